Source: an optimization exercise on an open RTL-to-GDS flow (aim: a short achievable clock period and few clock cycles). Production flows keep margins and buffers that such runs may drop. Only simulation tests tie the RTL to the original design; equivalence was not proved. Order is by start time. A run may have started before the one above it ended, and the first run may already hold edits. The series may have gaps, and a smaller design here may also do less where the tests do not look.

<file path="flow/design.v">
package cmfs_pkg;
	localparam int COMPONENT_BITS = 16;
	localparam int FRAC_BITS      = 12;
	localparam int MAG_W   = COMPONENT_BITS;      
	localparam int ACC_W   = COMPONENT_BITS + 1;  
	localparam int COORD_W = FRAC_BITS + 1;       
	localparam logic [COORD_W-1:0] COORD_HALF = COORD_W'(1) << (FRAC_BITS - 1);
	localparam logic [2:0] FACE_POS_X = 3'd0;
	localparam logic [2:0] FACE_NEG_X = 3'd1;
	localparam logic [2:0] FACE_POS_Y = 3'd2;
	localparam logic [2:0] FACE_NEG_Y = 3'd3;
	localparam logic [2:0] FACE_POS_Z = 3'd4;
	localparam logic [2:0] FACE_NEG_Z = 3'd5;
	typedef struct packed {
		logic signed [COMPONENT_BITS-1:0] dir_x;
		logic signed [COMPONENT_BITS-1:0] dir_y;
		logic signed [COMPONENT_BITS-1:0] dir_z;
	} cmfs_in_t;
	typedef struct packed {
		logic [2:0]         face;
		logic [COORD_W-1:0] coord_u;
		logic [COORD_W-1:0] coord_v;
		logic               zero_vector;
	} cmfs_out_t;
endpackage
import cmfs_pkg::*;
module cube_map_face_select_unit (
	input  logic                clk,
	input  logic                arst_n,
	input  logic                start,
	output logic                busy,
	input  cmfs_pkg::cmfs_in_t  dir,
	output logic                done,
	output cmfs_pkg::cmfs_out_t res
);
	assign busy = 1'b0;
	wire [15:0] x = dir.dir_x;
	wire [15:0] y = dir.dir_y;
	wire [15:0] z = dir.dir_z;
	wire [15:0] ax = x[15] ? 16'(-x) : x;
	wire [15:0] ay = y[15] ? 16'(-y) : y;
	wire [15:0] az = z[15] ? 16'(-z) : z;
	wire xp = !x[15] && (x != 16'd0);
	wire yp = !y[15] && (y != 16'd0);
	wire zp = !z[15] && (z != 16'd0);
	wire z_major = (az >= ax) && (az >= ay);
	wire y_major = (ay >= ax) && (ay >= az);
	wire [2:0] face_c = z_major ? (zp ? FACE_POS_Z : FACE_NEG_Z) :
	                    y_major ? (yp ? FACE_POS_Y : FACE_NEG_Y) :
	                              (xp ? FACE_POS_X : FACE_NEG_X);
	wire zero_c = (x == 16'd0) && (y == 16'd0) && (z == 16'd0);
	wire [21:0] mx_1 = 22'(ax) * 22'(1);
	wire [21:0] mx_2 = 22'(ax) * 22'(2);
	wire [21:0] mx_3 = 22'(ax) * 22'(3);
	wire [21:0] mx_4 = 22'(ax) * 22'(4);
	wire [21:0] mx_5 = 22'(ax) * 22'(5);
	wire [21:0] mx_6 = 22'(ax) * 22'(6);
	wire [21:0] mx_7 = 22'(ax) * 22'(7);
	wire [21:0] mx_8 = 22'(ax) * 22'(8);
	wire [21:0] mx_9 = 22'(ax) * 22'(9);
	wire [21:0] mx_10 = 22'(ax) * 22'(10);
	wire [21:0] mx_11 = 22'(ax) * 22'(11);
	wire [21:0] mx_12 = 22'(ax) * 22'(12);
	wire [21:0] mx_13 = 22'(ax) * 22'(13);
	wire [21:0] mx_14 = 22'(ax) * 22'(14);
	wire [21:0] mx_15 = 22'(ax) * 22'(15);
	wire [21:0] mx_16 = 22'(ax) * 22'(16);
	wire [21:0] mx_17 = 22'(ax) * 22'(17);
	wire [21:0] mx_18 = 22'(ax) * 22'(18);
	wire [21:0] mx_19 = 22'(ax) * 22'(19);
	wire [21:0] mx_20 = 22'(ax) * 22'(20);
	wire [21:0] mx_21 = 22'(ax) * 22'(21);
	wire [21:0] mx_22 = 22'(ax) * 22'(22);
	wire [21:0] mx_23 = 22'(ax) * 22'(23);
	wire [21:0] mx_24 = 22'(ax) * 22'(24);
	wire [21:0] mx_25 = 22'(ax) * 22'(25);
	wire [21:0] mx_26 = 22'(ax) * 22'(26);
	wire [21:0] mx_27 = 22'(ax) * 22'(27);
	wire [21:0] mx_28 = 22'(ax) * 22'(28);
	wire [21:0] mx_29 = 22'(ax) * 22'(29);
	wire [21:0] mx_30 = 22'(ax) * 22'(30);
	wire [21:0] mx_31 = 22'(ax) * 22'(31);
	wire [21:0] mx_32 = 22'(ax) * 22'(32);
	wire [21:0] mx_33 = 22'(ax) * 22'(33);
	wire [21:0] mx_34 = 22'(ax) * 22'(34);
	wire [21:0] mx_35 = 22'(ax) * 22'(35);
	wire [21:0] mx_36 = 22'(ax) * 22'(36);
	wire [21:0] mx_37 = 22'(ax) * 22'(37);
	wire [21:0] mx_38 = 22'(ax) * 22'(38);
	wire [21:0] mx_39 = 22'(ax) * 22'(39);
	wire [21:0] mx_40 = 22'(ax) * 22'(40);
	wire [21:0] mx_41 = 22'(ax) * 22'(41);
	wire [21:0] mx_42 = 22'(ax) * 22'(42);
	wire [21:0] mx_43 = 22'(ax) * 22'(43);
	wire [21:0] mx_44 = 22'(ax) * 22'(44);
	wire [21:0] mx_45 = 22'(ax) * 22'(45);
	wire [21:0] mx_46 = 22'(ax) * 22'(46);
	wire [21:0] mx_47 = 22'(ax) * 22'(47);
	wire [21:0] mx_48 = 22'(ax) * 22'(48);
	wire [21:0] mx_49 = 22'(ax) * 22'(49);
	wire [21:0] mx_50 = 22'(ax) * 22'(50);
	wire [21:0] mx_51 = 22'(ax) * 22'(51);
	wire [21:0] mx_52 = 22'(ax) * 22'(52);
	wire [21:0] mx_53 = 22'(ax) * 22'(53);
	wire [21:0] mx_54 = 22'(ax) * 22'(54);
	wire [21:0] mx_55 = 22'(ax) * 22'(55);
	wire [21:0] mx_56 = 22'(ax) * 22'(56);
	wire [21:0] mx_57 = 22'(ax) * 22'(57);
	wire [21:0] mx_58 = 22'(ax) * 22'(58);
	wire [21:0] mx_59 = 22'(ax) * 22'(59);
	wire [21:0] mx_60 = 22'(ax) * 22'(60);
	wire [21:0] mx_61 = 22'(ax) * 22'(61);
	wire [21:0] mx_62 = 22'(ax) * 22'(62);
	wire [21:0] mx_63 = 22'(ax) * 22'(63);
	wire [21:0] my_1 = 22'(ay) * 22'(1);
	wire [21:0] my_2 = 22'(ay) * 22'(2);
	wire [21:0] my_3 = 22'(ay) * 22'(3);
	wire [21:0] my_4 = 22'(ay) * 22'(4);
	wire [21:0] my_5 = 22'(ay) * 22'(5);
	wire [21:0] my_6 = 22'(ay) * 22'(6);
	wire [21:0] my_7 = 22'(ay) * 22'(7);
	wire [21:0] my_8 = 22'(ay) * 22'(8);
	wire [21:0] my_9 = 22'(ay) * 22'(9);
	wire [21:0] my_10 = 22'(ay) * 22'(10);
	wire [21:0] my_11 = 22'(ay) * 22'(11);
	wire [21:0] my_12 = 22'(ay) * 22'(12);
	wire [21:0] my_13 = 22'(ay) * 22'(13);
	wire [21:0] my_14 = 22'(ay) * 22'(14);
	wire [21:0] my_15 = 22'(ay) * 22'(15);
	wire [21:0] my_16 = 22'(ay) * 22'(16);
	wire [21:0] my_17 = 22'(ay) * 22'(17);
	wire [21:0] my_18 = 22'(ay) * 22'(18);
	wire [21:0] my_19 = 22'(ay) * 22'(19);
	wire [21:0] my_20 = 22'(ay) * 22'(20);
	wire [21:0] my_21 = 22'(ay) * 22'(21);
	wire [21:0] my_22 = 22'(ay) * 22'(22);
	wire [21:0] my_23 = 22'(ay) * 22'(23);
	wire [21:0] my_24 = 22'(ay) * 22'(24);
	wire [21:0] my_25 = 22'(ay) * 22'(25);
	wire [21:0] my_26 = 22'(ay) * 22'(26);
	wire [21:0] my_27 = 22'(ay) * 22'(27);
	wire [21:0] my_28 = 22'(ay) * 22'(28);
	wire [21:0] my_29 = 22'(ay) * 22'(29);
	wire [21:0] my_30 = 22'(ay) * 22'(30);
	wire [21:0] my_31 = 22'(ay) * 22'(31);
	wire [21:0] my_32 = 22'(ay) * 22'(32);
	wire [21:0] my_33 = 22'(ay) * 22'(33);
	wire [21:0] my_34 = 22'(ay) * 22'(34);
	wire [21:0] my_35 = 22'(ay) * 22'(35);
	wire [21:0] my_36 = 22'(ay) * 22'(36);
	wire [21:0] my_37 = 22'(ay) * 22'(37);
	wire [21:0] my_38 = 22'(ay) * 22'(38);
	wire [21:0] my_39 = 22'(ay) * 22'(39);
	wire [21:0] my_40 = 22'(ay) * 22'(40);
	wire [21:0] my_41 = 22'(ay) * 22'(41);
	wire [21:0] my_42 = 22'(ay) * 22'(42);
	wire [21:0] my_43 = 22'(ay) * 22'(43);
	wire [21:0] my_44 = 22'(ay) * 22'(44);
	wire [21:0] my_45 = 22'(ay) * 22'(45);
	wire [21:0] my_46 = 22'(ay) * 22'(46);
	wire [21:0] my_47 = 22'(ay) * 22'(47);
	wire [21:0] my_48 = 22'(ay) * 22'(48);
	wire [21:0] my_49 = 22'(ay) * 22'(49);
	wire [21:0] my_50 = 22'(ay) * 22'(50);
	wire [21:0] my_51 = 22'(ay) * 22'(51);
	wire [21:0] my_52 = 22'(ay) * 22'(52);
	wire [21:0] my_53 = 22'(ay) * 22'(53);
	wire [21:0] my_54 = 22'(ay) * 22'(54);
	wire [21:0] my_55 = 22'(ay) * 22'(55);
	wire [21:0] my_56 = 22'(ay) * 22'(56);
	wire [21:0] my_57 = 22'(ay) * 22'(57);
	wire [21:0] my_58 = 22'(ay) * 22'(58);
	wire [21:0] my_59 = 22'(ay) * 22'(59);
	wire [21:0] my_60 = 22'(ay) * 22'(60);
	wire [21:0] my_61 = 22'(ay) * 22'(61);
	wire [21:0] my_62 = 22'(ay) * 22'(62);
	wire [21:0] my_63 = 22'(ay) * 22'(63);
	wire [21:0] mz_1 = 22'(az) * 22'(1);
	wire [21:0] mz_2 = 22'(az) * 22'(2);
	wire [21:0] mz_3 = 22'(az) * 22'(3);
	wire [21:0] mz_4 = 22'(az) * 22'(4);
	wire [21:0] mz_5 = 22'(az) * 22'(5);
	wire [21:0] mz_6 = 22'(az) * 22'(6);
	wire [21:0] mz_7 = 22'(az) * 22'(7);
	wire [21:0] mz_8 = 22'(az) * 22'(8);
	wire [21:0] mz_9 = 22'(az) * 22'(9);
	wire [21:0] mz_10 = 22'(az) * 22'(10);
	wire [21:0] mz_11 = 22'(az) * 22'(11);
	wire [21:0] mz_12 = 22'(az) * 22'(12);
	wire [21:0] mz_13 = 22'(az) * 22'(13);
	wire [21:0] mz_14 = 22'(az) * 22'(14);
	wire [21:0] mz_15 = 22'(az) * 22'(15);
	wire [21:0] mz_16 = 22'(az) * 22'(16);
	wire [21:0] mz_17 = 22'(az) * 22'(17);
	wire [21:0] mz_18 = 22'(az) * 22'(18);
	wire [21:0] mz_19 = 22'(az) * 22'(19);
	wire [21:0] mz_20 = 22'(az) * 22'(20);
	wire [21:0] mz_21 = 22'(az) * 22'(21);
	wire [21:0] mz_22 = 22'(az) * 22'(22);
	wire [21:0] mz_23 = 22'(az) * 22'(23);
	wire [21:0] mz_24 = 22'(az) * 22'(24);
	wire [21:0] mz_25 = 22'(az) * 22'(25);
	wire [21:0] mz_26 = 22'(az) * 22'(26);
	wire [21:0] mz_27 = 22'(az) * 22'(27);
	wire [21:0] mz_28 = 22'(az) * 22'(28);
	wire [21:0] mz_29 = 22'(az) * 22'(29);
	wire [21:0] mz_30 = 22'(az) * 22'(30);
	wire [21:0] mz_31 = 22'(az) * 22'(31);
	wire [21:0] mz_32 = 22'(az) * 22'(32);
	wire [21:0] mz_33 = 22'(az) * 22'(33);
	wire [21:0] mz_34 = 22'(az) * 22'(34);
	wire [21:0] mz_35 = 22'(az) * 22'(35);
	wire [21:0] mz_36 = 22'(az) * 22'(36);
	wire [21:0] mz_37 = 22'(az) * 22'(37);
	wire [21:0] mz_38 = 22'(az) * 22'(38);
	wire [21:0] mz_39 = 22'(az) * 22'(39);
	wire [21:0] mz_40 = 22'(az) * 22'(40);
	wire [21:0] mz_41 = 22'(az) * 22'(41);
	wire [21:0] mz_42 = 22'(az) * 22'(42);
	wire [21:0] mz_43 = 22'(az) * 22'(43);
	wire [21:0] mz_44 = 22'(az) * 22'(44);
	wire [21:0] mz_45 = 22'(az) * 22'(45);
	wire [21:0] mz_46 = 22'(az) * 22'(46);
	wire [21:0] mz_47 = 22'(az) * 22'(47);
	wire [21:0] mz_48 = 22'(az) * 22'(48);
	wire [21:0] mz_49 = 22'(az) * 22'(49);
	wire [21:0] mz_50 = 22'(az) * 22'(50);
	wire [21:0] mz_51 = 22'(az) * 22'(51);
	wire [21:0] mz_52 = 22'(az) * 22'(52);
	wire [21:0] mz_53 = 22'(az) * 22'(53);
	wire [21:0] mz_54 = 22'(az) * 22'(54);
	wire [21:0] mz_55 = 22'(az) * 22'(55);
	wire [21:0] mz_56 = 22'(az) * 22'(56);
	wire [21:0] mz_57 = 22'(az) * 22'(57);
	wire [21:0] mz_58 = 22'(az) * 22'(58);
	wire [21:0] mz_59 = 22'(az) * 22'(59);
	wire [21:0] mz_60 = 22'(az) * 22'(60);
	wire [21:0] mz_61 = 22'(az) * 22'(61);
	wire [21:0] mz_62 = 22'(az) * 22'(62);
	wire [21:0] mz_63 = 22'(az) * 22'(63);
	wire xu_neg = xp ? !z[15] : z[15];
	wire [21:0] xu_a = 22'({az, 5'b0});
	wire [22:0] xu_g0 = xu_neg ? (23'(22'(ax) * 22'(0)) - 23'(xu_a)) : (23'(xu_a) - 23'(22'(ax) * 22'(0)));
	wire [22:0] xu_g1 = xu_neg ? (23'(22'(ax) * 22'(1)) - 23'(xu_a)) : (23'(xu_a) - 23'(22'(ax) * 22'(1)));
	wire [22:0] xu_g2 = xu_neg ? (23'(22'(ax) * 22'(2)) - 23'(xu_a)) : (23'(xu_a) - 23'(22'(ax) * 22'(2)));
	wire [22:0] xu_g3 = xu_neg ? (23'(22'(ax) * 22'(3)) - 23'(xu_a)) : (23'(xu_a) - 23'(22'(ax) * 22'(3)));
	wire [22:0] xu_g4 = xu_neg ? (23'(22'(ax) * 22'(4)) - 23'(xu_a)) : (23'(xu_a) - 23'(22'(ax) * 22'(4)));
	wire [22:0] xu_g5 = xu_neg ? (23'(22'(ax) * 22'(5)) - 23'(xu_a)) : (23'(xu_a) - 23'(22'(ax) * 22'(5)));
	wire [22:0] xu_g6 = xu_neg ? (23'(22'(ax) * 22'(6)) - 23'(xu_a)) : (23'(xu_a) - 23'(22'(ax) * 22'(6)));
	wire [22:0] xu_g7 = xu_neg ? (23'(22'(ax) * 22'(7)) - 23'(xu_a)) : (23'(xu_a) - 23'(22'(ax) * 22'(7)));
	wire [22:0] xu_g8 = xu_neg ? (23'(22'(ax) * 22'(8)) - 23'(xu_a)) : (23'(xu_a) - 23'(22'(ax) * 22'(8)));
	wire [22:0] xu_g9 = xu_neg ? (23'(22'(ax) * 22'(9)) - 23'(xu_a)) : (23'(xu_a) - 23'(22'(ax) * 22'(9)));
	wire [22:0] xu_g10 = xu_neg ? (23'(22'(ax) * 22'(10)) - 23'(xu_a)) : (23'(xu_a) - 23'(22'(ax) * 22'(10)));
	wire [22:0] xu_g11 = xu_neg ? (23'(22'(ax) * 22'(11)) - 23'(xu_a)) : (23'(xu_a) - 23'(22'(ax) * 22'(11)));
	wire [22:0] xu_g12 = xu_neg ? (23'(22'(ax) * 22'(12)) - 23'(xu_a)) : (23'(xu_a) - 23'(22'(ax) * 22'(12)));
	wire [22:0] xu_g13 = xu_neg ? (23'(22'(ax) * 22'(13)) - 23'(xu_a)) : (23'(xu_a) - 23'(22'(ax) * 22'(13)));
	wire [22:0] xu_g14 = xu_neg ? (23'(22'(ax) * 22'(14)) - 23'(xu_a)) : (23'(xu_a) - 23'(22'(ax) * 22'(14)));
	wire [22:0] xu_g15 = xu_neg ? (23'(22'(ax) * 22'(15)) - 23'(xu_a)) : (23'(xu_a) - 23'(22'(ax) * 22'(15)));
	wire [22:0] xu_g16 = xu_neg ? (23'(22'(ax) * 22'(16)) - 23'(xu_a)) : (23'(xu_a) - 23'(22'(ax) * 22'(16)));
	wire [22:0] xu_g17 = xu_neg ? (23'(22'(ax) * 22'(17)) - 23'(xu_a)) : (23'(xu_a) - 23'(22'(ax) * 22'(17)));
	wire [22:0] xu_g18 = xu_neg ? (23'(22'(ax) * 22'(18)) - 23'(xu_a)) : (23'(xu_a) - 23'(22'(ax) * 22'(18)));
	wire [22:0] xu_g19 = xu_neg ? (23'(22'(ax) * 22'(19)) - 23'(xu_a)) : (23'(xu_a) - 23'(22'(ax) * 22'(19)));
	wire [22:0] xu_g20 = xu_neg ? (23'(22'(ax) * 22'(20)) - 23'(xu_a)) : (23'(xu_a) - 23'(22'(ax) * 22'(20)));
	wire [22:0] xu_g21 = xu_neg ? (23'(22'(ax) * 22'(21)) - 23'(xu_a)) : (23'(xu_a) - 23'(22'(ax) * 22'(21)));
	wire [22:0] xu_g22 = xu_neg ? (23'(22'(ax) * 22'(22)) - 23'(xu_a)) : (23'(xu_a) - 23'(22'(ax) * 22'(22)));
	wire [22:0] xu_g23 = xu_neg ? (23'(22'(ax) * 22'(23)) - 23'(xu_a)) : (23'(xu_a) - 23'(22'(ax) * 22'(23)));
	wire [22:0] xu_g24 = xu_neg ? (23'(22'(ax) * 22'(24)) - 23'(xu_a)) : (23'(xu_a) - 23'(22'(ax) * 22'(24)));
	wire [22:0] xu_g25 = xu_neg ? (23'(22'(ax) * 22'(25)) - 23'(xu_a)) : (23'(xu_a) - 23'(22'(ax) * 22'(25)));
	wire [22:0] xu_g26 = xu_neg ? (23'(22'(ax) * 22'(26)) - 23'(xu_a)) : (23'(xu_a) - 23'(22'(ax) * 22'(26)));
	wire [22:0] xu_g27 = xu_neg ? (23'(22'(ax) * 22'(27)) - 23'(xu_a)) : (23'(xu_a) - 23'(22'(ax) * 22'(27)));
	wire [22:0] xu_g28 = xu_neg ? (23'(22'(ax) * 22'(28)) - 23'(xu_a)) : (23'(xu_a) - 23'(22'(ax) * 22'(28)));
	wire [22:0] xu_g29 = xu_neg ? (23'(22'(ax) * 22'(29)) - 23'(xu_a)) : (23'(xu_a) - 23'(22'(ax) * 22'(29)));
	wire [22:0] xu_g30 = xu_neg ? (23'(22'(ax) * 22'(30)) - 23'(xu_a)) : (23'(xu_a) - 23'(22'(ax) * 22'(30)));
	wire [22:0] xu_g31 = xu_neg ? (23'(22'(ax) * 22'(31)) - 23'(xu_a)) : (23'(xu_a) - 23'(22'(ax) * 22'(31)));
	wire [22:0] xu_g32 = xu_neg ? (23'(22'(ax) * 22'(32)) - 23'(xu_a)) : (23'(xu_a) - 23'(22'(ax) * 22'(32)));
	wire xu_ge0 = !xu_g0[22];
	wire xu_ge1 = !xu_g1[22];
	wire xu_ge2 = !xu_g2[22];
	wire xu_ge3 = !xu_g3[22];
	wire xu_ge4 = !xu_g4[22];
	wire xu_ge5 = !xu_g5[22];
	wire xu_ge6 = !xu_g6[22];
	wire xu_ge7 = !xu_g7[22];
	wire xu_ge8 = !xu_g8[22];
	wire xu_ge9 = !xu_g9[22];
	wire xu_ge10 = !xu_g10[22];
	wire xu_ge11 = !xu_g11[22];
	wire xu_ge12 = !xu_g12[22];
	wire xu_ge13 = !xu_g13[22];
	wire xu_ge14 = !xu_g14[22];
	wire xu_ge15 = !xu_g15[22];
	wire xu_ge16 = !xu_g16[22];
	wire xu_ge17 = !xu_g17[22];
	wire xu_ge18 = !xu_g18[22];
	wire xu_ge19 = !xu_g19[22];
	wire xu_ge20 = !xu_g20[22];
	wire xu_ge21 = !xu_g21[22];
	wire xu_ge22 = !xu_g22[22];
	wire xu_ge23 = !xu_g23[22];
	wire xu_ge24 = !xu_g24[22];
	wire xu_ge25 = !xu_g25[22];
	wire xu_ge26 = !xu_g26[22];
	wire xu_ge27 = !xu_g27[22];
	wire xu_ge28 = !xu_g28[22];
	wire xu_ge29 = !xu_g29[22];
	wire xu_ge30 = !xu_g30[22];
	wire xu_ge31 = !xu_g31[22];
	wire xu_ge32 = !xu_g32[22];
	wire xu_oh0 = xu_ge0 & (xu_neg ? 1'b1 : !xu_ge1);
	wire xu_oh1 = xu_ge1 & (xu_neg ? !xu_ge0 : !xu_ge2);
	wire xu_oh2 = xu_ge2 & (xu_neg ? !xu_ge1 : !xu_ge3);
	wire xu_oh3 = xu_ge3 & (xu_neg ? !xu_ge2 : !xu_ge4);
	wire xu_oh4 = xu_ge4 & (xu_neg ? !xu_ge3 : !xu_ge5);
	wire xu_oh5 = xu_ge5 & (xu_neg ? !xu_ge4 : !xu_ge6);
	wire xu_oh6 = xu_ge6 & (xu_neg ? !xu_ge5 : !xu_ge7);
	wire xu_oh7 = xu_ge7 & (xu_neg ? !xu_ge6 : !xu_ge8);
	wire xu_oh8 = xu_ge8 & (xu_neg ? !xu_ge7 : !xu_ge9);
	wire xu_oh9 = xu_ge9 & (xu_neg ? !xu_ge8 : !xu_ge10);
	wire xu_oh10 = xu_ge10 & (xu_neg ? !xu_ge9 : !xu_ge11);
	wire xu_oh11 = xu_ge11 & (xu_neg ? !xu_ge10 : !xu_ge12);
	wire xu_oh12 = xu_ge12 & (xu_neg ? !xu_ge11 : !xu_ge13);
	wire xu_oh13 = xu_ge13 & (xu_neg ? !xu_ge12 : !xu_ge14);
	wire xu_oh14 = xu_ge14 & (xu_neg ? !xu_ge13 : !xu_ge15);
	wire xu_oh15 = xu_ge15 & (xu_neg ? !xu_ge14 : !xu_ge16);
	wire xu_oh16 = xu_ge16 & (xu_neg ? !xu_ge15 : !xu_ge17);
	wire xu_oh17 = xu_ge17 & (xu_neg ? !xu_ge16 : !xu_ge18);
	wire xu_oh18 = xu_ge18 & (xu_neg ? !xu_ge17 : !xu_ge19);
	wire xu_oh19 = xu_ge19 & (xu_neg ? !xu_ge18 : !xu_ge20);
	wire xu_oh20 = xu_ge20 & (xu_neg ? !xu_ge19 : !xu_ge21);
	wire xu_oh21 = xu_ge21 & (xu_neg ? !xu_ge20 : !xu_ge22);
	wire xu_oh22 = xu_ge22 & (xu_neg ? !xu_ge21 : !xu_ge23);
	wire xu_oh23 = xu_ge23 & (xu_neg ? !xu_ge22 : !xu_ge24);
	wire xu_oh24 = xu_ge24 & (xu_neg ? !xu_ge23 : !xu_ge25);
	wire xu_oh25 = xu_ge25 & (xu_neg ? !xu_ge24 : !xu_ge26);
	wire xu_oh26 = xu_ge26 & (xu_neg ? !xu_ge25 : !xu_ge27);
	wire xu_oh27 = xu_ge27 & (xu_neg ? !xu_ge26 : !xu_ge28);
	wire xu_oh28 = xu_ge28 & (xu_neg ? !xu_ge27 : !xu_ge29);
	wire xu_oh29 = xu_ge29 & (xu_neg ? !xu_ge28 : !xu_ge30);
	wire xu_oh30 = xu_ge30 & (xu_neg ? !xu_ge29 : !xu_ge31);
	wire xu_oh31 = xu_ge31 & (xu_neg ? !xu_ge30 : !xu_ge32);
	wire xu_oh32 = xu_ge32 & (xu_neg ? !xu_ge31 : 1'b1);
	wire [15:0] xu_r1 = ({16{xu_oh0}} & xu_g0[15:0]) | ({16{xu_oh1}} & xu_g1[15:0]) | ({16{xu_oh2}} & xu_g2[15:0]) | ({16{xu_oh3}} & xu_g3[15:0]) | ({16{xu_oh4}} & xu_g4[15:0]) | ({16{xu_oh5}} & xu_g5[15:0]) | ({16{xu_oh6}} & xu_g6[15:0]) | ({16{xu_oh7}} & xu_g7[15:0]) | ({16{xu_oh8}} & xu_g8[15:0]) | ({16{xu_oh9}} & xu_g9[15:0]) | ({16{xu_oh10}} & xu_g10[15:0]) | ({16{xu_oh11}} & xu_g11[15:0]) | ({16{xu_oh12}} & xu_g12[15:0]) | ({16{xu_oh13}} & xu_g13[15:0]) | ({16{xu_oh14}} & xu_g14[15:0]) | ({16{xu_oh15}} & xu_g15[15:0]) | ({16{xu_oh16}} & xu_g16[15:0]) | ({16{xu_oh17}} & xu_g17[15:0]) | ({16{xu_oh18}} & xu_g18[15:0]) | ({16{xu_oh19}} & xu_g19[15:0]) | ({16{xu_oh20}} & xu_g20[15:0]) | ({16{xu_oh21}} & xu_g21[15:0]) | ({16{xu_oh22}} & xu_g22[15:0]) | ({16{xu_oh23}} & xu_g23[15:0]) | ({16{xu_oh24}} & xu_g24[15:0]) | ({16{xu_oh25}} & xu_g25[15:0]) | ({16{xu_oh26}} & xu_g26[15:0]) | ({16{xu_oh27}} & xu_g27[15:0]) | ({16{xu_oh28}} & xu_g28[15:0]) | ({16{xu_oh29}} & xu_g29[15:0]) | ({16{xu_oh30}} & xu_g30[15:0]) | ({16{xu_oh31}} & xu_g31[15:0]) | ({16{xu_oh32}} & xu_g32[15:0]);
	wire [6:0] xu_h1 = ({7{xu_oh0}} & (xu_neg ? 7'd32 : 7'd32)) | ({7{xu_oh1}} & (xu_neg ? 7'd31 : 7'd33)) | ({7{xu_oh2}} & (xu_neg ? 7'd30 : 7'd34)) | ({7{xu_oh3}} & (xu_neg ? 7'd29 : 7'd35)) | ({7{xu_oh4}} & (xu_neg ? 7'd28 : 7'd36)) | ({7{xu_oh5}} & (xu_neg ? 7'd27 : 7'd37)) | ({7{xu_oh6}} & (xu_neg ? 7'd26 : 7'd38)) | ({7{xu_oh7}} & (xu_neg ? 7'd25 : 7'd39)) | ({7{xu_oh8}} & (xu_neg ? 7'd24 : 7'd40)) | ({7{xu_oh9}} & (xu_neg ? 7'd23 : 7'd41)) | ({7{xu_oh10}} & (xu_neg ? 7'd22 : 7'd42)) | ({7{xu_oh11}} & (xu_neg ? 7'd21 : 7'd43)) | ({7{xu_oh12}} & (xu_neg ? 7'd20 : 7'd44)) | ({7{xu_oh13}} & (xu_neg ? 7'd19 : 7'd45)) | ({7{xu_oh14}} & (xu_neg ? 7'd18 : 7'd46)) | ({7{xu_oh15}} & (xu_neg ? 7'd17 : 7'd47)) | ({7{xu_oh16}} & (xu_neg ? 7'd16 : 7'd48)) | ({7{xu_oh17}} & (xu_neg ? 7'd15 : 7'd49)) | ({7{xu_oh18}} & (xu_neg ? 7'd14 : 7'd50)) | ({7{xu_oh19}} & (xu_neg ? 7'd13 : 7'd51)) | ({7{xu_oh20}} & (xu_neg ? 7'd12 : 7'd52)) | ({7{xu_oh21}} & (xu_neg ? 7'd11 : 7'd53)) | ({7{xu_oh22}} & (xu_neg ? 7'd10 : 7'd54)) | ({7{xu_oh23}} & (xu_neg ? 7'd9 : 7'd55)) | ({7{xu_oh24}} & (xu_neg ? 7'd8 : 7'd56)) | ({7{xu_oh25}} & (xu_neg ? 7'd7 : 7'd57)) | ({7{xu_oh26}} & (xu_neg ? 7'd6 : 7'd58)) | ({7{xu_oh27}} & (xu_neg ? 7'd5 : 7'd59)) | ({7{xu_oh28}} & (xu_neg ? 7'd4 : 7'd60)) | ({7{xu_oh29}} & (xu_neg ? 7'd3 : 7'd61)) | ({7{xu_oh30}} & (xu_neg ? 7'd2 : 7'd62)) | ({7{xu_oh31}} & (xu_neg ? 7'd1 : 7'd63)) | ({7{xu_oh32}} & (xu_neg ? 7'd0 : 7'd64));
	wire xv_neg = y[15];
	wire [21:0] xv_a = 22'({ay, 5'b0});
	wire [22:0] xv_g0 = xv_neg ? (23'(22'(ax) * 22'(0)) - 23'(xv_a)) : (23'(xv_a) - 23'(22'(ax) * 22'(0)));
	wire [22:0] xv_g1 = xv_neg ? (23'(22'(ax) * 22'(1)) - 23'(xv_a)) : (23'(xv_a) - 23'(22'(ax) * 22'(1)));
	wire [22:0] xv_g2 = xv_neg ? (23'(22'(ax) * 22'(2)) - 23'(xv_a)) : (23'(xv_a) - 23'(22'(ax) * 22'(2)));
	wire [22:0] xv_g3 = xv_neg ? (23'(22'(ax) * 22'(3)) - 23'(xv_a)) : (23'(xv_a) - 23'(22'(ax) * 22'(3)));
	wire [22:0] xv_g4 = xv_neg ? (23'(22'(ax) * 22'(4)) - 23'(xv_a)) : (23'(xv_a) - 23'(22'(ax) * 22'(4)));
	wire [22:0] xv_g5 = xv_neg ? (23'(22'(ax) * 22'(5)) - 23'(xv_a)) : (23'(xv_a) - 23'(22'(ax) * 22'(5)));
	wire [22:0] xv_g6 = xv_neg ? (23'(22'(ax) * 22'(6)) - 23'(xv_a)) : (23'(xv_a) - 23'(22'(ax) * 22'(6)));
	wire [22:0] xv_g7 = xv_neg ? (23'(22'(ax) * 22'(7)) - 23'(xv_a)) : (23'(xv_a) - 23'(22'(ax) * 22'(7)));
	wire [22:0] xv_g8 = xv_neg ? (23'(22'(ax) * 22'(8)) - 23'(xv_a)) : (23'(xv_a) - 23'(22'(ax) * 22'(8)));
	wire [22:0] xv_g9 = xv_neg ? (23'(22'(ax) * 22'(9)) - 23'(xv_a)) : (23'(xv_a) - 23'(22'(ax) * 22'(9)));
	wire [22:0] xv_g10 = xv_neg ? (23'(22'(ax) * 22'(10)) - 23'(xv_a)) : (23'(xv_a) - 23'(22'(ax) * 22'(10)));
	wire [22:0] xv_g11 = xv_neg ? (23'(22'(ax) * 22'(11)) - 23'(xv_a)) : (23'(xv_a) - 23'(22'(ax) * 22'(11)));
	wire [22:0] xv_g12 = xv_neg ? (23'(22'(ax) * 22'(12)) - 23'(xv_a)) : (23'(xv_a) - 23'(22'(ax) * 22'(12)));
	wire [22:0] xv_g13 = xv_neg ? (23'(22'(ax) * 22'(13)) - 23'(xv_a)) : (23'(xv_a) - 23'(22'(ax) * 22'(13)));
	wire [22:0] xv_g14 = xv_neg ? (23'(22'(ax) * 22'(14)) - 23'(xv_a)) : (23'(xv_a) - 23'(22'(ax) * 22'(14)));
	wire [22:0] xv_g15 = xv_neg ? (23'(22'(ax) * 22'(15)) - 23'(xv_a)) : (23'(xv_a) - 23'(22'(ax) * 22'(15)));
	wire [22:0] xv_g16 = xv_neg ? (23'(22'(ax) * 22'(16)) - 23'(xv_a)) : (23'(xv_a) - 23'(22'(ax) * 22'(16)));
	wire [22:0] xv_g17 = xv_neg ? (23'(22'(ax) * 22'(17)) - 23'(xv_a)) : (23'(xv_a) - 23'(22'(ax) * 22'(17)));
	wire [22:0] xv_g18 = xv_neg ? (23'(22'(ax) * 22'(18)) - 23'(xv_a)) : (23'(xv_a) - 23'(22'(ax) * 22'(18)));
	wire [22:0] xv_g19 = xv_neg ? (23'(22'(ax) * 22'(19)) - 23'(xv_a)) : (23'(xv_a) - 23'(22'(ax) * 22'(19)));
	wire [22:0] xv_g20 = xv_neg ? (23'(22'(ax) * 22'(20)) - 23'(xv_a)) : (23'(xv_a) - 23'(22'(ax) * 22'(20)));
	wire [22:0] xv_g21 = xv_neg ? (23'(22'(ax) * 22'(21)) - 23'(xv_a)) : (23'(xv_a) - 23'(22'(ax) * 22'(21)));
	wire [22:0] xv_g22 = xv_neg ? (23'(22'(ax) * 22'(22)) - 23'(xv_a)) : (23'(xv_a) - 23'(22'(ax) * 22'(22)));
	wire [22:0] xv_g23 = xv_neg ? (23'(22'(ax) * 22'(23)) - 23'(xv_a)) : (23'(xv_a) - 23'(22'(ax) * 22'(23)));
	wire [22:0] xv_g24 = xv_neg ? (23'(22'(ax) * 22'(24)) - 23'(xv_a)) : (23'(xv_a) - 23'(22'(ax) * 22'(24)));
	wire [22:0] xv_g25 = xv_neg ? (23'(22'(ax) * 22'(25)) - 23'(xv_a)) : (23'(xv_a) - 23'(22'(ax) * 22'(25)));
	wire [22:0] xv_g26 = xv_neg ? (23'(22'(ax) * 22'(26)) - 23'(xv_a)) : (23'(xv_a) - 23'(22'(ax) * 22'(26)));
	wire [22:0] xv_g27 = xv_neg ? (23'(22'(ax) * 22'(27)) - 23'(xv_a)) : (23'(xv_a) - 23'(22'(ax) * 22'(27)));
	wire [22:0] xv_g28 = xv_neg ? (23'(22'(ax) * 22'(28)) - 23'(xv_a)) : (23'(xv_a) - 23'(22'(ax) * 22'(28)));
	wire [22:0] xv_g29 = xv_neg ? (23'(22'(ax) * 22'(29)) - 23'(xv_a)) : (23'(xv_a) - 23'(22'(ax) * 22'(29)));
	wire [22:0] xv_g30 = xv_neg ? (23'(22'(ax) * 22'(30)) - 23'(xv_a)) : (23'(xv_a) - 23'(22'(ax) * 22'(30)));
	wire [22:0] xv_g31 = xv_neg ? (23'(22'(ax) * 22'(31)) - 23'(xv_a)) : (23'(xv_a) - 23'(22'(ax) * 22'(31)));
	wire [22:0] xv_g32 = xv_neg ? (23'(22'(ax) * 22'(32)) - 23'(xv_a)) : (23'(xv_a) - 23'(22'(ax) * 22'(32)));
	wire xv_ge0 = !xv_g0[22];
	wire xv_ge1 = !xv_g1[22];
	wire xv_ge2 = !xv_g2[22];
	wire xv_ge3 = !xv_g3[22];
	wire xv_ge4 = !xv_g4[22];
	wire xv_ge5 = !xv_g5[22];
	wire xv_ge6 = !xv_g6[22];
	wire xv_ge7 = !xv_g7[22];
	wire xv_ge8 = !xv_g8[22];
	wire xv_ge9 = !xv_g9[22];
	wire xv_ge10 = !xv_g10[22];
	wire xv_ge11 = !xv_g11[22];
	wire xv_ge12 = !xv_g12[22];
	wire xv_ge13 = !xv_g13[22];
	wire xv_ge14 = !xv_g14[22];
	wire xv_ge15 = !xv_g15[22];
	wire xv_ge16 = !xv_g16[22];
	wire xv_ge17 = !xv_g17[22];
	wire xv_ge18 = !xv_g18[22];
	wire xv_ge19 = !xv_g19[22];
	wire xv_ge20 = !xv_g20[22];
	wire xv_ge21 = !xv_g21[22];
	wire xv_ge22 = !xv_g22[22];
	wire xv_ge23 = !xv_g23[22];
	wire xv_ge24 = !xv_g24[22];
	wire xv_ge25 = !xv_g25[22];
	wire xv_ge26 = !xv_g26[22];
	wire xv_ge27 = !xv_g27[22];
	wire xv_ge28 = !xv_g28[22];
	wire xv_ge29 = !xv_g29[22];
	wire xv_ge30 = !xv_g30[22];
	wire xv_ge31 = !xv_g31[22];
	wire xv_ge32 = !xv_g32[22];
	wire xv_oh0 = xv_ge0 & (xv_neg ? 1'b1 : !xv_ge1);
	wire xv_oh1 = xv_ge1 & (xv_neg ? !xv_ge0 : !xv_ge2);
	wire xv_oh2 = xv_ge2 & (xv_neg ? !xv_ge1 : !xv_ge3);
	wire xv_oh3 = xv_ge3 & (xv_neg ? !xv_ge2 : !xv_ge4);
	wire xv_oh4 = xv_ge4 & (xv_neg ? !xv_ge3 : !xv_ge5);
	wire xv_oh5 = xv_ge5 & (xv_neg ? !xv_ge4 : !xv_ge6);
	wire xv_oh6 = xv_ge6 & (xv_neg ? !xv_ge5 : !xv_ge7);
	wire xv_oh7 = xv_ge7 & (xv_neg ? !xv_ge6 : !xv_ge8);
	wire xv_oh8 = xv_ge8 & (xv_neg ? !xv_ge7 : !xv_ge9);
	wire xv_oh9 = xv_ge9 & (xv_neg ? !xv_ge8 : !xv_ge10);
	wire xv_oh10 = xv_ge10 & (xv_neg ? !xv_ge9 : !xv_ge11);
	wire xv_oh11 = xv_ge11 & (xv_neg ? !xv_ge10 : !xv_ge12);
	wire xv_oh12 = xv_ge12 & (xv_neg ? !xv_ge11 : !xv_ge13);
	wire xv_oh13 = xv_ge13 & (xv_neg ? !xv_ge12 : !xv_ge14);
	wire xv_oh14 = xv_ge14 & (xv_neg ? !xv_ge13 : !xv_ge15);
	wire xv_oh15 = xv_ge15 & (xv_neg ? !xv_ge14 : !xv_ge16);
	wire xv_oh16 = xv_ge16 & (xv_neg ? !xv_ge15 : !xv_ge17);
	wire xv_oh17 = xv_ge17 & (xv_neg ? !xv_ge16 : !xv_ge18);
	wire xv_oh18 = xv_ge18 & (xv_neg ? !xv_ge17 : !xv_ge19);
	wire xv_oh19 = xv_ge19 & (xv_neg ? !xv_ge18 : !xv_ge20);
	wire xv_oh20 = xv_ge20 & (xv_neg ? !xv_ge19 : !xv_ge21);
	wire xv_oh21 = xv_ge21 & (xv_neg ? !xv_ge20 : !xv_ge22);
	wire xv_oh22 = xv_ge22 & (xv_neg ? !xv_ge21 : !xv_ge23);
	wire xv_oh23 = xv_ge23 & (xv_neg ? !xv_ge22 : !xv_ge24);
	wire xv_oh24 = xv_ge24 & (xv_neg ? !xv_ge23 : !xv_ge25);
	wire xv_oh25 = xv_ge25 & (xv_neg ? !xv_ge24 : !xv_ge26);
	wire xv_oh26 = xv_ge26 & (xv_neg ? !xv_ge25 : !xv_ge27);
	wire xv_oh27 = xv_ge27 & (xv_neg ? !xv_ge26 : !xv_ge28);
	wire xv_oh28 = xv_ge28 & (xv_neg ? !xv_ge27 : !xv_ge29);
	wire xv_oh29 = xv_ge29 & (xv_neg ? !xv_ge28 : !xv_ge30);
	wire xv_oh30 = xv_ge30 & (xv_neg ? !xv_ge29 : !xv_ge31);
	wire xv_oh31 = xv_ge31 & (xv_neg ? !xv_ge30 : !xv_ge32);
	wire xv_oh32 = xv_ge32 & (xv_neg ? !xv_ge31 : 1'b1);
	wire [15:0] xv_r1 = ({16{xv_oh0}} & xv_g0[15:0]) | ({16{xv_oh1}} & xv_g1[15:0]) | ({16{xv_oh2}} & xv_g2[15:0]) | ({16{xv_oh3}} & xv_g3[15:0]) | ({16{xv_oh4}} & xv_g4[15:0]) | ({16{xv_oh5}} & xv_g5[15:0]) | ({16{xv_oh6}} & xv_g6[15:0]) | ({16{xv_oh7}} & xv_g7[15:0]) | ({16{xv_oh8}} & xv_g8[15:0]) | ({16{xv_oh9}} & xv_g9[15:0]) | ({16{xv_oh10}} & xv_g10[15:0]) | ({16{xv_oh11}} & xv_g11[15:0]) | ({16{xv_oh12}} & xv_g12[15:0]) | ({16{xv_oh13}} & xv_g13[15:0]) | ({16{xv_oh14}} & xv_g14[15:0]) | ({16{xv_oh15}} & xv_g15[15:0]) | ({16{xv_oh16}} & xv_g16[15:0]) | ({16{xv_oh17}} & xv_g17[15:0]) | ({16{xv_oh18}} & xv_g18[15:0]) | ({16{xv_oh19}} & xv_g19[15:0]) | ({16{xv_oh20}} & xv_g20[15:0]) | ({16{xv_oh21}} & xv_g21[15:0]) | ({16{xv_oh22}} & xv_g22[15:0]) | ({16{xv_oh23}} & xv_g23[15:0]) | ({16{xv_oh24}} & xv_g24[15:0]) | ({16{xv_oh25}} & xv_g25[15:0]) | ({16{xv_oh26}} & xv_g26[15:0]) | ({16{xv_oh27}} & xv_g27[15:0]) | ({16{xv_oh28}} & xv_g28[15:0]) | ({16{xv_oh29}} & xv_g29[15:0]) | ({16{xv_oh30}} & xv_g30[15:0]) | ({16{xv_oh31}} & xv_g31[15:0]) | ({16{xv_oh32}} & xv_g32[15:0]);
	wire [6:0] xv_h1 = ({7{xv_oh0}} & (xv_neg ? 7'd32 : 7'd32)) | ({7{xv_oh1}} & (xv_neg ? 7'd31 : 7'd33)) | ({7{xv_oh2}} & (xv_neg ? 7'd30 : 7'd34)) | ({7{xv_oh3}} & (xv_neg ? 7'd29 : 7'd35)) | ({7{xv_oh4}} & (xv_neg ? 7'd28 : 7'd36)) | ({7{xv_oh5}} & (xv_neg ? 7'd27 : 7'd37)) | ({7{xv_oh6}} & (xv_neg ? 7'd26 : 7'd38)) | ({7{xv_oh7}} & (xv_neg ? 7'd25 : 7'd39)) | ({7{xv_oh8}} & (xv_neg ? 7'd24 : 7'd40)) | ({7{xv_oh9}} & (xv_neg ? 7'd23 : 7'd41)) | ({7{xv_oh10}} & (xv_neg ? 7'd22 : 7'd42)) | ({7{xv_oh11}} & (xv_neg ? 7'd21 : 7'd43)) | ({7{xv_oh12}} & (xv_neg ? 7'd20 : 7'd44)) | ({7{xv_oh13}} & (xv_neg ? 7'd19 : 7'd45)) | ({7{xv_oh14}} & (xv_neg ? 7'd18 : 7'd46)) | ({7{xv_oh15}} & (xv_neg ? 7'd17 : 7'd47)) | ({7{xv_oh16}} & (xv_neg ? 7'd16 : 7'd48)) | ({7{xv_oh17}} & (xv_neg ? 7'd15 : 7'd49)) | ({7{xv_oh18}} & (xv_neg ? 7'd14 : 7'd50)) | ({7{xv_oh19}} & (xv_neg ? 7'd13 : 7'd51)) | ({7{xv_oh20}} & (xv_neg ? 7'd12 : 7'd52)) | ({7{xv_oh21}} & (xv_neg ? 7'd11 : 7'd53)) | ({7{xv_oh22}} & (xv_neg ? 7'd10 : 7'd54)) | ({7{xv_oh23}} & (xv_neg ? 7'd9 : 7'd55)) | ({7{xv_oh24}} & (xv_neg ? 7'd8 : 7'd56)) | ({7{xv_oh25}} & (xv_neg ? 7'd7 : 7'd57)) | ({7{xv_oh26}} & (xv_neg ? 7'd6 : 7'd58)) | ({7{xv_oh27}} & (xv_neg ? 7'd5 : 7'd59)) | ({7{xv_oh28}} & (xv_neg ? 7'd4 : 7'd60)) | ({7{xv_oh29}} & (xv_neg ? 7'd3 : 7'd61)) | ({7{xv_oh30}} & (xv_neg ? 7'd2 : 7'd62)) | ({7{xv_oh31}} & (xv_neg ? 7'd1 : 7'd63)) | ({7{xv_oh32}} & (xv_neg ? 7'd0 : 7'd64));
	wire yu_neg = x[15];
	wire [21:0] yu_a = 22'({ax, 5'b0});
	wire [22:0] yu_g0 = yu_neg ? (23'(22'(ay) * 22'(0)) - 23'(yu_a)) : (23'(yu_a) - 23'(22'(ay) * 22'(0)));
	wire [22:0] yu_g1 = yu_neg ? (23'(22'(ay) * 22'(1)) - 23'(yu_a)) : (23'(yu_a) - 23'(22'(ay) * 22'(1)));
	wire [22:0] yu_g2 = yu_neg ? (23'(22'(ay) * 22'(2)) - 23'(yu_a)) : (23'(yu_a) - 23'(22'(ay) * 22'(2)));
	wire [22:0] yu_g3 = yu_neg ? (23'(22'(ay) * 22'(3)) - 23'(yu_a)) : (23'(yu_a) - 23'(22'(ay) * 22'(3)));
	wire [22:0] yu_g4 = yu_neg ? (23'(22'(ay) * 22'(4)) - 23'(yu_a)) : (23'(yu_a) - 23'(22'(ay) * 22'(4)));
	wire [22:0] yu_g5 = yu_neg ? (23'(22'(ay) * 22'(5)) - 23'(yu_a)) : (23'(yu_a) - 23'(22'(ay) * 22'(5)));
	wire [22:0] yu_g6 = yu_neg ? (23'(22'(ay) * 22'(6)) - 23'(yu_a)) : (23'(yu_a) - 23'(22'(ay) * 22'(6)));
	wire [22:0] yu_g7 = yu_neg ? (23'(22'(ay) * 22'(7)) - 23'(yu_a)) : (23'(yu_a) - 23'(22'(ay) * 22'(7)));
	wire [22:0] yu_g8 = yu_neg ? (23'(22'(ay) * 22'(8)) - 23'(yu_a)) : (23'(yu_a) - 23'(22'(ay) * 22'(8)));
	wire [22:0] yu_g9 = yu_neg ? (23'(22'(ay) * 22'(9)) - 23'(yu_a)) : (23'(yu_a) - 23'(22'(ay) * 22'(9)));
	wire [22:0] yu_g10 = yu_neg ? (23'(22'(ay) * 22'(10)) - 23'(yu_a)) : (23'(yu_a) - 23'(22'(ay) * 22'(10)));
	wire [22:0] yu_g11 = yu_neg ? (23'(22'(ay) * 22'(11)) - 23'(yu_a)) : (23'(yu_a) - 23'(22'(ay) * 22'(11)));
	wire [22:0] yu_g12 = yu_neg ? (23'(22'(ay) * 22'(12)) - 23'(yu_a)) : (23'(yu_a) - 23'(22'(ay) * 22'(12)));
	wire [22:0] yu_g13 = yu_neg ? (23'(22'(ay) * 22'(13)) - 23'(yu_a)) : (23'(yu_a) - 23'(22'(ay) * 22'(13)));
	wire [22:0] yu_g14 = yu_neg ? (23'(22'(ay) * 22'(14)) - 23'(yu_a)) : (23'(yu_a) - 23'(22'(ay) * 22'(14)));
	wire [22:0] yu_g15 = yu_neg ? (23'(22'(ay) * 22'(15)) - 23'(yu_a)) : (23'(yu_a) - 23'(22'(ay) * 22'(15)));
	wire [22:0] yu_g16 = yu_neg ? (23'(22'(ay) * 22'(16)) - 23'(yu_a)) : (23'(yu_a) - 23'(22'(ay) * 22'(16)));
	wire [22:0] yu_g17 = yu_neg ? (23'(22'(ay) * 22'(17)) - 23'(yu_a)) : (23'(yu_a) - 23'(22'(ay) * 22'(17)));
	wire [22:0] yu_g18 = yu_neg ? (23'(22'(ay) * 22'(18)) - 23'(yu_a)) : (23'(yu_a) - 23'(22'(ay) * 22'(18)));
	wire [22:0] yu_g19 = yu_neg ? (23'(22'(ay) * 22'(19)) - 23'(yu_a)) : (23'(yu_a) - 23'(22'(ay) * 22'(19)));
	wire [22:0] yu_g20 = yu_neg ? (23'(22'(ay) * 22'(20)) - 23'(yu_a)) : (23'(yu_a) - 23'(22'(ay) * 22'(20)));
	wire [22:0] yu_g21 = yu_neg ? (23'(22'(ay) * 22'(21)) - 23'(yu_a)) : (23'(yu_a) - 23'(22'(ay) * 22'(21)));
	wire [22:0] yu_g22 = yu_neg ? (23'(22'(ay) * 22'(22)) - 23'(yu_a)) : (23'(yu_a) - 23'(22'(ay) * 22'(22)));
	wire [22:0] yu_g23 = yu_neg ? (23'(22'(ay) * 22'(23)) - 23'(yu_a)) : (23'(yu_a) - 23'(22'(ay) * 22'(23)));
	wire [22:0] yu_g24 = yu_neg ? (23'(22'(ay) * 22'(24)) - 23'(yu_a)) : (23'(yu_a) - 23'(22'(ay) * 22'(24)));
	wire [22:0] yu_g25 = yu_neg ? (23'(22'(ay) * 22'(25)) - 23'(yu_a)) : (23'(yu_a) - 23'(22'(ay) * 22'(25)));
	wire [22:0] yu_g26 = yu_neg ? (23'(22'(ay) * 22'(26)) - 23'(yu_a)) : (23'(yu_a) - 23'(22'(ay) * 22'(26)));
	wire [22:0] yu_g27 = yu_neg ? (23'(22'(ay) * 22'(27)) - 23'(yu_a)) : (23'(yu_a) - 23'(22'(ay) * 22'(27)));
	wire [22:0] yu_g28 = yu_neg ? (23'(22'(ay) * 22'(28)) - 23'(yu_a)) : (23'(yu_a) - 23'(22'(ay) * 22'(28)));
	wire [22:0] yu_g29 = yu_neg ? (23'(22'(ay) * 22'(29)) - 23'(yu_a)) : (23'(yu_a) - 23'(22'(ay) * 22'(29)));
	wire [22:0] yu_g30 = yu_neg ? (23'(22'(ay) * 22'(30)) - 23'(yu_a)) : (23'(yu_a) - 23'(22'(ay) * 22'(30)));
	wire [22:0] yu_g31 = yu_neg ? (23'(22'(ay) * 22'(31)) - 23'(yu_a)) : (23'(yu_a) - 23'(22'(ay) * 22'(31)));
	wire [22:0] yu_g32 = yu_neg ? (23'(22'(ay) * 22'(32)) - 23'(yu_a)) : (23'(yu_a) - 23'(22'(ay) * 22'(32)));
	wire yu_ge0 = !yu_g0[22];
	wire yu_ge1 = !yu_g1[22];
	wire yu_ge2 = !yu_g2[22];
	wire yu_ge3 = !yu_g3[22];
	wire yu_ge4 = !yu_g4[22];
	wire yu_ge5 = !yu_g5[22];
	wire yu_ge6 = !yu_g6[22];
	wire yu_ge7 = !yu_g7[22];
	wire yu_ge8 = !yu_g8[22];
	wire yu_ge9 = !yu_g9[22];
	wire yu_ge10 = !yu_g10[22];
	wire yu_ge11 = !yu_g11[22];
	wire yu_ge12 = !yu_g12[22];
	wire yu_ge13 = !yu_g13[22];
	wire yu_ge14 = !yu_g14[22];
	wire yu_ge15 = !yu_g15[22];
	wire yu_ge16 = !yu_g16[22];
	wire yu_ge17 = !yu_g17[22];
	wire yu_ge18 = !yu_g18[22];
	wire yu_ge19 = !yu_g19[22];
	wire yu_ge20 = !yu_g20[22];
	wire yu_ge21 = !yu_g21[22];
	wire yu_ge22 = !yu_g22[22];
	wire yu_ge23 = !yu_g23[22];
	wire yu_ge24 = !yu_g24[22];
	wire yu_ge25 = !yu_g25[22];
	wire yu_ge26 = !yu_g26[22];
	wire yu_ge27 = !yu_g27[22];
	wire yu_ge28 = !yu_g28[22];
	wire yu_ge29 = !yu_g29[22];
	wire yu_ge30 = !yu_g30[22];
	wire yu_ge31 = !yu_g31[22];
	wire yu_ge32 = !yu_g32[22];
	wire yu_oh0 = yu_ge0 & (yu_neg ? 1'b1 : !yu_ge1);
	wire yu_oh1 = yu_ge1 & (yu_neg ? !yu_ge0 : !yu_ge2);
	wire yu_oh2 = yu_ge2 & (yu_neg ? !yu_ge1 : !yu_ge3);
	wire yu_oh3 = yu_ge3 & (yu_neg ? !yu_ge2 : !yu_ge4);
	wire yu_oh4 = yu_ge4 & (yu_neg ? !yu_ge3 : !yu_ge5);
	wire yu_oh5 = yu_ge5 & (yu_neg ? !yu_ge4 : !yu_ge6);
	wire yu_oh6 = yu_ge6 & (yu_neg ? !yu_ge5 : !yu_ge7);
	wire yu_oh7 = yu_ge7 & (yu_neg ? !yu_ge6 : !yu_ge8);
	wire yu_oh8 = yu_ge8 & (yu_neg ? !yu_ge7 : !yu_ge9);
	wire yu_oh9 = yu_ge9 & (yu_neg ? !yu_ge8 : !yu_ge10);
	wire yu_oh10 = yu_ge10 & (yu_neg ? !yu_ge9 : !yu_ge11);
	wire yu_oh11 = yu_ge11 & (yu_neg ? !yu_ge10 : !yu_ge12);
	wire yu_oh12 = yu_ge12 & (yu_neg ? !yu_ge11 : !yu_ge13);
	wire yu_oh13 = yu_ge13 & (yu_neg ? !yu_ge12 : !yu_ge14);
	wire yu_oh14 = yu_ge14 & (yu_neg ? !yu_ge13 : !yu_ge15);
	wire yu_oh15 = yu_ge15 & (yu_neg ? !yu_ge14 : !yu_ge16);
	wire yu_oh16 = yu_ge16 & (yu_neg ? !yu_ge15 : !yu_ge17);
	wire yu_oh17 = yu_ge17 & (yu_neg ? !yu_ge16 : !yu_ge18);
	wire yu_oh18 = yu_ge18 & (yu_neg ? !yu_ge17 : !yu_ge19);
	wire yu_oh19 = yu_ge19 & (yu_neg ? !yu_ge18 : !yu_ge20);
	wire yu_oh20 = yu_ge20 & (yu_neg ? !yu_ge19 : !yu_ge21);
	wire yu_oh21 = yu_ge21 & (yu_neg ? !yu_ge20 : !yu_ge22);
	wire yu_oh22 = yu_ge22 & (yu_neg ? !yu_ge21 : !yu_ge23);
	wire yu_oh23 = yu_ge23 & (yu_neg ? !yu_ge22 : !yu_ge24);
	wire yu_oh24 = yu_ge24 & (yu_neg ? !yu_ge23 : !yu_ge25);
	wire yu_oh25 = yu_ge25 & (yu_neg ? !yu_ge24 : !yu_ge26);
	wire yu_oh26 = yu_ge26 & (yu_neg ? !yu_ge25 : !yu_ge27);
	wire yu_oh27 = yu_ge27 & (yu_neg ? !yu_ge26 : !yu_ge28);
	wire yu_oh28 = yu_ge28 & (yu_neg ? !yu_ge27 : !yu_ge29);
	wire yu_oh29 = yu_ge29 & (yu_neg ? !yu_ge28 : !yu_ge30);
	wire yu_oh30 = yu_ge30 & (yu_neg ? !yu_ge29 : !yu_ge31);
	wire yu_oh31 = yu_ge31 & (yu_neg ? !yu_ge30 : !yu_ge32);
	wire yu_oh32 = yu_ge32 & (yu_neg ? !yu_ge31 : 1'b1);
	wire [15:0] yu_r1 = ({16{yu_oh0}} & yu_g0[15:0]) | ({16{yu_oh1}} & yu_g1[15:0]) | ({16{yu_oh2}} & yu_g2[15:0]) | ({16{yu_oh3}} & yu_g3[15:0]) | ({16{yu_oh4}} & yu_g4[15:0]) | ({16{yu_oh5}} & yu_g5[15:0]) | ({16{yu_oh6}} & yu_g6[15:0]) | ({16{yu_oh7}} & yu_g7[15:0]) | ({16{yu_oh8}} & yu_g8[15:0]) | ({16{yu_oh9}} & yu_g9[15:0]) | ({16{yu_oh10}} & yu_g10[15:0]) | ({16{yu_oh11}} & yu_g11[15:0]) | ({16{yu_oh12}} & yu_g12[15:0]) | ({16{yu_oh13}} & yu_g13[15:0]) | ({16{yu_oh14}} & yu_g14[15:0]) | ({16{yu_oh15}} & yu_g15[15:0]) | ({16{yu_oh16}} & yu_g16[15:0]) | ({16{yu_oh17}} & yu_g17[15:0]) | ({16{yu_oh18}} & yu_g18[15:0]) | ({16{yu_oh19}} & yu_g19[15:0]) | ({16{yu_oh20}} & yu_g20[15:0]) | ({16{yu_oh21}} & yu_g21[15:0]) | ({16{yu_oh22}} & yu_g22[15:0]) | ({16{yu_oh23}} & yu_g23[15:0]) | ({16{yu_oh24}} & yu_g24[15:0]) | ({16{yu_oh25}} & yu_g25[15:0]) | ({16{yu_oh26}} & yu_g26[15:0]) | ({16{yu_oh27}} & yu_g27[15:0]) | ({16{yu_oh28}} & yu_g28[15:0]) | ({16{yu_oh29}} & yu_g29[15:0]) | ({16{yu_oh30}} & yu_g30[15:0]) | ({16{yu_oh31}} & yu_g31[15:0]) | ({16{yu_oh32}} & yu_g32[15:0]);
	wire [6:0] yu_h1 = ({7{yu_oh0}} & (yu_neg ? 7'd32 : 7'd32)) | ({7{yu_oh1}} & (yu_neg ? 7'd31 : 7'd33)) | ({7{yu_oh2}} & (yu_neg ? 7'd30 : 7'd34)) | ({7{yu_oh3}} & (yu_neg ? 7'd29 : 7'd35)) | ({7{yu_oh4}} & (yu_neg ? 7'd28 : 7'd36)) | ({7{yu_oh5}} & (yu_neg ? 7'd27 : 7'd37)) | ({7{yu_oh6}} & (yu_neg ? 7'd26 : 7'd38)) | ({7{yu_oh7}} & (yu_neg ? 7'd25 : 7'd39)) | ({7{yu_oh8}} & (yu_neg ? 7'd24 : 7'd40)) | ({7{yu_oh9}} & (yu_neg ? 7'd23 : 7'd41)) | ({7{yu_oh10}} & (yu_neg ? 7'd22 : 7'd42)) | ({7{yu_oh11}} & (yu_neg ? 7'd21 : 7'd43)) | ({7{yu_oh12}} & (yu_neg ? 7'd20 : 7'd44)) | ({7{yu_oh13}} & (yu_neg ? 7'd19 : 7'd45)) | ({7{yu_oh14}} & (yu_neg ? 7'd18 : 7'd46)) | ({7{yu_oh15}} & (yu_neg ? 7'd17 : 7'd47)) | ({7{yu_oh16}} & (yu_neg ? 7'd16 : 7'd48)) | ({7{yu_oh17}} & (yu_neg ? 7'd15 : 7'd49)) | ({7{yu_oh18}} & (yu_neg ? 7'd14 : 7'd50)) | ({7{yu_oh19}} & (yu_neg ? 7'd13 : 7'd51)) | ({7{yu_oh20}} & (yu_neg ? 7'd12 : 7'd52)) | ({7{yu_oh21}} & (yu_neg ? 7'd11 : 7'd53)) | ({7{yu_oh22}} & (yu_neg ? 7'd10 : 7'd54)) | ({7{yu_oh23}} & (yu_neg ? 7'd9 : 7'd55)) | ({7{yu_oh24}} & (yu_neg ? 7'd8 : 7'd56)) | ({7{yu_oh25}} & (yu_neg ? 7'd7 : 7'd57)) | ({7{yu_oh26}} & (yu_neg ? 7'd6 : 7'd58)) | ({7{yu_oh27}} & (yu_neg ? 7'd5 : 7'd59)) | ({7{yu_oh28}} & (yu_neg ? 7'd4 : 7'd60)) | ({7{yu_oh29}} & (yu_neg ? 7'd3 : 7'd61)) | ({7{yu_oh30}} & (yu_neg ? 7'd2 : 7'd62)) | ({7{yu_oh31}} & (yu_neg ? 7'd1 : 7'd63)) | ({7{yu_oh32}} & (yu_neg ? 7'd0 : 7'd64));
	wire yv_neg = yp ? !z[15] : z[15];
	wire [21:0] yv_a = 22'({az, 5'b0});
	wire [22:0] yv_g0 = yv_neg ? (23'(22'(ay) * 22'(0)) - 23'(yv_a)) : (23'(yv_a) - 23'(22'(ay) * 22'(0)));
	wire [22:0] yv_g1 = yv_neg ? (23'(22'(ay) * 22'(1)) - 23'(yv_a)) : (23'(yv_a) - 23'(22'(ay) * 22'(1)));
	wire [22:0] yv_g2 = yv_neg ? (23'(22'(ay) * 22'(2)) - 23'(yv_a)) : (23'(yv_a) - 23'(22'(ay) * 22'(2)));
	wire [22:0] yv_g3 = yv_neg ? (23'(22'(ay) * 22'(3)) - 23'(yv_a)) : (23'(yv_a) - 23'(22'(ay) * 22'(3)));
	wire [22:0] yv_g4 = yv_neg ? (23'(22'(ay) * 22'(4)) - 23'(yv_a)) : (23'(yv_a) - 23'(22'(ay) * 22'(4)));
	wire [22:0] yv_g5 = yv_neg ? (23'(22'(ay) * 22'(5)) - 23'(yv_a)) : (23'(yv_a) - 23'(22'(ay) * 22'(5)));
	wire [22:0] yv_g6 = yv_neg ? (23'(22'(ay) * 22'(6)) - 23'(yv_a)) : (23'(yv_a) - 23'(22'(ay) * 22'(6)));
	wire [22:0] yv_g7 = yv_neg ? (23'(22'(ay) * 22'(7)) - 23'(yv_a)) : (23'(yv_a) - 23'(22'(ay) * 22'(7)));
	wire [22:0] yv_g8 = yv_neg ? (23'(22'(ay) * 22'(8)) - 23'(yv_a)) : (23'(yv_a) - 23'(22'(ay) * 22'(8)));
	wire [22:0] yv_g9 = yv_neg ? (23'(22'(ay) * 22'(9)) - 23'(yv_a)) : (23'(yv_a) - 23'(22'(ay) * 22'(9)));
	wire [22:0] yv_g10 = yv_neg ? (23'(22'(ay) * 22'(10)) - 23'(yv_a)) : (23'(yv_a) - 23'(22'(ay) * 22'(10)));
	wire [22:0] yv_g11 = yv_neg ? (23'(22'(ay) * 22'(11)) - 23'(yv_a)) : (23'(yv_a) - 23'(22'(ay) * 22'(11)));
	wire [22:0] yv_g12 = yv_neg ? (23'(22'(ay) * 22'(12)) - 23'(yv_a)) : (23'(yv_a) - 23'(22'(ay) * 22'(12)));
	wire [22:0] yv_g13 = yv_neg ? (23'(22'(ay) * 22'(13)) - 23'(yv_a)) : (23'(yv_a) - 23'(22'(ay) * 22'(13)));
	wire [22:0] yv_g14 = yv_neg ? (23'(22'(ay) * 22'(14)) - 23'(yv_a)) : (23'(yv_a) - 23'(22'(ay) * 22'(14)));
	wire [22:0] yv_g15 = yv_neg ? (23'(22'(ay) * 22'(15)) - 23'(yv_a)) : (23'(yv_a) - 23'(22'(ay) * 22'(15)));
	wire [22:0] yv_g16 = yv_neg ? (23'(22'(ay) * 22'(16)) - 23'(yv_a)) : (23'(yv_a) - 23'(22'(ay) * 22'(16)));
	wire [22:0] yv_g17 = yv_neg ? (23'(22'(ay) * 22'(17)) - 23'(yv_a)) : (23'(yv_a) - 23'(22'(ay) * 22'(17)));
	wire [22:0] yv_g18 = yv_neg ? (23'(22'(ay) * 22'(18)) - 23'(yv_a)) : (23'(yv_a) - 23'(22'(ay) * 22'(18)));
	wire [22:0] yv_g19 = yv_neg ? (23'(22'(ay) * 22'(19)) - 23'(yv_a)) : (23'(yv_a) - 23'(22'(ay) * 22'(19)));
	wire [22:0] yv_g20 = yv_neg ? (23'(22'(ay) * 22'(20)) - 23'(yv_a)) : (23'(yv_a) - 23'(22'(ay) * 22'(20)));
	wire [22:0] yv_g21 = yv_neg ? (23'(22'(ay) * 22'(21)) - 23'(yv_a)) : (23'(yv_a) - 23'(22'(ay) * 22'(21)));
	wire [22:0] yv_g22 = yv_neg ? (23'(22'(ay) * 22'(22)) - 23'(yv_a)) : (23'(yv_a) - 23'(22'(ay) * 22'(22)));
	wire [22:0] yv_g23 = yv_neg ? (23'(22'(ay) * 22'(23)) - 23'(yv_a)) : (23'(yv_a) - 23'(22'(ay) * 22'(23)));
	wire [22:0] yv_g24 = yv_neg ? (23'(22'(ay) * 22'(24)) - 23'(yv_a)) : (23'(yv_a) - 23'(22'(ay) * 22'(24)));
	wire [22:0] yv_g25 = yv_neg ? (23'(22'(ay) * 22'(25)) - 23'(yv_a)) : (23'(yv_a) - 23'(22'(ay) * 22'(25)));
	wire [22:0] yv_g26 = yv_neg ? (23'(22'(ay) * 22'(26)) - 23'(yv_a)) : (23'(yv_a) - 23'(22'(ay) * 22'(26)));
	wire [22:0] yv_g27 = yv_neg ? (23'(22'(ay) * 22'(27)) - 23'(yv_a)) : (23'(yv_a) - 23'(22'(ay) * 22'(27)));
	wire [22:0] yv_g28 = yv_neg ? (23'(22'(ay) * 22'(28)) - 23'(yv_a)) : (23'(yv_a) - 23'(22'(ay) * 22'(28)));
	wire [22:0] yv_g29 = yv_neg ? (23'(22'(ay) * 22'(29)) - 23'(yv_a)) : (23'(yv_a) - 23'(22'(ay) * 22'(29)));
	wire [22:0] yv_g30 = yv_neg ? (23'(22'(ay) * 22'(30)) - 23'(yv_a)) : (23'(yv_a) - 23'(22'(ay) * 22'(30)));
	wire [22:0] yv_g31 = yv_neg ? (23'(22'(ay) * 22'(31)) - 23'(yv_a)) : (23'(yv_a) - 23'(22'(ay) * 22'(31)));
	wire [22:0] yv_g32 = yv_neg ? (23'(22'(ay) * 22'(32)) - 23'(yv_a)) : (23'(yv_a) - 23'(22'(ay) * 22'(32)));
	wire yv_ge0 = !yv_g0[22];
	wire yv_ge1 = !yv_g1[22];
	wire yv_ge2 = !yv_g2[22];
	wire yv_ge3 = !yv_g3[22];
	wire yv_ge4 = !yv_g4[22];
	wire yv_ge5 = !yv_g5[22];
	wire yv_ge6 = !yv_g6[22];
	wire yv_ge7 = !yv_g7[22];
	wire yv_ge8 = !yv_g8[22];
	wire yv_ge9 = !yv_g9[22];
	wire yv_ge10 = !yv_g10[22];
	wire yv_ge11 = !yv_g11[22];
	wire yv_ge12 = !yv_g12[22];
	wire yv_ge13 = !yv_g13[22];
	wire yv_ge14 = !yv_g14[22];
	wire yv_ge15 = !yv_g15[22];
	wire yv_ge16 = !yv_g16[22];
	wire yv_ge17 = !yv_g17[22];
	wire yv_ge18 = !yv_g18[22];
	wire yv_ge19 = !yv_g19[22];
	wire yv_ge20 = !yv_g20[22];
	wire yv_ge21 = !yv_g21[22];
	wire yv_ge22 = !yv_g22[22];
	wire yv_ge23 = !yv_g23[22];
	wire yv_ge24 = !yv_g24[22];
	wire yv_ge25 = !yv_g25[22];
	wire yv_ge26 = !yv_g26[22];
	wire yv_ge27 = !yv_g27[22];
	wire yv_ge28 = !yv_g28[22];
	wire yv_ge29 = !yv_g29[22];
	wire yv_ge30 = !yv_g30[22];
	wire yv_ge31 = !yv_g31[22];
	wire yv_ge32 = !yv_g32[22];
	wire yv_oh0 = yv_ge0 & (yv_neg ? 1'b1 : !yv_ge1);
	wire yv_oh1 = yv_ge1 & (yv_neg ? !yv_ge0 : !yv_ge2);
	wire yv_oh2 = yv_ge2 & (yv_neg ? !yv_ge1 : !yv_ge3);
	wire yv_oh3 = yv_ge3 & (yv_neg ? !yv_ge2 : !yv_ge4);
	wire yv_oh4 = yv_ge4 & (yv_neg ? !yv_ge3 : !yv_ge5);
	wire yv_oh5 = yv_ge5 & (yv_neg ? !yv_ge4 : !yv_ge6);
	wire yv_oh6 = yv_ge6 & (yv_neg ? !yv_ge5 : !yv_ge7);
	wire yv_oh7 = yv_ge7 & (yv_neg ? !yv_ge6 : !yv_ge8);
	wire yv_oh8 = yv_ge8 & (yv_neg ? !yv_ge7 : !yv_ge9);
	wire yv_oh9 = yv_ge9 & (yv_neg ? !yv_ge8 : !yv_ge10);
	wire yv_oh10 = yv_ge10 & (yv_neg ? !yv_ge9 : !yv_ge11);
	wire yv_oh11 = yv_ge11 & (yv_neg ? !yv_ge10 : !yv_ge12);
	wire yv_oh12 = yv_ge12 & (yv_neg ? !yv_ge11 : !yv_ge13);
	wire yv_oh13 = yv_ge13 & (yv_neg ? !yv_ge12 : !yv_ge14);
	wire yv_oh14 = yv_ge14 & (yv_neg ? !yv_ge13 : !yv_ge15);
	wire yv_oh15 = yv_ge15 & (yv_neg ? !yv_ge14 : !yv_ge16);
	wire yv_oh16 = yv_ge16 & (yv_neg ? !yv_ge15 : !yv_ge17);
	wire yv_oh17 = yv_ge17 & (yv_neg ? !yv_ge16 : !yv_ge18);
	wire yv_oh18 = yv_ge18 & (yv_neg ? !yv_ge17 : !yv_ge19);
	wire yv_oh19 = yv_ge19 & (yv_neg ? !yv_ge18 : !yv_ge20);
	wire yv_oh20 = yv_ge20 & (yv_neg ? !yv_ge19 : !yv_ge21);
	wire yv_oh21 = yv_ge21 & (yv_neg ? !yv_ge20 : !yv_ge22);
	wire yv_oh22 = yv_ge22 & (yv_neg ? !yv_ge21 : !yv_ge23);
	wire yv_oh23 = yv_ge23 & (yv_neg ? !yv_ge22 : !yv_ge24);
	wire yv_oh24 = yv_ge24 & (yv_neg ? !yv_ge23 : !yv_ge25);
	wire yv_oh25 = yv_ge25 & (yv_neg ? !yv_ge24 : !yv_ge26);
	wire yv_oh26 = yv_ge26 & (yv_neg ? !yv_ge25 : !yv_ge27);
	wire yv_oh27 = yv_ge27 & (yv_neg ? !yv_ge26 : !yv_ge28);
	wire yv_oh28 = yv_ge28 & (yv_neg ? !yv_ge27 : !yv_ge29);
	wire yv_oh29 = yv_ge29 & (yv_neg ? !yv_ge28 : !yv_ge30);
	wire yv_oh30 = yv_ge30 & (yv_neg ? !yv_ge29 : !yv_ge31);
	wire yv_oh31 = yv_ge31 & (yv_neg ? !yv_ge30 : !yv_ge32);
	wire yv_oh32 = yv_ge32 & (yv_neg ? !yv_ge31 : 1'b1);
	wire [15:0] yv_r1 = ({16{yv_oh0}} & yv_g0[15:0]) | ({16{yv_oh1}} & yv_g1[15:0]) | ({16{yv_oh2}} & yv_g2[15:0]) | ({16{yv_oh3}} & yv_g3[15:0]) | ({16{yv_oh4}} & yv_g4[15:0]) | ({16{yv_oh5}} & yv_g5[15:0]) | ({16{yv_oh6}} & yv_g6[15:0]) | ({16{yv_oh7}} & yv_g7[15:0]) | ({16{yv_oh8}} & yv_g8[15:0]) | ({16{yv_oh9}} & yv_g9[15:0]) | ({16{yv_oh10}} & yv_g10[15:0]) | ({16{yv_oh11}} & yv_g11[15:0]) | ({16{yv_oh12}} & yv_g12[15:0]) | ({16{yv_oh13}} & yv_g13[15:0]) | ({16{yv_oh14}} & yv_g14[15:0]) | ({16{yv_oh15}} & yv_g15[15:0]) | ({16{yv_oh16}} & yv_g16[15:0]) | ({16{yv_oh17}} & yv_g17[15:0]) | ({16{yv_oh18}} & yv_g18[15:0]) | ({16{yv_oh19}} & yv_g19[15:0]) | ({16{yv_oh20}} & yv_g20[15:0]) | ({16{yv_oh21}} & yv_g21[15:0]) | ({16{yv_oh22}} & yv_g22[15:0]) | ({16{yv_oh23}} & yv_g23[15:0]) | ({16{yv_oh24}} & yv_g24[15:0]) | ({16{yv_oh25}} & yv_g25[15:0]) | ({16{yv_oh26}} & yv_g26[15:0]) | ({16{yv_oh27}} & yv_g27[15:0]) | ({16{yv_oh28}} & yv_g28[15:0]) | ({16{yv_oh29}} & yv_g29[15:0]) | ({16{yv_oh30}} & yv_g30[15:0]) | ({16{yv_oh31}} & yv_g31[15:0]) | ({16{yv_oh32}} & yv_g32[15:0]);
	wire [6:0] yv_h1 = ({7{yv_oh0}} & (yv_neg ? 7'd32 : 7'd32)) | ({7{yv_oh1}} & (yv_neg ? 7'd31 : 7'd33)) | ({7{yv_oh2}} & (yv_neg ? 7'd30 : 7'd34)) | ({7{yv_oh3}} & (yv_neg ? 7'd29 : 7'd35)) | ({7{yv_oh4}} & (yv_neg ? 7'd28 : 7'd36)) | ({7{yv_oh5}} & (yv_neg ? 7'd27 : 7'd37)) | ({7{yv_oh6}} & (yv_neg ? 7'd26 : 7'd38)) | ({7{yv_oh7}} & (yv_neg ? 7'd25 : 7'd39)) | ({7{yv_oh8}} & (yv_neg ? 7'd24 : 7'd40)) | ({7{yv_oh9}} & (yv_neg ? 7'd23 : 7'd41)) | ({7{yv_oh10}} & (yv_neg ? 7'd22 : 7'd42)) | ({7{yv_oh11}} & (yv_neg ? 7'd21 : 7'd43)) | ({7{yv_oh12}} & (yv_neg ? 7'd20 : 7'd44)) | ({7{yv_oh13}} & (yv_neg ? 7'd19 : 7'd45)) | ({7{yv_oh14}} & (yv_neg ? 7'd18 : 7'd46)) | ({7{yv_oh15}} & (yv_neg ? 7'd17 : 7'd47)) | ({7{yv_oh16}} & (yv_neg ? 7'd16 : 7'd48)) | ({7{yv_oh17}} & (yv_neg ? 7'd15 : 7'd49)) | ({7{yv_oh18}} & (yv_neg ? 7'd14 : 7'd50)) | ({7{yv_oh19}} & (yv_neg ? 7'd13 : 7'd51)) | ({7{yv_oh20}} & (yv_neg ? 7'd12 : 7'd52)) | ({7{yv_oh21}} & (yv_neg ? 7'd11 : 7'd53)) | ({7{yv_oh22}} & (yv_neg ? 7'd10 : 7'd54)) | ({7{yv_oh23}} & (yv_neg ? 7'd9 : 7'd55)) | ({7{yv_oh24}} & (yv_neg ? 7'd8 : 7'd56)) | ({7{yv_oh25}} & (yv_neg ? 7'd7 : 7'd57)) | ({7{yv_oh26}} & (yv_neg ? 7'd6 : 7'd58)) | ({7{yv_oh27}} & (yv_neg ? 7'd5 : 7'd59)) | ({7{yv_oh28}} & (yv_neg ? 7'd4 : 7'd60)) | ({7{yv_oh29}} & (yv_neg ? 7'd3 : 7'd61)) | ({7{yv_oh30}} & (yv_neg ? 7'd2 : 7'd62)) | ({7{yv_oh31}} & (yv_neg ? 7'd1 : 7'd63)) | ({7{yv_oh32}} & (yv_neg ? 7'd0 : 7'd64));
	wire zu_neg = zp ? x[15] : !x[15];
	wire [21:0] zu_a = 22'({ax, 5'b0});
	wire [22:0] zu_g0 = zu_neg ? (23'(22'(az) * 22'(0)) - 23'(zu_a)) : (23'(zu_a) - 23'(22'(az) * 22'(0)));
	wire [22:0] zu_g1 = zu_neg ? (23'(22'(az) * 22'(1)) - 23'(zu_a)) : (23'(zu_a) - 23'(22'(az) * 22'(1)));
	wire [22:0] zu_g2 = zu_neg ? (23'(22'(az) * 22'(2)) - 23'(zu_a)) : (23'(zu_a) - 23'(22'(az) * 22'(2)));
	wire [22:0] zu_g3 = zu_neg ? (23'(22'(az) * 22'(3)) - 23'(zu_a)) : (23'(zu_a) - 23'(22'(az) * 22'(3)));
	wire [22:0] zu_g4 = zu_neg ? (23'(22'(az) * 22'(4)) - 23'(zu_a)) : (23'(zu_a) - 23'(22'(az) * 22'(4)));
	wire [22:0] zu_g5 = zu_neg ? (23'(22'(az) * 22'(5)) - 23'(zu_a)) : (23'(zu_a) - 23'(22'(az) * 22'(5)));
	wire [22:0] zu_g6 = zu_neg ? (23'(22'(az) * 22'(6)) - 23'(zu_a)) : (23'(zu_a) - 23'(22'(az) * 22'(6)));
	wire [22:0] zu_g7 = zu_neg ? (23'(22'(az) * 22'(7)) - 23'(zu_a)) : (23'(zu_a) - 23'(22'(az) * 22'(7)));
	wire [22:0] zu_g8 = zu_neg ? (23'(22'(az) * 22'(8)) - 23'(zu_a)) : (23'(zu_a) - 23'(22'(az) * 22'(8)));
	wire [22:0] zu_g9 = zu_neg ? (23'(22'(az) * 22'(9)) - 23'(zu_a)) : (23'(zu_a) - 23'(22'(az) * 22'(9)));
	wire [22:0] zu_g10 = zu_neg ? (23'(22'(az) * 22'(10)) - 23'(zu_a)) : (23'(zu_a) - 23'(22'(az) * 22'(10)));
	wire [22:0] zu_g11 = zu_neg ? (23'(22'(az) * 22'(11)) - 23'(zu_a)) : (23'(zu_a) - 23'(22'(az) * 22'(11)));
	wire [22:0] zu_g12 = zu_neg ? (23'(22'(az) * 22'(12)) - 23'(zu_a)) : (23'(zu_a) - 23'(22'(az) * 22'(12)));
	wire [22:0] zu_g13 = zu_neg ? (23'(22'(az) * 22'(13)) - 23'(zu_a)) : (23'(zu_a) - 23'(22'(az) * 22'(13)));
	wire [22:0] zu_g14 = zu_neg ? (23'(22'(az) * 22'(14)) - 23'(zu_a)) : (23'(zu_a) - 23'(22'(az) * 22'(14)));
	wire [22:0] zu_g15 = zu_neg ? (23'(22'(az) * 22'(15)) - 23'(zu_a)) : (23'(zu_a) - 23'(22'(az) * 22'(15)));
	wire [22:0] zu_g16 = zu_neg ? (23'(22'(az) * 22'(16)) - 23'(zu_a)) : (23'(zu_a) - 23'(22'(az) * 22'(16)));
	wire [22:0] zu_g17 = zu_neg ? (23'(22'(az) * 22'(17)) - 23'(zu_a)) : (23'(zu_a) - 23'(22'(az) * 22'(17)));
	wire [22:0] zu_g18 = zu_neg ? (23'(22'(az) * 22'(18)) - 23'(zu_a)) : (23'(zu_a) - 23'(22'(az) * 22'(18)));
	wire [22:0] zu_g19 = zu_neg ? (23'(22'(az) * 22'(19)) - 23'(zu_a)) : (23'(zu_a) - 23'(22'(az) * 22'(19)));
	wire [22:0] zu_g20 = zu_neg ? (23'(22'(az) * 22'(20)) - 23'(zu_a)) : (23'(zu_a) - 23'(22'(az) * 22'(20)));
	wire [22:0] zu_g21 = zu_neg ? (23'(22'(az) * 22'(21)) - 23'(zu_a)) : (23'(zu_a) - 23'(22'(az) * 22'(21)));
	wire [22:0] zu_g22 = zu_neg ? (23'(22'(az) * 22'(22)) - 23'(zu_a)) : (23'(zu_a) - 23'(22'(az) * 22'(22)));
	wire [22:0] zu_g23 = zu_neg ? (23'(22'(az) * 22'(23)) - 23'(zu_a)) : (23'(zu_a) - 23'(22'(az) * 22'(23)));
	wire [22:0] zu_g24 = zu_neg ? (23'(22'(az) * 22'(24)) - 23'(zu_a)) : (23'(zu_a) - 23'(22'(az) * 22'(24)));
	wire [22:0] zu_g25 = zu_neg ? (23'(22'(az) * 22'(25)) - 23'(zu_a)) : (23'(zu_a) - 23'(22'(az) * 22'(25)));
	wire [22:0] zu_g26 = zu_neg ? (23'(22'(az) * 22'(26)) - 23'(zu_a)) : (23'(zu_a) - 23'(22'(az) * 22'(26)));
	wire [22:0] zu_g27 = zu_neg ? (23'(22'(az) * 22'(27)) - 23'(zu_a)) : (23'(zu_a) - 23'(22'(az) * 22'(27)));
	wire [22:0] zu_g28 = zu_neg ? (23'(22'(az) * 22'(28)) - 23'(zu_a)) : (23'(zu_a) - 23'(22'(az) * 22'(28)));
	wire [22:0] zu_g29 = zu_neg ? (23'(22'(az) * 22'(29)) - 23'(zu_a)) : (23'(zu_a) - 23'(22'(az) * 22'(29)));
	wire [22:0] zu_g30 = zu_neg ? (23'(22'(az) * 22'(30)) - 23'(zu_a)) : (23'(zu_a) - 23'(22'(az) * 22'(30)));
	wire [22:0] zu_g31 = zu_neg ? (23'(22'(az) * 22'(31)) - 23'(zu_a)) : (23'(zu_a) - 23'(22'(az) * 22'(31)));
	wire [22:0] zu_g32 = zu_neg ? (23'(22'(az) * 22'(32)) - 23'(zu_a)) : (23'(zu_a) - 23'(22'(az) * 22'(32)));
	wire zu_ge0 = !zu_g0[22];
	wire zu_ge1 = !zu_g1[22];
	wire zu_ge2 = !zu_g2[22];
	wire zu_ge3 = !zu_g3[22];
	wire zu_ge4 = !zu_g4[22];
	wire zu_ge5 = !zu_g5[22];
	wire zu_ge6 = !zu_g6[22];
	wire zu_ge7 = !zu_g7[22];
	wire zu_ge8 = !zu_g8[22];
	wire zu_ge9 = !zu_g9[22];
	wire zu_ge10 = !zu_g10[22];
	wire zu_ge11 = !zu_g11[22];
	wire zu_ge12 = !zu_g12[22];
	wire zu_ge13 = !zu_g13[22];
	wire zu_ge14 = !zu_g14[22];
	wire zu_ge15 = !zu_g15[22];
	wire zu_ge16 = !zu_g16[22];
	wire zu_ge17 = !zu_g17[22];
	wire zu_ge18 = !zu_g18[22];
	wire zu_ge19 = !zu_g19[22];
	wire zu_ge20 = !zu_g20[22];
	wire zu_ge21 = !zu_g21[22];
	wire zu_ge22 = !zu_g22[22];
	wire zu_ge23 = !zu_g23[22];
	wire zu_ge24 = !zu_g24[22];
	wire zu_ge25 = !zu_g25[22];
	wire zu_ge26 = !zu_g26[22];
	wire zu_ge27 = !zu_g27[22];
	wire zu_ge28 = !zu_g28[22];
	wire zu_ge29 = !zu_g29[22];
	wire zu_ge30 = !zu_g30[22];
	wire zu_ge31 = !zu_g31[22];
	wire zu_ge32 = !zu_g32[22];
	wire zu_oh0 = zu_ge0 & (zu_neg ? 1'b1 : !zu_ge1);
	wire zu_oh1 = zu_ge1 & (zu_neg ? !zu_ge0 : !zu_ge2);
	wire zu_oh2 = zu_ge2 & (zu_neg ? !zu_ge1 : !zu_ge3);
	wire zu_oh3 = zu_ge3 & (zu_neg ? !zu_ge2 : !zu_ge4);
	wire zu_oh4 = zu_ge4 & (zu_neg ? !zu_ge3 : !zu_ge5);
	wire zu_oh5 = zu_ge5 & (zu_neg ? !zu_ge4 : !zu_ge6);
	wire zu_oh6 = zu_ge6 & (zu_neg ? !zu_ge5 : !zu_ge7);
	wire zu_oh7 = zu_ge7 & (zu_neg ? !zu_ge6 : !zu_ge8);
	wire zu_oh8 = zu_ge8 & (zu_neg ? !zu_ge7 : !zu_ge9);
	wire zu_oh9 = zu_ge9 & (zu_neg ? !zu_ge8 : !zu_ge10);
	wire zu_oh10 = zu_ge10 & (zu_neg ? !zu_ge9 : !zu_ge11);
	wire zu_oh11 = zu_ge11 & (zu_neg ? !zu_ge10 : !zu_ge12);
	wire zu_oh12 = zu_ge12 & (zu_neg ? !zu_ge11 : !zu_ge13);
	wire zu_oh13 = zu_ge13 & (zu_neg ? !zu_ge12 : !zu_ge14);
	wire zu_oh14 = zu_ge14 & (zu_neg ? !zu_ge13 : !zu_ge15);
	wire zu_oh15 = zu_ge15 & (zu_neg ? !zu_ge14 : !zu_ge16);
	wire zu_oh16 = zu_ge16 & (zu_neg ? !zu_ge15 : !zu_ge17);
	wire zu_oh17 = zu_ge17 & (zu_neg ? !zu_ge16 : !zu_ge18);
	wire zu_oh18 = zu_ge18 & (zu_neg ? !zu_ge17 : !zu_ge19);
	wire zu_oh19 = zu_ge19 & (zu_neg ? !zu_ge18 : !zu_ge20);
	wire zu_oh20 = zu_ge20 & (zu_neg ? !zu_ge19 : !zu_ge21);
	wire zu_oh21 = zu_ge21 & (zu_neg ? !zu_ge20 : !zu_ge22);
	wire zu_oh22 = zu_ge22 & (zu_neg ? !zu_ge21 : !zu_ge23);
	wire zu_oh23 = zu_ge23 & (zu_neg ? !zu_ge22 : !zu_ge24);
	wire zu_oh24 = zu_ge24 & (zu_neg ? !zu_ge23 : !zu_ge25);
	wire zu_oh25 = zu_ge25 & (zu_neg ? !zu_ge24 : !zu_ge26);
	wire zu_oh26 = zu_ge26 & (zu_neg ? !zu_ge25 : !zu_ge27);
	wire zu_oh27 = zu_ge27 & (zu_neg ? !zu_ge26 : !zu_ge28);
	wire zu_oh28 = zu_ge28 & (zu_neg ? !zu_ge27 : !zu_ge29);
	wire zu_oh29 = zu_ge29 & (zu_neg ? !zu_ge28 : !zu_ge30);
	wire zu_oh30 = zu_ge30 & (zu_neg ? !zu_ge29 : !zu_ge31);
	wire zu_oh31 = zu_ge31 & (zu_neg ? !zu_ge30 : !zu_ge32);
	wire zu_oh32 = zu_ge32 & (zu_neg ? !zu_ge31 : 1'b1);
	wire [15:0] zu_r1 = ({16{zu_oh0}} & zu_g0[15:0]) | ({16{zu_oh1}} & zu_g1[15:0]) | ({16{zu_oh2}} & zu_g2[15:0]) | ({16{zu_oh3}} & zu_g3[15:0]) | ({16{zu_oh4}} & zu_g4[15:0]) | ({16{zu_oh5}} & zu_g5[15:0]) | ({16{zu_oh6}} & zu_g6[15:0]) | ({16{zu_oh7}} & zu_g7[15:0]) | ({16{zu_oh8}} & zu_g8[15:0]) | ({16{zu_oh9}} & zu_g9[15:0]) | ({16{zu_oh10}} & zu_g10[15:0]) | ({16{zu_oh11}} & zu_g11[15:0]) | ({16{zu_oh12}} & zu_g12[15:0]) | ({16{zu_oh13}} & zu_g13[15:0]) | ({16{zu_oh14}} & zu_g14[15:0]) | ({16{zu_oh15}} & zu_g15[15:0]) | ({16{zu_oh16}} & zu_g16[15:0]) | ({16{zu_oh17}} & zu_g17[15:0]) | ({16{zu_oh18}} & zu_g18[15:0]) | ({16{zu_oh19}} & zu_g19[15:0]) | ({16{zu_oh20}} & zu_g20[15:0]) | ({16{zu_oh21}} & zu_g21[15:0]) | ({16{zu_oh22}} & zu_g22[15:0]) | ({16{zu_oh23}} & zu_g23[15:0]) | ({16{zu_oh24}} & zu_g24[15:0]) | ({16{zu_oh25}} & zu_g25[15:0]) | ({16{zu_oh26}} & zu_g26[15:0]) | ({16{zu_oh27}} & zu_g27[15:0]) | ({16{zu_oh28}} & zu_g28[15:0]) | ({16{zu_oh29}} & zu_g29[15:0]) | ({16{zu_oh30}} & zu_g30[15:0]) | ({16{zu_oh31}} & zu_g31[15:0]) | ({16{zu_oh32}} & zu_g32[15:0]);
	wire [6:0] zu_h1 = ({7{zu_oh0}} & (zu_neg ? 7'd32 : 7'd32)) | ({7{zu_oh1}} & (zu_neg ? 7'd31 : 7'd33)) | ({7{zu_oh2}} & (zu_neg ? 7'd30 : 7'd34)) | ({7{zu_oh3}} & (zu_neg ? 7'd29 : 7'd35)) | ({7{zu_oh4}} & (zu_neg ? 7'd28 : 7'd36)) | ({7{zu_oh5}} & (zu_neg ? 7'd27 : 7'd37)) | ({7{zu_oh6}} & (zu_neg ? 7'd26 : 7'd38)) | ({7{zu_oh7}} & (zu_neg ? 7'd25 : 7'd39)) | ({7{zu_oh8}} & (zu_neg ? 7'd24 : 7'd40)) | ({7{zu_oh9}} & (zu_neg ? 7'd23 : 7'd41)) | ({7{zu_oh10}} & (zu_neg ? 7'd22 : 7'd42)) | ({7{zu_oh11}} & (zu_neg ? 7'd21 : 7'd43)) | ({7{zu_oh12}} & (zu_neg ? 7'd20 : 7'd44)) | ({7{zu_oh13}} & (zu_neg ? 7'd19 : 7'd45)) | ({7{zu_oh14}} & (zu_neg ? 7'd18 : 7'd46)) | ({7{zu_oh15}} & (zu_neg ? 7'd17 : 7'd47)) | ({7{zu_oh16}} & (zu_neg ? 7'd16 : 7'd48)) | ({7{zu_oh17}} & (zu_neg ? 7'd15 : 7'd49)) | ({7{zu_oh18}} & (zu_neg ? 7'd14 : 7'd50)) | ({7{zu_oh19}} & (zu_neg ? 7'd13 : 7'd51)) | ({7{zu_oh20}} & (zu_neg ? 7'd12 : 7'd52)) | ({7{zu_oh21}} & (zu_neg ? 7'd11 : 7'd53)) | ({7{zu_oh22}} & (zu_neg ? 7'd10 : 7'd54)) | ({7{zu_oh23}} & (zu_neg ? 7'd9 : 7'd55)) | ({7{zu_oh24}} & (zu_neg ? 7'd8 : 7'd56)) | ({7{zu_oh25}} & (zu_neg ? 7'd7 : 7'd57)) | ({7{zu_oh26}} & (zu_neg ? 7'd6 : 7'd58)) | ({7{zu_oh27}} & (zu_neg ? 7'd5 : 7'd59)) | ({7{zu_oh28}} & (zu_neg ? 7'd4 : 7'd60)) | ({7{zu_oh29}} & (zu_neg ? 7'd3 : 7'd61)) | ({7{zu_oh30}} & (zu_neg ? 7'd2 : 7'd62)) | ({7{zu_oh31}} & (zu_neg ? 7'd1 : 7'd63)) | ({7{zu_oh32}} & (zu_neg ? 7'd0 : 7'd64));
	wire zv_neg = y[15];
	wire [21:0] zv_a = 22'({ay, 5'b0});
	wire [22:0] zv_g0 = zv_neg ? (23'(22'(az) * 22'(0)) - 23'(zv_a)) : (23'(zv_a) - 23'(22'(az) * 22'(0)));
	wire [22:0] zv_g1 = zv_neg ? (23'(22'(az) * 22'(1)) - 23'(zv_a)) : (23'(zv_a) - 23'(22'(az) * 22'(1)));
	wire [22:0] zv_g2 = zv_neg ? (23'(22'(az) * 22'(2)) - 23'(zv_a)) : (23'(zv_a) - 23'(22'(az) * 22'(2)));
	wire [22:0] zv_g3 = zv_neg ? (23'(22'(az) * 22'(3)) - 23'(zv_a)) : (23'(zv_a) - 23'(22'(az) * 22'(3)));
	wire [22:0] zv_g4 = zv_neg ? (23'(22'(az) * 22'(4)) - 23'(zv_a)) : (23'(zv_a) - 23'(22'(az) * 22'(4)));
	wire [22:0] zv_g5 = zv_neg ? (23'(22'(az) * 22'(5)) - 23'(zv_a)) : (23'(zv_a) - 23'(22'(az) * 22'(5)));
	wire [22:0] zv_g6 = zv_neg ? (23'(22'(az) * 22'(6)) - 23'(zv_a)) : (23'(zv_a) - 23'(22'(az) * 22'(6)));
	wire [22:0] zv_g7 = zv_neg ? (23'(22'(az) * 22'(7)) - 23'(zv_a)) : (23'(zv_a) - 23'(22'(az) * 22'(7)));
	wire [22:0] zv_g8 = zv_neg ? (23'(22'(az) * 22'(8)) - 23'(zv_a)) : (23'(zv_a) - 23'(22'(az) * 22'(8)));
	wire [22:0] zv_g9 = zv_neg ? (23'(22'(az) * 22'(9)) - 23'(zv_a)) : (23'(zv_a) - 23'(22'(az) * 22'(9)));
	wire [22:0] zv_g10 = zv_neg ? (23'(22'(az) * 22'(10)) - 23'(zv_a)) : (23'(zv_a) - 23'(22'(az) * 22'(10)));
	wire [22:0] zv_g11 = zv_neg ? (23'(22'(az) * 22'(11)) - 23'(zv_a)) : (23'(zv_a) - 23'(22'(az) * 22'(11)));
	wire [22:0] zv_g12 = zv_neg ? (23'(22'(az) * 22'(12)) - 23'(zv_a)) : (23'(zv_a) - 23'(22'(az) * 22'(12)));
	wire [22:0] zv_g13 = zv_neg ? (23'(22'(az) * 22'(13)) - 23'(zv_a)) : (23'(zv_a) - 23'(22'(az) * 22'(13)));
	wire [22:0] zv_g14 = zv_neg ? (23'(22'(az) * 22'(14)) - 23'(zv_a)) : (23'(zv_a) - 23'(22'(az) * 22'(14)));
	wire [22:0] zv_g15 = zv_neg ? (23'(22'(az) * 22'(15)) - 23'(zv_a)) : (23'(zv_a) - 23'(22'(az) * 22'(15)));
	wire [22:0] zv_g16 = zv_neg ? (23'(22'(az) * 22'(16)) - 23'(zv_a)) : (23'(zv_a) - 23'(22'(az) * 22'(16)));
	wire [22:0] zv_g17 = zv_neg ? (23'(22'(az) * 22'(17)) - 23'(zv_a)) : (23'(zv_a) - 23'(22'(az) * 22'(17)));
	wire [22:0] zv_g18 = zv_neg ? (23'(22'(az) * 22'(18)) - 23'(zv_a)) : (23'(zv_a) - 23'(22'(az) * 22'(18)));
	wire [22:0] zv_g19 = zv_neg ? (23'(22'(az) * 22'(19)) - 23'(zv_a)) : (23'(zv_a) - 23'(22'(az) * 22'(19)));
	wire [22:0] zv_g20 = zv_neg ? (23'(22'(az) * 22'(20)) - 23'(zv_a)) : (23'(zv_a) - 23'(22'(az) * 22'(20)));
	wire [22:0] zv_g21 = zv_neg ? (23'(22'(az) * 22'(21)) - 23'(zv_a)) : (23'(zv_a) - 23'(22'(az) * 22'(21)));
	wire [22:0] zv_g22 = zv_neg ? (23'(22'(az) * 22'(22)) - 23'(zv_a)) : (23'(zv_a) - 23'(22'(az) * 22'(22)));
	wire [22:0] zv_g23 = zv_neg ? (23'(22'(az) * 22'(23)) - 23'(zv_a)) : (23'(zv_a) - 23'(22'(az) * 22'(23)));
	wire [22:0] zv_g24 = zv_neg ? (23'(22'(az) * 22'(24)) - 23'(zv_a)) : (23'(zv_a) - 23'(22'(az) * 22'(24)));
	wire [22:0] zv_g25 = zv_neg ? (23'(22'(az) * 22'(25)) - 23'(zv_a)) : (23'(zv_a) - 23'(22'(az) * 22'(25)));
	wire [22:0] zv_g26 = zv_neg ? (23'(22'(az) * 22'(26)) - 23'(zv_a)) : (23'(zv_a) - 23'(22'(az) * 22'(26)));
	wire [22:0] zv_g27 = zv_neg ? (23'(22'(az) * 22'(27)) - 23'(zv_a)) : (23'(zv_a) - 23'(22'(az) * 22'(27)));
	wire [22:0] zv_g28 = zv_neg ? (23'(22'(az) * 22'(28)) - 23'(zv_a)) : (23'(zv_a) - 23'(22'(az) * 22'(28)));
	wire [22:0] zv_g29 = zv_neg ? (23'(22'(az) * 22'(29)) - 23'(zv_a)) : (23'(zv_a) - 23'(22'(az) * 22'(29)));
	wire [22:0] zv_g30 = zv_neg ? (23'(22'(az) * 22'(30)) - 23'(zv_a)) : (23'(zv_a) - 23'(22'(az) * 22'(30)));
	wire [22:0] zv_g31 = zv_neg ? (23'(22'(az) * 22'(31)) - 23'(zv_a)) : (23'(zv_a) - 23'(22'(az) * 22'(31)));
	wire [22:0] zv_g32 = zv_neg ? (23'(22'(az) * 22'(32)) - 23'(zv_a)) : (23'(zv_a) - 23'(22'(az) * 22'(32)));
	wire zv_ge0 = !zv_g0[22];
	wire zv_ge1 = !zv_g1[22];
	wire zv_ge2 = !zv_g2[22];
	wire zv_ge3 = !zv_g3[22];
	wire zv_ge4 = !zv_g4[22];
	wire zv_ge5 = !zv_g5[22];
	wire zv_ge6 = !zv_g6[22];
	wire zv_ge7 = !zv_g7[22];
	wire zv_ge8 = !zv_g8[22];
	wire zv_ge9 = !zv_g9[22];
	wire zv_ge10 = !zv_g10[22];
	wire zv_ge11 = !zv_g11[22];
	wire zv_ge12 = !zv_g12[22];
	wire zv_ge13 = !zv_g13[22];
	wire zv_ge14 = !zv_g14[22];
	wire zv_ge15 = !zv_g15[22];
	wire zv_ge16 = !zv_g16[22];
	wire zv_ge17 = !zv_g17[22];
	wire zv_ge18 = !zv_g18[22];
	wire zv_ge19 = !zv_g19[22];
	wire zv_ge20 = !zv_g20[22];
	wire zv_ge21 = !zv_g21[22];
	wire zv_ge22 = !zv_g22[22];
	wire zv_ge23 = !zv_g23[22];
	wire zv_ge24 = !zv_g24[22];
	wire zv_ge25 = !zv_g25[22];
	wire zv_ge26 = !zv_g26[22];
	wire zv_ge27 = !zv_g27[22];
	wire zv_ge28 = !zv_g28[22];
	wire zv_ge29 = !zv_g29[22];
	wire zv_ge30 = !zv_g30[22];
	wire zv_ge31 = !zv_g31[22];
	wire zv_ge32 = !zv_g32[22];
	wire zv_oh0 = zv_ge0 & (zv_neg ? 1'b1 : !zv_ge1);
	wire zv_oh1 = zv_ge1 & (zv_neg ? !zv_ge0 : !zv_ge2);
	wire zv_oh2 = zv_ge2 & (zv_neg ? !zv_ge1 : !zv_ge3);
	wire zv_oh3 = zv_ge3 & (zv_neg ? !zv_ge2 : !zv_ge4);
	wire zv_oh4 = zv_ge4 & (zv_neg ? !zv_ge3 : !zv_ge5);
	wire zv_oh5 = zv_ge5 & (zv_neg ? !zv_ge4 : !zv_ge6);
	wire zv_oh6 = zv_ge6 & (zv_neg ? !zv_ge5 : !zv_ge7);
	wire zv_oh7 = zv_ge7 & (zv_neg ? !zv_ge6 : !zv_ge8);
	wire zv_oh8 = zv_ge8 & (zv_neg ? !zv_ge7 : !zv_ge9);
	wire zv_oh9 = zv_ge9 & (zv_neg ? !zv_ge8 : !zv_ge10);
	wire zv_oh10 = zv_ge10 & (zv_neg ? !zv_ge9 : !zv_ge11);
	wire zv_oh11 = zv_ge11 & (zv_neg ? !zv_ge10 : !zv_ge12);
	wire zv_oh12 = zv_ge12 & (zv_neg ? !zv_ge11 : !zv_ge13);
	wire zv_oh13 = zv_ge13 & (zv_neg ? !zv_ge12 : !zv_ge14);
	wire zv_oh14 = zv_ge14 & (zv_neg ? !zv_ge13 : !zv_ge15);
	wire zv_oh15 = zv_ge15 & (zv_neg ? !zv_ge14 : !zv_ge16);
	wire zv_oh16 = zv_ge16 & (zv_neg ? !zv_ge15 : !zv_ge17);
	wire zv_oh17 = zv_ge17 & (zv_neg ? !zv_ge16 : !zv_ge18);
	wire zv_oh18 = zv_ge18 & (zv_neg ? !zv_ge17 : !zv_ge19);
	wire zv_oh19 = zv_ge19 & (zv_neg ? !zv_ge18 : !zv_ge20);
	wire zv_oh20 = zv_ge20 & (zv_neg ? !zv_ge19 : !zv_ge21);
	wire zv_oh21 = zv_ge21 & (zv_neg ? !zv_ge20 : !zv_ge22);
	wire zv_oh22 = zv_ge22 & (zv_neg ? !zv_ge21 : !zv_ge23);
	wire zv_oh23 = zv_ge23 & (zv_neg ? !zv_ge22 : !zv_ge24);
	wire zv_oh24 = zv_ge24 & (zv_neg ? !zv_ge23 : !zv_ge25);
	wire zv_oh25 = zv_ge25 & (zv_neg ? !zv_ge24 : !zv_ge26);
	wire zv_oh26 = zv_ge26 & (zv_neg ? !zv_ge25 : !zv_ge27);
	wire zv_oh27 = zv_ge27 & (zv_neg ? !zv_ge26 : !zv_ge28);
	wire zv_oh28 = zv_ge28 & (zv_neg ? !zv_ge27 : !zv_ge29);
	wire zv_oh29 = zv_ge29 & (zv_neg ? !zv_ge28 : !zv_ge30);
	wire zv_oh30 = zv_ge30 & (zv_neg ? !zv_ge29 : !zv_ge31);
	wire zv_oh31 = zv_ge31 & (zv_neg ? !zv_ge30 : !zv_ge32);
	wire zv_oh32 = zv_ge32 & (zv_neg ? !zv_ge31 : 1'b1);
	wire [15:0] zv_r1 = ({16{zv_oh0}} & zv_g0[15:0]) | ({16{zv_oh1}} & zv_g1[15:0]) | ({16{zv_oh2}} & zv_g2[15:0]) | ({16{zv_oh3}} & zv_g3[15:0]) | ({16{zv_oh4}} & zv_g4[15:0]) | ({16{zv_oh5}} & zv_g5[15:0]) | ({16{zv_oh6}} & zv_g6[15:0]) | ({16{zv_oh7}} & zv_g7[15:0]) | ({16{zv_oh8}} & zv_g8[15:0]) | ({16{zv_oh9}} & zv_g9[15:0]) | ({16{zv_oh10}} & zv_g10[15:0]) | ({16{zv_oh11}} & zv_g11[15:0]) | ({16{zv_oh12}} & zv_g12[15:0]) | ({16{zv_oh13}} & zv_g13[15:0]) | ({16{zv_oh14}} & zv_g14[15:0]) | ({16{zv_oh15}} & zv_g15[15:0]) | ({16{zv_oh16}} & zv_g16[15:0]) | ({16{zv_oh17}} & zv_g17[15:0]) | ({16{zv_oh18}} & zv_g18[15:0]) | ({16{zv_oh19}} & zv_g19[15:0]) | ({16{zv_oh20}} & zv_g20[15:0]) | ({16{zv_oh21}} & zv_g21[15:0]) | ({16{zv_oh22}} & zv_g22[15:0]) | ({16{zv_oh23}} & zv_g23[15:0]) | ({16{zv_oh24}} & zv_g24[15:0]) | ({16{zv_oh25}} & zv_g25[15:0]) | ({16{zv_oh26}} & zv_g26[15:0]) | ({16{zv_oh27}} & zv_g27[15:0]) | ({16{zv_oh28}} & zv_g28[15:0]) | ({16{zv_oh29}} & zv_g29[15:0]) | ({16{zv_oh30}} & zv_g30[15:0]) | ({16{zv_oh31}} & zv_g31[15:0]) | ({16{zv_oh32}} & zv_g32[15:0]);
	wire [6:0] zv_h1 = ({7{zv_oh0}} & (zv_neg ? 7'd32 : 7'd32)) | ({7{zv_oh1}} & (zv_neg ? 7'd31 : 7'd33)) | ({7{zv_oh2}} & (zv_neg ? 7'd30 : 7'd34)) | ({7{zv_oh3}} & (zv_neg ? 7'd29 : 7'd35)) | ({7{zv_oh4}} & (zv_neg ? 7'd28 : 7'd36)) | ({7{zv_oh5}} & (zv_neg ? 7'd27 : 7'd37)) | ({7{zv_oh6}} & (zv_neg ? 7'd26 : 7'd38)) | ({7{zv_oh7}} & (zv_neg ? 7'd25 : 7'd39)) | ({7{zv_oh8}} & (zv_neg ? 7'd24 : 7'd40)) | ({7{zv_oh9}} & (zv_neg ? 7'd23 : 7'd41)) | ({7{zv_oh10}} & (zv_neg ? 7'd22 : 7'd42)) | ({7{zv_oh11}} & (zv_neg ? 7'd21 : 7'd43)) | ({7{zv_oh12}} & (zv_neg ? 7'd20 : 7'd44)) | ({7{zv_oh13}} & (zv_neg ? 7'd19 : 7'd45)) | ({7{zv_oh14}} & (zv_neg ? 7'd18 : 7'd46)) | ({7{zv_oh15}} & (zv_neg ? 7'd17 : 7'd47)) | ({7{zv_oh16}} & (zv_neg ? 7'd16 : 7'd48)) | ({7{zv_oh17}} & (zv_neg ? 7'd15 : 7'd49)) | ({7{zv_oh18}} & (zv_neg ? 7'd14 : 7'd50)) | ({7{zv_oh19}} & (zv_neg ? 7'd13 : 7'd51)) | ({7{zv_oh20}} & (zv_neg ? 7'd12 : 7'd52)) | ({7{zv_oh21}} & (zv_neg ? 7'd11 : 7'd53)) | ({7{zv_oh22}} & (zv_neg ? 7'd10 : 7'd54)) | ({7{zv_oh23}} & (zv_neg ? 7'd9 : 7'd55)) | ({7{zv_oh24}} & (zv_neg ? 7'd8 : 7'd56)) | ({7{zv_oh25}} & (zv_neg ? 7'd7 : 7'd57)) | ({7{zv_oh26}} & (zv_neg ? 7'd6 : 7'd58)) | ({7{zv_oh27}} & (zv_neg ? 7'd5 : 7'd59)) | ({7{zv_oh28}} & (zv_neg ? 7'd4 : 7'd60)) | ({7{zv_oh29}} & (zv_neg ? 7'd3 : 7'd61)) | ({7{zv_oh30}} & (zv_neg ? 7'd2 : 7'd62)) | ({7{zv_oh31}} & (zv_neg ? 7'd1 : 7'd63)) | ({7{zv_oh32}} & (zv_neg ? 7'd0 : 7'd64));
	logic vld_q;
	always_ff @(posedge clk or negedge arst_n)
		if (!arst_n) vld_q <= 1'b0;
		else         vld_q <= start;
	logic [2:0] face_q;
	logic zero_q;
	logic [15:0] xu_r1_q;
	logic [6:0] xu_h1_q;
	logic [15:0] xv_r1_q;
	logic [6:0] xv_h1_q;
	logic [15:0] yu_r1_q;
	logic [6:0] yu_h1_q;
	logic [15:0] yv_r1_q;
	logic [6:0] yv_h1_q;
	logic [15:0] zu_r1_q;
	logic [6:0] zu_h1_q;
	logic [15:0] zv_r1_q;
	logic [6:0] zv_h1_q;
	logic [21:0] mx_1_q;
	logic [21:0] mx_2_q;
	logic [21:0] mx_3_q;
	logic [21:0] mx_4_q;
	logic [21:0] mx_5_q;
	logic [21:0] mx_6_q;
	logic [21:0] mx_7_q;
	logic [21:0] mx_8_q;
	logic [21:0] mx_9_q;
	logic [21:0] mx_10_q;
	logic [21:0] mx_11_q;
	logic [21:0] mx_12_q;
	logic [21:0] mx_13_q;
	logic [21:0] mx_14_q;
	logic [21:0] mx_15_q;
	logic [21:0] mx_16_q;
	logic [21:0] mx_17_q;
	logic [21:0] mx_18_q;
	logic [21:0] mx_19_q;
	logic [21:0] mx_20_q;
	logic [21:0] mx_21_q;
	logic [21:0] mx_22_q;
	logic [21:0] mx_23_q;
	logic [21:0] mx_24_q;
	logic [21:0] mx_25_q;
	logic [21:0] mx_26_q;
	logic [21:0] mx_27_q;
	logic [21:0] mx_28_q;
	logic [21:0] mx_29_q;
	logic [21:0] mx_30_q;
	logic [21:0] mx_31_q;
	logic [21:0] mx_32_q;
	logic [21:0] mx_33_q;
	logic [21:0] mx_34_q;
	logic [21:0] mx_35_q;
	logic [21:0] mx_36_q;
	logic [21:0] mx_37_q;
	logic [21:0] mx_38_q;
	logic [21:0] mx_39_q;
	logic [21:0] mx_40_q;
	logic [21:0] mx_41_q;
	logic [21:0] mx_42_q;
	logic [21:0] mx_43_q;
	logic [21:0] mx_44_q;
	logic [21:0] mx_45_q;
	logic [21:0] mx_46_q;
	logic [21:0] mx_47_q;
	logic [21:0] mx_48_q;
	logic [21:0] mx_49_q;
	logic [21:0] mx_50_q;
	logic [21:0] mx_51_q;
	logic [21:0] mx_52_q;
	logic [21:0] mx_53_q;
	logic [21:0] mx_54_q;
	logic [21:0] mx_55_q;
	logic [21:0] mx_56_q;
	logic [21:0] mx_57_q;
	logic [21:0] mx_58_q;
	logic [21:0] mx_59_q;
	logic [21:0] mx_60_q;
	logic [21:0] mx_61_q;
	logic [21:0] mx_62_q;
	logic [21:0] mx_63_q;
	logic [21:0] my_1_q;
	logic [21:0] my_2_q;
	logic [21:0] my_3_q;
	logic [21:0] my_4_q;
	logic [21:0] my_5_q;
	logic [21:0] my_6_q;
	logic [21:0] my_7_q;
	logic [21:0] my_8_q;
	logic [21:0] my_9_q;
	logic [21:0] my_10_q;
	logic [21:0] my_11_q;
	logic [21:0] my_12_q;
	logic [21:0] my_13_q;
	logic [21:0] my_14_q;
	logic [21:0] my_15_q;
	logic [21:0] my_16_q;
	logic [21:0] my_17_q;
	logic [21:0] my_18_q;
	logic [21:0] my_19_q;
	logic [21:0] my_20_q;
	logic [21:0] my_21_q;
	logic [21:0] my_22_q;
	logic [21:0] my_23_q;
	logic [21:0] my_24_q;
	logic [21:0] my_25_q;
	logic [21:0] my_26_q;
	logic [21:0] my_27_q;
	logic [21:0] my_28_q;
	logic [21:0] my_29_q;
	logic [21:0] my_30_q;
	logic [21:0] my_31_q;
	logic [21:0] my_32_q;
	logic [21:0] my_33_q;
	logic [21:0] my_34_q;
	logic [21:0] my_35_q;
	logic [21:0] my_36_q;
	logic [21:0] my_37_q;
	logic [21:0] my_38_q;
	logic [21:0] my_39_q;
	logic [21:0] my_40_q;
	logic [21:0] my_41_q;
	logic [21:0] my_42_q;
	logic [21:0] my_43_q;
	logic [21:0] my_44_q;
	logic [21:0] my_45_q;
	logic [21:0] my_46_q;
	logic [21:0] my_47_q;
	logic [21:0] my_48_q;
	logic [21:0] my_49_q;
	logic [21:0] my_50_q;
	logic [21:0] my_51_q;
	logic [21:0] my_52_q;
	logic [21:0] my_53_q;
	logic [21:0] my_54_q;
	logic [21:0] my_55_q;
	logic [21:0] my_56_q;
	logic [21:0] my_57_q;
	logic [21:0] my_58_q;
	logic [21:0] my_59_q;
	logic [21:0] my_60_q;
	logic [21:0] my_61_q;
	logic [21:0] my_62_q;
	logic [21:0] my_63_q;
	logic [21:0] mz_1_q;
	logic [21:0] mz_2_q;
	logic [21:0] mz_3_q;
	logic [21:0] mz_4_q;
	logic [21:0] mz_5_q;
	logic [21:0] mz_6_q;
	logic [21:0] mz_7_q;
	logic [21:0] mz_8_q;
	logic [21:0] mz_9_q;
	logic [21:0] mz_10_q;
	logic [21:0] mz_11_q;
	logic [21:0] mz_12_q;
	logic [21:0] mz_13_q;
	logic [21:0] mz_14_q;
	logic [21:0] mz_15_q;
	logic [21:0] mz_16_q;
	logic [21:0] mz_17_q;
	logic [21:0] mz_18_q;
	logic [21:0] mz_19_q;
	logic [21:0] mz_20_q;
	logic [21:0] mz_21_q;
	logic [21:0] mz_22_q;
	logic [21:0] mz_23_q;
	logic [21:0] mz_24_q;
	logic [21:0] mz_25_q;
	logic [21:0] mz_26_q;
	logic [21:0] mz_27_q;
	logic [21:0] mz_28_q;
	logic [21:0] mz_29_q;
	logic [21:0] mz_30_q;
	logic [21:0] mz_31_q;
	logic [21:0] mz_32_q;
	logic [21:0] mz_33_q;
	logic [21:0] mz_34_q;
	logic [21:0] mz_35_q;
	logic [21:0] mz_36_q;
	logic [21:0] mz_37_q;
	logic [21:0] mz_38_q;
	logic [21:0] mz_39_q;
	logic [21:0] mz_40_q;
	logic [21:0] mz_41_q;
	logic [21:0] mz_42_q;
	logic [21:0] mz_43_q;
	logic [21:0] mz_44_q;
	logic [21:0] mz_45_q;
	logic [21:0] mz_46_q;
	logic [21:0] mz_47_q;
	logic [21:0] mz_48_q;
	logic [21:0] mz_49_q;
	logic [21:0] mz_50_q;
	logic [21:0] mz_51_q;
	logic [21:0] mz_52_q;
	logic [21:0] mz_53_q;
	logic [21:0] mz_54_q;
	logic [21:0] mz_55_q;
	logic [21:0] mz_56_q;
	logic [21:0] mz_57_q;
	logic [21:0] mz_58_q;
	logic [21:0] mz_59_q;
	logic [21:0] mz_60_q;
	logic [21:0] mz_61_q;
	logic [21:0] mz_62_q;
	logic [21:0] mz_63_q;
	always_ff @(posedge clk) begin
		face_q <= face_c;
		zero_q <= zero_c;
		xu_r1_q <= xu_r1;
		xu_h1_q <= xu_h1;
		xv_r1_q <= xv_r1;
		xv_h1_q <= xv_h1;
		yu_r1_q <= yu_r1;
		yu_h1_q <= yu_h1;
		yv_r1_q <= yv_r1;
		yv_h1_q <= yv_h1;
		zu_r1_q <= zu_r1;
		zu_h1_q <= zu_h1;
		zv_r1_q <= zv_r1;
		zv_h1_q <= zv_h1;
		mx_1_q <= mx_1;
		mx_2_q <= mx_2;
		mx_3_q <= mx_3;
		mx_4_q <= mx_4;
		mx_5_q <= mx_5;
		mx_6_q <= mx_6;
		mx_7_q <= mx_7;
		mx_8_q <= mx_8;
		mx_9_q <= mx_9;
		mx_10_q <= mx_10;
		mx_11_q <= mx_11;
		mx_12_q <= mx_12;
		mx_13_q <= mx_13;
		mx_14_q <= mx_14;
		mx_15_q <= mx_15;
		mx_16_q <= mx_16;
		mx_17_q <= mx_17;
		mx_18_q <= mx_18;
		mx_19_q <= mx_19;
		mx_20_q <= mx_20;
		mx_21_q <= mx_21;
		mx_22_q <= mx_22;
		mx_23_q <= mx_23;
		mx_24_q <= mx_24;
		mx_25_q <= mx_25;
		mx_26_q <= mx_26;
		mx_27_q <= mx_27;
		mx_28_q <= mx_28;
		mx_29_q <= mx_29;
		mx_30_q <= mx_30;
		mx_31_q <= mx_31;
		mx_32_q <= mx_32;
		mx_33_q <= mx_33;
		mx_34_q <= mx_34;
		mx_35_q <= mx_35;
		mx_36_q <= mx_36;
		mx_37_q <= mx_37;
		mx_38_q <= mx_38;
		mx_39_q <= mx_39;
		mx_40_q <= mx_40;
		mx_41_q <= mx_41;
		mx_42_q <= mx_42;
		mx_43_q <= mx_43;
		mx_44_q <= mx_44;
		mx_45_q <= mx_45;
		mx_46_q <= mx_46;
		mx_47_q <= mx_47;
		mx_48_q <= mx_48;
		mx_49_q <= mx_49;
		mx_50_q <= mx_50;
		mx_51_q <= mx_51;
		mx_52_q <= mx_52;
		mx_53_q <= mx_53;
		mx_54_q <= mx_54;
		mx_55_q <= mx_55;
		mx_56_q <= mx_56;
		mx_57_q <= mx_57;
		mx_58_q <= mx_58;
		mx_59_q <= mx_59;
		mx_60_q <= mx_60;
		mx_61_q <= mx_61;
		mx_62_q <= mx_62;
		mx_63_q <= mx_63;
		my_1_q <= my_1;
		my_2_q <= my_2;
		my_3_q <= my_3;
		my_4_q <= my_4;
		my_5_q <= my_5;
		my_6_q <= my_6;
		my_7_q <= my_7;
		my_8_q <= my_8;
		my_9_q <= my_9;
		my_10_q <= my_10;
		my_11_q <= my_11;
		my_12_q <= my_12;
		my_13_q <= my_13;
		my_14_q <= my_14;
		my_15_q <= my_15;
		my_16_q <= my_16;
		my_17_q <= my_17;
		my_18_q <= my_18;
		my_19_q <= my_19;
		my_20_q <= my_20;
		my_21_q <= my_21;
		my_22_q <= my_22;
		my_23_q <= my_23;
		my_24_q <= my_24;
		my_25_q <= my_25;
		my_26_q <= my_26;
		my_27_q <= my_27;
		my_28_q <= my_28;
		my_29_q <= my_29;
		my_30_q <= my_30;
		my_31_q <= my_31;
		my_32_q <= my_32;
		my_33_q <= my_33;
		my_34_q <= my_34;
		my_35_q <= my_35;
		my_36_q <= my_36;
		my_37_q <= my_37;
		my_38_q <= my_38;
		my_39_q <= my_39;
		my_40_q <= my_40;
		my_41_q <= my_41;
		my_42_q <= my_42;
		my_43_q <= my_43;
		my_44_q <= my_44;
		my_45_q <= my_45;
		my_46_q <= my_46;
		my_47_q <= my_47;
		my_48_q <= my_48;
		my_49_q <= my_49;
		my_50_q <= my_50;
		my_51_q <= my_51;
		my_52_q <= my_52;
		my_53_q <= my_53;
		my_54_q <= my_54;
		my_55_q <= my_55;
		my_56_q <= my_56;
		my_57_q <= my_57;
		my_58_q <= my_58;
		my_59_q <= my_59;
		my_60_q <= my_60;
		my_61_q <= my_61;
		my_62_q <= my_62;
		my_63_q <= my_63;
		mz_1_q <= mz_1;
		mz_2_q <= mz_2;
		mz_3_q <= mz_3;
		mz_4_q <= mz_4;
		mz_5_q <= mz_5;
		mz_6_q <= mz_6;
		mz_7_q <= mz_7;
		mz_8_q <= mz_8;
		mz_9_q <= mz_9;
		mz_10_q <= mz_10;
		mz_11_q <= mz_11;
		mz_12_q <= mz_12;
		mz_13_q <= mz_13;
		mz_14_q <= mz_14;
		mz_15_q <= mz_15;
		mz_16_q <= mz_16;
		mz_17_q <= mz_17;
		mz_18_q <= mz_18;
		mz_19_q <= mz_19;
		mz_20_q <= mz_20;
		mz_21_q <= mz_21;
		mz_22_q <= mz_22;
		mz_23_q <= mz_23;
		mz_24_q <= mz_24;
		mz_25_q <= mz_25;
		mz_26_q <= mz_26;
		mz_27_q <= mz_27;
		mz_28_q <= mz_28;
		mz_29_q <= mz_29;
		mz_30_q <= mz_30;
		mz_31_q <= mz_31;
		mz_32_q <= mz_32;
		mz_33_q <= mz_33;
		mz_34_q <= mz_34;
		mz_35_q <= mz_35;
		mz_36_q <= mz_36;
		mz_37_q <= mz_37;
		mz_38_q <= mz_38;
		mz_39_q <= mz_39;
		mz_40_q <= mz_40;
		mz_41_q <= mz_41;
		mz_42_q <= mz_42;
		mz_43_q <= mz_43;
		mz_44_q <= mz_44;
		mz_45_q <= mz_45;
		mz_46_q <= mz_46;
		mz_47_q <= mz_47;
		mz_48_q <= mz_48;
		mz_49_q <= mz_49;
		mz_50_q <= mz_50;
		mz_51_q <= mz_51;
		mz_52_q <= mz_52;
		mz_53_q <= mz_53;
		mz_54_q <= mz_54;
		mz_55_q <= mz_55;
		mz_56_q <= mz_56;
		mz_57_q <= mz_57;
		mz_58_q <= mz_58;
		mz_59_q <= mz_59;
		mz_60_q <= mz_60;
		mz_61_q <= mz_61;
		mz_62_q <= mz_62;
		mz_63_q <= mz_63;
	end
	wire [21:0] xu_b = {xu_r1_q, 6'b0};
	wire xu_t0 = 1'b1;
	wire xu_t1 = xu_b >= mx_1_q;
	wire xu_t2 = xu_b >= mx_2_q;
	wire xu_t3 = xu_b >= mx_3_q;
	wire xu_t4 = xu_b >= mx_4_q;
	wire xu_t5 = xu_b >= mx_5_q;
	wire xu_t6 = xu_b >= mx_6_q;
	wire xu_t7 = xu_b >= mx_7_q;
	wire xu_t8 = xu_b >= mx_8_q;
	wire xu_t9 = xu_b >= mx_9_q;
	wire xu_t10 = xu_b >= mx_10_q;
	wire xu_t11 = xu_b >= mx_11_q;
	wire xu_t12 = xu_b >= mx_12_q;
	wire xu_t13 = xu_b >= mx_13_q;
	wire xu_t14 = xu_b >= mx_14_q;
	wire xu_t15 = xu_b >= mx_15_q;
	wire xu_t16 = xu_b >= mx_16_q;
	wire xu_t17 = xu_b >= mx_17_q;
	wire xu_t18 = xu_b >= mx_18_q;
	wire xu_t19 = xu_b >= mx_19_q;
	wire xu_t20 = xu_b >= mx_20_q;
	wire xu_t21 = xu_b >= mx_21_q;
	wire xu_t22 = xu_b >= mx_22_q;
	wire xu_t23 = xu_b >= mx_23_q;
	wire xu_t24 = xu_b >= mx_24_q;
	wire xu_t25 = xu_b >= mx_25_q;
	wire xu_t26 = xu_b >= mx_26_q;
	wire xu_t27 = xu_b >= mx_27_q;
	wire xu_t28 = xu_b >= mx_28_q;
	wire xu_t29 = xu_b >= mx_29_q;
	wire xu_t30 = xu_b >= mx_30_q;
	wire xu_t31 = xu_b >= mx_31_q;
	wire xu_t32 = xu_b >= mx_32_q;
	wire xu_t33 = xu_b >= mx_33_q;
	wire xu_t34 = xu_b >= mx_34_q;
	wire xu_t35 = xu_b >= mx_35_q;
	wire xu_t36 = xu_b >= mx_36_q;
	wire xu_t37 = xu_b >= mx_37_q;
	wire xu_t38 = xu_b >= mx_38_q;
	wire xu_t39 = xu_b >= mx_39_q;
	wire xu_t40 = xu_b >= mx_40_q;
	wire xu_t41 = xu_b >= mx_41_q;
	wire xu_t42 = xu_b >= mx_42_q;
	wire xu_t43 = xu_b >= mx_43_q;
	wire xu_t44 = xu_b >= mx_44_q;
	wire xu_t45 = xu_b >= mx_45_q;
	wire xu_t46 = xu_b >= mx_46_q;
	wire xu_t47 = xu_b >= mx_47_q;
	wire xu_t48 = xu_b >= mx_48_q;
	wire xu_t49 = xu_b >= mx_49_q;
	wire xu_t50 = xu_b >= mx_50_q;
	wire xu_t51 = xu_b >= mx_51_q;
	wire xu_t52 = xu_b >= mx_52_q;
	wire xu_t53 = xu_b >= mx_53_q;
	wire xu_t54 = xu_b >= mx_54_q;
	wire xu_t55 = xu_b >= mx_55_q;
	wire xu_t56 = xu_b >= mx_56_q;
	wire xu_t57 = xu_b >= mx_57_q;
	wire xu_t58 = xu_b >= mx_58_q;
	wire xu_t59 = xu_b >= mx_59_q;
	wire xu_t60 = xu_b >= mx_60_q;
	wire xu_t61 = xu_b >= mx_61_q;
	wire xu_t62 = xu_b >= mx_62_q;
	wire xu_t63 = xu_b >= mx_63_q;
	wire xu_t64 = 1'b0;
	wire xu_l0 = (xu_t1 & !xu_t2) | (xu_t3 & !xu_t4) | (xu_t5 & !xu_t6) | (xu_t7 & !xu_t8) | (xu_t9 & !xu_t10) | (xu_t11 & !xu_t12) | (xu_t13 & !xu_t14) | (xu_t15 & !xu_t16) | (xu_t17 & !xu_t18) | (xu_t19 & !xu_t20) | (xu_t21 & !xu_t22) | (xu_t23 & !xu_t24) | (xu_t25 & !xu_t26) | (xu_t27 & !xu_t28) | (xu_t29 & !xu_t30) | (xu_t31 & !xu_t32) | (xu_t33 & !xu_t34) | (xu_t35 & !xu_t36) | (xu_t37 & !xu_t38) | (xu_t39 & !xu_t40) | (xu_t41 & !xu_t42) | (xu_t43 & !xu_t44) | (xu_t45 & !xu_t46) | (xu_t47 & !xu_t48) | (xu_t49 & !xu_t50) | (xu_t51 & !xu_t52) | (xu_t53 & !xu_t54) | (xu_t55 & !xu_t56) | (xu_t57 & !xu_t58) | (xu_t59 & !xu_t60) | (xu_t61 & !xu_t62) | (xu_t63 & !xu_t64);
	wire xu_l1 = (xu_t2 & !xu_t4) | (xu_t6 & !xu_t8) | (xu_t10 & !xu_t12) | (xu_t14 & !xu_t16) | (xu_t18 & !xu_t20) | (xu_t22 & !xu_t24) | (xu_t26 & !xu_t28) | (xu_t30 & !xu_t32) | (xu_t34 & !xu_t36) | (xu_t38 & !xu_t40) | (xu_t42 & !xu_t44) | (xu_t46 & !xu_t48) | (xu_t50 & !xu_t52) | (xu_t54 & !xu_t56) | (xu_t58 & !xu_t60) | (xu_t62 & !xu_t64);
	wire xu_l2 = (xu_t4 & !xu_t8) | (xu_t12 & !xu_t16) | (xu_t20 & !xu_t24) | (xu_t28 & !xu_t32) | (xu_t36 & !xu_t40) | (xu_t44 & !xu_t48) | (xu_t52 & !xu_t56) | (xu_t60 & !xu_t64);
	wire xu_l3 = (xu_t8 & !xu_t16) | (xu_t24 & !xu_t32) | (xu_t40 & !xu_t48) | (xu_t56 & !xu_t64);
	wire xu_l4 = (xu_t16 & !xu_t32) | (xu_t48 & !xu_t64);
	wire xu_l5 = (xu_t32 & !xu_t64);
	wire [12:0] xu_q = {xu_h1_q, xu_l5, xu_l4, xu_l3, xu_l2, xu_l1, xu_l0};
	wire [21:0] xv_b = {xv_r1_q, 6'b0};
	wire xv_t0 = 1'b1;
	wire xv_t1 = xv_b >= mx_1_q;
	wire xv_t2 = xv_b >= mx_2_q;
	wire xv_t3 = xv_b >= mx_3_q;
	wire xv_t4 = xv_b >= mx_4_q;
	wire xv_t5 = xv_b >= mx_5_q;
	wire xv_t6 = xv_b >= mx_6_q;
	wire xv_t7 = xv_b >= mx_7_q;
	wire xv_t8 = xv_b >= mx_8_q;
	wire xv_t9 = xv_b >= mx_9_q;
	wire xv_t10 = xv_b >= mx_10_q;
	wire xv_t11 = xv_b >= mx_11_q;
	wire xv_t12 = xv_b >= mx_12_q;
	wire xv_t13 = xv_b >= mx_13_q;
	wire xv_t14 = xv_b >= mx_14_q;
	wire xv_t15 = xv_b >= mx_15_q;
	wire xv_t16 = xv_b >= mx_16_q;
	wire xv_t17 = xv_b >= mx_17_q;
	wire xv_t18 = xv_b >= mx_18_q;
	wire xv_t19 = xv_b >= mx_19_q;
	wire xv_t20 = xv_b >= mx_20_q;
	wire xv_t21 = xv_b >= mx_21_q;
	wire xv_t22 = xv_b >= mx_22_q;
	wire xv_t23 = xv_b >= mx_23_q;
	wire xv_t24 = xv_b >= mx_24_q;
	wire xv_t25 = xv_b >= mx_25_q;
	wire xv_t26 = xv_b >= mx_26_q;
	wire xv_t27 = xv_b >= mx_27_q;
	wire xv_t28 = xv_b >= mx_28_q;
	wire xv_t29 = xv_b >= mx_29_q;
	wire xv_t30 = xv_b >= mx_30_q;
	wire xv_t31 = xv_b >= mx_31_q;
	wire xv_t32 = xv_b >= mx_32_q;
	wire xv_t33 = xv_b >= mx_33_q;
	wire xv_t34 = xv_b >= mx_34_q;
	wire xv_t35 = xv_b >= mx_35_q;
	wire xv_t36 = xv_b >= mx_36_q;
	wire xv_t37 = xv_b >= mx_37_q;
	wire xv_t38 = xv_b >= mx_38_q;
	wire xv_t39 = xv_b >= mx_39_q;
	wire xv_t40 = xv_b >= mx_40_q;
	wire xv_t41 = xv_b >= mx_41_q;
	wire xv_t42 = xv_b >= mx_42_q;
	wire xv_t43 = xv_b >= mx_43_q;
	wire xv_t44 = xv_b >= mx_44_q;
	wire xv_t45 = xv_b >= mx_45_q;
	wire xv_t46 = xv_b >= mx_46_q;
	wire xv_t47 = xv_b >= mx_47_q;
	wire xv_t48 = xv_b >= mx_48_q;
	wire xv_t49 = xv_b >= mx_49_q;
	wire xv_t50 = xv_b >= mx_50_q;
	wire xv_t51 = xv_b >= mx_51_q;
	wire xv_t52 = xv_b >= mx_52_q;
	wire xv_t53 = xv_b >= mx_53_q;
	wire xv_t54 = xv_b >= mx_54_q;
	wire xv_t55 = xv_b >= mx_55_q;
	wire xv_t56 = xv_b >= mx_56_q;
	wire xv_t57 = xv_b >= mx_57_q;
	wire xv_t58 = xv_b >= mx_58_q;
	wire xv_t59 = xv_b >= mx_59_q;
	wire xv_t60 = xv_b >= mx_60_q;
	wire xv_t61 = xv_b >= mx_61_q;
	wire xv_t62 = xv_b >= mx_62_q;
	wire xv_t63 = xv_b >= mx_63_q;
	wire xv_t64 = 1'b0;
	wire xv_l0 = (xv_t1 & !xv_t2) | (xv_t3 & !xv_t4) | (xv_t5 & !xv_t6) | (xv_t7 & !xv_t8) | (xv_t9 & !xv_t10) | (xv_t11 & !xv_t12) | (xv_t13 & !xv_t14) | (xv_t15 & !xv_t16) | (xv_t17 & !xv_t18) | (xv_t19 & !xv_t20) | (xv_t21 & !xv_t22) | (xv_t23 & !xv_t24) | (xv_t25 & !xv_t26) | (xv_t27 & !xv_t28) | (xv_t29 & !xv_t30) | (xv_t31 & !xv_t32) | (xv_t33 & !xv_t34) | (xv_t35 & !xv_t36) | (xv_t37 & !xv_t38) | (xv_t39 & !xv_t40) | (xv_t41 & !xv_t42) | (xv_t43 & !xv_t44) | (xv_t45 & !xv_t46) | (xv_t47 & !xv_t48) | (xv_t49 & !xv_t50) | (xv_t51 & !xv_t52) | (xv_t53 & !xv_t54) | (xv_t55 & !xv_t56) | (xv_t57 & !xv_t58) | (xv_t59 & !xv_t60) | (xv_t61 & !xv_t62) | (xv_t63 & !xv_t64);
	wire xv_l1 = (xv_t2 & !xv_t4) | (xv_t6 & !xv_t8) | (xv_t10 & !xv_t12) | (xv_t14 & !xv_t16) | (xv_t18 & !xv_t20) | (xv_t22 & !xv_t24) | (xv_t26 & !xv_t28) | (xv_t30 & !xv_t32) | (xv_t34 & !xv_t36) | (xv_t38 & !xv_t40) | (xv_t42 & !xv_t44) | (xv_t46 & !xv_t48) | (xv_t50 & !xv_t52) | (xv_t54 & !xv_t56) | (xv_t58 & !xv_t60) | (xv_t62 & !xv_t64);
	wire xv_l2 = (xv_t4 & !xv_t8) | (xv_t12 & !xv_t16) | (xv_t20 & !xv_t24) | (xv_t28 & !xv_t32) | (xv_t36 & !xv_t40) | (xv_t44 & !xv_t48) | (xv_t52 & !xv_t56) | (xv_t60 & !xv_t64);
	wire xv_l3 = (xv_t8 & !xv_t16) | (xv_t24 & !xv_t32) | (xv_t40 & !xv_t48) | (xv_t56 & !xv_t64);
	wire xv_l4 = (xv_t16 & !xv_t32) | (xv_t48 & !xv_t64);
	wire xv_l5 = (xv_t32 & !xv_t64);
	wire [12:0] xv_q = {xv_h1_q, xv_l5, xv_l4, xv_l3, xv_l2, xv_l1, xv_l0};
	wire [21:0] yu_b = {yu_r1_q, 6'b0};
	wire yu_t0 = 1'b1;
	wire yu_t1 = yu_b >= my_1_q;
	wire yu_t2 = yu_b >= my_2_q;
	wire yu_t3 = yu_b >= my_3_q;
	wire yu_t4 = yu_b >= my_4_q;
	wire yu_t5 = yu_b >= my_5_q;
	wire yu_t6 = yu_b >= my_6_q;
	wire yu_t7 = yu_b >= my_7_q;
	wire yu_t8 = yu_b >= my_8_q;
	wire yu_t9 = yu_b >= my_9_q;
	wire yu_t10 = yu_b >= my_10_q;
	wire yu_t11 = yu_b >= my_11_q;
	wire yu_t12 = yu_b >= my_12_q;
	wire yu_t13 = yu_b >= my_13_q;
	wire yu_t14 = yu_b >= my_14_q;
	wire yu_t15 = yu_b >= my_15_q;
	wire yu_t16 = yu_b >= my_16_q;
	wire yu_t17 = yu_b >= my_17_q;
	wire yu_t18 = yu_b >= my_18_q;
	wire yu_t19 = yu_b >= my_19_q;
	wire yu_t20 = yu_b >= my_20_q;
	wire yu_t21 = yu_b >= my_21_q;
	wire yu_t22 = yu_b >= my_22_q;
	wire yu_t23 = yu_b >= my_23_q;
	wire yu_t24 = yu_b >= my_24_q;
	wire yu_t25 = yu_b >= my_25_q;
	wire yu_t26 = yu_b >= my_26_q;
	wire yu_t27 = yu_b >= my_27_q;
	wire yu_t28 = yu_b >= my_28_q;
	wire yu_t29 = yu_b >= my_29_q;
	wire yu_t30 = yu_b >= my_30_q;
	wire yu_t31 = yu_b >= my_31_q;
	wire yu_t32 = yu_b >= my_32_q;
	wire yu_t33 = yu_b >= my_33_q;
	wire yu_t34 = yu_b >= my_34_q;
	wire yu_t35 = yu_b >= my_35_q;
	wire yu_t36 = yu_b >= my_36_q;
	wire yu_t37 = yu_b >= my_37_q;
	wire yu_t38 = yu_b >= my_38_q;
	wire yu_t39 = yu_b >= my_39_q;
	wire yu_t40 = yu_b >= my_40_q;
	wire yu_t41 = yu_b >= my_41_q;
	wire yu_t42 = yu_b >= my_42_q;
	wire yu_t43 = yu_b >= my_43_q;
	wire yu_t44 = yu_b >= my_44_q;
	wire yu_t45 = yu_b >= my_45_q;
	wire yu_t46 = yu_b >= my_46_q;
	wire yu_t47 = yu_b >= my_47_q;
	wire yu_t48 = yu_b >= my_48_q;
	wire yu_t49 = yu_b >= my_49_q;
	wire yu_t50 = yu_b >= my_50_q;
	wire yu_t51 = yu_b >= my_51_q;
	wire yu_t52 = yu_b >= my_52_q;
	wire yu_t53 = yu_b >= my_53_q;
	wire yu_t54 = yu_b >= my_54_q;
	wire yu_t55 = yu_b >= my_55_q;
	wire yu_t56 = yu_b >= my_56_q;
	wire yu_t57 = yu_b >= my_57_q;
	wire yu_t58 = yu_b >= my_58_q;
	wire yu_t59 = yu_b >= my_59_q;
	wire yu_t60 = yu_b >= my_60_q;
	wire yu_t61 = yu_b >= my_61_q;
	wire yu_t62 = yu_b >= my_62_q;
	wire yu_t63 = yu_b >= my_63_q;
	wire yu_t64 = 1'b0;
	wire yu_l0 = (yu_t1 & !yu_t2) | (yu_t3 & !yu_t4) | (yu_t5 & !yu_t6) | (yu_t7 & !yu_t8) | (yu_t9 & !yu_t10) | (yu_t11 & !yu_t12) | (yu_t13 & !yu_t14) | (yu_t15 & !yu_t16) | (yu_t17 & !yu_t18) | (yu_t19 & !yu_t20) | (yu_t21 & !yu_t22) | (yu_t23 & !yu_t24) | (yu_t25 & !yu_t26) | (yu_t27 & !yu_t28) | (yu_t29 & !yu_t30) | (yu_t31 & !yu_t32) | (yu_t33 & !yu_t34) | (yu_t35 & !yu_t36) | (yu_t37 & !yu_t38) | (yu_t39 & !yu_t40) | (yu_t41 & !yu_t42) | (yu_t43 & !yu_t44) | (yu_t45 & !yu_t46) | (yu_t47 & !yu_t48) | (yu_t49 & !yu_t50) | (yu_t51 & !yu_t52) | (yu_t53 & !yu_t54) | (yu_t55 & !yu_t56) | (yu_t57 & !yu_t58) | (yu_t59 & !yu_t60) | (yu_t61 & !yu_t62) | (yu_t63 & !yu_t64);
	wire yu_l1 = (yu_t2 & !yu_t4) | (yu_t6 & !yu_t8) | (yu_t10 & !yu_t12) | (yu_t14 & !yu_t16) | (yu_t18 & !yu_t20) | (yu_t22 & !yu_t24) | (yu_t26 & !yu_t28) | (yu_t30 & !yu_t32) | (yu_t34 & !yu_t36) | (yu_t38 & !yu_t40) | (yu_t42 & !yu_t44) | (yu_t46 & !yu_t48) | (yu_t50 & !yu_t52) | (yu_t54 & !yu_t56) | (yu_t58 & !yu_t60) | (yu_t62 & !yu_t64);
	wire yu_l2 = (yu_t4 & !yu_t8) | (yu_t12 & !yu_t16) | (yu_t20 & !yu_t24) | (yu_t28 & !yu_t32) | (yu_t36 & !yu_t40) | (yu_t44 & !yu_t48) | (yu_t52 & !yu_t56) | (yu_t60 & !yu_t64);
	wire yu_l3 = (yu_t8 & !yu_t16) | (yu_t24 & !yu_t32) | (yu_t40 & !yu_t48) | (yu_t56 & !yu_t64);
	wire yu_l4 = (yu_t16 & !yu_t32) | (yu_t48 & !yu_t64);
	wire yu_l5 = (yu_t32 & !yu_t64);
	wire [12:0] yu_q = {yu_h1_q, yu_l5, yu_l4, yu_l3, yu_l2, yu_l1, yu_l0};
	wire [21:0] yv_b = {yv_r1_q, 6'b0};
	wire yv_t0 = 1'b1;
	wire yv_t1 = yv_b >= my_1_q;
	wire yv_t2 = yv_b >= my_2_q;
	wire yv_t3 = yv_b >= my_3_q;
	wire yv_t4 = yv_b >= my_4_q;
	wire yv_t5 = yv_b >= my_5_q;
	wire yv_t6 = yv_b >= my_6_q;
	wire yv_t7 = yv_b >= my_7_q;
	wire yv_t8 = yv_b >= my_8_q;
	wire yv_t9 = yv_b >= my_9_q;
	wire yv_t10 = yv_b >= my_10_q;
	wire yv_t11 = yv_b >= my_11_q;
	wire yv_t12 = yv_b >= my_12_q;
	wire yv_t13 = yv_b >= my_13_q;
	wire yv_t14 = yv_b >= my_14_q;
	wire yv_t15 = yv_b >= my_15_q;
	wire yv_t16 = yv_b >= my_16_q;
	wire yv_t17 = yv_b >= my_17_q;
	wire yv_t18 = yv_b >= my_18_q;
	wire yv_t19 = yv_b >= my_19_q;
	wire yv_t20 = yv_b >= my_20_q;
	wire yv_t21 = yv_b >= my_21_q;
	wire yv_t22 = yv_b >= my_22_q;
	wire yv_t23 = yv_b >= my_23_q;
	wire yv_t24 = yv_b >= my_24_q;
	wire yv_t25 = yv_b >= my_25_q;
	wire yv_t26 = yv_b >= my_26_q;
	wire yv_t27 = yv_b >= my_27_q;
	wire yv_t28 = yv_b >= my_28_q;
	wire yv_t29 = yv_b >= my_29_q;
	wire yv_t30 = yv_b >= my_30_q;
	wire yv_t31 = yv_b >= my_31_q;
	wire yv_t32 = yv_b >= my_32_q;
	wire yv_t33 = yv_b >= my_33_q;
	wire yv_t34 = yv_b >= my_34_q;
	wire yv_t35 = yv_b >= my_35_q;
	wire yv_t36 = yv_b >= my_36_q;
	wire yv_t37 = yv_b >= my_37_q;
	wire yv_t38 = yv_b >= my_38_q;
	wire yv_t39 = yv_b >= my_39_q;
	wire yv_t40 = yv_b >= my_40_q;
	wire yv_t41 = yv_b >= my_41_q;
	wire yv_t42 = yv_b >= my_42_q;
	wire yv_t43 = yv_b >= my_43_q;
	wire yv_t44 = yv_b >= my_44_q;
	wire yv_t45 = yv_b >= my_45_q;
	wire yv_t46 = yv_b >= my_46_q;
	wire yv_t47 = yv_b >= my_47_q;
	wire yv_t48 = yv_b >= my_48_q;
	wire yv_t49 = yv_b >= my_49_q;
	wire yv_t50 = yv_b >= my_50_q;
	wire yv_t51 = yv_b >= my_51_q;
	wire yv_t52 = yv_b >= my_52_q;
	wire yv_t53 = yv_b >= my_53_q;
	wire yv_t54 = yv_b >= my_54_q;
	wire yv_t55 = yv_b >= my_55_q;
	wire yv_t56 = yv_b >= my_56_q;
	wire yv_t57 = yv_b >= my_57_q;
	wire yv_t58 = yv_b >= my_58_q;
	wire yv_t59 = yv_b >= my_59_q;
	wire yv_t60 = yv_b >= my_60_q;
	wire yv_t61 = yv_b >= my_61_q;
	wire yv_t62 = yv_b >= my_62_q;
	wire yv_t63 = yv_b >= my_63_q;
	wire yv_t64 = 1'b0;
	wire yv_l0 = (yv_t1 & !yv_t2) | (yv_t3 & !yv_t4) | (yv_t5 & !yv_t6) | (yv_t7 & !yv_t8) | (yv_t9 & !yv_t10) | (yv_t11 & !yv_t12) | (yv_t13 & !yv_t14) | (yv_t15 & !yv_t16) | (yv_t17 & !yv_t18) | (yv_t19 & !yv_t20) | (yv_t21 & !yv_t22) | (yv_t23 & !yv_t24) | (yv_t25 & !yv_t26) | (yv_t27 & !yv_t28) | (yv_t29 & !yv_t30) | (yv_t31 & !yv_t32) | (yv_t33 & !yv_t34) | (yv_t35 & !yv_t36) | (yv_t37 & !yv_t38) | (yv_t39 & !yv_t40) | (yv_t41 & !yv_t42) | (yv_t43 & !yv_t44) | (yv_t45 & !yv_t46) | (yv_t47 & !yv_t48) | (yv_t49 & !yv_t50) | (yv_t51 & !yv_t52) | (yv_t53 & !yv_t54) | (yv_t55 & !yv_t56) | (yv_t57 & !yv_t58) | (yv_t59 & !yv_t60) | (yv_t61 & !yv_t62) | (yv_t63 & !yv_t64);
	wire yv_l1 = (yv_t2 & !yv_t4) | (yv_t6 & !yv_t8) | (yv_t10 & !yv_t12) | (yv_t14 & !yv_t16) | (yv_t18 & !yv_t20) | (yv_t22 & !yv_t24) | (yv_t26 & !yv_t28) | (yv_t30 & !yv_t32) | (yv_t34 & !yv_t36) | (yv_t38 & !yv_t40) | (yv_t42 & !yv_t44) | (yv_t46 & !yv_t48) | (yv_t50 & !yv_t52) | (yv_t54 & !yv_t56) | (yv_t58 & !yv_t60) | (yv_t62 & !yv_t64);
	wire yv_l2 = (yv_t4 & !yv_t8) | (yv_t12 & !yv_t16) | (yv_t20 & !yv_t24) | (yv_t28 & !yv_t32) | (yv_t36 & !yv_t40) | (yv_t44 & !yv_t48) | (yv_t52 & !yv_t56) | (yv_t60 & !yv_t64);
	wire yv_l3 = (yv_t8 & !yv_t16) | (yv_t24 & !yv_t32) | (yv_t40 & !yv_t48) | (yv_t56 & !yv_t64);
	wire yv_l4 = (yv_t16 & !yv_t32) | (yv_t48 & !yv_t64);
	wire yv_l5 = (yv_t32 & !yv_t64);
	wire [12:0] yv_q = {yv_h1_q, yv_l5, yv_l4, yv_l3, yv_l2, yv_l1, yv_l0};
	wire [21:0] zu_b = {zu_r1_q, 6'b0};
	wire zu_t0 = 1'b1;
	wire zu_t1 = zu_b >= mz_1_q;
	wire zu_t2 = zu_b >= mz_2_q;
	wire zu_t3 = zu_b >= mz_3_q;
	wire zu_t4 = zu_b >= mz_4_q;
	wire zu_t5 = zu_b >= mz_5_q;
	wire zu_t6 = zu_b >= mz_6_q;
	wire zu_t7 = zu_b >= mz_7_q;
	wire zu_t8 = zu_b >= mz_8_q;
	wire zu_t9 = zu_b >= mz_9_q;
	wire zu_t10 = zu_b >= mz_10_q;
	wire zu_t11 = zu_b >= mz_11_q;
	wire zu_t12 = zu_b >= mz_12_q;
	wire zu_t13 = zu_b >= mz_13_q;
	wire zu_t14 = zu_b >= mz_14_q;
	wire zu_t15 = zu_b >= mz_15_q;
	wire zu_t16 = zu_b >= mz_16_q;
	wire zu_t17 = zu_b >= mz_17_q;
	wire zu_t18 = zu_b >= mz_18_q;
	wire zu_t19 = zu_b >= mz_19_q;
	wire zu_t20 = zu_b >= mz_20_q;
	wire zu_t21 = zu_b >= mz_21_q;
	wire zu_t22 = zu_b >= mz_22_q;
	wire zu_t23 = zu_b >= mz_23_q;
	wire zu_t24 = zu_b >= mz_24_q;
	wire zu_t25 = zu_b >= mz_25_q;
	wire zu_t26 = zu_b >= mz_26_q;
	wire zu_t27 = zu_b >= mz_27_q;
	wire zu_t28 = zu_b >= mz_28_q;
	wire zu_t29 = zu_b >= mz_29_q;
	wire zu_t30 = zu_b >= mz_30_q;
	wire zu_t31 = zu_b >= mz_31_q;
	wire zu_t32 = zu_b >= mz_32_q;
	wire zu_t33 = zu_b >= mz_33_q;
	wire zu_t34 = zu_b >= mz_34_q;
	wire zu_t35 = zu_b >= mz_35_q;
	wire zu_t36 = zu_b >= mz_36_q;
	wire zu_t37 = zu_b >= mz_37_q;
	wire zu_t38 = zu_b >= mz_38_q;
	wire zu_t39 = zu_b >= mz_39_q;
	wire zu_t40 = zu_b >= mz_40_q;
	wire zu_t41 = zu_b >= mz_41_q;
	wire zu_t42 = zu_b >= mz_42_q;
	wire zu_t43 = zu_b >= mz_43_q;
	wire zu_t44 = zu_b >= mz_44_q;
	wire zu_t45 = zu_b >= mz_45_q;
	wire zu_t46 = zu_b >= mz_46_q;
	wire zu_t47 = zu_b >= mz_47_q;
	wire zu_t48 = zu_b >= mz_48_q;
	wire zu_t49 = zu_b >= mz_49_q;
	wire zu_t50 = zu_b >= mz_50_q;
	wire zu_t51 = zu_b >= mz_51_q;
	wire zu_t52 = zu_b >= mz_52_q;
	wire zu_t53 = zu_b >= mz_53_q;
	wire zu_t54 = zu_b >= mz_54_q;
	wire zu_t55 = zu_b >= mz_55_q;
	wire zu_t56 = zu_b >= mz_56_q;
	wire zu_t57 = zu_b >= mz_57_q;
	wire zu_t58 = zu_b >= mz_58_q;
	wire zu_t59 = zu_b >= mz_59_q;
	wire zu_t60 = zu_b >= mz_60_q;
	wire zu_t61 = zu_b >= mz_61_q;
	wire zu_t62 = zu_b >= mz_62_q;
	wire zu_t63 = zu_b >= mz_63_q;
	wire zu_t64 = 1'b0;
	wire zu_l0 = (zu_t1 & !zu_t2) | (zu_t3 & !zu_t4) | (zu_t5 & !zu_t6) | (zu_t7 & !zu_t8) | (zu_t9 & !zu_t10) | (zu_t11 & !zu_t12) | (zu_t13 & !zu_t14) | (zu_t15 & !zu_t16) | (zu_t17 & !zu_t18) | (zu_t19 & !zu_t20) | (zu_t21 & !zu_t22) | (zu_t23 & !zu_t24) | (zu_t25 & !zu_t26) | (zu_t27 & !zu_t28) | (zu_t29 & !zu_t30) | (zu_t31 & !zu_t32) | (zu_t33 & !zu_t34) | (zu_t35 & !zu_t36) | (zu_t37 & !zu_t38) | (zu_t39 & !zu_t40) | (zu_t41 & !zu_t42) | (zu_t43 & !zu_t44) | (zu_t45 & !zu_t46) | (zu_t47 & !zu_t48) | (zu_t49 & !zu_t50) | (zu_t51 & !zu_t52) | (zu_t53 & !zu_t54) | (zu_t55 & !zu_t56) | (zu_t57 & !zu_t58) | (zu_t59 & !zu_t60) | (zu_t61 & !zu_t62) | (zu_t63 & !zu_t64);
	wire zu_l1 = (zu_t2 & !zu_t4) | (zu_t6 & !zu_t8) | (zu_t10 & !zu_t12) | (zu_t14 & !zu_t16) | (zu_t18 & !zu_t20) | (zu_t22 & !zu_t24) | (zu_t26 & !zu_t28) | (zu_t30 & !zu_t32) | (zu_t34 & !zu_t36) | (zu_t38 & !zu_t40) | (zu_t42 & !zu_t44) | (zu_t46 & !zu_t48) | (zu_t50 & !zu_t52) | (zu_t54 & !zu_t56) | (zu_t58 & !zu_t60) | (zu_t62 & !zu_t64);
	wire zu_l2 = (zu_t4 & !zu_t8) | (zu_t12 & !zu_t16) | (zu_t20 & !zu_t24) | (zu_t28 & !zu_t32) | (zu_t36 & !zu_t40) | (zu_t44 & !zu_t48) | (zu_t52 & !zu_t56) | (zu_t60 & !zu_t64);
	wire zu_l3 = (zu_t8 & !zu_t16) | (zu_t24 & !zu_t32) | (zu_t40 & !zu_t48) | (zu_t56 & !zu_t64);
	wire zu_l4 = (zu_t16 & !zu_t32) | (zu_t48 & !zu_t64);
	wire zu_l5 = (zu_t32 & !zu_t64);
	wire [12:0] zu_q = {zu_h1_q, zu_l5, zu_l4, zu_l3, zu_l2, zu_l1, zu_l0};
	wire [21:0] zv_b = {zv_r1_q, 6'b0};
	wire zv_t0 = 1'b1;
	wire zv_t1 = zv_b >= mz_1_q;
	wire zv_t2 = zv_b >= mz_2_q;
	wire zv_t3 = zv_b >= mz_3_q;
	wire zv_t4 = zv_b >= mz_4_q;
	wire zv_t5 = zv_b >= mz_5_q;
	wire zv_t6 = zv_b >= mz_6_q;
	wire zv_t7 = zv_b >= mz_7_q;
	wire zv_t8 = zv_b >= mz_8_q;
	wire zv_t9 = zv_b >= mz_9_q;
	wire zv_t10 = zv_b >= mz_10_q;
	wire zv_t11 = zv_b >= mz_11_q;
	wire zv_t12 = zv_b >= mz_12_q;
	wire zv_t13 = zv_b >= mz_13_q;
	wire zv_t14 = zv_b >= mz_14_q;
	wire zv_t15 = zv_b >= mz_15_q;
	wire zv_t16 = zv_b >= mz_16_q;
	wire zv_t17 = zv_b >= mz_17_q;
	wire zv_t18 = zv_b >= mz_18_q;
	wire zv_t19 = zv_b >= mz_19_q;
	wire zv_t20 = zv_b >= mz_20_q;
	wire zv_t21 = zv_b >= mz_21_q;
	wire zv_t22 = zv_b >= mz_22_q;
	wire zv_t23 = zv_b >= mz_23_q;
	wire zv_t24 = zv_b >= mz_24_q;
	wire zv_t25 = zv_b >= mz_25_q;
	wire zv_t26 = zv_b >= mz_26_q;
	wire zv_t27 = zv_b >= mz_27_q;
	wire zv_t28 = zv_b >= mz_28_q;
	wire zv_t29 = zv_b >= mz_29_q;
	wire zv_t30 = zv_b >= mz_30_q;
	wire zv_t31 = zv_b >= mz_31_q;
	wire zv_t32 = zv_b >= mz_32_q;
	wire zv_t33 = zv_b >= mz_33_q;
	wire zv_t34 = zv_b >= mz_34_q;
	wire zv_t35 = zv_b >= mz_35_q;
	wire zv_t36 = zv_b >= mz_36_q;
	wire zv_t37 = zv_b >= mz_37_q;
	wire zv_t38 = zv_b >= mz_38_q;
	wire zv_t39 = zv_b >= mz_39_q;
	wire zv_t40 = zv_b >= mz_40_q;
	wire zv_t41 = zv_b >= mz_41_q;
	wire zv_t42 = zv_b >= mz_42_q;
	wire zv_t43 = zv_b >= mz_43_q;
	wire zv_t44 = zv_b >= mz_44_q;
	wire zv_t45 = zv_b >= mz_45_q;
	wire zv_t46 = zv_b >= mz_46_q;
	wire zv_t47 = zv_b >= mz_47_q;
	wire zv_t48 = zv_b >= mz_48_q;
	wire zv_t49 = zv_b >= mz_49_q;
	wire zv_t50 = zv_b >= mz_50_q;
	wire zv_t51 = zv_b >= mz_51_q;
	wire zv_t52 = zv_b >= mz_52_q;
	wire zv_t53 = zv_b >= mz_53_q;
	wire zv_t54 = zv_b >= mz_54_q;
	wire zv_t55 = zv_b >= mz_55_q;
	wire zv_t56 = zv_b >= mz_56_q;
	wire zv_t57 = zv_b >= mz_57_q;
	wire zv_t58 = zv_b >= mz_58_q;
	wire zv_t59 = zv_b >= mz_59_q;
	wire zv_t60 = zv_b >= mz_60_q;
	wire zv_t61 = zv_b >= mz_61_q;
	wire zv_t62 = zv_b >= mz_62_q;
	wire zv_t63 = zv_b >= mz_63_q;
	wire zv_t64 = 1'b0;
	wire zv_l0 = (zv_t1 & !zv_t2) | (zv_t3 & !zv_t4) | (zv_t5 & !zv_t6) | (zv_t7 & !zv_t8) | (zv_t9 & !zv_t10) | (zv_t11 & !zv_t12) | (zv_t13 & !zv_t14) | (zv_t15 & !zv_t16) | (zv_t17 & !zv_t18) | (zv_t19 & !zv_t20) | (zv_t21 & !zv_t22) | (zv_t23 & !zv_t24) | (zv_t25 & !zv_t26) | (zv_t27 & !zv_t28) | (zv_t29 & !zv_t30) | (zv_t31 & !zv_t32) | (zv_t33 & !zv_t34) | (zv_t35 & !zv_t36) | (zv_t37 & !zv_t38) | (zv_t39 & !zv_t40) | (zv_t41 & !zv_t42) | (zv_t43 & !zv_t44) | (zv_t45 & !zv_t46) | (zv_t47 & !zv_t48) | (zv_t49 & !zv_t50) | (zv_t51 & !zv_t52) | (zv_t53 & !zv_t54) | (zv_t55 & !zv_t56) | (zv_t57 & !zv_t58) | (zv_t59 & !zv_t60) | (zv_t61 & !zv_t62) | (zv_t63 & !zv_t64);
	wire zv_l1 = (zv_t2 & !zv_t4) | (zv_t6 & !zv_t8) | (zv_t10 & !zv_t12) | (zv_t14 & !zv_t16) | (zv_t18 & !zv_t20) | (zv_t22 & !zv_t24) | (zv_t26 & !zv_t28) | (zv_t30 & !zv_t32) | (zv_t34 & !zv_t36) | (zv_t38 & !zv_t40) | (zv_t42 & !zv_t44) | (zv_t46 & !zv_t48) | (zv_t50 & !zv_t52) | (zv_t54 & !zv_t56) | (zv_t58 & !zv_t60) | (zv_t62 & !zv_t64);
	wire zv_l2 = (zv_t4 & !zv_t8) | (zv_t12 & !zv_t16) | (zv_t20 & !zv_t24) | (zv_t28 & !zv_t32) | (zv_t36 & !zv_t40) | (zv_t44 & !zv_t48) | (zv_t52 & !zv_t56) | (zv_t60 & !zv_t64);
	wire zv_l3 = (zv_t8 & !zv_t16) | (zv_t24 & !zv_t32) | (zv_t40 & !zv_t48) | (zv_t56 & !zv_t64);
	wire zv_l4 = (zv_t16 & !zv_t32) | (zv_t48 & !zv_t64);
	wire zv_l5 = (zv_t32 & !zv_t64);
	wire [12:0] zv_q = {zv_h1_q, zv_l5, zv_l4, zv_l3, zv_l2, zv_l1, zv_l0};
	wire sel_x = (face_q == FACE_POS_X) || (face_q == FACE_NEG_X);
	wire sel_y = (face_q == FACE_POS_Y) || (face_q == FACE_NEG_Y);
	wire sel_z = !sel_x && !sel_y;
	assign done            = vld_q;
	assign res.face        = face_q;
	assign res.coord_u     = zero_q ? COORD_HALF : ({13{sel_x}} & xu_q) | ({13{sel_y}} & yu_q) | ({13{sel_z}} & zu_q);
	assign res.coord_v     = zero_q ? COORD_HALF : ({13{sel_x}} & xv_q) | ({13{sel_y}} & yv_q) | ({13{sel_z}} & zv_q);
	assign res.zero_vector = zero_q;
endmodule
module cmfs_top (
	input  logic        clk,
	input  logic        arst_n,
	input  logic        start,
	output logic        busy,
	input  logic [15:0] dir_x,
	input  logic [15:0] dir_y,
	input  logic [15:0] dir_z,
	output logic        done,
	output logic [2:0]  face,
	output logic [12:0] coord_u,
	output logic [12:0] coord_v,
	output logic        zero_vector
);
	cmfs_pkg::cmfs_in_t  dir_w;
	cmfs_pkg::cmfs_out_t res_w;
	assign dir_w.dir_x = dir_x;
	assign dir_w.dir_y = dir_y;
	assign dir_w.dir_z = dir_z;
	cube_map_face_select_unit u_unit (
		.clk    (clk),
		.arst_n (arst_n),
		.start  (start),
		.busy   (busy),
		.dir    (dir_w),
		.done   (done),
		.res    (res_w)
	);
	assign face        = res_w.face;
	assign coord_u     = res_w.coord_u;
	assign coord_v     = res_w.coord_v;
	assign zero_vector = res_w.zero_vector;
endmodule
</file>
<file path="flow/run.sh">
#!/bin/bash
# synth_recipe.tcl (not shown) runs the flow's synth.tcl, then flattens the netlist and writes it again
# the make line also repeats each setting of config.mk as NAME=value (left out here)
make -C /OpenROAD-flow-scripts/flow DESIGN_CONFIG=/design/flow/config.mk WORK_HOME=/design/flow/orfs CLKGATE_MAP_FILE= SYNTH_SCRIPT=/design/flow/synth_recipe.tcl finish
</file>
<file path="flow/config.mk">
export PLATFORM = sky130hd
export DESIGN_NAME = cmfs_top
export DESIGN_NICKNAME = cmfs_top
export VERILOG_FILES = /design/flow/design.v
export SDC_FILE = /design/flow/constraint.sdc
export NUM_CORES = 4
export LEC_CHECK = 0
export CAP_MARGIN = 20
export CORE_MARGIN = 2
export CORE_UTILIZATION = 40
export SLEW_MARGIN = 20
</file>
<file path="flow/constraint.sdc">
create_clock -name core_clock -period 4.5 [get_ports {clk}]
set_input_delay 0.9000 -clock core_clock [delete_from_list [all_inputs] [get_ports {clk}]]
set_output_delay 0.9000 -clock core_clock [all_outputs]
set_load 0.01 [all_outputs]
</file>
==> notes.md, run 1 <==
run status=stopped before the end; last stage reached=5_1_grt; Stop Error=[ERROR GRT-0116] Global routing finished with congestion. Check the congestion regions in the DRC Viewer.; die height=1.13 mm; number of input and output port buffers inserted=81; synthesized area=0.505 sq mm; number of ports placed on the die boundary=83; total of flip-flops plus latches after synthesis=1,820; count of standard-cell rows=412; Netlist cell types=129; total routing usage reported by global routing=89.6%; Async SR Flop Fraction=0.0549%; total global routing overflow=47,500; DP Wirelength=4050 mm; maximum number of pins on one net before global-route repair=115; starting utilization of the core area=40.1%; Post-Synthesis Cells=65,100; maximum buffer depth of the clock tree=5; average cell area after synthesis=7.76 sq um; wire length of the first global-routing pass=8010 mm; Clock Root Buffer=sky130_fd_sc_hd__clkbuf_16; number of global-route vias before repair=778,000; Most used DFF post-synth=sky130_fd_sc_hd__dfxtp_1; CTS buffer count=290; post-synthesis sequential area ratio=7.21%; number of synthesized flops with an enable pin=0; number of sinks driven by the clock tree=1,820; maximum level of the CTS H-tree=5; final weighted congestion of routability-driven global placement=1.38; die outline width=1.13 mm; Warnings, synthesis=1; Post-DP Area=0.737 sq mm
==> cells by family after synthesis <==
| logic type | share of synthesized area (%) |
|---|---|
| simple gates | 14.8 |
| xor+xnor | 7.74 |
| compound gates | 28.8 |
| buf+inv | 6.62 |
| other cells | 0.00149 |
| flops | 7.21 |
| fa+ha+maj | 33.9 |
| mux | 0.966 |
==> repair_timing <==
item                                    CTS
endpoints found under the hold margin     1
gates resized for setup                1299
setup buffers                           299
pin swaps                               489
setup endpoints to repair              1508
hold buffers                              1
gates cloned                              2
==> metrics by stage <==
step / cells / utilization, % / TNS [ns] / setup WS, ns / hold slack (ns)
after floorplan: 65100 / - / -4236.11 / -6.57 / 0.604
after global placement: 105000 / 58.6 / -4211.06 / -7.27 / 1.05
after detailed placement: 105000 / 58.6 / -4222.05 / -6.66 / 1.05
after CTS: 106000 / 60.0 / -1428.05 / -4.21 / 0.0887
==> cell usage after synthesis, drive strengths merged, types with 589 or more instances <==
cell / count / area share (%)
ha: 10400 / 26
inv: 5667 / 4.2
a21oi: 5053 / 5.0
nor2: 4179 / 3.1
o21ai: 3859 / 3.8
nand2: 3759 / 2.8
xnor2: 3299 / 5.7
a21o: 2062 / 3.1
dfxtp: 1819 / 7.2
clkbuf: 1550 / 1.2
fa: 1525 / 6.0
buf: 1316 / 1.2
nand3: 1314 / 1.3
nor3: 1279 / 1.3
maj3: 1065 / 2.1
a31oi: 1043 / 1.3
a211oi: 1022 / 1.5
xor2: 903 / 1.6
o21a: 832 / 1.2
nor2b: 804 / 1.0
o211ai: 773 / 1.2
nand4: 711 / 0.88
nand2b: 606 / 0.75
o22ai: 589 / 0.73
==> worst max path at each step <==
| stage | from | endpoint | slack [ns] | cells after the start |
|---|---|---|---|---|
| floorplan | dir_y[0] | u_unit.yu_r1_q[6]$_DFF_P_ | -6.57 | 56 |
| global placement | dir_y[1] | u_unit.yu_r1_q[6]$_DFF_P_ | -7.27 | 39 |
| detailed placement | dir_y[1] | u_unit.yu_r1_q[6]$_DFF_P_ | -6.66 | 37 |
| CTS | dir_z[1] | u_unit.zu_r1_q[10]$_DFF_P_ | -4.21 | 40 |
==> per-layer routing <==
| metal | GRT overflow | GRT usage [%] |
|---|---|---|
| met5 | 425 | 69.9 |
| met1 | 5423 | 90.2 |
| met2 | 29100 | 100 |
| met4 | 8205 | 81.1 |
| met3 | 4386 | 82.7 |
Testbench counts, summed over its fixed seeds: cycles 24,000.
==> run 2, diff against run 1 <==
==> flow/design.v (replaced) <==
package cmfs_pkg;
	localparam int COMPONENT_BITS = 16;
	localparam int FRAC_BITS      = 12;
	localparam int MAG_W   = COMPONENT_BITS;      
	localparam int ACC_W   = COMPONENT_BITS + 1;  
	localparam int COORD_W = FRAC_BITS + 1;       
	localparam logic [COORD_W-1:0] COORD_HALF = COORD_W'(1) << (FRAC_BITS - 1);
	localparam logic [2:0] FACE_POS_X = 3'd0;
	localparam logic [2:0] FACE_NEG_X = 3'd1;
	localparam logic [2:0] FACE_POS_Y = 3'd2;
	localparam logic [2:0] FACE_NEG_Y = 3'd3;
	localparam logic [2:0] FACE_POS_Z = 3'd4;
	localparam logic [2:0] FACE_NEG_Z = 3'd5;
	typedef struct packed {
		logic signed [COMPONENT_BITS-1:0] dir_x;
		logic signed [COMPONENT_BITS-1:0] dir_y;
		logic signed [COMPONENT_BITS-1:0] dir_z;
	} cmfs_in_t;
	typedef struct packed {
		logic [2:0]         face;
		logic [COORD_W-1:0] coord_u;
		logic [COORD_W-1:0] coord_v;
		logic               zero_vector;
	} cmfs_out_t;
endpackage
import cmfs_pkg::*;
module cmfs_csa #(parameter int W = 8) (
	input  logic [W-1:0] a,
	input  logic [W-1:0] b,
	input  logic [W-1:0] c,
	output logic [W-1:0] s,
	output logic [W-1:0] t
);
	assign s = a ^ b ^ c;
	assign t = {((a[W-2:0] & b[W-2:0]) | (a[W-2:0] & c[W-2:0]) | (b[W-2:0] & c[W-2:0])), 1'b0};
endmodule
module cmfs_sum4 #(parameter int W = 8, parameter int N = 4) (
	input  logic [W-1:0] o0,
	input  logic [W-1:0] o1,
	input  logic [W-1:0] o2,
	input  logic [W-1:0] o3,
	output logic [W-1:0] s
);
	if (N == 1) begin : g_1
		assign s = o0;
	end else if (N == 2) begin : g_2
		assign s = o0 + o1;
	end else if (N == 3) begin : g_3
		logic [W-1:0] s1, t1;
		cmfs_csa #(W) u_c1 (.a(o0), .b(o1), .c(o2), .s(s1), .t(t1));
		assign s = s1 + t1;
	end else begin : g_4
		logic [W-1:0] s1, t1, s2, t2;
		cmfs_csa #(W) u_c1 (.a(o0), .b(o1), .c(o2), .s(s1), .t(t1));
		cmfs_csa #(W) u_c2 (.a(s1), .b(t1), .c(o3), .s(s2), .t(t2));
		assign s = s2 + t2;
	end
endmodule
module cmfs_cs4 #(parameter int W = 8, parameter int N = 4) (
	input  logic [W-1:0] o0,
	input  logic [W-1:0] o1,
	input  logic [W-1:0] o2,
	input  logic [W-1:0] o3,
	output logic [W-1:0] s,
	output logic [W-1:0] t
);
	if (N == 1) begin : g_1
		assign s = o0;
		assign t = '0;
	end else if (N == 2) begin : g_2
		assign s = o0;
		assign t = o1;
	end else if (N == 3) begin : g_3
		cmfs_csa #(W) u_c1 (.a(o0), .b(o1), .c(o2), .s(s), .t(t));
	end else begin : g_4
		logic [W-1:0] s1, t1;
		cmfs_csa #(W) u_c1 (.a(o0), .b(o1), .c(o2), .s(s1), .t(t1));
		cmfs_csa #(W) u_c2 (.a(s1), .b(t1), .c(o3), .s(s), .t(t));
	end
endmodule
module cube_map_face_select_unit (
	input  logic                clk,
	input  logic                arst_n,
	input  logic                start,
	output logic                busy,
	input  cmfs_pkg::cmfs_in_t  dir,
	output logic                done,
	output cmfs_pkg::cmfs_out_t res
);
	assign busy = 1'b0;
	wire [16:0] x = {dir.dir_x[15], dir.dir_x};
	wire [16:0] y = {dir.dir_y[15], dir.dir_y};
	wire [16:0] z = {dir.dir_z[15], dir.dir_z};
	wire sx = x[16], sy = y[16], sz = z[16];
	wire [16:0] nx = 17'd0 - x, ny = 17'd0 - y, nz = 17'd0 - z;    
	wire [16:0] dx = x - 17'd1, dy = y - 17'd1, dz = z - 17'd1;    
	wire [16:0] ax = sx ? nx : x;
	wire [16:0] ay = sy ? ny : y;
	wire [16:0] az = sz ? nz : z;
	wire z_major = (az >= ax) && (az >= ay);
	wire y_major = !z_major && (ay >= ax);
	wire x_major = !z_major && !y_major;
	wire zero_c = (x == 17'd0) && (y == 17'd0) && (z == 17'd0);
	wire zpos = !sz && (z != 17'd0);
	wire ypos = !sy && (y != 17'd0);
	wire xpos = !sx && (x != 17'd0);
	wire [2:0] face_c = z_major ? (zpos ? FACE_POS_Z : FACE_NEG_Z) :
	                    y_major ? (ypos ? FACE_POS_Y : FACE_NEG_Y) :
	                              (xpos ? FACE_POS_X : FACE_NEG_X);
	logic vld_1;
	always_ff @(posedge clk or negedge arst_n)
		if (!arst_n) vld_1 <= 1'b0;
		else         vld_1 <= start;
	logic [16:0] x_1, y_1, z_1, nx_1, ny_1, nz_1, dx_1, dy_1, dz_1;
	logic        xm_1, ym_1, xp_1, yp_1, zp_1, zero_1;
	logic [2:0]  face_1;
	always_ff @(posedge clk) begin
		x_1 <= x; y_1 <= y; z_1 <= z;
		nx_1 <= nx; ny_1 <= ny; nz_1 <= nz;
		dx_1 <= dx; dy_1 <= dy; dz_1 <= dz;
		xm_1 <= x_major; ym_1 <= y_major;
		xp_1 <= xpos; yp_1 <= ypos; zp_1 <= zpos;
		zero_1 <= zero_c;
		face_1 <= face_c;
	end
	logic        zero_1b;
	wire sx1 = x_1[16], sy1 = y_1[16], sz1 = z_1[16];
	wire [16:0] m   = xm_1 ? (sx1 ? nx_1 : x_1) : ym_1 ? (sy1 ? ny_1 : y_1) : (sz1 ? nz_1 : z_1);
	wire [16:0] mm1 = xm_1 ? (sx1 ? ~x_1 : dx_1) : ym_1 ? (sy1 ? ~y_1 : dy_1) : (sz1 ? ~z_1 : dz_1);
	wire [16:0] uc = xm_1 ? (xp_1 ? nz_1 : z_1) : ym_1 ? x_1 : (zp_1 ? x_1 : nx_1);
	wire        un = xm_1 ? (xp_1 ? !sz1 : sz1) : ym_1 ? sx1 : (zp_1 ? sx1 : !sx1);
	wire [16:0] vc = xm_1 ? y_1 : ym_1 ? (yp_1 ? nz_1 : z_1) : y_1;
	wire        vn = xm_1 ? sy1 : ym_1 ? (yp_1 ? !sz1 : sz1) : sy1;
	wire [21:0] wP = {5'd0, m};
	wire [21:0] wQ = ~{{5{mm1[16]}}, mm1};
	wire [21:0] u_pM = un ? wQ : wP, u_nM = un ? wP : wQ;
	wire [21:0] v_pM = vn ? wQ : wP, v_nM = vn ? wP : wQ;
	wire [21:0] u_U = {{0{uc[16]}}, uc, 5'b0};
	wire [21:0] v_U = {{0{vc[16]}}, vc, 5'b0};
	logic [21:0] gus [0:32];
	logic [21:0] gut [0:32];
	logic [21:0] gvs [0:32];
	logic [21:0] gvt [0:32];
	cmfs_cs4 #(22, 1) u_gu0 (.o0(u_U), .o1(22'd0), .o2(22'd0), .o3(22'd0), .s(gus[0]), .t(gut[0]));
	cmfs_cs4 #(22, 2) u_gu1 (.o0(u_U), .o1(u_nM), .o2(22'd0), .o3(22'd0), .s(gus[1]), .t(gut[1]));
	cmfs_cs4 #(22, 2) u_gu2 (.o0(u_U), .o1({u_nM[20:0], 1'b0}), .o2(22'd0), .o3(22'd0), .s(gus[2]), .t(gut[2]));
	cmfs_cs4 #(22, 3) u_gu3 (.o0(u_U), .o1(u_pM), .o2({u_nM[19:0], 2'b0}), .o3(22'd0), .s(gus[3]), .t(gut[3]));
	cmfs_cs4 #(22, 2) u_gu4 (.o0(u_U), .o1({u_nM[19:0], 2'b0}), .o2(22'd0), .o3(22'd0), .s(gus[4]), .t(gut[4]));
	cmfs_cs4 #(22, 3) u_gu5 (.o0(u_U), .o1(u_nM), .o2({u_nM[19:0], 2'b0}), .o3(22'd0), .s(gus[5]), .t(gut[5]));
	cmfs_cs4 #(22, 3) u_gu6 (.o0(u_U), .o1({u_pM[20:0], 1'b0}), .o2({u_nM[18:0], 3'b0}), .o3(22'd0), .s(gus[6]), .t(gut[6]));
	cmfs_cs4 #(22, 3) u_gu7 (.o0(u_U), .o1(u_pM), .o2({u_nM[18:0], 3'b0}), .o3(22'd0), .s(gus[7]), .t(gut[7]));
	cmfs_cs4 #(22, 2) u_gu8 (.o0(u_U), .o1({u_nM[18:0], 3'b0}), .o2(22'd0), .o3(22'd0), .s(gus[8]), .t(gut[8]));
	cmfs_cs4 #(22, 3) u_gu9 (.o0(u_U), .o1(u_nM), .o2({u_nM[18:0], 3'b0}), .o3(22'd0), .s(gus[9]), .t(gut[9]));
	cmfs_cs4 #(22, 3) u_gu10 (.o0(u_U), .o1({u_nM[20:0], 1'b0}), .o2({u_nM[18:0], 3'b0}), .o3(22'd0), .s(gus[10]), .t(gut[10]));
	cmfs_cs4 #(22, 4) u_gu11 (.o0(u_U), .o1(u_pM), .o2({u_pM[19:0], 2'b0}), .o3({u_nM[17:0], 4'b0}), .s(gus[11]), .t(gut[11]));
	cmfs_cs4 #(22, 3) u_gu12 (.o0(u_U), .o1({u_pM[19:0], 2'b0}), .o2({u_nM[17:0], 4'b0}), .o3(22'd0), .s(gus[12]), .t(gut[12]));
	cmfs_cs4 #(22, 4) u_gu13 (.o0(u_U), .o1(u_nM), .o2({u_pM[19:0], 2'b0}), .o3({u_nM[17:0], 4'b0}), .s(gus[13]), .t(gut[13]));
	cmfs_cs4 #(22, 3) u_gu14 (.o0(u_U), .o1({u_pM[20:0], 1'b0}), .o2({u_nM[17:0], 4'b0}), .o3(22'd0), .s(gus[14]), .t(gut[14]));
	cmfs_cs4 #(22, 3) u_gu15 (.o0(u_U), .o1(u_pM), .o2({u_nM[17:0], 4'b0}), .o3(22'd0), .s(gus[15]), .t(gut[15]));
	cmfs_cs4 #(22, 2) u_gu16 (.o0(u_U), .o1({u_nM[17:0], 4'b0}), .o2(22'd0), .o3(22'd0), .s(gus[16]), .t(gut[16]));
	cmfs_cs4 #(22, 3) u_gu17 (.o0(u_U), .o1(u_nM), .o2({u_nM[17:0], 4'b0}), .o3(22'd0), .s(gus[17]), .t(gut[17]));
	cmfs_cs4 #(22, 3) u_gu18 (.o0(u_U), .o1({u_nM[20:0], 1'b0}), .o2({u_nM[17:0], 4'b0}), .o3(22'd0), .s(gus[18]), .t(gut[18]));
	cmfs_cs4 #(22, 4) u_gu19 (.o0(u_U), .o1(u_pM), .o2({u_nM[19:0], 2'b0}), .o3({u_nM[17:0], 4'b0}), .s(gus[19]), .t(gut[19]));
	cmfs_cs4 #(22, 3) u_gu20 (.o0(u_U), .o1({u_nM[19:0], 2'b0}), .o2({u_nM[17:0], 4'b0}), .o3(22'd0), .s(gus[20]), .t(gut[20]));
	cmfs_cs4 #(22, 4) u_gu21 (.o0(u_U), .o1(u_nM), .o2({u_nM[19:0], 2'b0}), .o3({u_nM[17:0], 4'b0}), .s(gus[21]), .t(gut[21]));
	cmfs_cs4 #(22, 4) u_gu22 (.o0(u_U), .o1({u_pM[20:0], 1'b0}), .o2({u_pM[18:0], 3'b0}), .o3({u_nM[16:0], 5'b0}), .s(gus[22]), .t(gut[22]));
	cmfs_cs4 #(22, 4) u_gu23 (.o0(u_U), .o1(u_pM), .o2({u_pM[18:0], 3'b0}), .o3({u_nM[16:0], 5'b0}), .s(gus[23]), .t(gut[23]));
	cmfs_cs4 #(22, 3) u_gu24 (.o0(u_U), .o1({u_pM[18:0], 3'b0}), .o2({u_nM[16:0], 5'b0}), .o3(22'd0), .s(gus[24]), .t(gut[24]));
	cmfs_cs4 #(22, 4) u_gu25 (.o0(u_U), .o1(u_nM), .o2({u_pM[18:0], 3'b0}), .o3({u_nM[16:0], 5'b0}), .s(gus[25]), .t(gut[25]));
	cmfs_cs4 #(22, 4) u_gu26 (.o0(u_U), .o1({u_nM[20:0], 1'b0}), .o2({u_pM[18:0], 3'b0}), .o3({u_nM[16:0], 5'b0}), .s(gus[26]), .t(gut[26]));
	cmfs_cs4 #(22, 4) u_gu27 (.o0(u_U), .o1(u_pM), .o2({u_pM[19:0], 2'b0}), .o3({u_nM[16:0], 5'b0}), .s(gus[27]), .t(gut[27]));
	cmfs_cs4 #(22, 3) u_gu28 (.o0(u_U), .o1({u_pM[19:0], 2'b0}), .o2({u_nM[16:0], 5'b0}), .o3(22'd0), .s(gus[28]), .t(gut[28]));
	cmfs_cs4 #(22, 4) u_gu29 (.o0(u_U), .o1(u_nM), .o2({u_pM[19:0], 2'b0}), .o3({u_nM[16:0], 5'b0}), .s(gus[29]), .t(gut[29]));
	cmfs_cs4 #(22, 3) u_gu30 (.o0(u_U), .o1({u_pM[20:0], 1'b0}), .o2({u_nM[16:0], 5'b0}), .o3(22'd0), .s(gus[30]), .t(gut[30]));
	cmfs_cs4 #(22, 3) u_gu31 (.o0(u_U), .o1(u_pM), .o2({u_nM[16:0], 5'b0}), .o3(22'd0), .s(gus[31]), .t(gut[31]));
	cmfs_cs4 #(22, 2) u_gu32 (.o0(u_U), .o1({u_nM[16:0], 5'b0}), .o2(22'd0), .o3(22'd0), .s(gus[32]), .t(gut[32]));
	cmfs_cs4 #(22, 1) u_gv0 (.o0(v_U), .o1(22'd0), .o2(22'd0), .o3(22'd0), .s(gvs[0]), .t(gvt[0]));
	cmfs_cs4 #(22, 2) u_gv1 (.o0(v_U), .o1(v_nM), .o2(22'd0), .o3(22'd0), .s(gvs[1]), .t(gvt[1]));
	cmfs_cs4 #(22, 2) u_gv2 (.o0(v_U), .o1({v_nM[20:0], 1'b0}), .o2(22'd0), .o3(22'd0), .s(gvs[2]), .t(gvt[2]));
	cmfs_cs4 #(22, 3) u_gv3 (.o0(v_U), .o1(v_pM), .o2({v_nM[19:0], 2'b0}), .o3(22'd0), .s(gvs[3]), .t(gvt[3]));
	cmfs_cs4 #(22, 2) u_gv4 (.o0(v_U), .o1({v_nM[19:0], 2'b0}), .o2(22'd0), .o3(22'd0), .s(gvs[4]), .t(gvt[4]));
	cmfs_cs4 #(22, 3) u_gv5 (.o0(v_U), .o1(v_nM), .o2({v_nM[19:0], 2'b0}), .o3(22'd0), .s(gvs[5]), .t(gvt[5]));
	cmfs_cs4 #(22, 3) u_gv6 (.o0(v_U), .o1({v_pM[20:0], 1'b0}), .o2({v_nM[18:0], 3'b0}), .o3(22'd0), .s(gvs[6]), .t(gvt[6]));
	cmfs_cs4 #(22, 3) u_gv7 (.o0(v_U), .o1(v_pM), .o2({v_nM[18:0], 3'b0}), .o3(22'd0), .s(gvs[7]), .t(gvt[7]));
	cmfs_cs4 #(22, 2) u_gv8 (.o0(v_U), .o1({v_nM[18:0], 3'b0}), .o2(22'd0), .o3(22'd0), .s(gvs[8]), .t(gvt[8]));
	cmfs_cs4 #(22, 3) u_gv9 (.o0(v_U), .o1(v_nM), .o2({v_nM[18:0], 3'b0}), .o3(22'd0), .s(gvs[9]), .t(gvt[9]));
	cmfs_cs4 #(22, 3) u_gv10 (.o0(v_U), .o1({v_nM[20:0], 1'b0}), .o2({v_nM[18:0], 3'b0}), .o3(22'd0), .s(gvs[10]), .t(gvt[10]));
	cmfs_cs4 #(22, 4) u_gv11 (.o0(v_U), .o1(v_pM), .o2({v_pM[19:0], 2'b0}), .o3({v_nM[17:0], 4'b0}), .s(gvs[11]), .t(gvt[11]));
	cmfs_cs4 #(22, 3) u_gv12 (.o0(v_U), .o1({v_pM[19:0], 2'b0}), .o2({v_nM[17:0], 4'b0}), .o3(22'd0), .s(gvs[12]), .t(gvt[12]));
	cmfs_cs4 #(22, 4) u_gv13 (.o0(v_U), .o1(v_nM), .o2({v_pM[19:0], 2'b0}), .o3({v_nM[17:0], 4'b0}), .s(gvs[13]), .t(gvt[13]));
	cmfs_cs4 #(22, 3) u_gv14 (.o0(v_U), .o1({v_pM[20:0], 1'b0}), .o2({v_nM[17:0], 4'b0}), .o3(22'd0), .s(gvs[14]), .t(gvt[14]));
	cmfs_cs4 #(22, 3) u_gv15 (.o0(v_U), .o1(v_pM), .o2({v_nM[17:0], 4'b0}), .o3(22'd0), .s(gvs[15]), .t(gvt[15]));
	cmfs_cs4 #(22, 2) u_gv16 (.o0(v_U), .o1({v_nM[17:0], 4'b0}), .o2(22'd0), .o3(22'd0), .s(gvs[16]), .t(gvt[16]));
	cmfs_cs4 #(22, 3) u_gv17 (.o0(v_U), .o1(v_nM), .o2({v_nM[17:0], 4'b0}), .o3(22'd0), .s(gvs[17]), .t(gvt[17]));
	cmfs_cs4 #(22, 3) u_gv18 (.o0(v_U), .o1({v_nM[20:0], 1'b0}), .o2({v_nM[17:0], 4'b0}), .o3(22'd0), .s(gvs[18]), .t(gvt[18]));
	cmfs_cs4 #(22, 4) u_gv19 (.o0(v_U), .o1(v_pM), .o2({v_nM[19:0], 2'b0}), .o3({v_nM[17:0], 4'b0}), .s(gvs[19]), .t(gvt[19]));
	cmfs_cs4 #(22, 3) u_gv20 (.o0(v_U), .o1({v_nM[19:0], 2'b0}), .o2({v_nM[17:0], 4'b0}), .o3(22'd0), .s(gvs[20]), .t(gvt[20]));
	cmfs_cs4 #(22, 4) u_gv21 (.o0(v_U), .o1(v_nM), .o2({v_nM[19:0], 2'b0}), .o3({v_nM[17:0], 4'b0}), .s(gvs[21]), .t(gvt[21]));
	cmfs_cs4 #(22, 4) u_gv22 (.o0(v_U), .o1({v_pM[20:0], 1'b0}), .o2({v_pM[18:0], 3'b0}), .o3({v_nM[16:0], 5'b0}), .s(gvs[22]), .t(gvt[22]));
	cmfs_cs4 #(22, 4) u_gv23 (.o0(v_U), .o1(v_pM), .o2({v_pM[18:0], 3'b0}), .o3({v_nM[16:0], 5'b0}), .s(gvs[23]), .t(gvt[23]));
	cmfs_cs4 #(22, 3) u_gv24 (.o0(v_U), .o1({v_pM[18:0], 3'b0}), .o2({v_nM[16:0], 5'b0}), .o3(22'd0), .s(gvs[24]), .t(gvt[24]));
	cmfs_cs4 #(22, 4) u_gv25 (.o0(v_U), .o1(v_nM), .o2({v_pM[18:0], 3'b0}), .o3({v_nM[16:0], 5'b0}), .s(gvs[25]), .t(gvt[25]));
	cmfs_cs4 #(22, 4) u_gv26 (.o0(v_U), .o1({v_nM[20:0], 1'b0}), .o2({v_pM[18:0], 3'b0}), .o3({v_nM[16:0], 5'b0}), .s(gvs[26]), .t(gvt[26]));
	cmfs_cs4 #(22, 4) u_gv27 (.o0(v_U), .o1(v_pM), .o2({v_pM[19:0], 2'b0}), .o3({v_nM[16:0], 5'b0}), .s(gvs[27]), .t(gvt[27]));
	cmfs_cs4 #(22, 3) u_gv28 (.o0(v_U), .o1({v_pM[19:0], 2'b0}), .o2({v_nM[16:0], 5'b0}), .o3(22'd0), .s(gvs[28]), .t(gvt[28]));
	cmfs_cs4 #(22, 4) u_gv29 (.o0(v_U), .o1(v_nM), .o2({v_pM[19:0], 2'b0}), .o3({v_nM[16:0], 5'b0}), .s(gvs[29]), .t(gvt[29]));
	cmfs_cs4 #(22, 3) u_gv30 (.o0(v_U), .o1({v_pM[20:0], 1'b0}), .o2({v_nM[16:0], 5'b0}), .o3(22'd0), .s(gvs[30]), .t(gvt[30]));
	cmfs_cs4 #(22, 3) u_gv31 (.o0(v_U), .o1(v_pM), .o2({v_nM[16:0], 5'b0}), .o3(22'd0), .s(gvs[31]), .t(gvt[31]));
	cmfs_cs4 #(22, 2) u_gv32 (.o0(v_U), .o1({v_nM[16:0], 5'b0}), .o2(22'd0), .o3(22'd0), .s(gvs[32]), .t(gvt[32]));
	wire [21:0] qP = {5'd0, m};
	wire [21:0] qQ = ~{{5{mm1[16]}}, mm1};
	logic [21:0] mk [1:63];
	wire [21:0] mks1, mkt1;
	cmfs_cs4 #(22, 1) u_m1 (.o0(qP), .o1(22'd0), .o2(22'd0), .o3(22'd0), .s(mks1), .t(mkt1));
	logic [21:0] mks1_1b, mkt1_1b;
	always_ff @(posedge clk) begin mks1_1b <= mks1; mkt1_1b <= mkt1; end
	assign mk[1] = mks1_1b + mkt1_1b;
	wire [21:0] mks3, mkt3;
	cmfs_cs4 #(22, 2) u_m3 (.o0(qQ), .o1({qP[19:0], 2'b0}), .o2(22'd0), .o3(22'd0), .s(mks3), .t(mkt3));
	logic [21:0] mks3_1b, mkt3_1b;
	always_ff @(posedge clk) begin mks3_1b <= mks3; mkt3_1b <= mkt3; end
	assign mk[3] = mks3_1b + mkt3_1b;
	wire [21:0] mks5, mkt5;
	cmfs_cs4 #(22, 2) u_m5 (.o0(qP), .o1({qP[19:0], 2'b0}), .o2(22'd0), .o3(22'd0), .s(mks5), .t(mkt5));
	logic [21:0] mks5_1b, mkt5_1b;
	always_ff @(posedge clk) begin mks5_1b <= mks5; mkt5_1b <= mkt5; end
	assign mk[5] = mks5_1b + mkt5_1b;
	wire [21:0] mks7, mkt7;
	cmfs_cs4 #(22, 2) u_m7 (.o0(qQ), .o1({qP[18:0], 3'b0}), .o2(22'd0), .o3(22'd0), .s(mks7), .t(mkt7));
	logic [21:0] mks7_1b, mkt7_1b;
	always_ff @(posedge clk) begin mks7_1b <= mks7; mkt7_1b <= mkt7; end
	assign mk[7] = mks7_1b + mkt7_1b;
	wire [21:0] mks9, mkt9;
	cmfs_cs4 #(22, 2) u_m9 (.o0(qP), .o1({qP[18:0], 3'b0}), .o2(22'd0), .o3(22'd0), .s(mks9), .t(mkt9));
	logic [21:0] mks9_1b, mkt9_1b;
	always_ff @(posedge clk) begin mks9_1b <= mks9; mkt9_1b <= mkt9; end
	assign mk[9] = mks9_1b + mkt9_1b;
	wire [21:0] mks11, mkt11;
	cmfs_cs4 #(22, 3) u_m11 (.o0(qQ), .o1({qQ[19:0], 2'b0}), .o2({qP[17:0], 4'b0}), .o3(22'd0), .s(mks11), .t(mkt11));
	logic [21:0] mks11_1b, mkt11_1b;
	always_ff @(posedge clk) begin mks11_1b <= mks11; mkt11_1b <= mkt11; end
	assign mk[11] = mks11_1b + mkt11_1b;
	wire [21:0] mks13, mkt13;
	cmfs_cs4 #(22, 3) u_m13 (.o0(qP), .o1({qQ[19:0], 2'b0}), .o2({qP[17:0], 4'b0}), .o3(22'd0), .s(mks13), .t(mkt13));
	logic [21:0] mks13_1b, mkt13_1b;
	always_ff @(posedge clk) begin mks13_1b <= mks13; mkt13_1b <= mkt13; end
	assign mk[13] = mks13_1b + mkt13_1b;
	wire [21:0] mks15, mkt15;
	cmfs_cs4 #(22, 2) u_m15 (.o0(qQ), .o1({qP[17:0], 4'b0}), .o2(22'd0), .o3(22'd0), .s(mks15), .t(mkt15));
	logic [21:0] mks15_1b, mkt15_1b;
	always_ff @(posedge clk) begin mks15_1b <= mks15; mkt15_1b <= mkt15; end
	assign mk[15] = mks15_1b + mkt15_1b;
	wire [21:0] mks17, mkt17;
	cmfs_cs4 #(22, 2) u_m17 (.o0(qP), .o1({qP[17:0], 4'b0}), .o2(22'd0), .o3(22'd0), .s(mks17), .t(mkt17));
	logic [21:0] mks17_1b, mkt17_1b;
	always_ff @(posedge clk) begin mks17_1b <= mks17; mkt17_1b <= mkt17; end
	assign mk[17] = mks17_1b + mkt17_1b;
	wire [21:0] mks19, mkt19;
	cmfs_cs4 #(22, 3) u_m19 (.o0(qQ), .o1({qP[19:0], 2'b0}), .o2({qP[17:0], 4'b0}), .o3(22'd0), .s(mks19), .t(mkt19));
	logic [21:0] mks19_1b, mkt19_1b;
	always_ff @(posedge clk) begin mks19_1b <= mks19; mkt19_1b <= mkt19; end
	assign mk[19] = mks19_1b + mkt19_1b;
	wire [21:0] mks21, mkt21;
	cmfs_cs4 #(22, 3) u_m21 (.o0(qP), .o1({qP[19:0], 2'b0}), .o2({qP[17:0], 4'b0}), .o3(22'd0), .s(mks21), .t(mkt21));
	logic [21:0] mks21_1b, mkt21_1b;
	always_ff @(posedge clk) begin mks21_1b <= mks21; mkt21_1b <= mkt21; end
	assign mk[21] = mks21_1b + mkt21_1b;
	wire [21:0] mks23, mkt23;
	cmfs_cs4 #(22, 3) u_m23 (.o0(qQ), .o1({qQ[18:0], 3'b0}), .o2({qP[16:0], 5'b0}), .o3(22'd0), .s(mks23), .t(mkt23));
	logic [21:0] mks23_1b, mkt23_1b;
	always_ff @(posedge clk) begin mks23_1b <= mks23; mkt23_1b <= mkt23; end
	assign mk[23] = mks23_1b + mkt23_1b;
	wire [21:0] mks25, mkt25;
	cmfs_cs4 #(22, 3) u_m25 (.o0(qP), .o1({qQ[18:0], 3'b0}), .o2({qP[16:0], 5'b0}), .o3(22'd0), .s(mks25), .t(mkt25));
	logic [21:0] mks25_1b, mkt25_1b;
	always_ff @(posedge clk) begin mks25_1b <= mks25; mkt25_1b <= mkt25; end
	assign mk[25] = mks25_1b + mkt25_1b;
	wire [21:0] mks27, mkt27;
	cmfs_cs4 #(22, 3) u_m27 (.o0(qQ), .o1({qQ[19:0], 2'b0}), .o2({qP[16:0], 5'b0}), .o3(22'd0), .s(mks27), .t(mkt27));
	logic [21:0] mks27_1b, mkt27_1b;
	always_ff @(posedge clk) begin mks27_1b <= mks27; mkt27_1b <= mkt27; end
	assign mk[27] = mks27_1b + mkt27_1b;
	wire [21:0] mks29, mkt29;
	cmfs_cs4 #(22, 3) u_m29 (.o0(qP), .o1({qQ[19:0], 2'b0}), .o2({qP[16:0], 5'b0}), .o3(22'd0), .s(mks29), .t(mkt29));
	logic [21:0] mks29_1b, mkt29_1b;
	always_ff @(posedge clk) begin mks29_1b <= mks29; mkt29_1b <= mkt29; end
	assign mk[29] = mks29_1b + mkt29_1b;
	wire [21:0] mks31, mkt31;
	cmfs_cs4 #(22, 2) u_m31 (.o0(qQ), .o1({qP[16:0], 5'b0}), .o2(22'd0), .o3(22'd0), .s(mks31), .t(mkt31));
	logic [21:0] mks31_1b, mkt31_1b;
	always_ff @(posedge clk) begin mks31_1b <= mks31; mkt31_1b <= mkt31; end
	assign mk[31] = mks31_1b + mkt31_1b;
	wire [21:0] mks33, mkt33;
	cmfs_cs4 #(22, 2) u_m33 (.o0(qP), .o1({qP[16:0], 5'b0}), .o2(22'd0), .o3(22'd0), .s(mks33), .t(mkt33));
	logic [21:0] mks33_1b, mkt33_1b;
	always_ff @(posedge clk) begin mks33_1b <= mks33; mkt33_1b <= mkt33; end
	assign mk[33] = mks33_1b + mkt33_1b;
	wire [21:0] mks35, mkt35;
	cmfs_cs4 #(22, 3) u_m35 (.o0(qQ), .o1({qP[19:0], 2'b0}), .o2({qP[16:0], 5'b0}), .o3(22'd0), .s(mks35), .t(mkt35));
	logic [21:0] mks35_1b, mkt35_1b;
	always_ff @(posedge clk) begin mks35_1b <= mks35; mkt35_1b <= mkt35; end
	assign mk[35] = mks35_1b + mkt35_1b;
	wire [21:0] mks37, mkt37;
	cmfs_cs4 #(22, 3) u_m37 (.o0(qP), .o1({qP[19:0], 2'b0}), .o2({qP[16:0], 5'b0}), .o3(22'd0), .s(mks37), .t(mkt37));
	logic [21:0] mks37_1b, mkt37_1b;
	always_ff @(posedge clk) begin mks37_1b <= mks37; mkt37_1b <= mkt37; end
	assign mk[37] = mks37_1b + mkt37_1b;
	wire [21:0] mks39, mkt39;
	cmfs_cs4 #(22, 3) u_m39 (.o0(qQ), .o1({qP[18:0], 3'b0}), .o2({qP[16:0], 5'b0}), .o3(22'd0), .s(mks39), .t(mkt39));
	logic [21:0] mks39_1b, mkt39_1b;
	always_ff @(posedge clk) begin mks39_1b <= mks39; mkt39_1b <= mkt39; end
	assign mk[39] = mks39_1b + mkt39_1b;
	wire [21:0] mks41, mkt41;
	cmfs_cs4 #(22, 3) u_m41 (.o0(qP), .o1({qP[18:0], 3'b0}), .o2({qP[16:0], 5'b0}), .o3(22'd0), .s(mks41), .t(mkt41));
	logic [21:0] mks41_1b, mkt41_1b;
	always_ff @(posedge clk) begin mks41_1b <= mks41; mkt41_1b <= mkt41; end
	assign mk[41] = mks41_1b + mkt41_1b;
	wire [21:0] mks43, mkt43;
	cmfs_cs4 #(22, 4) u_m43 (.o0(qQ), .o1({qQ[19:0], 2'b0}), .o2({qQ[17:0], 4'b0}), .o3({qP[15:0], 6'b0}), .s(mks43), .t(mkt43));
	logic [21:0] mks43_1b, mkt43_1b;
	always_ff @(posedge clk) begin mks43_1b <= mks43; mkt43_1b <= mkt43; end
	assign mk[43] = mks43_1b + mkt43_1b;
	wire [21:0] mks45, mkt45;
	cmfs_cs4 #(22, 4) u_m45 (.o0(qP), .o1({qQ[19:0], 2'b0}), .o2({qQ[17:0], 4'b0}), .o3({qP[15:0], 6'b0}), .s(mks45), .t(mkt45));
	logic [21:0] mks45_1b, mkt45_1b;
	always_ff @(posedge clk) begin mks45_1b <= mks45; mkt45_1b <= mkt45; end
	assign mk[45] = mks45_1b + mkt45_1b;
	wire [21:0] mks47, mkt47;
	cmfs_cs4 #(22, 3) u_m47 (.o0(qQ), .o1({qQ[17:0], 4'b0}), .o2({qP[15:0], 6'b0}), .o3(22'd0), .s(mks47), .t(mkt47));
	logic [21:0] mks47_1b, mkt47_1b;
	always_ff @(posedge clk) begin mks47_1b <= mks47; mkt47_1b <= mkt47; end
	assign mk[47] = mks47_1b + mkt47_1b;
	wire [21:0] mks49, mkt49;
	cmfs_cs4 #(22, 3) u_m49 (.o0(qP), .o1({qQ[17:0], 4'b0}), .o2({qP[15:0], 6'b0}), .o3(22'd0), .s(mks49), .t(mkt49));
	logic [21:0] mks49_1b, mkt49_1b;
	always_ff @(posedge clk) begin mks49_1b <= mks49; mkt49_1b <= mkt49; end
	assign mk[49] = mks49_1b + mkt49_1b;
	wire [21:0] mks51, mkt51;
	cmfs_cs4 #(22, 4) u_m51 (.o0(qQ), .o1({qP[19:0], 2'b0}), .o2({qQ[17:0], 4'b0}), .o3({qP[15:0], 6'b0}), .s(mks51), .t(mkt51));
	logic [21:0] mks51_1b, mkt51_1b;
	always_ff @(posedge clk) begin mks51_1b <= mks51; mkt51_1b <= mkt51; end
	assign mk[51] = mks51_1b + mkt51_1b;
	wire [21:0] mks53, mkt53;
	cmfs_cs4 #(22, 4) u_m53 (.o0(qP), .o1({qP[19:0], 2'b0}), .o2({qQ[17:0], 4'b0}), .o3({qP[15:0], 6'b0}), .s(mks53), .t(mkt53));
	logic [21:0] mks53_1b, mkt53_1b;
	always_ff @(posedge clk) begin mks53_1b <= mks53; mkt53_1b <= mkt53; end
	assign mk[53] = mks53_1b + mkt53_1b;
	wire [21:0] mks55, mkt55;
	cmfs_cs4 #(22, 3) u_m55 (.o0(qQ), .o1({qQ[18:0], 3'b0}), .o2({qP[15:0], 6'b0}), .o3(22'd0), .s(mks55), .t(mkt55));
	logic [21:0] mks55_1b, mkt55_1b;
	always_ff @(posedge clk) begin mks55_1b <= mks55; mkt55_1b <= mkt55; end
	assign mk[55] = mks55_1b + mkt55_1b;
	wire [21:0] mks57, mkt57;
	cmfs_cs4 #(22, 3) u_m57 (.o0(qP), .o1({qQ[18:0], 3'b0}), .o2({qP[15:0], 6'b0}), .o3(22'd0), .s(mks57), .t(mkt57));
	logic [21:0] mks57_1b, mkt57_1b;
	always_ff @(posedge clk) begin mks57_1b <= mks57; mkt57_1b <= mkt57; end
	assign mk[57] = mks57_1b + mkt57_1b;
	wire [21:0] mks59, mkt59;
	cmfs_cs4 #(22, 3) u_m59 (.o0(qQ), .o1({qQ[19:0], 2'b0}), .o2({qP[15:0], 6'b0}), .o3(22'd0), .s(mks59), .t(mkt59));
	logic [21:0] mks59_1b, mkt59_1b;
	always_ff @(posedge clk) begin mks59_1b <= mks59; mkt59_1b <= mkt59; end
	assign mk[59] = mks59_1b + mkt59_1b;
	wire [21:0] mks61, mkt61;
	cmfs_cs4 #(22, 3) u_m61 (.o0(qP), .o1({qQ[19:0], 2'b0}), .o2({qP[15:0], 6'b0}), .o3(22'd0), .s(mks61), .t(mkt61));
	logic [21:0] mks61_1b, mkt61_1b;
	always_ff @(posedge clk) begin mks61_1b <= mks61; mkt61_1b <= mkt61; end
	assign mk[61] = mks61_1b + mkt61_1b;
	wire [21:0] mks63, mkt63;
	cmfs_cs4 #(22, 2) u_m63 (.o0(qQ), .o1({qP[15:0], 6'b0}), .o2(22'd0), .o3(22'd0), .s(mks63), .t(mkt63));
	logic [21:0] mks63_1b, mkt63_1b;
	always_ff @(posedge clk) begin mks63_1b <= mks63; mkt63_1b <= mkt63; end
	assign mk[63] = mks63_1b + mkt63_1b;
	assign mk[2] = {mk[1][20:0], 1'b0};
	assign mk[4] = {mk[2][20:0], 1'b0};
	assign mk[6] = {mk[3][20:0], 1'b0};
	assign mk[8] = {mk[4][20:0], 1'b0};
	assign mk[10] = {mk[5][20:0], 1'b0};
	assign mk[12] = {mk[6][20:0], 1'b0};
	assign mk[14] = {mk[7][20:0], 1'b0};
	assign mk[16] = {mk[8][20:0], 1'b0};
	assign mk[18] = {mk[9][20:0], 1'b0};
	assign mk[20] = {mk[10][20:0], 1'b0};
	assign mk[22] = {mk[11][20:0], 1'b0};
	assign mk[24] = {mk[12][20:0], 1'b0};
	assign mk[26] = {mk[13][20:0], 1'b0};
	assign mk[28] = {mk[14][20:0], 1'b0};
	assign mk[30] = {mk[15][20:0], 1'b0};
	assign mk[32] = {mk[16][20:0], 1'b0};
	assign mk[34] = {mk[17][20:0], 1'b0};
	assign mk[36] = {mk[18][20:0], 1'b0};
	assign mk[38] = {mk[19][20:0], 1'b0};
	assign mk[40] = {mk[20][20:0], 1'b0};
	assign mk[42] = {mk[21][20:0], 1'b0};
	assign mk[44] = {mk[22][20:0], 1'b0};
	assign mk[46] = {mk[23][20:0], 1'b0};
	assign mk[48] = {mk[24][20:0], 1'b0};
	assign mk[50] = {mk[25][20:0], 1'b0};
	assign mk[52] = {mk[26][20:0], 1'b0};
	assign mk[54] = {mk[27][20:0], 1'b0};
	assign mk[56] = {mk[28][20:0], 1'b0};
	assign mk[58] = {mk[29][20:0], 1'b0};
	assign mk[60] = {mk[30][20:0], 1'b0};
	assign mk[62] = {mk[31][20:0], 1'b0};
	logic [15:0] th [1:63];
	logic [63:1] tc;
	for (genvar k = 1; k < 64; k++) begin : g_th
		assign th[k] = zero_1b ? 16'hffff : {1'b0, mk[k][20:6]};
		assign tc[k] = zero_1b ? 1'b0 : (mk[k][5:0] == '0);
	end
	logic vld_1b;
	always_ff @(posedge clk or negedge arst_n)
		if (!arst_n) vld_1b <= 1'b0;
		else         vld_1b <= vld_1;
	logic [2:0]  face_1b;
	logic        un_1b, vn_1b;
	logic [21:0] gus_1b [0:32];
	logic [21:0] gut_1b [0:32];
	logic [21:0] gvs_1b [0:32];
	logic [21:0] gvt_1b [0:32];
	always_ff @(posedge clk) begin
		face_1b <= face_1;
		zero_1b <= zero_1;
		un_1b   <= un;
		vn_1b   <= vn;
		for (int i = 0; i <= 32; i++) begin
			gus_1b[i] <= gus[i]; gut_1b[i] <= gut[i];
			gvs_1b[i] <= gvs[i]; gvt_1b[i] <= gvt[i];
		end
	end
	logic [21:0] gu [0:32];
	logic [21:0] gv [0:32];
	always_comb
		for (int i = 0; i <= 32; i++) begin
			gu[i] = gus_1b[i] + gut_1b[i];
			gv[i] = gvs_1b[i] + gvt_1b[i];
		end
	logic vld_2;
	always_ff @(posedge clk or negedge arst_n)
		if (!arst_n) vld_2 <= 1'b0;
		else         vld_2 <= vld_1b;
	logic [32:0] geu, gev, ohu, ohv;
	always_comb begin
		for (int i = 0; i <= 32; i++) begin
			geu[i] = !gu[i][21];
			gev[i] = !gv[i][21];
		end
		for (int i = 0; i <= 32; i++) begin
			ohu[i] = geu[i] & (un_1b ? ((i == 0) ? 1'b1 : !geu[(i == 0) ? 0 : i-1]) : ((i == 32) ? 1'b1 : !geu[(i == 32) ? 32 : i+1]));
			ohv[i] = gev[i] & (vn_1b ? ((i == 0) ? 1'b1 : !gev[(i == 0) ? 0 : i-1]) : ((i == 32) ? 1'b1 : !gev[(i == 32) ? 32 : i+1]));
		end
	end
	logic [2:0]  face_2;
	logic        zero_2, un_2, vn_2;
	logic [32:0] ohu_2, ohv_2;
	logic [14:0] glu_2 [0:32];
	logic [14:0] glv_2 [0:32];
	logic [15:0] th_2 [1:63];
	logic [63:1] tc_2;
	always_ff @(posedge clk) begin
		face_2 <= face_1b;
		zero_2 <= zero_1b;
		un_2   <= un_1b;
		vn_2   <= vn_1b;
		ohu_2  <= ohu;
		ohv_2  <= ohv;
		tc_2   <= tc;
		for (int k = 1; k < 64; k++) th_2[k] <= th[k];
		for (int i = 0; i <= 32; i++) begin
			glu_2[i] <= gu[i][14:0];
			glv_2[i] <= gv[i][14:0];
		end
	end
	logic [14:0] r_u, r_v;
	logic [6:0]  h_u, h_v;
	always_comb begin
		r_u = '0; r_v = '0;
		h_u = zero_2 ? 7'd32 : 7'd0;
		h_v = zero_2 ? 7'd32 : 7'd0;
		for (int i = 0; i <= 32; i++) begin
			r_u = r_u | ({15{ohu_2[i]}} & glu_2[i]);
			r_v = r_v | ({15{ohv_2[i]}} & glv_2[i]);
			if (!zero_2) begin
				h_u = h_u | ({7{ohu_2[i]}} & (un_2 ? 7'(32 - i) : 7'(32 + i)));
				h_v = h_v | ({7{ohv_2[i]}} & (vn_2 ? 7'(32 - i) : 7'(32 + i)));
			end
		end
	end
	function automatic logic cmp_ge(input logic [15:0] a, input logic [15:0] b, input logic c);
		logic [17:0] t;
		t = {1'b0, a, c} + {1'b0, ~b, 1'b1};
		cmp_ge = t[17];
	endfunction
	logic [63:1] t_u, t_v;
	always_comb begin
		for (int k = 1; k < 64; k++) begin
			t_u[k] = cmp_ge({1'b0, r_u}, th_2[k], tc_2[k]);
			t_v[k] = cmp_ge({1'b0, r_v}, th_2[k], tc_2[k]);
		end
	end
	logic vld_3;
	always_ff @(posedge clk or negedge arst_n)
		if (!arst_n) vld_3 <= 1'b0;
		else         vld_3 <= vld_2;
	logic [2:0]  face_3;
	logic        zero_3;
	logic [64:0] t_u_3, t_v_3;
	logic [6:0]  h_u_3, h_v_3;
	always_ff @(posedge clk) begin
		face_3 <= face_2;
		zero_3 <= zero_2;
		h_u_3  <= h_u;
		h_v_3  <= h_v;
		t_u_3  <= {1'b0, t_u, 1'b1};
		t_v_3  <= {1'b0, t_v, 1'b1};
	end
	logic [5:0] l_u, l_v;
	always_comb begin
		l_u = '0; l_v = '0;
		for (int k = 1; k < 64; k++) begin
			if (t_u_3[k] && !t_u_3[k+1]) l_u = l_u | 6'(k);
			if (t_v_3[k] && !t_v_3[k+1]) l_v = l_v | 6'(k);
		end
	end
	assign done            = vld_3;
	assign res.face        = face_3;
	assign res.coord_u     = {h_u_3, l_u};
	assign res.coord_v     = {h_v_3, l_v};
	assign res.zero_vector = zero_3;
endmodule
module cmfs_top (
	input  logic        clk,
	input  logic        arst_n,
	input  logic        start,
	output logic        busy,
	input  logic [15:0] dir_x,
	input  logic [15:0] dir_y,
	input  logic [15:0] dir_z,
	output logic        done,
	output logic [2:0]  face,
	output logic [12:0] coord_u,
	output logic [12:0] coord_v,
	output logic        zero_vector
);
	cmfs_pkg::cmfs_in_t  dir_w;
	cmfs_pkg::cmfs_out_t res_w;
	assign dir_w.dir_x = dir_x;
	assign dir_w.dir_y = dir_y;
	assign dir_w.dir_z = dir_z;
	cube_map_face_select_unit u_unit (
		.clk    (clk),
		.arst_n (arst_n),
		.start  (start),
		.busy   (busy),
		.dir    (dir_w),
		.done   (done),
		.res    (res_w)
	);
	assign face        = res_w.face;
	assign coord_u     = res_w.coord_u;
	assign coord_v     = res_w.coord_v;
	assign zero_vector = res_w.zero_vector;
endmodule
--- a/flow/config.mk
+++ b/flow/config.mk
@@ -10,2 +10,4 @@
 export CORE_UTILIZATION = 40
+export SETUP_SLACK_MARGIN = 0.5
 export SLEW_MARGIN = 20
+export TNS_END_PERCENT = 30
==> notes.md, run 2 <==
run status=finished clean (was stopped before the end); largest registers=u_unit.th_2: 508 flops, u_unit.gus_1b: 445 flops, u_unit.gvs_1b: 444 flops; setup repair after global routing missed its margin=true; time the final worst path needs with I/O delays and setup=4.11 ns; share of Yosys cell area claimed by the top area cell type=35.9% (was 25.7%); Relative slew margins=21.6%; die outline width=763 um (was 1.13 mm); via count=169,000; Core Region=0.574 sq mm; antenna violations before repair=33; count of filler cells inserted in the layout=53,300; crit path setup slack, layout=0.390 ns; final worst-path cycle share=91.3%; sort of element at the end of the critical path=register; most prevalent standard cell on the critical path=sky130_fd_sc_hd__a21o_1; WP data required=5.33 ns; biggest area contributors in the synthesized netlist=sky130_fd_sc_hd__dfxtp_1, sky130_fd_sc_hd__ha_1, sky130_fd_sc_hd__fa_1 (was sky130_fd_sc_hd__ha_1, sky130_fd_sc_hd__dfxtp_1, sky130_fd_sc_hd__fa_1); data arrival time of the critical path=4.94 ns; worst hold slack across all endpoints=0.106 ns; number of hold buffers added after CTS=0 (was 1); reg-to-reg startpoint=u_unit.ohu_2[31]$_DFF_P_; Post-Place Worst Slack=-0.459 ns (was -6.66 ns); most common library cell in the layout ignoring fill and taps=sky130_fd_sc_hd__dfxtp_1; slew at the pin with the worst max-slew slack=1.17 ns; DP Wirelength=597 mm (was 4050 mm); number of ports placed on the die boundary=83 (unchanged); most common library cells after synthesis=sky130_fd_sc_hd__dfxtp_1, sky130_fd_sc_hd__ha_1, sky130_fd_sc_hd__inv_1 (was sky130_fd_sc_hd__ha_1, sky130_fd_sc_hd__inv_1, sky130_fd_sc_hd__a21oi_1); Final setup viols=0; share of cells above drive strength 1=9.28%; Skew-Pair Late Insertion Delay=1.10 ns; number of global-route vias before repair=166,000; most frequent cell after synthesis=sky130_fd_sc_hd__dfxtp_1 (was sky130_fd_sc_hd__ha_1); Warnings, synthesis=27 (was 1); count of standard-cell rows=278 (was 412); Post-Synthesis Cells=22,700 (was 65,100); average cell area after synthesis=10.1 sq um (was 7.76 sq um); cell count of the worst reg-to-reg path=14; Fin. Hold Viols=0; capturing point of the worst reg2reg path=u_unit.t_u_3[59]$_DFF_P_; number of input and output port buffers inserted=81 (unchanged); maximum fanout along the worst path=8; number of cells after detailed placement=30,900 (was 105,000); wire length of the first global-routing pass=1140 mm; Max-Cap Viols=0; total of flip-flops plus latches after synthesis=4,138 (was 1,820); Post-DP Area=0.248 sq mm (was 0.737 sq mm); number of flip-flops under the largest register name=508; DRT Pass-1 Iters=9; longest individual stage delay on the worst path=0.62 ns; CTS buffer count=453 (was 290); antenna violation net count after detailed routing=0; DRC errors left=0; Total Wirelength=795 mm; synthesized area=0.230 sq mm (was 0.505 sq mm); class of the worst hold path=in -> async; CTS tree=done; Async SR Flop Fraction=0.0967% (was 0.0549%); post-synthesis sequential area ratio=35.9% (was 7.21%); number of synthesized flops with an enable pin=0 (unchanged); cell type with the largest total area after synthesis=sky130_fd_sc_hd__dfxtp_1 (was sky130_fd_sc_hd__ha_1); Final Max Slew Viols=0; total global routing overflow=0; post-route insts no fill=31,800; area of the multi-input gates=0.136 sq mm; Clock Root Buffer=sky130_fd_sc_hd__clkbuf_16 (unchanged); register area=0.0830 sq mm; category of the most critical setup path=reg -> reg; worst-case clock skew=0.139 ns; number of sinks driven by the clock tree=4,138 (was 1,820); critical path, cell by cell=or4_4 -> or4b_4 -> a22o_4 -> buf_6 -> buf_12 -> ha_1 -> a21o_1 -> a21o_1 -> a21o_1 -> a21o_1 -> a21o_1 -> a21o_1 -> a31oi_1 -> a2111oi_1; layout net count=28,800; per-cell via count in the routed design=5.31; type of origin of the critical path=register; Most used DFF post-synth=sky130_fd_sc_hd__dfxtp_1 (unchanged); Die Outline Area=0.582 sq mm; area growth from synthesis to final layout=15.1%; die height=763 um (was 1.13 mm); Netlist cell types=98 (was 129); final weighted congestion of routability-driven global placement=0.955 (was 1.38); top achievable clock speed=0.243 GHz; maximum number of pins on one net before global-route repair=115; maximum level of the CTS H-tree=5 (unchanged); highest-delay cell along the critical path=sky130_fd_sc_hd__or4b_4; maximum buffer depth of the clock tree=4 (was 5); largest register by flop count=u_unit.th_2; starting utilization of the core area=40.2% (was 40.1%); commonest non-fill, non-tap cells in the layout=sky130_fd_sc_hd__dfxtp_1, sky130_fd_sc_hd__ha_1, sky130_fd_sc_hd__inv_1; clock-pin transition on the worst setup and hold timing paths=0.06 ns; average routed wire per standard cell=25.0 um; total routing usage reported by global routing=26.7%; setup slack of the worst register-to-register path=0.39 ns; number of violations reported at the end of detailed-routing iteration 0=13,600; post-route cell area=0.265 sq mm
==> run 2: cell types whose count changed after synthesis, moves of 2315 or more <==
| cell | delta |
|---|---|
| sky130_fd_sc_hd__ha_1 | -6854 |
| sky130_fd_sc_hd__a21oi_1 | -3814 |
| sky130_fd_sc_hd__nor2_1 | -3323 |
| sky130_fd_sc_hd__o21ai_0 | -2843 |
| sky130_fd_sc_hd__nand2_1 | -2680 |
| sky130_fd_sc_hd__xnor2_1 | -2634 |
| sky130_fd_sc_hd__dfxtp_1 | +2315 |
==> run 2: cell type report <==
| cell class | instances | area share, % |
|---|---|---|
| flip-flops and latches | 4138 | 31.3 |
| multi-input cells | 14900 | 51.1 |
| inverters | 3489 | 5.00 |
| diodes | 16 | 0.0151 |
| repair buffers | 899 | 3.11 |
| clock buffers | 634 | 4.91 |
| well taps | 7560 | 3.57 |
| clock inverters | 201 | 0.993 |
==> run 2: worst max-delay path by stage <==
stage,slack [ns],start,depth (start not counted),endpoint
5_1_grt,0.36,u_unit.ohu_2[31]$_DFF_P_,14,u_unit.t_u_3[63]$_DFF_P_
3_5_place_dp,-0.46,dir_y[7],18,u_unit.ym_1$_DFF_P_
4_1_cts,0.32,u_unit.ohv_2[20]$_DFF_P_,12,u_unit.t_v_3[11]$_DFF_P_
3_3_place_gp,-0.45,dir_y[7],18,u_unit.ym_1$_DFF_P_
2_1_floorplan,-0.45,u_unit.z_1[15]$_DFF_P_,12,u_unit.gvs_1b[13][10]$_DFF_P_
6_report,0.39,u_unit.ohu_2[31]$_DFF_P_,14,u_unit.t_u_3[59]$_DFF_P_
==> run 2: logic make-up after synthesis <==
logic type	after synthesis	share of synthesized area, %
buffers and inverters	3728	6.08
adder cells (fa/ha/maj)	4900	31.1
XOR/XNOR	1025	3.89
multiplexers	209	0.919
flip-flops	4138	35.9
AO/OA/AOI/OAI	4964	14.1
other	1	0.00163
AND/OR/NAND/NOR	3772	7.99
==> run 2: routing by layer <==
metal	vias up	global-route usage, %	part of all wire (%)
li1	79900	-	-
met5	-	0	0.0067
met4	8	12.0	5.5
met1	81700	35.9	44
met3	1557	4.02	6.9
met2	5664	42.3	44
==> run 2: critical path: cells and delay by family (launching register included) <==
| kind | cells | cell delay (ns) |
|---|---|---|
| flip-flops | 1 | 0.31 |
| AO/OA/AOI/OAI | 9 | 1.68 |
| buffers and inverters | 2 | 0.36 |
| AND/OR/NAND/NOR | 2 | 1.16 |
| adder cells (fa/ha/maj) | 1 | 0.28 |
==> run 2: per-stage QoR <==
stage / setup TNS, ns / util [%]
after floorplan: -51.13 / -
after global placement: -2.06 / 43.2
after detailed placement: -2.12 / 43.2
after CTS: 0 / 46.1
after global routing: 0 / 46.3
final: 0 / 46.3
==> run 2: timing repair <==
item                                    CTS  global route
pin swaps                                37            64
endpoints found under the setup margin  175           353
cloned                                    9             2
resized for setup                       124           126
setup buffers                            16            39
Testbench counts for the RTL of run 2, summed over its fixed seeds: cycles 96,000.
Power of run 2 is not shown: the default activity estimate is doubtful for this run.
==> run 3, diff against run 2 <==
--- a/flow/config.mk
+++ b/flow/config.mk
@@ -10,3 +10,3 @@
 export CORE_UTILIZATION = 40
-export SETUP_SLACK_MARGIN = 0.5
+export SETUP_SLACK_MARGIN = 1.0
 export SLEW_MARGIN = 20
==> notes.md, run 3 <==
run status=finished clean (unchanged); DP Wirelength=594 mm (was 597 mm); per-cell via count in the routed design=5.38 (was 5.31); WP data required=5.36 ns (was 5.33 ns); number of violations reported at the end of detailed-routing iteration 0=15,400 (was 13,600); capturing point of the worst reg2reg path=u_unit.t_u_3[15]$_DFF_P_ (was u_unit.t_u_3[59]$_DFF_P_); top routing layer in use=met5 (unchanged); average routed wire per standard cell=25.9 um (was 25.0 um); cell depth of the worst min-delay path=2; total of flip-flops plus latches after synthesis=4,138 (unchanged); Post-Route Utilization=47.8% (was 46.3%); Most used DFF post-synth=sky130_fd_sc_hd__dfxtp_1 (unchanged); maximum number of pins on one net before global-route repair=96 (was 115); post-synthesis sequential area ratio=35.9% (unchanged); worst-case clock skew=0.150 ns (was 0.139 ns); data arrival time of the critical path=4.71 ns (was 4.94 ns); setup slack of the worst register-to-register path=0.65 ns (was 0.39 ns); layout net count=29,100 (was 28,800); post-route cell area=0.274 sq mm (was 0.265 sq mm); sort of element at the end of the critical path=register (unchanged); longest individual stage delay on the worst path=0.51 ns (was 0.62 ns); Die Outline Area=0.582 sq mm (unchanged); Post-Synthesis Cells=22,700 (unchanged); commonest non-fill, non-tap cells in the layout=sky130_fd_sc_hd__dfxtp_1, sky130_fd_sc_hd__ha_1, sky130_fd_sc_hd__inv_1 (unchanged); DRT Pass-1 Iters=9 (unchanged); number of flip-flops under the largest register name=508 (unchanged); total routing usage reported by global routing=27.2% (was 26.7%); Async SR Flop Fraction=0.0967% (unchanged); number of global-route vias before repair=168,000 (was 166,000); count of standard-cell rows=278 (unchanged); antenna violation net count after detailed routing=0 (unchanged); die height=763 um (unchanged); reg-to-reg startpoint=u_unit.ohu_2[20]$_DFF_P_ (was u_unit.ohu_2[31]$_DFF_P_); largest registers=u_unit.th_2: 508 flops, u_unit.gus_1b: 445 flops, u_unit.gvs_1b: 444 flops (unchanged); Relative slew margins=20.4% (was 21.6%); final weighted congestion of routability-driven global placement=0.960 (was 0.955); critical path, cell by cell=buf_4 -> a22oi_1 -> nand3_1 -> nor3_1 -> buf_4 -> nand2_4 -> buf_12 -> ha_1 -> a21oi_1 -> nor2b_1 -> o21ai_0 -> nand2_1 -> a41oi_1 -> or3_1 -> nor2_1 (was or4_4 -> or4b_4 -> a22o_4 -> buf_6 -> buf_12 -> ha_1 -> a21o_1 -> a21o_1 -> a21o_1 -> a21o_1 -> a21o_1 -> a21o_1 -> a31oi_1 -> a2111oi_1); total global routing overflow=0 (unchanged); type of origin of the critical path=register (unchanged); die outline width=763 um (unchanged); top achievable clock speed=0.260 GHz (was 0.243 GHz); largest register by flop count=u_unit.th_2 (unchanged); number of sinks driven by the clock tree=4,138 (unchanged); setup repair after global routing missed its margin=true (unchanged); Final Max Slew Viols=0 (unchanged); most prevalent standard cell on the critical path=sky130_fd_sc_hd__buf_4 (was sky130_fd_sc_hd__a21o_1); share of Yosys cell area claimed by the top area cell type=35.9% (unchanged); Clock Root Buffer=sky130_fd_sc_hd__clkbuf_16 (unchanged); worst hold slack across all endpoints=0.0611 ns (was 0.106 ns); number of input and output port buffers inserted=81 (unchanged); most common library cell in the layout ignoring fill and taps=sky130_fd_sc_hd__dfxtp_1 (unchanged); maximum buffer depth of the clock tree=4 (unchanged); synthesized area=0.230 sq mm (unchanged); DR WL met3=63.4 mm (was 54.7 mm); cell count of the worst reg-to-reg path=15 (was 14); antenna violations before repair=42 (was 33); Netlist cell types=98 (unchanged); maximum level of the CTS H-tree=5 (unchanged); routed metal-1 wire length=354 mm (was 347 mm); biggest area contributors in the synthesized netlist=sky130_fd_sc_hd__dfxtp_1, sky130_fd_sc_hd__ha_1, sky130_fd_sc_hd__fa_1 (unchanged); Post-DP Area=0.248 sq mm (about the same); category of the most critical setup path=reg -> reg (unchanged); Final setup viols=0 (unchanged); highest-delay cell along the critical path=sky130_fd_sc_hd__a22oi_1 (was sky130_fd_sc_hd__or4b_4); Warnings, synthesis=27 (unchanged); Fin. Hold Viols=0 (unchanged); startpoint of the most critical hold path=dir_z[0]; time the final worst path needs with I/O delays and setup=3.85 ns (was 4.11 ns); Core Region=0.574 sq mm (unchanged); CTS buffer count=453 (unchanged); share of cells above drive strength 1=13.3% (was 9.28%); area growth from synthesis to final layout=19.0% (was 15.1%); slew at the pin with the worst max-slew slack=1.19 ns (was 1.17 ns); class of the worst hold path=in -> reg (was in -> async); number of ports placed on the die boundary=83 (unchanged); Skew-Pair Late Insertion Delay=1.10 ns (about the same); Total Wirelength=830 mm (was 795 mm); most common library cells after synthesis=sky130_fd_sc_hd__dfxtp_1, sky130_fd_sc_hd__ha_1, sky130_fd_sc_hd__inv_1 (unchanged); DRC errors left=0 (unchanged); maximum fanout along the worst path=50 (was 8); Max-Cap Viols=0 (unchanged); cell type with the largest total area after synthesis=sky130_fd_sc_hd__dfxtp_1 (unchanged); wire length of the first global-routing pass=1160 mm (was 1140 mm); number of synthesized flops with an enable pin=0 (unchanged); final worst-path cycle share=85.5% (was 91.3%); via count=173,000 (was 169,000); CTS tree=done (unchanged); clock-pin transition on the worst setup and hold timing paths=0.06 ns (about the same); most frequent cell after synthesis=sky130_fd_sc_hd__dfxtp_1 (unchanged); met2 routed WL=359 mm (was 349 mm); starting utilization of the core area=40.2% (unchanged); average cell area after synthesis=10.1 sq um (unchanged); end of the worst hold path=u_unit.nz_1[0]$_DFF_P_
-- run 3: routing by layer --
| metal | global-route usage (%) | vias up |
|---|---|---|
| li1 | - | 80400 |
| met1 | 36.7 | 83800 |
| met2 | 42.7 | 6401 |
| met3 | 3.90 | 1817 |
| met4 | 13.6 | 16 |
| met5 | 0 | - |
-- run 3: cells by family (layout without fill, tap and decap cells) --
logic type	Yosys count	in the layout	synth area share (%)
DFF	4138	4138	35.9
xor gates and xnor gates	1025	1025	3.89
muxes	209	209	0.919
and+or+nand+nor	3772	3774	7.99
adders and majority gates	4900	4900	31.1
AOI/OAI and AO/OA	4964	4964	14.1
other	1	17	0.00163
buffers and inverters	3728	5498	6.08
-- run 3: through the flow --
| stage | TNS [ns] | setup slack [ns] | cells |
|---|---|---|---|
| after floorplan | -55.60 | -0.452 | 22700 |
| after global placement | -1.76 | -0.441 | 30900 |
| after detailed placement | -1.77 | -0.431 | 30900 |
| after CTS | 0 | 0.709 | 31800 |
| after global routing | 0 | 0.602 | 32100 |
| final | 0 | 0.651 | 32100 |
-- run 3: what timing repair did --
item                                    in CTS  in global routing
gates resized for setup                    523                910
hold buffers                                 0                  1
endpoints found under the setup margin    1525                981
cloned                                      25                 25
pin swaps                                  405                662
hold endpoints to repair                     0                  1
setup buffers                              134                198
-- run 3: critical path: cells and delay by family (launching register included) --
kind,cells,cell delay (ns)
buffers and inverters,3,0.69
AOI/OAI and AO/OA,4,0.97
adders and majority gates,1,0.37
DFF,1,0.50
and+or+nand+nor,7,0.86
-- run 3: worst max-delay path by stage --
| stage | startpoint | endpoint | cells past startpoint | slack, ns |
|---|---|---|---|---|
| final | u_unit.ohu_2[20]$_DFF_P_ | u_unit.t_u_3[15]$_DFF_P_ | 15 | 0.65 |
| after global routing | u_unit.ohv_2[14]$_DFF_P_ | u_unit.t_v_3[26]$_DFF_P_ | 15 | 0.60 |
| after CTS | u_unit.t_u_3[14]$_DFF_P_ | coord_u[3] | 5 | 0.71 |
| after detailed placement | dir_y[7] | u_unit.face_1[0]$_DFF_P_ | 17 | -0.43 |
| after global placement | dir_y[7] | u_unit.face_1[0]$_DFF_P_ | 17 | -0.44 |
| after floorplan | u_unit.z_1[15]$_DFF_P_ | u_unit.gvs_1b[13][10]$_DFF_P_ | 12 | -0.45 |
-- run 3: area by class of cell --
type / count / area (sq um)
well taps: 7560 / 9460
inverters: 3489 / 13400
clock inverters: 170 / 2490
fillers: 52500 / 299000
multi-input cells: 14900 / 140000
clock buffers: 654 / 13200
flip-flops and latches: 4138 / 83100
diodes: 16 / 40.0
repair buffers: 1185 / 12600
Power of run 3 is not shown: the default activity estimate is doubtful for this run.

what the ideal ports hide:
The results above use ideal ports. As a check the final layouts listed here were re-extracted and re-timed, cells and wires unchanged. Step 1, drivers: a clkbuf_16 drives clk and a buf_2 each remaining input, both assumed. Step 2 times the ports against the registers' clock, not the clock port: input delays grow and output delays shrink by t, the midpoint of the rising clock arrivals with the driver on. Three values: ideal ports, drivers, drivers and shift; two values: the first two.
| run | shift t [ns] | setup slack, ns | hold slack, ns | worst slew at a driven data input, ns | pins driven straight from the clock port |
|---|---|---|---|---|---|
| run 2 | 1.154 | 0.390 / 0.384 / -0.464 | 0.106 / 0.009 / 0.324 | 0.06 | 1 |
| run 3 | 1.174 | 0.651 / 0.651 / -0.133 | 0.061 / -0.059 / 0.294 | 0.06 | 1 |
Met with ideal ports but missed after step 2: setup timing in run 2 and run 3. The setup slack of run 2, which loses most, moves by -0.006 ns with the drivers and by -0.854 ns with both steps.
